What follows belongs to an exercise in optimizing a design on an open flow for small area; a production flow would make more cautious choices.
RTL that was checked went through simulation tests only; none was proved equivalent to the original.
Runs are listed by start time; runs that overlapped did not see each other's results, and the first one shown may already differ from the original design.
Not every run is shown, and edits may drop behaviour that the tests do not exercise.
The RTL of runs 4 and 5 was laid out without a check of its function.

File: flow/config.mk
export PLATFORM = sky130hd
export DESIGN_NAME = game_engine
export DESIGN_NICKNAME = game_engine
export VERILOG_FILES = /design/flow/design.v
export SDC_FILE = /design/flow/constraint.sdc
export NUM_CORES = 4
export LEC_CHECK = 0
export CAP_MARGIN = 20
export CORE_MARGIN = 2
export CORE_UTILIZATION = 40
export SLEW_MARGIN = 20
File: flow/constraint.sdc
create_clock -name core_clock -period 10.0 [get_ports {clk_25MHz}]
set_input_delay 2.0000 -clock core_clock [delete_from_list [all_inputs] [get_ports {clk_25MHz}]]
set_output_delay 2.0000 -clock core_clock [all_outputs]
set_load 0.01 [all_outputs]
File: flow/design.v
`timescale 1ns/100ps
package game_pkg;
    typedef enum logic [2:0] {
        PH_REST,
        PH_INIT,
        PH_DEPLOY,
        PH_PLACE,
        PH_HURT,
        PH_PURSE,
        PH_INCOME,
        PH_FINISH
    } phase_t;
    typedef logic [14:0] money_t;
    typedef logic [2:0]  level_t;
    localparam int     NUM_LEVELS = 8;
    localparam level_t MAX_LEVEL  = level_t'(NUM_LEVELS - 1);
    localparam int     CD_W       = 5;   
    function automatic money_t UPGRADE_PRICE(input level_t lv);
        case (lv)
            3'd0:    UPGRADE_PRICE = 15'd50;
            3'd1:    UPGRADE_PRICE = 15'd100;
            3'd2:    UPGRADE_PRICE = 15'd150;
            3'd3:    UPGRADE_PRICE = 15'd200;
            3'd4:    UPGRADE_PRICE = 15'd300;
            3'd5:    UPGRADE_PRICE = 15'd400;
            3'd6:    UPGRADE_PRICE = 15'd500;
            default: UPGRADE_PRICE = 15'd0;
        endcase
    endfunction
    function automatic money_t MONEY_CAP(input level_t lv);
        case (lv)
            3'd0:    MONEY_CAP = 15'd200;
            3'd1:    MONEY_CAP = 15'd400;
            3'd2:    MONEY_CAP = 15'd600;
            3'd3:    MONEY_CAP = 15'd800;
            3'd4:    MONEY_CAP = 15'd1200;
            3'd5:    MONEY_CAP = 15'd1600;
            3'd6:    MONEY_CAP = 15'd2000;
            default: MONEY_CAP = 15'd2500;
        endcase
    endfunction
    function automatic logic [2:0] INCOME(input level_t lv);
        case (lv)
            3'd0:    INCOME = 3'd1;
            3'd1:    INCOME = 3'd2;
            3'd2:    INCOME = 3'd2;
            3'd3:    INCOME = 3'd3;
            3'd4:    INCOME = 3'd4;
            default: INCOME = 3'd5;
        endcase
    endfunction
endpackage
`timescale 1ns/100ps
package unit_pkg;
    typedef enum logic [1:0] {
        KILLER_BIRD,
        WHITE_BEAR,
        METAL_DUCK,
        BLACK_BEAR
    } unit_type_t;
    typedef logic [11:0] hp_t;
    function automatic game_pkg::money_t UNIT_COST(input logic [1:0] t);
        case (t)
            2'd0:    UNIT_COST = 15'd10;
            2'd1:    UNIT_COST = 15'd25;
            2'd2:    UNIT_COST = 15'd40;
            default: UNIT_COST = 15'd60;
        endcase
    endfunction
    function automatic hp_t UNIT_HP(input logic [1:0] t);
        case (t)
            2'd0:    UNIT_HP = 12'd100;
            2'd1:    UNIT_HP = 12'd300;
            2'd2:    UNIT_HP = 12'd200;
            default: UNIT_HP = 12'd500;
        endcase
    endfunction
endpackage
`timescale 1ns/100ps
module tick_sequencer (
    input  logic             clk_25MHz,
    input  logic             rst,
    input  logic             playing,
    input  logic             game_init,
    input  logic             frame_tick,
    output game_pkg::phase_t phase
);
    game_pkg::phase_t phase_nxt;
    always_comb begin
        if (!playing) begin
            if (phase == game_pkg::PH_REST && game_init) begin
                phase_nxt = game_pkg::PH_INIT;
            end else begin
                phase_nxt = game_pkg::PH_REST;
            end
        end else begin
            case (phase)
                game_pkg::PH_REST:   phase_nxt = frame_tick ? game_pkg::PH_DEPLOY
                                                            : game_pkg::PH_REST;
                game_pkg::PH_DEPLOY: phase_nxt = game_pkg::PH_PLACE;
                game_pkg::PH_PLACE:  phase_nxt = game_pkg::PH_HURT;
                game_pkg::PH_HURT:   phase_nxt = game_pkg::PH_PURSE;
                game_pkg::PH_PURSE:  phase_nxt = game_pkg::PH_INCOME;
                game_pkg::PH_INCOME: phase_nxt = game_pkg::PH_FINISH;
                default:             phase_nxt = game_pkg::PH_REST;    
            endcase
        end
    end
    always_ff @(posedge clk_25MHz) begin
        if (rst) begin
            phase <= game_pkg::PH_REST;
        end else begin
            phase <= phase_nxt;
        end
    end
endmodule
`timescale 1ns/100ps
module deploy_buttons #(
    parameter int NUM_SLOTS = 8
) (
    input  logic                 clk_25MHz,
    input  logic                 rst,
    input  game_pkg::phase_t     phase,
    input  logic [3:0]           deploy_press,
    input  game_pkg::money_t     money,
    input  logic                 roster_full,
    output logic                 deploy_go,
    output unit_pkg::unit_type_t deploy_type,
    output game_pkg::money_t     deploy_cost,
    output logic [3:0]           cd_busy
);
    localparam int NUM_BTN = (NUM_SLOTS < 4) ? NUM_SLOTS : 4;
    logic [3:0]                req;
    logic [game_pkg::CD_W-1:0] cd [4];
    logic                      any_req;
    unit_pkg::unit_type_t      pick;
    unit_pkg::unit_type_t      type_q;
    always_comb begin
        any_req = 1'b0;
        pick    = unit_pkg::KILLER_BIRD;
        for (int b = NUM_BTN - 1; b >= 0; b--) begin
            if (req[b]) begin
                any_req = 1'b1;
                pick    = unit_pkg::unit_type_t'(2'(b));
            end
        end
    end
    assign deploy_cost = unit_pkg::UNIT_COST(pick);
    assign deploy_go   = (phase == game_pkg::PH_DEPLOY) && any_req && !roster_full
                         && (money >= deploy_cost);
    assign deploy_type = type_q;
    always_ff @(posedge clk_25MHz) begin
        if (phase == game_pkg::PH_DEPLOY) begin
            type_q <= pick;      
        end
    end
    always_ff @(posedge clk_25MHz) begin
        if (rst || phase == game_pkg::PH_INIT) begin
            req <= '0;
            for (int b = 0; b < 4; b++) begin
                cd[b] <= '0;
            end
        end else begin
            for (int b = 0; b < 4; b++) begin
                if (phase == game_pkg::PH_DEPLOY) begin
                    req[b] <= 1'b0;
                end else if (b < NUM_BTN && deploy_press[b] && cd[b] == '0) begin
                    req[b] <= 1'b1;
                end
                if (deploy_go && pick == 2'(b)) begin
                    cd[b] <= 1;
                end else if (phase == game_pkg::PH_FINISH && cd[b] != '0) begin
                    cd[b] <= cd[b] + 1'b1;   
                end
            end
        end
    end
    always_comb begin
        for (int b = 0; b < 4; b++) begin
            cd_busy[b] = (cd[b] != '0);
        end
    end
endmodule
`timescale 1ns/100ps
module army_roster #(
    parameter int NUM_SLOTS = 8
) (
    input  logic                                clk_25MHz,
    input  logic                                rst,
    input  game_pkg::phase_t                    phase,
    input  unit_pkg::unit_type_t                deploy_type,
    input  logic                                spawn,
    input  logic                                hit_valid,
    input  logic [2:0]                          hit_slot,
    input  unit_pkg::hp_t                       hit_amount,
    output logic [NUM_SLOTS-1:0]                slot_alive,
    output logic [NUM_SLOTS-1:0][1:0]           slot_type,
    output logic [NUM_SLOTS-1:0][11:0]          slot_hp,
    output logic                                roster_full
);
    logic [NUM_SLOTS-1:0][11:0] slot_dmg;
    logic [NUM_SLOTS-1:0]       free_sel;      
    logic [NUM_SLOTS-1:0][11:0] dmg_nxt;
    assign free_sel    = ~slot_alive & (slot_alive + 1'b1);
    assign roster_full = &slot_alive;
    always_comb begin
        unit_pkg::hp_t base;
        unit_pkg::hp_t add;
        logic [12:0]   sum;
        for (int i = 0; i < NUM_SLOTS; i++) begin
            base = (phase == game_pkg::PH_HURT) ? '0 : slot_dmg[i];
            add  = (hit_valid && hit_slot == 3'(i)) ? hit_amount : '0;
            sum  = {1'b0, base} + {1'b0, add};
            dmg_nxt[i] = sum[12] ? '1 : sum[11:0];   
        end
    end
    always_ff @(posedge clk_25MHz) begin
        if (rst || phase == game_pkg::PH_INIT) begin
            slot_alive <= '0;
            slot_type  <= '0;
            slot_hp    <= '0;
            slot_dmg   <= '0;
        end else begin
            for (int i = 0; i < NUM_SLOTS; i++) begin
                if (spawn && phase == game_pkg::PH_PLACE && free_sel[i]) begin
                    slot_alive[i] <= 1'b1;
                    slot_type[i]  <= deploy_type;
                    slot_hp[i]    <= unit_pkg::UNIT_HP(deploy_type);
                    slot_dmg[i]   <= '0;
                end else if (slot_alive[i]) begin
                    slot_dmg[i] <= dmg_nxt[i];
                    if (phase == game_pkg::PH_HURT) begin
                        if (slot_dmg[i] >= slot_hp[i]) begin
                            slot_alive[i] <= 1'b0;
                            slot_dmg[i]   <= '0;
                        end else begin
                            slot_hp[i] <= slot_hp[i] - slot_dmg[i];
                        end
                    end
                end
            end
        end
    end
endmodule
`timescale 1ns/100ps
module purse_config (
    input  logic             clk_25MHz,
    input  logic             rst,
    input  game_pkg::phase_t phase,
    input  logic             upgrade_press,
    input  game_pkg::money_t money,
    output game_pkg::level_t level,
    output logic             upgrade_go,        
    output game_pkg::money_t upgrade_price,
    output game_pkg::money_t money_cap
);
    logic req;
    assign upgrade_price = game_pkg::UPGRADE_PRICE(level);
    assign money_cap     = game_pkg::MONEY_CAP(level);
    assign upgrade_go = (phase == game_pkg::PH_PURSE) && req
                        && (level != game_pkg::MAX_LEVEL)
                        && (money >= upgrade_price);
    always_ff @(posedge clk_25MHz) begin
        if (rst || phase == game_pkg::PH_INIT) begin
            req   <= 1'b0;
            level <= '0;
        end else begin
            if (phase == game_pkg::PH_PURSE) begin
                req <= 1'b0;
            end else if (upgrade_press) begin
                req <= 1'b1;
            end
            if (upgrade_go) begin
                level <= level + 1'b1;
            end
        end
    end
endmodule
`timescale 1ns/100ps
module money_ledger (
    input  logic             clk_25MHz,
    input  logic             rst,
    input  game_pkg::phase_t phase,
    input  logic             deploy_go,
    input  game_pkg::money_t deploy_cost,
    input  game_pkg::level_t level,
    input  logic             upgrade_go,
    input  game_pkg::money_t upgrade_price,
    input  game_pkg::money_t money_cap,
    output game_pkg::money_t money,
    output logic             able_to_upgrade
);
    logic [15:0] income_sum;     
    assign income_sum = {1'b0, money} + 16'(game_pkg::INCOME(level));
    assign able_to_upgrade = (money >= upgrade_price)
                             && (level != game_pkg::MAX_LEVEL);
    always_ff @(posedge clk_25MHz) begin
        if (rst || phase == game_pkg::PH_INIT) begin
            money <= '0;
        end else begin
            case (phase)
                game_pkg::PH_DEPLOY: begin
                    if (deploy_go) money <= money - deploy_cost;
                end
                game_pkg::PH_PURSE: begin
                    if (upgrade_go) money <= money - upgrade_price;
                end
                game_pkg::PH_INCOME: begin
                    if (income_sum > {1'b0, money_cap}) begin
                        money <= money_cap;
                    end else begin
                        money <= income_sum[14:0];
                    end
                end
                default: ;
            endcase
        end
    end
endmodule
`timescale 1ns/100ps
module game_engine #(
    parameter int NUM_SLOTS = 8
) (
    input  logic                    clk_25MHz,
    input  logic                    rst,
    input  logic                    playing,
    input  logic                    game_init,
    input  logic                    frame_tick,
    input  logic [3:0]              deploy_press,
    input  logic                    upgrade_press,
    input  logic                    hit_valid,
    input  logic [2:0]              hit_slot,
    input  logic [11:0]             hit_amount,
    output logic [14:0]             money,
    output logic [2:0]              purse_level,
    output logic                    able_to_upgrade,
    output logic [3:0]              cd_busy,
    output logic [NUM_SLOTS-1:0]    army_alive,
    output logic [2*NUM_SLOTS-1:0]  army_type,
    output logic [12*NUM_SLOTS-1:0] army_hp
);
    game_pkg::phase_t     phase;
    logic                 deploy_go;
    unit_pkg::unit_type_t deploy_type;
    game_pkg::money_t     deploy_cost;
    logic                 roster_full;
    logic                 spawn;
    game_pkg::money_t     econ_money;
    game_pkg::level_t     econ_level;
    logic                 econ_upgrade_go;
    game_pkg::money_t     econ_upgrade_price;
    game_pkg::money_t     econ_money_cap;
    tick_sequencer tick_sequencer_i (
        .clk_25MHz  (clk_25MHz),
        .rst        (rst),
        .playing    (playing),
        .game_init  (game_init),
        .frame_tick (frame_tick),
        .phase      (phase)
    );
    deploy_buttons #(.NUM_SLOTS(NUM_SLOTS)) deploy_buttons_i (
        .clk_25MHz    (clk_25MHz),
        .rst          (rst),
        .phase        (phase),
        .deploy_press (deploy_press),
        .money        (econ_money),
        .roster_full  (roster_full),
        .deploy_go    (deploy_go),
        .deploy_type  (deploy_type),
        .deploy_cost  (deploy_cost),
        .cd_busy      (cd_busy)
    );
    always_ff @(posedge clk_25MHz) begin
        if (rst) begin
            spawn <= 1'b0;
        end else begin
            spawn <= deploy_go;
        end
    end
    army_roster #(.NUM_SLOTS(NUM_SLOTS)) army_roster_i (
        .clk_25MHz   (clk_25MHz),
        .rst         (rst),
        .phase       (phase),
        .deploy_type (deploy_type),
        .spawn       (spawn),
        .hit_valid   (hit_valid),
        .hit_slot    (hit_slot),
        .hit_amount  (hit_amount),
        .slot_alive  (army_alive),
        .slot_type   (army_type),
        .slot_hp     (army_hp),
        .roster_full (roster_full)
    );
    purse_config purse_config_i (
        .clk_25MHz     (clk_25MHz),
        .rst           (rst),
        .phase         (phase),
        .upgrade_press (upgrade_press),
        .money         (econ_money),
        .level         (econ_level),
        .upgrade_go    (econ_upgrade_go),
        .upgrade_price (econ_upgrade_price),
        .money_cap     (econ_money_cap)
    );
    money_ledger money_ledger_i (
        .clk_25MHz       (clk_25MHz),
        .rst             (rst),
        .phase           (phase),
        .deploy_go       (deploy_go),
        .deploy_cost     (deploy_cost),
        .level           (econ_level),
        .upgrade_go      (econ_upgrade_go),
        .upgrade_price   (econ_upgrade_price),
        .money_cap       (econ_money_cap),
        .money           (econ_money),
        .able_to_upgrade (able_to_upgrade)
    );
    assign money       = econ_money;
    assign purse_level = econ_level;
endmodule
File: flow/run.sh
#!/bin/bash
# synth_recipe.tcl (not shown) runs the flow's synth.tcl, then flattens the netlist and writes it again
# the make line also repeats each setting of config.mk as NAME=value (left out here)
make -C /OpenROAD-flow-scripts/flow DESIGN_CONFIG=/design/flow/config.mk WORK_HOME=/design/flow/orfs CLKGATE_MAP_FILE= SYNTH_SCRIPT=/design/flow/synth_recipe.tcl finish
==> flow_summary.json, run 1 <==
{
  "fillers": 5576,
  "yosysTopAreaCell": "dfxtp_1",
  "synth_cell_types": 80,
  "num_io_pins": 169,
  "fin_nets": 3345,
  "die_y_um": 241.4,
  "clk_latency_ns": 0.57,
  "fin_crit_ns": 6.351,
  "critPathSlowestCell": "dfxtp_1",
  "dp_hpwl_mm": 54.30,
  "root_buffer": "clkbuf_16",
  "drc": 0,
  "synth_ff_type": "dfxtp_1",
  "dieWidth_um": 241.4,
  "async_reset_ff_share_pct": 0,
  "setup_viol": 0,
  "grt_pass1_wl_mm": 115.0,
  "relSlewSlack_pct": 21.78,
  "path_cells": "inv_1 -> ha_1 -> or4_1 -> nand2_1 -> ha_1 -> and3_1 -> a221oi_1 -> o21ai_0 -> nor2_1 -> nor2_1 -> clkdlybuf4s50_1",
  "synthTopCellsByArea": "dfxtp_1 23%, ha_1 13%, a21oi_1 7.2%, o21ai_0 4.6%, nor2_1 4.2%",
  "regArea_mm2": 0.005325,
  "grt-ovfl-total": 0,
  "crit_path_end_kind": "output pin",
  "critPathKind": "flip-flop to output pin",
  "firstDrtPassIters": 8,
  "synth-seq-cells": 265,
  "fmax_mhz": 157.4,
  "grtUsageTotal_pct": 24.86,
  "place_congestion": 0.9139,
  "worstPathMaxFanout": 16,
  "setup_tns_ns": 0,
  "hold_viol_final": 0,
  "vias": 22060,
  "final_common_cell": "a21oi_1",
  "worstMarginPinSlew_ns": 1.173,
  "clock_sinks": 265,
  "cts_tree": "done",
  "cts_resized": 0,
  "antennaDiodeCount": 0,
  "port_buffers": 168,
  "syn_inst": 2974,
  "ys_seq_area_share_pct": 23.63,
  "ant_nets": 0,
  "cp.arrival_ns": 4.35,
  "syn_area_per_cell_um2": 7.578,
  "grt_pass1_vias": 20940,
  "yosys_warnings": 7,
  "fp-row-count": 87,
  "max_stage_delay_ns": 0.61,
  "skew_ns": 0.01963,
  "period_share_pct": 63.51,
  "core_area_mm2": 0.05606,
  "start_util_pct": 40.20,
  "clk_path_buf_depth": 3,
  "slew_viol_final": 0,
  "cts_setup_buffers": 0,
  "synth_area_mm2": 0.02254,
  "grt_start_max_net_pins": 79,
  "hold_buffers": 0,
  "multi_input_area_mm2": 0.01602,
  "hp-class": "flip-flop to flip-flop",
  "drt-total-wl_mm": 73.45,
  "outcome": "finished clean",
  "maxCapViolations": 0,
  "avgViaCountPerCell": 5.740,
  "synth_edf_count": 2,
  "crit_required_ns": 8.00,
  "antenna_found_initial": 4,
  "cts_buffers": 36,
  "startpoint_type": "flip-flop",
  "drtIter0Drc": 1599,
  "rsz0062_at_grt": "no",
  "die_area_mm2": 0.05826,
  "htree_num_levels": 2,
  "cts.clk_slew.worst_paths_ns": 0.06,
  "synth_top_cell_area_share_pct": 23.36,
  "wl_per_cell_um": 19.11,
  "layout-drive-gt1-share_pct": 3.693,
  "area_growth_syn_to_layout_pct": 15.45,
  "final_cell_mix": "325 x a21oi_1, 263 x dfxtp_1, 254 x nor2_1"
}
## path summary, 6_finish.rpt
check / from / end / slack (ns) / cells past startpoint
setup / recovery: purse_config_i.level[2] / able_to_upgrade / 3.65 / 11
hold reg to reg: army_roster_i.slot_type[0] / army_roster_i.slot_type[0] / 0.45 / 2
setup reg to reg: purse_config_i.level[0] / money_ledger_i.money[9] / 4.86 / 21
hold / removal: army_roster_i.slot_type[0] / army_roster_i.slot_type[0] / 0.45 / 2
## final cells by class
class | instances | share of cell area (%)
Clock buffer | 53 | 4.217
Clock inverter | 9 | 0.4905
Inverter | 190 | 2.741
Multi-Input combinational cell | 2388 | 61.58
Sequential cell | 265 | 20.47
Tap cell | 756 | 3.635
Timing Repair Buffer | 182 | 6.867
## per-stage QoR
step | util [%] | hold WS [ns] | setup slack [ns] | cells | area (µm²)
2_1_floorplan | - | 0.4410 | 5.152 | 2974 | 22540
3_3_place_gp | 44.22 | 0.4414 | 3.974 | 3781 | 24790
3_5_place_dp | 44.22 | 0.4471 | 3.871 | 3781 | 24790
4_1_cts | 46.41 | 0.4554 | 3.613 | 3843 | 26020
5_1_grt | 46.41 | 0.4654 | 3.378 | 3843 | 26020
6_report | 46.41 | 0.4527 | 3.649 | 3843 | 26020
## state kept, by name (all words and copies together), names as in the netlist
register / count
tick_sequencer_i.phase: 3
army_roster_i.slot_alive: 8
purse_config_i.level: 3
army_roster_i.slot_dmg: 96
army_roster_i.slot_hp: 96
purse_config_i.req: 1
spawn: 1
deploy_buttons_i.type_q: 2
money_ledger_i.money: 15
army_roster_i.slot_type: 16
deploy_buttons_i.cd: 20
deploy_buttons_i.req: 4
## worst max-delay path: cells and delay by family (launching register included)
kind / cells / cell delay, ns
simple gates: 5 / 1.24
compound gates: 2 / 0.73
buf+inv: 2 / 0.63
flops: 1 / 0.61
fa+ha+maj: 2 / 0.57
## synth_stat cells (44+ instances only)
master    number
a21oi_1      326
nand2b_1     114
dfxtp_1      263
nor2_1       255
a21o_1        52
nor2b_1       44
inv_1        189
o21a_1        62
o21ai_0      206
xor2_1        67
clkbuf_1     122
nand2_1      187
and2_1       109
ha_1         237
nor3_1        51
xnor2_1       98
nand3_1      108
## layer usage
layer | track usage, % | wire, µm
met1 | 32.90 | 32820
met2 | 41.94 | 34140
met3 | 3.396 | 4504
met4 | 7.482 | 1978
met5 | 0 | 0
## cells by family (layout without fill, tap and decap cells)
logic type	after synthesis	count (layout)	share of synthesized area, %
simple gates	1005	1005	22.47
compound gates	934	934	25.95
buf+inv	321	434	5.435
flops	265	265	23.63
fa+ha+maj	256	256	14.84
xor+xnor	165	165	6.412
mux	28	28	1.266
Power of run 1 is not shown: the default activity estimate is doubtful for this run.
==> run 2: changes to the inputs <==
==> flow/design.v (replaced) <==
`timescale 1ns/100ps
package game_pkg;
    typedef enum logic [2:0] {
        PH_REST,
        PH_INIT,
        PH_DEPLOY,
        PH_PLACE,
        PH_HURT,
        PH_PURSE,
        PH_INCOME,
        PH_FINISH
    } phase_t;
    typedef logic [14:0] money_t;
    typedef logic [2:0]  level_t;
    localparam int     NUM_LEVELS = 8;
    localparam level_t MAX_LEVEL  = level_t'(NUM_LEVELS - 1);
    localparam int     CD_W       = 5;   
    function automatic money_t UPGRADE_PRICE(input level_t lv);
        case (lv)
            3'd0:    UPGRADE_PRICE = 15'd50;
            3'd1:    UPGRADE_PRICE = 15'd100;
            3'd2:    UPGRADE_PRICE = 15'd150;
            3'd3:    UPGRADE_PRICE = 15'd200;
            3'd4:    UPGRADE_PRICE = 15'd300;
            3'd5:    UPGRADE_PRICE = 15'd400;
            3'd6:    UPGRADE_PRICE = 15'd500;
            default: UPGRADE_PRICE = 15'd0;
        endcase
    endfunction
    function automatic money_t MONEY_CAP(input level_t lv);
        case (lv)
            3'd0:    MONEY_CAP = 15'd200;
            3'd1:    MONEY_CAP = 15'd400;
            3'd2:    MONEY_CAP = 15'd600;
            3'd3:    MONEY_CAP = 15'd800;
            3'd4:    MONEY_CAP = 15'd1200;
            3'd5:    MONEY_CAP = 15'd1600;
            3'd6:    MONEY_CAP = 15'd2000;
            default: MONEY_CAP = 15'd2500;
        endcase
    endfunction
    function automatic logic [2:0] INCOME(input level_t lv);
        case (lv)
            3'd0:    INCOME = 3'd1;
            3'd1:    INCOME = 3'd2;
            3'd2:    INCOME = 3'd2;
            3'd3:    INCOME = 3'd3;
            3'd4:    INCOME = 3'd4;
            default: INCOME = 3'd5;
        endcase
    endfunction
endpackage
`timescale 1ns/100ps
package unit_pkg;
    typedef enum logic [1:0] {
        KILLER_BIRD,
        WHITE_BEAR,
        METAL_DUCK,
        BLACK_BEAR
    } unit_type_t;
    typedef logic [11:0] hp_t;
    function automatic game_pkg::money_t UNIT_COST(input logic [1:0] t);
        case (t)
            2'd0:    UNIT_COST = 15'd10;
            2'd1:    UNIT_COST = 15'd25;
            2'd2:    UNIT_COST = 15'd40;
            default: UNIT_COST = 15'd60;
        endcase
    endfunction
    function automatic hp_t UNIT_HP(input logic [1:0] t);
        case (t)
            2'd0:    UNIT_HP = 12'd100;
            2'd1:    UNIT_HP = 12'd300;
            2'd2:    UNIT_HP = 12'd200;
            default: UNIT_HP = 12'd500;
        endcase
    endfunction
endpackage
`timescale 1ns/100ps
module game_engine #(
    parameter int NUM_SLOTS = 8
) (
    input  logic                    clk_25MHz,
    input  logic                    rst,
    input  logic                    playing,
    input  logic                    game_init,
    input  logic                    frame_tick,
    input  logic [3:0]              deploy_press,
    input  logic                    upgrade_press,
    input  logic                    hit_valid,
    input  logic [2:0]              hit_slot,
    input  logic [11:0]             hit_amount,
    output logic [14:0]             money,
    output logic [2:0]              purse_level,
    output logic                    able_to_upgrade,
    output logic [3:0]              cd_busy,
    output logic [NUM_SLOTS-1:0]    army_alive,
    output logic [2*NUM_SLOTS-1:0]  army_type,
    output logic [12*NUM_SLOTS-1:0] army_hp
);
    localparam logic [2:0] PH_REST   = 3'd0;
    localparam logic [2:0] PH_INIT   = 3'd1;
    localparam logic [2:0] PH_DEPLOY = 3'd2;
    localparam logic [2:0] PH_PLACE  = 3'd3;
    localparam logic [2:0] PH_HURT   = 3'd4;
    localparam logic [2:0] PH_PURSE  = 3'd5;
    localparam logic [2:0] PH_INCOME = 3'd6;
    localparam logic [2:0] PH_FINISH = 3'd7;
    logic [2:0] phase, phase_nxt;
    always_comb begin
        if (!playing) begin
            phase_nxt = (phase == PH_REST && game_init) ? PH_INIT : PH_REST;
        end else begin
            case (phase)
                PH_REST:   phase_nxt = frame_tick ? PH_DEPLOY : PH_REST;
                PH_DEPLOY: phase_nxt = PH_PLACE;
                PH_PLACE:  phase_nxt = PH_HURT;
                PH_HURT:   phase_nxt = PH_PURSE;
                PH_PURSE:  phase_nxt = PH_INCOME;
                PH_INCOME: phase_nxt = PH_FINISH;
                default:   phase_nxt = PH_REST;
            endcase
        end
    end
    always_ff @(posedge clk_25MHz) begin
        if (rst) phase <= PH_REST;
        else     phase <= phase_nxt;
    end
    wire ph_init   = (phase == PH_INIT);
    wire ph_deploy = (phase == PH_DEPLOY);
    wire ph_place  = (phase == PH_PLACE);
    wire ph_hurt   = (phase == PH_HURT);
    wire ph_purse  = (phase == PH_PURSE);
    wire ph_income = (phase == PH_INCOME);
    wire ph_finish = (phase == PH_FINISH);
    wire clr       = rst | ph_init;
    logic [11:0] m;
    logic [2:0]  level;
    logic        ureq;
    logic [11:0] price;
    logic [11:0] cap;
    logic [2:0]  inc;
    always_comb begin
        case (level)
            3'd0: begin price = 12'd50;  cap = 12'd200;  inc = 3'd1; end
            3'd1: begin price = 12'd100; cap = 12'd400;  inc = 3'd2; end
            3'd2: begin price = 12'd150; cap = 12'd600;  inc = 3'd2; end
            3'd3: begin price = 12'd200; cap = 12'd800;  inc = 3'd3; end
            3'd4: begin price = 12'd300; cap = 12'd1200; inc = 3'd4; end
            3'd5: begin price = 12'd400; cap = 12'd1600; inc = 3'd5; end
            3'd6: begin price = 12'd500; cap = 12'd2000; inc = 3'd5; end
            default: begin price = 12'd0; cap = 12'd2500; inc = 3'd5; end
        endcase
    end
    wire able = (m >= price) && (level != 3'd7);
    wire upgrade_go = ph_purse && ureq && able;
    logic [3:0] req;
    logic [4:0] cd [4];
    logic [1:0] pick;
    logic       any_req;
    logic [1:0] type_q;
    logic       spawn;
    logic [11:0] cost;
    logic       roster_full;
    always_comb begin
        any_req = |req;
        if (req[0])      pick = 2'd0;
        else if (req[1]) pick = 2'd1;
        else if (req[2]) pick = 2'd2;
        else if (req[3]) pick = 2'd3;
        else             pick = 2'd0;
        case (pick)
            2'd0: cost = 12'd10;
            2'd1: cost = 12'd25;
            2'd2: cost = 12'd40;
            default: cost = 12'd60;
        endcase
    end
    wire deploy_go = ph_deploy && any_req && !roster_full && (m >= cost);
    always_ff @(posedge clk_25MHz) begin
        if (clr) begin
            req <= '0;
            for (int b = 0; b < 4; b++) cd[b] <= '0;
        end else begin
            for (int b = 0; b < 4; b++) begin
                if (ph_deploy) req[b] <= 1'b0;
                else if (deploy_press[b] && cd[b] == '0) req[b] <= 1'b1;
                if (deploy_go && pick == 2'(b)) cd[b] <= 5'd1;
                else if (ph_finish && cd[b] != '0) cd[b] <= cd[b] + 5'd1;
            end
        end
    end
    always_comb begin
        for (int b = 0; b < 4; b++) cd_busy[b] = (cd[b] != '0);
    end
    wire [1:0] type_nxt = ph_deploy ? pick : type_q;
    always_ff @(posedge clk_25MHz) begin
        type_q <= type_nxt;
        if (rst) spawn <= 1'b0;
        else     spawn <= deploy_go;
    end
    always_ff @(posedge clk_25MHz) begin
        if (clr) begin
            m     <= '0;
            level <= '0;
            ureq  <= 1'b0;
        end else begin
            if (ph_purse) ureq <= 1'b0;
            else if (upgrade_press) ureq <= 1'b1;
            if (upgrade_go) level <= level + 3'd1;
            if (deploy_go) m <= m - cost;
            else if (upgrade_go) m <= m - price;
            else if (ph_income) begin
                if ({1'b0, m} + 13'(inc) > {1'b0, cap}) m <= cap;
                else m <= m + 12'(inc);
            end
        end
    end
    assign money           = {3'b000, m};
    assign purse_level     = level;
    assign able_to_upgrade = able;
    logic [7:0]      alive;
    logic [1:0]      utype [8];
    logic [8:0]      hp    [8];
    logic [8:0]      rem   [8];
    assign roster_full = &alive;
    wire [7:0] free_sel = ~alive & (alive + 8'd1);
    wire       spawn_place = spawn & ph_place;
    logic [8:0] hp_new;
    always_comb begin
        case (type_nxt)
            2'd0: hp_new = 9'd100;
            2'd1: hp_new = 9'd300;
            2'd2: hp_new = 9'd200;
            default: hp_new = 9'd500;
        endcase
    end
    wire [8:0]  rem_sel = rem[hit_slot];
    wire [12:0] rem_dif = {4'b0000, rem_sel} - {1'b0, hit_amount};
    wire [8:0]  rem_hit = rem_dif[12] ? 9'd0 : rem_dif[8:0];
    always_ff @(posedge clk_25MHz) begin
        for (int i = 0; i < 8; i++) begin
            if (!alive[i]) rem[i] <= hp_new;
            else if (hit_valid && hit_slot == 3'(i)) rem[i] <= rem_hit;
            if (clr) begin
                alive[i] <= 1'b0;
                utype[i] <= '0;
                hp[i]    <= '0;
            end else if (spawn_place && free_sel[i]) begin
                alive[i] <= 1'b1;
                utype[i] <= type_q;
                hp[i]    <= rem[i];
            end else if (ph_hurt && alive[i]) begin
                if (rem[i] == '0) alive[i] <= 1'b0;
                else hp[i] <= rem[i];
            end
        end
    end
    always_comb begin
        for (int i = 0; i < 8; i++) begin
            army_alive[i]          = alive[i];
            army_type[2*i +: 2]    = utype[i];
            army_hp[12*i +: 12]    = {3'b000, hp[i]};
        end
    end
endmodule
==> run 2 against run 1 <==
Net effect:
- still clean on timing, DRC and antenna
- critical path type unchanged
- final cell count shrank 54%
- critical path depth up 2
- clock-buffer cell count fell by 12
- sequential share of layout area is 15 points higher
- critical endpoint unchanged
- largest cell class unchanged
==> flow_summary.json, run 2 <==
{
  "outcome": "finished clean",
  "critPathKind": "flip-flop to output pin",
  "slew_viol_final": 0,
  "grt_pass1_vias": 9335,
  "hold_buffers": 0,
  "ant_nets": 0,
  "antenna_found_initial": 0,
  "fp-row-count": 62,
  "grt-ovfl-total": 0,
  "min_to": "utype[3][0]",
  "dp_slack_ns": 3.233,
  "cts_buffers": 26,
  "clock_sinks": 214,
  "min_from": "utype[3][0]",
  "skew_ns": 0.01539,
  "grtUsageTotal_pct": 23.37,
  "synthMostInstantiatedCell": "nor2_1",
  "root_buffer": "clkbuf_16",
  "dp_hpwl_mm": 26.78,
  "synth_area_mm2": 0.01163,
  "port_buffers": 141,
  "fillers": 2719,
  "cts_resized": 0,
  "syn_inst": 1250,
  "num_io_pins": 169,
  "reg_top3": "hp (72), rem (72), cd (20)",
  "worstMarginPinSlew_ns": 1.103,
  "rsz0062_at_grt": "no",
  "synth_compound_area_share_pct": 13.79,
  "synth-xor-area-share_pct": 3.237,
  "firstDrtPassIters": 5,
  "wl_per_cell_um": 20.34,
  "vias": 9707,
  "hold_depth": 2,
  "regToRegEndpoint": "m[8]",
  "avgViaCountPerCell": 5.475,
  "fmax_mhz": 152.6,
  "htree_num_levels": 1,
  "synth_commonest_cells": "199 x nor2_1, 142 x dfxtp_1, 105 x mux2i_1, 72 x a21oi_1, 72 x edfxtp_1",
  "max_stage_delay_ns": 0.80,
  "multi_input_area_mm2": 0.006027,
  "synth_simple_gate_area_share_pct": 16.69,
  "hp-class": "flip-flop to flip-flop",
  "maxCapViolations": 0,
  "path_cells": "inv_1 -> ha_1 -> nor4_1 -> inv_1 -> o311a_1 -> inv_1 -> ha_1 -> nand3b_1 -> a21oi_1 -> o31a_1 -> nor2_1 -> nor2_1 -> clkdlybuf4s50_1",
  "fin_crit_ns": 6.554,
  "antennaDiodeCount": 0,
  "clk_latency_ns": 0.53,
  "drt-total-wl_mm": 36.07,
  "grt_pass1_wl_mm": 54.99,
  "synth_top_cell_area_share_pct": 24.44,
  "crit_required_ns": 8.00,
  "die_y_um": 174.5,
  "regToRegSetupSlack_ns": 4.50,
  "hold_viol_final": 0,
  "synth_edf_count": 72,
  "final_cell_mix": "199 x nor2_1, 142 x dfxtp_1, 141 x clkdlybuf4s50_1",
  "critPathSlowestCell": "nor4_1",
  "dieWidth_um": 174.5,
  "yosys_warnings": 5,
  "ys_seq_area_share_pct": 43.02,
  "synth-seq-cells": 214,
  "synth_cell_types": 79,
  "start_util_pct": 40.53,
  "async_reset_ff_share_pct": 0,
  "drtIter0Drc": 863,
  "yosysTopAreaCell": "dfxtp_1",
  "synth_comb_area_leader": "simple AND/OR/NAND/NOR gates",
  "synthMuxAreaShare_pct": 10.78,
  "place_congestion": 0.9538,
  "regArea_mm2": 0.005005,
  "setup_tns_ns": 0,
  "layout-drive-gt1-share_pct": 7.991,
  "drc": 0,
  "startpoint_type": "flip-flop",
  "relSlewSlack_pct": 26.45,
  "synth_ff_type": "dfxtp_1",
  "worst-r2r-cell-count": 21,
  "area_growth_syn_to_layout_pct": 21.74,
  "crit_path_end_kind": "output pin",
  "period_share_pct": 65.54,
  "final_common_cell": "nor2_1",
  "whs_ns": 0.4764,
  "cts_tree": "done",
  "core_area_mm2": 0.02870,
  "die_area_mm2": 0.03046,
  "setup_ws_ns": 3.446,
  "post-route-util_pct": 49.34,
  "worstPathMaxFanout": 17,
  "syn_area_per_cell_um2": 9.307,
  "setup_viol": 0,
  "synthTopCellsByArea": "dfxtp_1 24%, edfxtp_1 19%, mux2i_1 9.0%, nor2_1 6.4%, ha_1 5.6%",
  "clk_path_buf_depth": 3,
  "fin_nets": 1451,
  "cts.clk_slew.worst_paths_ns": 0.06,
  "cp.arrival_ns": 4.55,
  "r2r_start": "level[0]",
  "synth_adder_area_share_pct": 6.281,
  "grt_start_max_net_pins": 105,
  "cts_setup_buffers": 0,
  "crit_top_cell": "inv_1"
}
-- run 2: cell count changes after synthesis, sizes merged, moves of 95 or more --
cell    change
o21ai     -162
nand2     -121
nand2b    -108
ha        -185
dfxtp     -121
and2       -95
inv       -130
a21oi     -253
-- run 2: area by class of cell --
cell class                 count  share of cell area [%]
clock buffer                  41                   5.796
clock inverter                 7                  0.3004
inverter                      61                   1.617
multi-input combinational    906                   42.56
sequential                   214                   35.34
tap                          384                   3.393
timing repair buffer         160                   11.00
-- run 2: per-stage QoR --
| step | instances | cell area (µm²) |
|---|---|---|
| after floorplan | 1276 | 11730 |
| after global placement | 1725 | 13290 |
| after detailed placement | 1725 | 13300 |
| after CTS | 1773 | 14160 |
| after global routing | 1773 | 14160 |
| final | 1773 | 14160 |
-- run 2: critical path: cells and delay by family, from the launching register on --
family | cells | cell delay [ns]
AO/OA/AOI/OAI | 3 | 0.72
adder cells (fa/ha/maj) | 2 | 0.53
buffers and inverters | 4 | 1.06
flip-flops | 1 | 0.63
AND/OR/NAND/NOR | 4 | 1.09
-- run 2: how the worst max path moves through the flow --
stage,cells after the start,start,end
floorplan,15,hit_slot[1],rem[0][4]
detailed placement,17,hit_slot[1],rem[2][5]
global route,13,level[2],able_to_upgrade
CTS,13,level[2],able_to_upgrade
global placement,17,hit_slot[1],rem[2][5]
finish,13,level[2],able_to_upgrade
-- run 2: cells by family (layout without fill, tap and decap cells) --
kind of cell             Yosys count  count (layout)
flip-flops                       214             214
AND/OR/NAND/NOR                  414             414
XOR/XNOR                          43              43
AO/OA/AOI/OAI                    244             244
multiplexers                     122             122
other                              1              27
buffers and inverters            156             269
adder cells (fa/ha/maj)           56              56
-- run 2: per-layer routing --
| metal | routed length, µm | GRT usage [%] |
|---|---|---|
| met5 | 41 | 0.9615 |
| met4 | 856 | 5.799 |
| met3 | 1988 | 3.128 |
| met2 | 17350 | 39.67 |
| met1 | 15830 | 31.45 |
Power of run 2 is not shown: the default activity estimate is doubtful for this run.
==> run 3: changes to the inputs <==
==> flow/flow/run.sh (new file) <==
#!/bin/bash
# Standard layout, with the ports buffered by the smallest buffer cell.
set -o pipefail
cp standard.sh standard_sh_copy.log 2>/dev/null
export BUFFER_PORTS_ARGS="-buffer_cell sky130_fd_sc_hd__buf_1"
bash standard.sh > standard.log 2>&1
==> flow/standard.sh (new file) <==
#!/bin/bash
# synth_recipe.tcl (not shown) runs the flow's synth.tcl, then flattens the netlist and writes it again
# the make line also repeats each setting of config.mk as NAME=value (left out here)
make -C /OpenROAD-flow-scripts/flow DESIGN_CONFIG=/design/flow/config.mk WORK_HOME=/design/flow/orfs CLKGATE_MAP_FILE= SYNTH_SCRIPT=/design/flow/synth_recipe.tcl "${@:-finish}"
--- a/flow/config.mk
+++ b/flow/config.mk
@@ -9,3 +9,4 @@
 export CORE_MARGIN = 2
 export CORE_UTILIZATION = 40
+export CTS_BUF_LIST = sky130_fd_sc_hd__clkbuf_4
 export SLEW_MARGIN = 20
removed: flow/run.sh
==> run 3 against run 2 <==
Net effect:
- first-iteration DRC count is 6.3% lower
- clock-buffer cell count is 50 higher
- synthesized cell count stayed put
- worst setup slack better by 0.61 ns
==> flow_summary.json, run 3 <==
{
  "crit_required_ns": 10.54,
  "async_reset_ff_share_pct": 0,
  "synth-seq-cells": 214,
  "ant_nets": 0,
  "relSlewSlack_pct": 21.34,
  "synth_commonest_cells": "199 x nor2_1, 142 x dfxtp_1, 105 x mux2i_1, 72 x a21oi_1, 72 x edfxtp_1",
  "grt_start_max_net_pins": 65,
  "rsz0062_at_grt": "no",
  "synth_ff_type": "dfxtp_1",
  "slew_viol_final": 0,
  "hold_viol_final": 0,
  "setup_viol": 0,
  "synth-xor-area-share_pct": 3.237,
  "clk_latency_ns": 0.73,
  "drc": 0,
  "dieWidth_um": 174.5,
  "critPathKind": "input pin to flip-flop",
  "worst-r2r-cell-count": 21,
  "wl_per_cell_um": 19.66,
  "final_cell_mix": "199 x nor2_1, 142 x dfxtp_1, 141 x buf_1",
  "regArea_mm2": 0.005005,
  "synth_comb_area_leader": "simple AND/OR/NAND/NOR gates",
  "hp-class": "flip-flop to flip-flop",
  "startpoint_type": "input pin",
  "synthMuxAreaShare_pct": 10.78,
  "cts_resized": 0,
  "core_area_mm2": 0.02870,
  "ys_seq_area_share_pct": 43.02,
  "outcome": "finished clean",
  "fmax_mhz": 168.3,
  "worstMarginPinSlew_ns": 1.177,
  "final_common_cell": "nor2_1",
  "cts_buffers": 57,
  "grt_pass1_vias": 9320,
  "grt_pass1_wl_mm": 54.91,
  "syn_inst": 1250,
  "hold_depth": 2,
  "yosysTopAreaCell": "dfxtp_1",
  "hold_buffers": 0,
  "synth_adder_area_share_pct": 6.281,
  "synthMostInstantiatedCell": "nor2_1",
  "clk_path_buf_depth": 3,
  "num_io_pins": 169,
  "worstPathMaxFanout": 22,
  "fillers": 2860,
  "synth_compound_area_share_pct": 13.79,
  "firstDrtPassIters": 5,
  "synth_top_cell_area_share_pct": 24.44,
  "fp-row-count": 62,
  "grtUsageTotal_pct": 23.25,
  "setup_tns_ns": 0,
  "die_y_um": 174.5,
  "fin_crit_ns": 5.942,
  "synth_simple_gate_area_share_pct": 16.69,
  "regToRegEndpoint": "m[8]",
  "synth_cell_types": 79,
  "skew_ns": 0.06919,
  "period_share_pct": 59.42,
  "r2r_start": "level[0]",
  "synthTopCellsByArea": "dfxtp_1 24%, edfxtp_1 19%, mux2i_1 9.0%, nor2_1 6.4%, ha_1 5.6%",
  "synth_edf_count": 72,
  "fin_nets": 1484,
  "min_to": "utype[0][0]",
  "drt-total-wl_mm": 36.03,
  "reg_top3": "hp (72), rem (72), cd (20)",
  "syn_area_per_cell_um2": 9.307,
  "clock_sinks": 214,
  "drtIter0Drc": 809,
  "regToRegSetupSlack_ns": 4.54,
  "min_from": "utype[0][0]",
  "root_buffer": "clkbuf_4",
  "cts.clk_slew.worst_paths_ns": 0.07,
  "start_util_pct": 40.53,
  "cp.arrival_ns": 6.48,
  "grt-ovfl-total": 0,
  "die_area_mm2": 0.03046,
  "dp_hpwl_mm": 26.62,
  "cts_tree": "done",
  "crit_path_end_kind": "flip-flop",
  "area_growth_syn_to_layout_pct": 13.56,
  "yosys_warnings": 5,
  "avgViaCountPerCell": 5.396,
  "synth_area_mm2": 0.01163,
  "layout-drive-gt1-share_pct": 11.81,
  "port_buffers": 141,
  "antenna_found_initial": 1,
  "place_congestion": 0.8830,
  "htree_num_levels": 2,
  "cts_setup_buffers": 0,
  "multi_input_area_mm2": 0.006035,
  "vias": 9891,
  "maxCapViolations": 0
}
## run 3: cell types whose count changed in the layout (fill, tap and decap cells not counted), sizes merged
cell / previous run / this run
diode: 0 / 1
buf: 19 / 162
inv: 60 / 59
clkbuf: 41 / 91
bufinv: 0 / 1
clkdlybuf4s50: 141 / 0
clkinv: 7 / 14
## run 3: worst max-delay path, cell delays in order
cell      delay, ns
buf_1          0.06
buf_4          0.28
inv_1          0.28
nor2_1         0.41
a22oi_1        0.13
nor2_1         0.13
o22a_1         0.19
inv_1          0.07
fa_1           0.42
nand2b_1       0.16
a21boi_0       0.21
o21ai_0        0.16
a21oi_1        0.17
a211o_1        0.16
a41oi_2        0.13
buf_4          0.23
nor3b_1        0.97
mux2_2         0.31
## run 3: logic make-up (layout without fill, tap and decap cells)
kind of cell	Yosys count	count (layout)
AOI/OAI and AO/OA	244	244
other	1	28
and+or+nand+nor	414	414
DFF	214	214
xor gates and xnor gates	43	43
buffers and inverters	156	328
muxes	122	122
adders and majority gates	56	56
## run 3: how the worst max path moves through the flow
stage                 from              end  slack (ns)  depth (start not counted)
3_5_place_dp   hit_slot[0]        rem[3][4]        3.52                         18
2_1_floorplan  hit_slot[1]        rem[0][4]        4.69                         15
6_report       hit_slot[0]        rem[3][4]        4.06                         18
3_3_place_gp   hit_slot[0]        rem[2][4]        3.58                         18
4_1_cts           level[2]  able_to_upgrade        4.20                         14
5_1_grt        hit_slot[0]        rem[3][4]        3.88                         18
## run 3: routing by layer
layer	vias to the layer above	track usage [%]	part of all wire (%)
met3	52	4.287	6.9
li1	4729	-	-
met1	4729	31.68	45
met4	0	6.632	2.1
met2	381	37.76	46
met5	-	0	0
## run 3: cell type report
class	instances	share of cell area [%]
clock inverter	14	0.6819
tap	384	3.637
sequential	214	37.88
antenna	1	0.01894
timing repair buffer	162	5.199
multi-input combinational	906	45.68
clock buffer	91	5.171
inverter	61	1.733
## run 3: through the flow
step	cell area, µm²	hold WS (ns)	setup slack, ns	util (%)	cells
6_report	13210	0.4628	4.058	46.03	1833
5_1_grt	13210	0.4903	3.885	46.03	1833
4_1_cts	13210	0.4649	4.201	46.02	1832
3_5_place_dp	12440	0.4552	3.521	43.33	1727
3_3_place_gp	12430	0.4442	3.579	43.30	1727
2_1_floorplan	11730	0.4514	4.686	-	1276
Power of run 3 is not shown: the default activity estimate is doubtful for this run.
==> run 4: changes to the inputs <==
--- a/flow/design.v
+++ b/flow/design.v
@@ -138,4 +138,5 @@
     logic [2:0]  level;
     logic        ureq;
+    logic [11:0] cost;    
     logic [11:0] price;
     logic [11:0] cap;
@@ -153,5 +154,33 @@
         endcase
     end
-    wire able = (m >= price) && (level != 3'd7);
+    function automatic logic ge12(input logic [11:0] a, input logic [11:0] b);
+        logic g;
+        g = 1'b1;
+        for (int k = 0; k < 12; k++) g = (a[k] & ~b[k]) | (a[k] & g) | (~b[k] & g);
+        ge12 = g;
+    endfunction
+    wire able = ge12(m, price) && (level != 3'd7);
+    logic [11:0] addend;
+    always_comb begin
+        if (ph_deploy)     addend = ~cost;
+        else if (ph_purse) addend = ~price;
+        else               addend = {9'd0, inc};
+    end
+    wire [12:0] m_sum = {1'b0, m} + {1'b0, addend} + {12'd0, ph_deploy | ph_purse};
+    wire        m_ge  = m_sum[12];    
+    logic [11:0] cap_less_inc;    
+    always_comb begin
+        case (level)
+            3'd0: cap_less_inc = 12'd200;
+            3'd1: cap_less_inc = 12'd399;
+            3'd2: cap_less_inc = 12'd599;
+            3'd3: cap_less_inc = 12'd798;
+            3'd4: cap_less_inc = 12'd1197;
+            3'd5: cap_less_inc = 12'd1596;
+            3'd6: cap_less_inc = 12'd1996;
+            default: cap_less_inc = 12'd2496;
+        endcase
+    end
+    wire [11:0] m_new = (ph_income && ge12(m, cap_less_inc)) ? cap : m_sum[11:0];
     wire upgrade_go = ph_purse && ureq && able;
     logic [3:0] req;
@@ -161,5 +190,4 @@
     logic [1:0] type_q;
     logic       spawn;
-    logic [11:0] cost;
     logic       roster_full;
     always_comb begin
@@ -177,5 +205,5 @@
         endcase
     end
-    wire deploy_go = ph_deploy && any_req && !roster_full && (m >= cost);
+    wire deploy_go = ph_deploy && any_req && !roster_full && m_ge;
     always_ff @(posedge clk_25MHz) begin
         if (clr) begin
@@ -185,7 +213,8 @@
             for (int b = 0; b < 4; b++) begin
                 if (ph_deploy) req[b] <= 1'b0;
-                else if (deploy_press[b] && cd[b] == '0) req[b] <= 1'b1;
+                else if (deploy_press[b] && !cd_busy[b]) req[b] <= 1'b1;
                 if (deploy_go && pick == 2'(b)) cd[b] <= 5'd1;
-                else if (ph_finish && cd[b] != '0) cd[b] <= cd[b] + 5'd1;
+                else if (ph_finish)
+                    cd[b] <= {cd[b][3:0], (cd[b][4] ^ cd[b][2]) & (|cd[b][3:0])};
             end
         end
@@ -209,10 +238,5 @@
             else if (upgrade_press) ureq <= 1'b1;
             if (upgrade_go) level <= level + 3'd1;
-            if (deploy_go) m <= m - cost;
-            else if (upgrade_go) m <= m - price;
-            else if (ph_income) begin
-                if ({1'b0, m} + 13'(inc) > {1'b0, cap}) m <= cap;
-                else m <= m + 12'(inc);
-            end
+            if (deploy_go || upgrade_go || ph_income) m <= m_new;
         end
     end
@@ -225,5 +249,8 @@
     logic [8:0]      rem   [8];
     assign roster_full = &alive;
-    wire [7:0] free_sel = ~alive & (alive + 8'd1);
+    logic [7:0] free_sel;
+    always_comb begin
+        for (int i = 0; i < 8; i++) free_sel[i] = ~alive[i] & (&(alive | ~((8'd1 << i) - 8'd1)));
+    end
     wire       spawn_place = spawn & ph_place;
     logic [8:0] hp_new;
==> flow/flow/run.sh (replaced) <==
#!/bin/bash
# Standard layout; ports buffered by the smallest buffer; clock tree without dummy loads.
export BUFFER_PORTS_ARGS="-buffer_cell sky130_fd_sc_hd__buf_1"
export CTS_ARGS="-sink_clustering_enable -repair_clock_nets -dont_use_dummy_load -buf_list sky130_fd_sc_hd__clkbuf_4"
bash standard.sh > standard.log 2>&1
--- a/flow/config.mk
+++ b/flow/config.mk
@@ -8,5 +8,4 @@
 export CAP_MARGIN = 20
 export CORE_MARGIN = 2
-export CORE_UTILIZATION = 40
-export CTS_BUF_LIST = sky130_fd_sc_hd__clkbuf_4
+export CORE_UTILIZATION = 65
 export SLEW_MARGIN = 20
==> run 4 against run 3 <==
Net effect:
- still clean
- non-clock buffer count is 2 lower
- sequential share of layout area up 3.0 points
- area after synthesis down 3.1%
- flip-flop and latch count stayed put
- critical path type unchanged
- highest routed layer unchanged
==> flow_summary.json, run 4 <==
{
  "fmax_mhz": 176.9,
  "area_growth_syn_to_layout_pct": 8.431,
  "place_congestion": 1.002,
  "synthTopCellsByArea": "dfxtp_1 25%, edfxtp_1 19%, mux2i_1 9.5%, nor2_1 5.8%, a21oi_1 4.1%",
  "port_buffers": 141,
  "yosys_warnings": 5,
  "grt-ovfl-total": 0,
  "final_cell_mix": "172 x nor2_1, 142 x dfxtp_1, 141 x buf_1",
  "die_area_mm2": 0.01842,
  "setup_tns_ns": 0,
  "vias": 9819,
  "cts.clk_slew.worst_paths_ns": 0.06,
  "fillers": 1449,
  "synthMostInstantiatedCell": "nor2_1",
  "outcome": "finished clean",
  "worstMarginPinSlew_ns": 1.106,
  "drt-total-wl_mm": 31.98,
  "fin_cells": 1578,
  "firstDrtPassIters": 5,
  "num_io_pins": 169,
  "synth_cell_types": 89,
  "clk_latency_ns": 0.66,
  "grt_start_max_net_pins": 107,
  "cts_tree": "done",
  "grt_pass1_wl_mm": 48.78,
  "rsz0062_at_grt": "no",
  "synth-seq-cells": 214,
  "relSlewSlack_pct": 25.75,
  "cp.arrival_ns": 6.18,
  "avgViaCountPerCell": 6.222,
  "synth_area_mm2": 0.01128,
  "path_cells": "buf_1 -> buf_4 -> inv_1 -> nor2_1 -> a22oi_1 -> o221ai_1 -> o21ai_0 -> ha_1 -> fa_1 -> nor2b_1 -> o21ai_0 -> a21oi_1 -> o21ai_1 -> a21boi_1 -> o2111ai_1 -> a21oi_1 -> a21o_1",
  "cts_resized": 0,
  "syn_inst": 1211,
  "async_reset_ff_share_pct": 0,
  "wl_per_cell_um": 20.26,
  "htree_num_levels": 2,
  "synth_edf_count": 72,
  "crit_family": "compound AO/OA/AOI/OAI gates",
  "layout-drive-gt1-share_pct": 9.246,
  "ys_seq_area_share_pct": 44.38,
  "setup_viol": 0,
  "synth_ff_type": "dfxtp_1",
  "max_stage_delay_ns": 0.74,
  "skew_ns": 0.05637,
  "cts_setup_buffers": 0,
  "cp.depth": 17,
  "hold_buffers": 0,
  "hold_viol_final": 0,
  "clock_sinks": 214,
  "clk_path_buf_depth": 3,
  "drc": 0,
  "fin_crit_ns": 5.654,
  "start_util_pct": 65.89,
  "core_area_mm2": 0.01712,
  "worstPathMaxFanout": 23,
  "critPathSlowestCell": "a21oi_1",
  "root_buffer": "clkbuf_4",
  "maxCapViolations": 0,
  "dp_hpwl_mm": 23.33,
  "worst-r2r-cell-count": 15,
  "synth_top_cell_area_share_pct": 25.21,
  "dieWidth_um": 135.7,
  "fin_nets": 1413,
  "grt_pass1_vias": 8909,
  "final_common_cell": "nor2_1",
  "crit_path_end_kind": "flip-flop",
  "antenna_found_initial": 1,
  "dp.cells": 1522,
  "grtUsageTotal_pct": 34.40,
  "fp-row-count": 48,
  "period_share_pct": 56.54,
  "startpoint_type": "input pin",
  "crit_required_ns": 10.53,
  "drtIter0Drc": 1142,
  "hp-class": "flip-flop to flip-flop",
  "slew_viol_final": 0,
  "hold_depth": 2,
  "reg_top3": "hp (72), rem (72), cd (20)",
  "die_y_um": 135.7,
  "ant_nets": 0,
  "syn_area_per_cell_um2": 9.313,
  "critPathKind": "input pin to flip-flop",
  "yosysTopAreaCell": "dfxtp_1",
  "cts_buffers": 55,
  "synth_commonest_cells": "173 x nor2_1, 142 x dfxtp_1, 107 x mux2i_1, 92 x a21oi_1, 85 x nand2_1",
  "worst-path-buf-inv": 3
}
[run 4: final timing paths]
path,start,end,slack [ns]
setup / recovery,hit_slot[0],rem[2][5],4.35
hold / removal,cd[1][3],cd[1][4],0.46
setup reg to reg,level[1],m[7],5.00
hold reg to reg,cd[1][3],cd[1][4],0.46
[run 4: layout make-up]
| type | count | area [µm²] | area share, % |
|---|---|---|---|
| multi-input cells | 877 | 5679 | 46.44 |
| well taps | 225 | 281.5 | 2.302 |
| clock buffers | 55 | 412.9 | 3.376 |
| inverters | 46 | 172.7 | 1.412 |
| diodes | 1 | 2.502 | 0.02046 |
| flip-flops and latches | 214 | 5005 | 40.92 |
| repair buffers | 160 | 675.6 | 5.525 |
[run 4: logic make-up (layout without fill, tap and decap cells)]
kind of cell / Yosys count / in the layout / share of synthesized area (%)
adder cells (fa/ha/maj): 35 / 35 / 4.060
AO/OA/AOI/OAI: 276 / 276 / 16.10
other: 1 / 28 / 0.03325
flip-flops: 214 / 214 / 44.38
buffers and inverters: 146 / 261 / 6.312
multiplexers: 123 / 123 / 11.42
AND/OR/NAND/NOR: 401 / 401 / 16.54
XOR/XNOR: 15 / 15 / 1.165
[run 4: per-layer routing]
layer	up-vias	share of wire, %	GRT usage [%]	wire, µm
met3	87	12	11.41	3886
li1	4551	-	-	-
met5	-	0	0	0
met2	563	43	50.34	13590
met4	0	3.2	11.75	1023
met1	4618	42	47.97	13470
[run 4: worst reg2reg max path: cells and delay by family, from the launching register on]
family / cells / cell delay (ns)
AOI/OAI and AO/OA: 8 / 1.69
and+or+nand+nor: 4 / 1.10
DFF: 1 / 0.55
adders and majority gates: 3 / 1.59
[run 4: metrics by stage]
stage / hold slack [ns] / util (%) / instance area, µm² / setup slack [ns]
after floorplan: 0.4397 / - / 11380 / 4.597
after global placement: 0.4417 / 68.93 / 11800 / 3.985
after detailed placement: 0.4558 / 68.98 / 11810 / 3.817
after CTS: 0.4662 / 71.40 / 12220 / 4.481
after global routing: 0.4877 / 71.45 / 12230 / 4.016
final: 0.4617 / 71.45 / 12230 / 4.346
Power of run 4 is not shown: the default activity estimate is doubtful for this run.
==> run 5: changes to the inputs <==
--- a/flow/design.v
+++ b/flow/design.v
@@ -188,5 +188,4 @@
     logic [1:0] pick;
     logic       any_req;
-    logic [1:0] type_q;
     logic       spawn;
     logic       roster_full;
@@ -223,9 +222,6 @@
         for (int b = 0; b < 4; b++) cd_busy[b] = (cd[b] != '0);
     end
-    wire [1:0] type_nxt = ph_deploy ? pick : type_q;
-    always_ff @(posedge clk_25MHz) begin
-        type_q <= type_nxt;
-        if (rst) spawn <= 1'b0;
-        else     spawn <= deploy_go;
+    always_ff @(posedge clk_25MHz) begin
+        spawn <= deploy_go;
     end
     always_ff @(posedge clk_25MHz) begin
@@ -256,5 +252,5 @@
     logic [8:0] hp_new;
     always_comb begin
-        case (type_nxt)
+        case (pick)
             2'd0: hp_new = 9'd100;
             2'd1: hp_new = 9'd300;
@@ -268,5 +264,7 @@
     always_ff @(posedge clk_25MHz) begin
         for (int i = 0; i < 8; i++) begin
-            if (!alive[i]) rem[i] <= hp_new;
+            if (!alive[i]) begin
+                if (ph_deploy) rem[i] <= hp_new;
+            end
             else if (hit_valid && hit_slot == 3'(i)) rem[i] <= rem_hit;
             if (clr) begin
@@ -276,5 +274,5 @@
             end else if (spawn_place && free_sel[i]) begin
                 alive[i] <= 1'b1;
-                utype[i] <= type_q;
+                utype[i] <= {rem[i][7], rem[i][8]};
                 hp[i]    <= rem[i];
             end else if (ph_hurt && alive[i]) begin
==> flow/flow/run.sh (replaced) <==
#!/bin/bash
# Standard layout; ports buffered by the smallest buffer; clock tree without dummy loads.
export BUFFER_PORTS_ARGS="-buffer_cell sky130_fd_sc_hd__buf_1"
export CTS_ARGS="-sink_clustering_enable -repair_clock_nets -dont_use_dummy_load -buf_list sky130_fd_sc_hd__clkbuf_16 -sink_clustering_size 30 -sink_clustering_max_diameter 150"
bash standard.sh > standard.log 2>&1
--- a/flow/config.mk
+++ b/flow/config.mk
@@ -6,4 +6,5 @@
 export NUM_CORES = 4
 export LEC_CHECK = 0
+export ABC_AREA = 1
 export CAP_MARGIN = 20
 export CORE_MARGIN = 2
==> run 5 against run 4 <==
Net effect:
- critical path depth increased by 4
- final cell count increased by 6.6%
- area after synthesis decreased by 5.9%
- synthesized cell count increased by 11%
- non-clock buffer count decreased by 6
- utilization increased by 0.74 points
- via count increased by 2.3%
- global-route usage about the same
- largest cell class is now registers
- clock-buffer cell count decreased by 44
- die area decreased by 5.8%
- sequential share of layout area increased by 2.2 points
- maximum frequency decreased by 9.7%
==> flow_summary.json, run 5 <==
{
  "outcome": "finished clean",
  "regToRegSetupSlack_ns": 5.64,
  "synth_area_mm2": 0.01061,
  "cts_buffers": 11,
  "layout-drive-gt1-share_pct": 3.888,
  "antennaDiodeCount": 0,
  "worst-r2r-cell-count": 18,
  "setup_tns_ns": 0,
  "dp_hpwl_mm": 22.61,
  "grt_pass1_vias": 8983,
  "hold_viol_final": 0,
  "slew_viol_final": 0,
  "ant_nets": 0,
  "critPathKind": "input pin to flip-flop",
  "clk_path_buf_depth": 3,
  "dp_slack_ns": 3.463,
  "htree_num_levels": 1,
  "cp-startpoint": "hit_slot[2]",
  "cp-endpoint": "rem[2][4]",
  "startpoint_type": "input pin",
  "setup_viol": 0,
  "rsz0062_at_grt": "no",
  "relSlewSlack_pct": 29.15,
  "synthTopCellsByArea": "dfxtp_1 26%, edfxtp_1 20%, o21ai_0 9.2%, nor2_1 7.5%, nand2_1 6.7%",
  "grt-ovfl-total": 0,
  "crit_path_end_kind": "flip-flop",
  "fp-row-count": 46,
  "firstDrtPassIters": 6,
  "ys_seq_area_share_pct": 46.80,
  "clk_latency_ns": 0.48,
  "core_area_mm2": 0.01594,
  "async_reset_ff_share_pct": 0,
  "synth_commonest_cells": "213 x nor2_1, 194 x o21ai_0, 188 x nand2_1, 140 x dfxtp_1, 131 x inv_1",
  "cts_tree": "done",
  "worstPathMaxFanout": 10,
  "period_share_pct": 62.59,
  "cts_setup_buffers": 0,
  "cts.clk_slew.worst_paths_ns": 0.12,
  "syn_area_per_cell_um2": 7.911,
  "synth_edf_count": 72,
  "hold_buffers": 0,
  "multi_input_area_mm2": 0.004828,
  "setup_ws_ns": 3.741,
  "drtIter0Drc": 1247,
  "antenna_found_initial": 0,
  "r2r_start": "phase[2]",
  "fillers": 1347,
  "synth_top_cell_area_share_pct": 26.42,
  "grt_start_max_net_pins": 99,
  "yosys_warnings": 5,
  "worstMarginPinSlew_ns": 1.055,
  "final_cell_mix": "213 x nor2_1, 193 x o21ai_0, 188 x nand2_1",
  "fin_crit_ns": 6.259,
  "yosysTopAreaCell": "dfxtp_1",
  "fin_nets": 1523,
  "wl_per_cell_um": 18.35,
  "syn_inst": 1341,
  "post-route-util_pct": 72.19,
  "synth_ff_type": "dfxtp_1",
  "avgViaCountPerCell": 5.970,
  "synthMostInstantiatedCell": "nor2_1",
  "fmax_mhz": 159.8,
  "die_area_mm2": 0.01736,
  "dieWidth_um": 131.8,
  "maxCapViolations": 0,
  "grtUsageTotal_pct": 34.43,
  "die_y_um": 131.8,
  "place_congestion": 1.028,
  "reg_top3": "hp (72), rem (72), cd (20)",
  "synth_cell_types": 53,
  "area_growth_syn_to_layout_pct": 8.479,
  "drc": 0,
  "hp-class": "flip-flop to flip-flop",
  "final_common_cell": "nor2_1",
  "grt_pass1_wl_mm": 47.69,
  "regArea_mm2": 0.004965,
  "skew_ns": 0.08403,
  "clock_sinks": 212,
  "num_io_pins": 169,
  "drt-total-wl_mm": 30.87,
  "regToRegEndpoint": "m[11]",
  "whs_ns": 0.4511,
  "synth-seq-cells": 212,
  "root_buffer": "clkbuf_16",
  "port_buffers": 141,
  "cp.arrival_ns": 6.56,
  "crit_required_ns": 10.30,
  "vias": 10040,
  "cts_resized": 0,
  "start_util_pct": 66.54
}
run 5: cell types whose count changed after synthesis, sizes merged, moves of 25 or more:
cell,before,now
nand3,24,50
nor2,176,216
o21ai,50,202
mux2i,108,0
inv,45,136
buf,61,36
nand2,86,199
run 5: cell type report:
| cell class | count | share of cell area (%) |
|---|---|---|
| flip-flops and latches | 212 | 43.14 |
| multi-input cells | 945 | 41.95 |
| repair buffers | 154 | 5.425 |
| inverters | 144 | 4.740 |
| clock buffers | 11 | 2.392 |
| well taps | 216 | 2.348 |
run 5: worst min-delay path by stage:
stage                      startpoint     endpoint  slack [ns]  depth (start not counted)
after global placement    utype[4][0]  utype[4][0]        0.43                          2
final                     utype[4][0]  utype[4][0]        0.45                          2
after detailed placement  utype[4][0]  utype[4][0]        0.44                          2
after CTS                 utype[4][0]  utype[4][0]        0.45                          2
after global routing      utype[5][0]  utype[5][0]        0.49                          2
after floorplan              phase[0]     phase[0]        0.45                          1
run 5: cells by family (layout without fill, tap and decap cells):
family | Yosys count | count (layout) | synth area share [%]
other cells | 1 | 27 | 0.03535
flops | 212 | 212 | 46.80
fa+ha+maj | 29 | 29 | 3.633
compound gates | 364 | 364 | 19.18
simple gates | 512 | 512 | 20.59
buf+inv | 210 | 309 | 8.692
xor+xnor | 13 | 13 | 1.073
run 5: routing by layer:
metal  GRT usage, %  up-vias  share of wire, %
li1               -     4752                 -
met1          46.35     4551                40
met2          54.94      623                45
met3          5.805      115                11
met4          15.64        0               4.8
met5              0        -                 0
run 5: stage by stage:
step	instance area [µm²]	cells
2_1_floorplan	10710	1367
3_3_place_gp	11220	1670
3_5_place_dp	11230	1671
4_1_cts	11500	1682
5_1_grt	11510	1682
6_report	11510	1682
run 5: worst max-delay path, cell delays in order:
cell	delay [ns]
buf_1	0.22
clkinv_1	0.26
nor3_1	0.91
a22oi_1	0.20
nand4_1	0.16
a21oi_1	0.05
ha_1	0.23
fa_1	0.38
nor2_1	0.18
nor2_1	0.06
nor2_1	0.10
nor2_1	0.06
nor2_1	0.11
o21ai_0	0.09
nand2_1	0.10
a21oi_1	0.07
o21bai_1	0.16
nand2_1	0.10
a21oi_2	0.38
nand3b_1	0.43
o21ai_0	0.30
Power of run 5 is not shown: the default activity estimate is doubtful for this run.
==> run 6: changes to the inputs <==
--- a/flow/design.v
+++ b/flow/design.v
@@ -167,5 +167,14 @@
         else               addend = {9'd0, inc};
     end
-    wire [12:0] m_sum = {1'b0, m} + {1'b0, addend} + {12'd0, ph_deploy | ph_purse};
+    logic [12:0] m_sum;
+    always_comb begin
+        logic c;
+        c = ph_deploy | ph_purse;
+        for (int k = 0; k < 12; k++) begin
+            m_sum[k] = m[k] ^ addend[k] ^ c;
+            c = (m[k] & addend[k]) | (m[k] & c) | (addend[k] & c);
+        end
+        m_sum[12] = c;
+    end
     wire        m_ge  = m_sum[12];    
     logic [11:0] cap_less_inc;    
@@ -260,6 +269,16 @@
     end
     wire [8:0]  rem_sel = rem[hit_slot];
-    wire [12:0] rem_dif = {4'b0000, rem_sel} - {1'b0, hit_amount};
-    wire [8:0]  rem_hit = rem_dif[12] ? 9'd0 : rem_dif[8:0];
+    logic [8:0] rem_dif;
+    logic       rem_ok;      
+    always_comb begin
+        logic c;             
+        c = 1'b1;
+        for (int k = 0; k < 9; k++) begin
+            rem_dif[k] = rem_sel[k] ^ ~hit_amount[k] ^ c;
+            c = (rem_sel[k] & ~hit_amount[k]) | (rem_sel[k] & c) | (~hit_amount[k] & c);
+        end
+        rem_ok = c & ~|hit_amount[11:9];
+    end
+    wire [8:0]  rem_hit = rem_ok ? rem_dif : 9'd0;
     always_ff @(posedge clk_25MHz) begin
         for (int i = 0; i < 8; i++) begin
==> flow/run.sh (new file) <==
#!/bin/bash
# synth_recipe.tcl (not shown) runs the flow's synth.tcl, then flattens the netlist and writes it again
# the make line also repeats each setting of config.mk as NAME=value (left out here)
make -C /OpenROAD-flow-scripts/flow DESIGN_CONFIG=/design/flow/config.mk WORK_HOME=/design/flow/orfs CLKGATE_MAP_FILE= SYNTH_SCRIPT=/design/flow/synth_recipe.tcl finish
--- a/flow/config.mk
+++ b/flow/config.mk
@@ -9,4 +9,7 @@
 export CAP_MARGIN = 20
 export CORE_MARGIN = 2
-export CORE_UTILIZATION = 65
+export CORE_UTILIZATION = 40
+export CTS_BUF_LIST = sky130_fd_sc_hd__clkbuf_16
+export CTS_CLUSTER_DIAMETER = 150
+export CTS_CLUSTER_SIZE = 28
 export SLEW_MARGIN = 20
removed: flow/flow/run.sh
removed: flow/standard.sh
==> run 6 against run 5 <==
Net effect:
- still clean
- synthesized cell count decreased by 4.8%
- register-to-register slack got worse by 2.9 ns
- first-iteration DRC count is 39% lower
- sequential share of layout area is 2.8 points lower
- hold slack about the same
- clock skew down 0.060 ns
- utilization is 23 points lower
- maximum frequency is 19% lower
- global-route usage decreased by 12 points
- critical endpoint is now rem[2][8]
- largest cell class unchanged
==> flow_summary.json, run 6 <==
{
  "outcome": "finished clean",
  "cts.clk_slew.worst_paths_ns": 0.12,
  "fin_crit_ns": 7.731,
  "cts_tree": "done",
  "area_growth_syn_to_layout_pct": 19.24,
  "period_share_pct": 77.31,
  "setup_viol": 0,
  "worstMarginPinSlew_ns": 1.016,
  "crit_path_end_kind": "flip-flop",
  "antennaDiodeCount": 0,
  "grt-ovfl-total": 0,
  "final_cell_mix": "187 x nand2_1, 187 x o21ai_0, 184 x nor2_1",
  "ant_nets": 0,
  "die_area_mm2": 0.02713,
  "syn_inst": 1276,
  "firstDrtPassIters": 5,
  "layout-drive-gt1-share_pct": 4.979,
  "wl_per_cell_um": 17.74,
  "vias": 9167,
  "syn_area_per_cell_um2": 8.097,
  "drt-total-wl_mm": 30.80,
  "setup_tns_ns": 0,
  "grtUsageTotal_pct": 22.60,
  "synth_edf_count": 72,
  "synth_top_cell_area_share_pct": 27.13,
  "grt_pass1_vias": 8590,
  "slew_viol_final": 0,
  "cp.arrival_ns": 8.05,
  "fmax_mhz": 129.4,
  "avgViaCountPerCell": 5.281,
  "synth-seq-cells": 212,
  "fillers": 2484,
  "htree_num_levels": 1,
  "dp_hpwl_mm": 22.70,
  "dp.cells": 1720,
  "yosysTopAreaCell": "dfxtp_1",
  "dieWidth_um": 164.7,
  "critPathKind": "input pin to flip-flop",
  "reg_top3": "hp (72), rem (72), cd (20)",
  "maxCapViolations": 0,
  "cts_buffers": 11,
  "path_cells": "clkdlybuf4s50_1 -> clkinv_1 -> nor3_1 -> buf_4 -> a22o_1 -> a221oi_1 -> nand3_1 -> a21oi_1 -> ha_1 -> fa_1 -> fa_1 -> fa_1 -> fa_1 -> fa_1 -> fa_1 -> inv_1 -> fa_1 -> fa_1 -> inv_1 -> nor4_1 -> inv_1 -> nor2_1 -> nand2_1 -> o21ai_0",
  "synth_area_mm2": 0.01033,
  "regToRegSetupSlack_ns": 2.76,
  "crit_required_ns": 10.32,
  "num_io_pins": 169,
  "synth_commonest_cells": "189 x o21ai_0, 187 x nand2_1, 184 x nor2_1, 140 x dfxtp_1, 124 x inv_1",
  "ys_seq_area_share_pct": 48.06,
  "worstPathMaxFanout": 10,
  "core_area_mm2": 0.02525,
  "hold_viol_final": 0,
  "cts_setup_buffers": 0,
  "fp-row-count": 58,
  "regToRegEndpoint": "m[4]",
  "hold_buffers": 0,
  "worst-r2r-cell-count": 29,
  "skew_ns": 0.02398,
  "place_congestion": 0.9493,
  "cts_resized": 0,
  "critPathSlowestCell": "nor2_1",
  "cp-startpoint": "hit_slot[2]",
  "start_util_pct": 40.91,
  "clock_sinks": 212,
  "drc": 0,
  "cp-endpoint": "rem[2][8]",
  "crit_top_cell": "fa_1",
  "drtIter0Drc": 759,
  "rsz0062_at_grt": "no",
  "grt_start_max_net_pins": 56,
  "clk_latency_ns": 0.48,
  "synthMostInstantiatedCell": "o21ai_0",
  "synthTopCellsByArea": "dfxtp_1 27%, edfxtp_1 21%, o21ai_0 9.2%, nand2_1 6.8%, nor2_1 6.7%",
  "antenna_found_initial": 0,
  "placed_cell_area_mm2": 0.01201,
  "max_stage_delay_ns": 0.60,
  "die_y_um": 164.7,
  "synth_ff_type": "dfxtp_1",
  "startpoint_type": "input pin",
  "r2r_start": "phase[0]",
  "yosys_warnings": 5,
  "clk_path_buf_depth": 3,
  "grt_pass1_wl_mm": 47.71,
  "fin_cells": 1736,
  "synth_cell_types": 48,
  "port_buffers": 141,
  "relSlewSlack_pct": 30.50,
  "async_reset_ff_share_pct": 0,
  "hp-class": "flip-flop to flip-flop",
  "fin_nets": 1456,
  "root_buffer": "clkbuf_16",
  "fin_area_mm2": 0.01232
}
==> run 6: logic make-up after synthesis <==
group           Yosys count  synth area share [%]
buf+inv                 209                 8.780
xor+xnor                  4                0.3391
compound gates          326                 17.10
other cells               1               0.03630
simple gates            496                 20.85
flops                   212                 48.06
fa+ha+maj                28                 4.832
==> run 6: cell type report <==
| class | instances | area [µm²] | area share (%) |
|---|---|---|---|
| clock buffers | 11 | 275.3 | 2.234 |
| clock inverters | 5 | 31.28 | 0.2539 |
| inverters | 135 | 509.2 | 4.134 |
| multi-input cells | 881 | 4557 | 36.99 |
| flip-flops and latches | 212 | 4965 | 40.30 |
| well taps | 330 | 412.9 | 3.352 |
| repair buffers | 162 | 1569 | 12.74 |
==> run 6: routing by layer <==
metal	vias to the layer above	GRT usage [%]	wire length, µm
met5	-	0	0
met1	4345	31.14	13820
met2	298	37.98	14480
li1	4476	-	-
met4	0	6.206	804
met3	48	2.310	1699
==> run 6: worst min-delay path by stage <==
| stage | from | end | slack (ns) | cells after the start |
|---|---|---|---|---|
| 2_1_floorplan | req[1] | req[1] | 0.45 | 2 |
| 3_3_place_gp | utype[3][1] | utype[3][1] | 0.44 | 2 |
| 3_5_place_dp | utype[4][1] | utype[4][1] | 0.44 | 2 |
| 4_1_cts | utype[4][1] | utype[4][1] | 0.46 | 2 |
| 5_1_grt | utype[3][0] | utype[3][0] | 0.47 | 2 |
| 6_report | utype[4][1] | utype[4][1] | 0.45 | 2 |
==> run 6: critical path, delay by kind of cell <==
kind	cells	cell delay (ns)
adder cells (fa/ha/maj)	9	3.10
buffers and inverters	6	1.27
AO/OA/AOI/OAI	4	0.42
AND/OR/NAND/NOR	5	1.25
==> run 6: through the flow <==
| stage | util [%] | hold slack, ns | setup slack, ns |
|---|---|---|---|
| floorplan | - | 0.4513 | 2.770 |
| global placement | 47.57 | 0.4411 | 2.047 |
| detailed placement | 47.57 | 0.4389 | 1.902 |
| CTS | 48.78 | 0.4553 | 2.295 |
| global route | 48.78 | 0.4737 | 1.772 |
| finish | 48.78 | 0.4510 | 2.269 |
Power of run 6 is not shown: the default activity estimate is doubtful for this run.
==> run 7: changes to the inputs <==
==> flow/flow/run.sh (new file) <==
#!/bin/bash
# Layout flow: the standard synthesis, then the combinational logic is
# re-mapped for area by ABC (registers, ports and their names are kept), then
# the standard layout from floorplan on. Ports are buffered with buf_1 and
# the clock tree is built without dummy loads.
set -euo pipefail
HERE=$(pwd)
FLOWDIR=$HERE/flow
RES=$HERE/orfs/results/$FLOW_PLATFORM/game_engine/base
YOSYS=$(command -v yosys || echo "$FLOW_HOME/../tools/install/yosys/bin/yosys")
LIB=$FLOW_HOME/platforms/$FLOW_PLATFORM/lib/sky130_fd_sc_hd__tt_025C_1v80.lib

export BUFFER_PORTS_ARGS="-buffer_cell sky130_fd_sc_hd__buf_1"
export CTS_ARGS="-sink_clustering_enable -repair_clock_nets -dont_use_dummy_load -buf_list sky130_fd_sc_hd__clkbuf_16 -sink_clustering_size 28 -sink_clustering_max_diameter 150"

# 1. standard synthesis
bash standard.sh "$RES/1_2_yosys.v" > standard_synth.log 2>&1

# 2. area re-mapping of the combinational logic
cp "$RES/1_2_yosys.v" "$HERE/synth_standard.v"
# the combinational cells' functions, as Verilog modules
"$YOSYS" -q -p "read_liberty -ignore_miss_func $LIB; delete sky130_fd_sc_hd__df* sky130_fd_sc_hd__edf* sky130_fd_sc_hd__sdf* sky130_fd_sc_hd__sedf* sky130_fd_sc_hd__dl* sky130_fd_sc_hd__conb_1 sky130_fd_sc_hd__lpflow* sky130_fd_sc_hd__probe*; write_verilog -noattr $HERE/comb_cells.v" > "$HERE/comb_cells.log" 2>&1
DONT=$(grep -o 'cell *( *"\?sky130_fd_sc_hd__\(lpflow\|probe\)[a-z0-9_]*' "$LIB" | sed 's/.*(\s*"\?//' | sort -u | sed 's/^/-dont_use /' | tr '\n' ' ')
sed -e "s#@LIB@#$LIB#g" -e "s#@IN@#$HERE/synth_standard.v#" -e "s#@OUT@#$HERE/synth_remapped.v#" \
    -e "s#@SCRIPT@#$FLOWDIR/remap.abc#" -e "s#@COMB@#$HERE/comb_cells.v#" -e "s#@DONT@#$DONT#" "$FLOWDIR/remap.ys" > "$HERE/remap_run.ys"
"$YOSYS" -s "$HERE/remap_run.ys" > "$HERE/remap.log" 2>&1
cp "$HERE/synth_remapped.v" "$RES/1_2_yosys.v"
touch "$RES/1_2_yosys.v"

# 3. the rest of the standard layout
bash standard.sh > standard_layout.log 2>&1
==> flow/flow/remap.abc (new file) <==
strash
dch -f
map -a
strash
balance
rewrite
refactor
balance
rewrite
rewrite -z
balance
refactor -z
rewrite -z
balance
dch -f
map -a
strash
dch -f
map -a
topo
==> flow/flow/remap.ys (new file) <==
# Registers and tie cells stay library cells; every combinational cell is
# turned back into plain logic and mapped again by ABC for area.
read_liberty -lib @LIB@
read_verilog @IN@
hierarchy -check -top game_engine
techmap -map @COMB@
techmap
rename -hide w:* o:* %d i:* %d
opt -purge
check -assert
abc -liberty @LIB@ -script @SCRIPT@ @DONT@
opt_clean -purge
setundef -zero
splitnets
opt_clean -purge
hilomap -singleton -hicell sky130_fd_sc_hd__conb_1 HI -locell sky130_fd_sc_hd__conb_1 LO
insbuf -buf sky130_fd_sc_hd__buf_4 A X
check -assert
stat -liberty @LIB@
write_verilog -noattr -nohex -nodec @OUT@
==> flow/standard.sh (new file) <==
#!/bin/bash
# synth_recipe.tcl (not shown) runs the flow's synth.tcl, then flattens the netlist and writes it again
# the make line also repeats each setting of config.mk as NAME=value (left out here)
make -C /OpenROAD-flow-scripts/flow DESIGN_CONFIG=/design/flow/config.mk WORK_HOME=/design/flow/orfs CLKGATE_MAP_FILE= SYNTH_SCRIPT=/design/flow/synth_recipe.tcl "${@:-finish}"
--- a/flow/config.mk
+++ b/flow/config.mk
@@ -10,6 +10,3 @@
 export CORE_MARGIN = 2
 export CORE_UTILIZATION = 40
-export CTS_BUF_LIST = sky130_fd_sc_hd__clkbuf_16
-export CTS_CLUSTER_DIAMETER = 150
-export CTS_CLUSTER_SIZE = 28
 export SLEW_MARGIN = 20
removed: flow/run.sh
==> run 7 against run 6 <==
Net effect:
- via count is 0.57% higher
- worst setup slack better by 0.078 ns
- maximum frequency rose by 1.0%
- first-iteration DRC count up 21%
- still clean
- hold slack better by 0.013 ns
- sequential share of layout area up 4.6 points
- flip-flop and latch count unchanged
- global-route usage rose by 0.86 points
- final area decreased by 10%
- die area decreased by 4.8%
- critical endpoint is now rem[0][7]
- highest routed layer unchanged
- final cell count stayed put
==> flow_summary.json, run 7 <==
{
  "outcome": "finished clean",
  "rsz0062_at_grt": "no",
  "multi_input_area_mm2": 0.004258,
  "fin_crit_ns": 7.653,
  "relSlewSlack_pct": 28.18,
  "firstDrtPassIters": 5,
  "worst-path-buf-inv": 3,
  "fin_nets": 1440,
  "antenna_found_initial": 0,
  "fp-row-count": 57,
  "htree_num_levels": 1,
  "die_y_um": 160.7,
  "place_congestion": 0.9555,
  "num_io_pins": 169,
  "cts_resized": 0,
  "cts.clk_slew.worst_paths_ns": 0.11,
  "worstMarginPinSlew_ns": 1.070,
  "dp_slack_ns": 2.147,
  "root_buffer": "clkbuf_16",
  "grt_pass1_wl_mm": 47.62,
  "cts_buffers": 11,
  "cp.arrival_ns": 7.95,
  "drt-total-wl_mm": 31.12,
  "grt_start_max_net_pins": 60,
  "clk_latency_ns": 0.48,
  "worstPathMaxFanout": 9,
  "startpoint_type": "input pin",
  "final_cell_mix": "236 x nor2_1, 193 x o21ai_0, 170 x nand2_1",
  "dp_hpwl_mm": 23.19,
  "wl_per_cell_um": 17.93,
  "final_common_cell": "nor2_1",
  "crit_top_cell": "nand2_1",
  "drtIter0Drc": 920,
  "hp-class": "flip-flop to flip-flop",
  "crit_family": "simple AND/OR/NAND/NOR gates",
  "syn_area_per_cell_um2": 7.890,
  "fmax_mhz": 130.7,
  "setup_ws_ns": 2.347,
  "area_growth_syn_to_layout_pct": 12.47,
  "avgViaCountPerCell": 5.310,
  "skew_ns": 0.04951,
  "reg_top3": "hp (72), rem (72), cd (20)",
  "yosys_warnings": 5,
  "port_buffers": 141,
  "cts_setup_buffers": 0,
  "maxCapViolations": 0,
  "antennaDiodeCount": 0,
  "clk_path_buf_depth": 3,
  "start_util_pct": 40.51,
  "max_stage_delay_ns": 0.82,
  "layout-drive-gt1-share_pct": 2.691,
  "clock_sinks": 212,
  "regArea_mm2": 0.004965,
  "synth_area_mm2": 0.009823,
  "crit_path_end_kind": "flip-flop",
  "grtUsageTotal_pct": 23.46,
  "fillers": 2557,
  "syn_inst": 1245,
  "critPathKind": "input pin to flip-flop",
  "ant_nets": 0,
  "core_area_mm2": 0.02425,
  "critPathSlowestCell": "a211oi_1",
  "setup_viol": 0,
  "cts_tree": "done",
  "hold_buffers": 0,
  "drc": 0,
  "dieWidth_um": 160.7,
  "period_share_pct": 76.53,
  "slew_viol_final": 0,
  "vias": 9219,
  "hold_viol_final": 0,
  "crit_required_ns": 10.29,
  "die_area_mm2": 0.02583,
  "grt_pass1_vias": 8286,
  "setup_tns_ns": 0,
  "grt-ovfl-total": 0
}
[run 7: final cells by class]
type / instances / area share (%)
Inverter: 134 / 4.553
Sequential cell: 212 / 44.94
Multi-Input combinational cell: 899 / 38.54
Clock buffer: 11 / 2.492
Timing Repair Buffer: 156 / 5.810
Tap cell: 324 / 3.669
[run 7: path summary, 6_finish.rpt]
| check | startpoint | to | slack (ns) | depth (start not counted) |
|---|---|---|---|---|
| hold / removal | cd[3][3] | cd[3][4] | 0.46 | 2 |
| setup reg to reg | phase[1] | m[0] | 4.56 | 31 |
| hold reg to reg | cd[3][3] | cd[3][4] | 0.46 | 2 |
| setup / recovery | hit_slot[2] | rem[0][7] | 2.35 | 26 |
[run 7: stage by stage]
stage / utilization [%] / cells / instance area, µm² / hold WS [ns]
5_1_grt: 45.56 / 1736 / 11050 / 0.4970
6_report: 45.56 / 1736 / 11050 / 0.4645
2_1_floorplan: - / 1271 / 9921 / 0.4391
3_5_place_dp: 44.43 / 1725 / 10770 / 0.4544
4_1_cts: 45.56 / 1736 / 11050 / 0.4673
3_3_place_gp: 44.43 / 1725 / 10770 / 0.4487
[run 7: routing by layer]
layer	GRT usage (%)	share of wire, %	up-vias
li1	-	-	4572
met1	34.15	46	4303
met2	37.52	45	311
met3	3.228	7.2	33
met4	4.789	1.8	0
met5	0	0	-
[run 7: worst register-to-register path, delay by kind of cell, from the launching register on]
kind,cells,cell delay [ns]
DFF,1,0.40
and+or+nand+nor,18,2.57
buffers and inverters,5,0.73
AOI/OAI and AO/OA,8,1.64
Power of run 7 is not shown: the default activity estimate is doubtful for this run.
==> run 8: changes to the inputs <==
--- a/flow/flow/remap.ys
+++ b/flow/flow/remap.ys
@@ -14,5 +14,5 @@
 splitnets
 opt_clean -purge
-hilomap -singleton -hicell sky130_fd_sc_hd__conb_1 HI -locell sky130_fd_sc_hd__conb_1 LO
+hilomap -hicell sky130_fd_sc_hd__conb_1 HI -locell sky130_fd_sc_hd__conb_1 LO
 insbuf -buf sky130_fd_sc_hd__buf_4 A X
 check -assert
--- a/flow/config.mk
+++ b/flow/config.mk
@@ -7,6 +7,7 @@
 export LEC_CHECK = 0
 export ABC_AREA = 1
-export CAP_MARGIN = 20
+export CAP_MARGIN = 10
 export CORE_MARGIN = 2
 export CORE_UTILIZATION = 40
-export SLEW_MARGIN = 20
+export GPL_TIMING_DRIVEN = 0
+export SLEW_MARGIN = 10
==> run 8 against run 7 <==
Net effect:
- global-route usage down 0.49 points
- critical endpoint is now rem[5][7]
- maximum frequency decreased by 9.6%
- clock-buffer cell count is the same
- area after synthesis stayed put
- sequential share of layout area decreased by 0.59 points
- die area stayed put
- final cell count is 0.86% higher
- critical path depth is the same
- wire length fell by 1.6%
- clock skew fell by 0.0069 ns
- worst setup slack worse by 0.82 ns
- critical path type unchanged
==> flow_summary.json, run 8 <==
{
  "grt_pass1_wl_mm": 46.66,
  "cp.arrival_ns": 8.75,
  "final_common_cell": "nor2_1",
  "routed-wl-met3_mm": 2.554,
  "final_cell_mix": "236 x nor2_1, 189 x o21ai_0, 170 x nand2_1",
  "grt_start_max_net_pins": 109,
  "dieWidth_um": 160.7,
  "fp-row-count": 57,
  "worstMarginPinSlew_ns": 1.254,
  "synth_area_mm2": 0.009823,
  "hold_buffers": 0,
  "period_share_pct": 84.69,
  "fmax_mhz": 118.1,
  "syn_inst": 1245,
  "fin_nets": 1455,
  "ant_nets": 0,
  "dp.cells": 1740,
  "clk_latency_ns": 0.48,
  "reg_top3": "hp (72), rem (72), cd (20)",
  "hp-class": "flip-flop to flip-flop",
  "yosys_warnings": 5,
  "start_util_pct": 40.51,
  "min_to": "cd[3][3]",
  "htree_num_levels": 1,
  "cp-startpoint": "hit_slot[2]",
  "maxCapViolations": 0,
  "rsz0062_at_grt": "no",
  "met1_length_mm": 13.42,
  "antennaDiodeCount": 0,
  "firstDrtPassIters": 6,
  "regToRegEndpoint": "rem[5][7]",
  "crit_top_cell": "nand2_1",
  "fin_area_mm2": 0.01120,
  "wl_per_cell_um": 17.49,
  "startpoint_type": "input pin",
  "core_area_mm2": 0.02425,
  "root_buffer": "clkbuf_16",
  "die_area_mm2": 0.02583,
  "critPathSlowestCell": "a211oi_1",
  "cts_tree": "done",
  "placed_cell_area_mm2": 0.01091,
  "min_from": "cd[3][3]",
  "worstPathMaxFanout": 9,
  "routed.top_layer": "met4",
  "syn_area_per_cell_um2": 7.890,
  "fin_cells": 1751,
  "regToRegSetupSlack_ns": 4.30,
  "avgViaCountPerCell": 5.290,
  "cts.clk_slew.worst_paths_ns": 0.10,
  "crit_path_end_kind": "flip-flop",
  "vias": 9263,
  "die_y_um": 160.7,
  "skew_ns": 0.04263,
  "grtUsageTotal_pct": 22.97,
  "slew_viol_final": 0,
  "max_stage_delay_ns": 0.88,
  "clk_path_buf_depth": 3,
  "place_congestion": 0.9124,
  "r2r_start": "rem[1][0]",
  "crit_required_ns": 10.28,
  "hold_depth": 2,
  "drc": 0,
  "antenna_found_initial": 0,
  "num_io_pins": 169,
  "setup_tns_ns": 0,
  "post-route-util_pct": 46.17,
  "critPathKind": "input pin to flip-flop",
  "grt_pass1_vias": 8446,
  "layout-drive-gt1-share_pct": 3.994,
  "dp_hpwl_mm": 22.11,
  "cts_setup_buffers": 0,
  "relSlewSlack_pct": 15.52,
  "worst-r2r-cell-count": 23,
  "grt-ovfl-total": 0,
  "outcome": "finished clean",
  "hold_viol_final": 0,
  "cts_resized": 0,
  "drtIter0Drc": 770,
  "fin_crit_ns": 8.469,
  "port_buffers": 141,
  "area_growth_syn_to_layout_pct": 13.97,
  "setup_viol": 0,
  "clock_sinks": 212,
  "dr_wl_met2_mm": 13.84,
  "cts_buffers": 11,
  "drt-total-wl_mm": 30.63
}
-- run 8: changes by cell type in the layout (fill, tap and decap cells not counted), moves of 3 or more --
cell / previous run / this run
o21ai_0: 193 / 189
nor3_1: 30 / 27
nor3_2: 0 / 3
buf_4: 15 / 28
o21ai_1: 6 / 9
-- run 8: how the worst max path moves through the flow --
| stage | endpoint | slack, ns | depth (start not counted) |
|---|---|---|---|
| final | rem[5][7] | 1.53 | 26 |
| after global routing | rem[5][7] | 1.14 | 26 |
| after CTS | rem[6][7] | 2.02 | 26 |
| after detailed placement | rem[6][7] | 1.51 | 26 |
| after global placement | rem[6][0] | 1.53 | 26 |
| after floorplan | rem[0][0] | 3.50 | 25 |
-- run 8: cell type report --
cell class	instances	area, µm²
Buffer	26	195.2
Clock buffer	11	275.3
Fill cell	2531	13050
Inverter	134	508.0
Multi-Input combinational cell	899	4277
Sequential cell	212	4965
Tap cell	324	405.4
Timing Repair Buffer	145	570.5
-- run 8: metrics by stage --
| step | hold slack, ns | setup slack, ns |
|---|---|---|
| floorplan | 0.4391 | 3.501 |
| global placement | 0.4481 | 1.533 |
| detailed placement | 0.4599 | 1.505 |
| CTS | 0.4737 | 2.015 |
| global route | 0.4920 | 1.138 |
| finish | 0.4705 | 1.531 |
-- run 8: layer usage --
metal  vias to the layer above  GRT usage, %
li1                       4610             -
met1                      4253         31.39
met2                       346         37.11
met3                        54         4.468
met4                         0         6.859
met5                         -             0
-- run 8: critical path: cells and delay by family --
kind	cells	cell delay [ns]
AND/OR/NAND/NOR	14	3.20
buffers and inverters	3	0.81
AO/OA/AOI/OAI	9	2.72
Power of run 8 is not shown: the default activity estimate is doubtful for this run.
==> run 9: changes to the inputs <==
--- a/flow/design.v
+++ b/flow/design.v
@@ -161,8 +161,22 @@
     endfunction
     wire able = ge12(m, price) && (level != 3'd7);
+    logic over;
+    always_comb begin
+        case (level)
+            3'd0: over = m[7] & m[6] & m[3];
+            3'd1: over = m[8] & m[7] & (m[4] | (m[3] & m[2] & m[1] & m[0]));
+            3'd2: over = m[9] & m[6] & m[4] & (m[3] | (m[2] & m[1] & m[0]));
+            3'd3: over = m[9] & m[8] & (m[5] | (m[4] & m[3] & m[2] & m[1]));
+            3'd4: over = m[10] & m[7] & m[5] & (m[4] | (m[3] & m[2] & (m[1] | m[0])));
+            3'd5: over = m[10] & m[9] & (m[6] | (m[5] & m[4] & m[3] & m[2]));
+            3'd6: over = m[10] & m[9] & m[8] & m[7] & m[6] & (m[4] | (m[3] & m[2]));
+            default: over = m[11] & m[8] & m[7] & m[6];
+        endcase
+    end
     logic [11:0] addend;
     always_comb begin
         if (ph_deploy)     addend = ~cost;
         else if (ph_purse) addend = ~price;
+        else if (over)     addend = {9'd0, cap[2:0] - m[2:0]};
         else               addend = {9'd0, inc};
     end
@@ -178,18 +192,5 @@
     end
     wire        m_ge  = m_sum[12];    
-    logic [11:0] cap_less_inc;    
-    always_comb begin
-        case (level)
-            3'd0: cap_less_inc = 12'd200;
-            3'd1: cap_less_inc = 12'd399;
-            3'd2: cap_less_inc = 12'd599;
-            3'd3: cap_less_inc = 12'd798;
-            3'd4: cap_less_inc = 12'd1197;
-            3'd5: cap_less_inc = 12'd1596;
-            3'd6: cap_less_inc = 12'd1996;
-            default: cap_less_inc = 12'd2496;
-        endcase
-    end
-    wire [11:0] m_new = (ph_income && ge12(m, cap_less_inc)) ? cap : m_sum[11:0];
+    wire [11:0] m_new = m_sum[11:0];
     wire upgrade_go = ph_purse && ureq && able;
     logic [3:0] req;
--- a/flow/flow/run.sh
+++ b/flow/flow/run.sh
@@ -1,5 +1,5 @@
 #!/bin/bash
 # Layout flow: the standard synthesis, then the combinational logic is
-# re-mapped for area by ABC (registers, ports and their names are kept), then
+# re-mapped for area by ABC (amap) (registers, ports and their names are kept), then
 # the standard layout from floorplan on. Ports are buffered with buf_1 and
 # the clock tree is built without dummy loads.
==> flow/flow/remap.abc (replaced) <==
strash
dch -f
amap -F 10 -A 10
topo
--- a/flow/flow/remap.ys
+++ b/flow/flow/remap.ys
@@ -14,5 +14,5 @@
 splitnets
 opt_clean -purge
-hilomap -hicell sky130_fd_sc_hd__conb_1 HI -locell sky130_fd_sc_hd__conb_1 LO
+hilomap -singleton -hicell sky130_fd_sc_hd__conb_1 HI -locell sky130_fd_sc_hd__conb_1 LO
 insbuf -buf sky130_fd_sc_hd__buf_4 A X
 check -assert
--- a/flow/config.mk
+++ b/flow/config.mk
@@ -7,7 +7,6 @@
 export LEC_CHECK = 0
 export ABC_AREA = 1
-export CAP_MARGIN = 10
+export CAP_MARGIN = 20
 export CORE_MARGIN = 2
 export CORE_UTILIZATION = 40
-export GPL_TIMING_DRIVEN = 0
-export SLEW_MARGIN = 10
+export SLEW_MARGIN = 20
==> run 9 against run 8 <==
Net effect:
- utilization down 0.091 points
- register-to-register slack worse by 1.4 ns
- critical path depth down 2
- still clean
- synthesized cell count down 16%
==> flow_summary.json, run 9 <==
{
  "outcome": "finished clean",
  "rsz0062_at_grt": "no",
  "port_buffers": 141,
  "relSlewSlack_pct": 22.03,
  "fp-row-count": 56,
  "placed_cell_area_mm2": 0.01048,
  "num_io_pins": 169,
  "crit_path_end_kind": "flip-flop",
  "cp.arrival_ns": 7.74,
  "die_y_um": 157.8,
  "cts_buffers": 11,
  "hold_buffers": 0,
  "maxCapViolations": 0,
  "fin_nets": 1243,
  "drtIter0Drc": 1028,
  "avgViaCountPerCell": 5.840,
  "wl_per_cell_um": 19.78,
  "start_util_pct": 40.57,
  "drt-total-wl_mm": 30.34,
  "area_growth_syn_to_layout_pct": 13.59,
  "final_cell_mix": "188 x nor2_1, 141 x buf_1, 140 x dfxtp_1",
  "vias": 8958,
  "cts_setup_buffers": 0,
  "grt_start_max_net_pins": 79,
  "fin_crit_ns": 7.430,
  "period_share_pct": 74.30,
  "startpoint_type": "input pin",
  "die_area_mm2": 0.02491,
  "clock_sinks": 212,
  "setup_tns_ns": 0,
  "place_congestion": 0.9332,
  "cts.clk_slew.worst_paths_ns": 0.11,
  "dp_hpwl_mm": 21.80,
  "skew_ns": 0.03562,
  "synth_area_mm2": 0.009465,
  "syn_inst": 1044,
  "slew_viol_final": 0,
  "grt_pass1_vias": 7916,
  "yosys_warnings": 5,
  "fillers": 2370,
  "antenna_found_initial": 0,
  "crit_top_cell": "nor2_1",
  "antennaDiodeCount": 0,
  "grt-ovfl-total": 0,
  "dieWidth_um": 157.8,
  "hp-class": "flip-flop to flip-flop",
  "core_area_mm2": 0.02333,
  "clk_latency_ns": 0.48,
  "ant_nets": 0,
  "htree_num_levels": 1,
  "path_cells": "buf_1 -> clkinv_1 -> nor3_1 -> a222oi_1 -> nand4_1 -> clkinv_1 -> and3_1 -> nor2_1 -> nor2_1 -> a222oi_1 -> nor2b_1 -> nor2_1 -> and2_0 -> o22ai_1 -> nor2_1 -> o21ai_0 -> nor2_1 -> o21ai_0 -> nor2_1 -> o21ai_0 -> nand2_1 -> a21oi_1 -> o211ai_1 -> o22ai_1",
  "critPathSlowestCell": "nor3_1",
  "firstDrtPassIters": 5,
  "crit_required_ns": 10.31,
  "hold_viol_final": 0,
  "root_buffer": "clkbuf_16",
  "worstPathMaxFanout": 9,
  "grtUsageTotal_pct": 23.83,
  "worstMarginPinSlew_ns": 1.164,
  "max_stage_delay_ns": 0.73,
  "final_common_cell": "nor2_1",
  "layout-drive-gt1-share_pct": 2.881,
  "cts_resized": 0,
  "fmax_mhz": 134.6,
  "critPathKind": "input pin to flip-flop",
  "setup_viol": 0,
  "fin_area_mm2": 0.01075,
  "reg_top3": "hp (72), rem (72), cd (20)",
  "drc": 0,
  "whs_ns": 0.4980,
  "syn_area_per_cell_um2": 9.066,
  "grt_pass1_wl_mm": 45.84,
  "post-route-util_pct": 46.08,
  "clk_path_buf_depth": 3,
  "cts_tree": "done"
}
==> run 9: path summary, 6_finish.rpt <==
path	startpoint	to	slack, ns	depth (start not counted)
hold reg to reg	utype[6][1]	utype[6][1]	0.50	1
setup / recovery	hit_slot[2]	rem[7][2]	2.57	24
setup reg to reg	level[2]	m[10]	2.94	32
hold / removal	utype[6][1]	utype[6][1]	0.50	1
==> run 9: stage by stage <==
step           setup slack (ns)  instances
2_1_floorplan            0.1503       1070
3_3_place_gp              2.439       1523
3_5_place_dp              2.296       1523
4_1_cts                   2.766       1534
5_1_grt                   1.897       1534
6_report                  2.570       1534
==> run 9: cell type report <==
| cell class | instances | area (µm²) | share of cell area (%) |
|---|---|---|---|
| multi-input combinational | 731 | 4061 | 37.77 |
| sequential | 212 | 4965 | 46.18 |
| tap | 319 | 399.1 | 3.712 |
| inverter | 101 | 379.1 | 3.526 |
| timing repair buffer | 160 | 671.9 | 6.249 |
| clock buffer | 11 | 275.3 | 2.560 |
==> run 9: routing by layer <==
layer,global-route usage (%),routed length (µm),up-vias
li1,-,-,4258
met1,33.23,12930,4241
met2,37.76,13730,402
met3,4.654,2860,57
met4,6.537,816,0
met5,0,0,-
==> run 9: critical path: cells and delay by family <==
family          cells  cell delay [ns]
buf+inv             3             0.56
compound gates      9             3.01
simple gates       12             2.16
Power of run 9 is not shown: the default activity estimate is doubtful for this run.
==> run 10: changes to the inputs <==
--- a/flow/config.mk
+++ b/flow/config.mk
@@ -7,6 +7,6 @@
 export LEC_CHECK = 0
 export ABC_AREA = 1
-export CAP_MARGIN = 20
+export CAP_MARGIN = 5
 export CORE_MARGIN = 2
 export CORE_UTILIZATION = 40
-export SLEW_MARGIN = 20
+export SLEW_MARGIN = 5
==> run 10 against run 9 <==
Net effect:
- flip-flop and latch count unchanged
- register-to-register slack about the same
- clock-buffer cell count unchanged
- critical endpoint unchanged
- highest routed layer unchanged
- area after synthesis unchanged
- critical path type unchanged
- synthesized cell count unchanged
- first-iteration DRC count unchanged
- final cell count unchanged
- hold slack unchanged
- critical path depth unchanged
- global-route usage unchanged
- sequential share of layout area unchanged
==> flow_summary.json, run 10 <==
{
  "dieWidth_um": 157.8,
  "grt_pass1_wl_mm": 45.84,
  "port_buffers": 141,
  "fillers": 2370,
  "crit_required_ns": 10.31,
  "place_congestion": 0.9332,
  "crit_path_end_kind": "flip-flop",
  "outcome": "finished clean",
  "setup_viol": 0,
  "vias": 8958,
  "clock_sinks": 212,
  "start_util_pct": 40.57,
  "drc": 0,
  "whs_ns": 0.4980,
  "cts.clk_slew.worst_paths_ns": 0.11,
  "cts_buffers": 11,
  "yosys_warnings": 5,
  "grt-ovfl-total": 0,
  "hold_buffers": 0,
  "slew_viol_final": 0,
  "hold_viol_final": 0,
  "antennaDiodeCount": 0,
  "relSlewSlack_pct": 22.03,
  "grt_start_max_net_pins": 79,
  "syn_inst": 1044,
  "cts_resized": 0,
  "cts_tree": "done",
  "grtUsageTotal_pct": 23.83,
  "root_buffer": "clkbuf_16",
  "avgViaCountPerCell": 5.840,
  "drt-total-wl_mm": 30.34,
  "clk_latency_ns": 0.48,
  "final_common_cell": "nor2_1",
  "ant_nets": 0,
  "final_cell_mix": "188 x nor2_1, 141 x buf_1, 140 x dfxtp_1",
  "dp_hpwl_mm": 21.80,
  "cts_setup_buffers": 0,
  "r2r_start": "level[2]",
  "worstMarginPinSlew_ns": 1.164,
  "synth_area_mm2": 0.009465,
  "worstPathMaxFanout": 9,
  "fin_nets": 1243,
  "skew_ns": 0.03562,
  "area_growth_syn_to_layout_pct": 13.59,
  "multi_input_area_mm2": 0.004061,
  "syn_area_per_cell_um2": 9.066,
  "setup_tns_ns": 0,
  "wl_per_cell_um": 19.78,
  "regToRegEndpoint": "m[10]",
  "grt_pass1_vias": 7916,
  "die_area_mm2": 0.02491,
  "htree_num_levels": 1,
  "fin_crit_ns": 7.430,
  "hp-class": "flip-flop to flip-flop",
  "regArea_mm2": 0.004965,
  "cp.arrival_ns": 7.74,
  "fp-row-count": 56,
  "core_area_mm2": 0.02333,
  "startpoint_type": "input pin",
  "rsz0062_at_grt": "no",
  "antenna_found_initial": 0,
  "drtIter0Drc": 1028,
  "critPathKind": "input pin to flip-flop",
  "fmax_mhz": 134.6,
  "num_io_pins": 169,
  "period_share_pct": 74.30,
  "die_y_um": 157.8,
  "firstDrtPassIters": 5,
  "hold_depth": 1,
  "reg_top3": "hp (72), rem (72), cd (20)",
  "regToRegSetupSlack_ns": 2.94,
  "min_to": "utype[6][1]",
  "clk_path_buf_depth": 3,
  "layout-drive-gt1-share_pct": 2.881,
  "min_from": "utype[6][1]",
  "maxCapViolations": 0,
  "worst-r2r-cell-count": 32
}
## run 10: final cells by class
class                           instances  area share (%)
Tap cell                              319           3.712
Timing Repair Buffer                  160           6.249
Multi-Input combinational cell        731           37.77
Clock buffer                           11           2.560
Inverter                              101           3.526
Sequential cell                       212           46.18
## run 10: how the worst max path moves through the flow
stage	cells after the start	endpoint	slack (ns)	start
final	24	rem[7][2]	2.57	hit_slot[2]
after global routing	33	m[10]	1.90	level[0]
after CTS	24	rem[7][2]	2.77	hit_slot[2]
after detailed placement	24	rem[7][2]	2.30	hit_slot[2]
after global placement	24	rem[7][2]	2.44	hit_slot[2]
after floorplan	4	utype[6][0]	0.15	phase[0]
## run 10: through the flow
step | cell area [µm²] | util [%] | worst slack (ns) | cells
after floorplan | 9563 | - | 0.1503 | 1070
final | 10750 | 46.08 | 2.570 | 1534
after global placement | 10480 | 44.90 | 2.439 | 1523
after global routing | 10750 | 46.08 | 1.897 | 1534
after detailed placement | 10480 | 44.90 | 2.296 | 1523
after CTS | 10750 | 46.08 | 2.766 | 1534
## run 10: layer usage
metal	vias up	part of all wire, %	GRT usage [%]
li1	4258	-	-
met1	4241	43	33.23
met2	402	45	37.76
met3	57	9.4	4.654
met4	0	2.7	6.537
met5	-	0	0
## run 10: critical path, cell delays in order
cell and delay (ns):
buf_1 0.20, clkinv_1 0.26, nor3_1 0.73, a222oi_1 0.19, nand4_1 0.21, clkinv_1 0.10, and3_1 0.20, nor2_1 0.10
nor2_1 0.08, a222oi_1 0.37, nor2b_1 0.25, nor2_1 0.10, and2_0 0.18, o22ai_1 0.22, nor2_1 0.06, o21ai_0 0.28
nor2_1 0.06, o21ai_0 0.27, nor2_1 0.07, o21ai_0 0.19, nand2_1 0.12, a21oi_1 0.56, o211ai_1 0.60, o22ai_1 0.33
Power of run 10 is not shown: the default activity estimate is doubtful for this run.
==> run 11: changes to the inputs <==
--- a/flow/flow/run.sh
+++ b/flow/flow/run.sh
@@ -12,5 +12,5 @@
 
 export BUFFER_PORTS_ARGS="-buffer_cell sky130_fd_sc_hd__buf_1"
-export CTS_ARGS="-sink_clustering_enable -repair_clock_nets -dont_use_dummy_load -buf_list sky130_fd_sc_hd__clkbuf_16 -sink_clustering_size 28 -sink_clustering_max_diameter 150"
+export CTS_ARGS="-sink_clustering_enable -repair_clock_nets -dont_use_dummy_load -buf_list sky130_fd_sc_hd__clkbuf_8 -sink_clustering_size 14 -sink_clustering_max_diameter 150"
 
 # 1. standard synthesis
--- a/flow/config.mk
+++ b/flow/config.mk
@@ -7,6 +7,6 @@
 export LEC_CHECK = 0
 export ABC_AREA = 1
-export CAP_MARGIN = 5
+export CAP_MARGIN = 20
 export CORE_MARGIN = 2
 export CORE_UTILIZATION = 40
-export SLEW_MARGIN = 5
+export SLEW_MARGIN = 20
==> run 11 against run 10 <==
Net effect:
- clock-buffer cell count rose by 8
- non-clock buffer count did not move
- clock skew rose by 0.023 ns
- via count rose by 0.27%
- worst setup slack improved by 0.023 ns
- utilization fell by 0.059 points
- critical path type unchanged
==> flow_summary.json, run 11 <==
{
  "period_share_pct": 74.07,
  "critPathKind": "input pin to flip-flop",
  "fin_cells": 1542,
  "grt_pass1_vias": 7976,
  "cts_tree": "done",
  "hold_buffers": 0,
  "core_area_mm2": 0.02333,
  "die_y_um": 157.8,
  "clock_sinks": 212,
  "reg_top3": "hp (72), rem (72), cd (20)",
  "htree_num_levels": 1,
  "startpoint_type": "input pin",
  "num_io_pins": 169,
  "worstMarginPinSlew_ns": 1.074,
  "firstDrtPassIters": 6,
  "ant_nets": 0,
  "outcome": "finished clean",
  "fin_nets": 1251,
  "start_util_pct": 40.57,
  "hold_viol_final": 0,
  "dp.cells": 1523,
  "final_cell_mix": "188 x nor2_1, 141 x buf_1, 140 x dfxtp_1",
  "fin_area_mm2": 0.01074,
  "grt-ovfl-total": 0,
  "cts_buffers": 19,
  "root_buffer": "clkbuf_8",
  "placed_cell_area_mm2": 0.01048,
  "drt-total-wl_mm": 30.59,
  "worstPathMaxFanout": 9,
  "grt_pass1_wl_mm": 45.89,
  "multi_input_area_mm2": 0.004061,
  "fmax_mhz": 135.0,
  "avgViaCountPerCell": 5.825,
  "syn_area_per_cell_um2": 9.066,
  "synth_area_mm2": 0.009465,
  "fillers": 2383,
  "wl_per_cell_um": 19.84,
  "drtIter0Drc": 1002,
  "grt_start_max_net_pins": 79,
  "clk_latency_ns": 0.52,
  "fp-row-count": 56,
  "yosys_warnings": 5,
  "place_congestion": 0.9332,
  "cts_setup_buffers": 0,
  "fin_crit_ns": 7.407,
  "cts_resized": 0,
  "syn_inst": 1044,
  "slew_viol_final": 0,
  "dieWidth_um": 157.8,
  "skew_ns": 0.05819,
  "relSlewSlack_pct": 27.76,
  "setup_tns_ns": 0,
  "post-route-util_pct": 46.02,
  "layout-drive-gt1-share_pct": 3.516,
  "cp.arrival_ns": 7.75,
  "antennaDiodeCount": 0,
  "vias": 8982,
  "drc": 0,
  "rsz0062_at_grt": "no",
  "crit_required_ns": 10.34,
  "hp-class": "flip-flop to flip-flop",
  "clk_path_buf_depth": 3,
  "final_common_cell": "nor2_1",
  "crit_path_end_kind": "flip-flop",
  "cts.clk_slew.worst_paths_ns": 0.09,
  "area_growth_syn_to_layout_pct": 13.44,
  "maxCapViolations": 0,
  "grtUsageTotal_pct": 23.92,
  "port_buffers": 141,
  "dp_hpwl_mm": 21.80,
  "regArea_mm2": 0.004965,
  "die_area_mm2": 0.02491,
  "setup_viol": 0,
  "antenna_found_initial": 0
}
run 11: cell type report:
cell class              count  share of cell area [%]
clock buffers              19                   2.435
well taps                 319                   3.717
repair buffers            160                   6.257
multi-input cells         731                   37.82
inverters                 101                   3.531
flip-flops and latches    212                   46.24
run 11: routing by layer:
metal	GRT usage, %	wire length [µm]	up-vias	part of all wire [%]
li1	-	-	4264	-
met1	32.76	12920	4260	42
met2	37.85	13880	395	45
met3	5.448	2910	63	9.5
met4	6.926	880	0	2.9
met5	0	0	-	0
run 11: path summary, 6_finish.rpt:
kind / start / endpoint / slack [ns] / cells past startpoint
max reg2reg: level[2] / m[10] / 2.95 / 32
min: utype[7][0] / utype[7][0] / 0.50 / 2
max: hit_slot[2] / rem[7][2] / 2.59 / 24
min reg2reg: utype[7][0] / utype[7][0] / 0.50 / 2
run 11: through the flow:
step	hold WS (ns)	setup WS (ns)
after CTS	0.5049	2.816
final	0.4999	2.593
after detailed placement	0.4804	2.296
after floorplan	0.4903	0.1503
after global routing	0.5328	1.908
after global placement	0.4759	2.439
run 11: critical path, cell delays in order:
cell and delay [ns]:
buf_1 0.20, clkinv_1 0.26, nor3_1 0.73, a222oi_1 0.19, nand4_1 0.21, clkinv_1 0.10
and3_1 0.20, nor2_1 0.11, nor2_1 0.08, a222oi_1 0.37, nor2b_1 0.25, nor2_1 0.10
and2_0 0.18, o22ai_1 0.22, nor2_1 0.06, o21ai_0 0.28, nor2_1 0.06, o21ai_0 0.27
nor2_1 0.07, o21ai_0 0.19, nand2_1 0.12, a21oi_1 0.56, o211ai_1 0.61, o22ai_1 0.34
Power of run 11 is not shown: the default activity estimate is doubtful for this run.
==> run 12: changes to the inputs <==
--- a/flow/flow/run.sh
+++ b/flow/flow/run.sh
@@ -12,5 +12,5 @@
 
 export BUFFER_PORTS_ARGS="-buffer_cell sky130_fd_sc_hd__buf_1"
-export CTS_ARGS="-sink_clustering_enable -repair_clock_nets -dont_use_dummy_load -buf_list sky130_fd_sc_hd__clkbuf_8 -sink_clustering_size 14 -sink_clustering_max_diameter 150"
+export CTS_ARGS="-sink_clustering_enable -repair_clock_nets -dont_use_dummy_load -buf_list sky130_fd_sc_hd__clkbuf_16 -sink_clustering_size 28 -sink_clustering_max_diameter 150"
 
 # 1. standard synthesis
--- a/flow/config.mk
+++ b/flow/config.mk
@@ -9,4 +9,4 @@
 export CAP_MARGIN = 20
 export CORE_MARGIN = 2
-export CORE_UTILIZATION = 40
+export CORE_UTILIZATION = 60
 export SLEW_MARGIN = 20
==> run 12 against run 11 <==
Net effect:
- critical path type unchanged
- non-clock buffer count grew 2
- highest routed layer unchanged
- critical path depth did not move
- clock skew fell by 0.0061 ns
- register-to-register slack got worse by 0.34 ns
==> flow_summary.json, run 12 <==
{
  "outcome": "finished clean",
  "cts_tree": "done",
  "cts.clk_slew.worst_paths_ns": 0.10,
  "drc": 0,
  "clk_latency_ns": 0.48,
  "grtUsageTotal_pct": 34.00,
  "final_cell_mix": "188 x nor2_1, 141 x buf_1, 140 x dfxtp_1",
  "hold_viol_final": 0,
  "syn_area_per_cell_um2": 9.066,
  "fin_crit_ns": 7.521,
  "drtIter0Drc": 1259,
  "core_area_mm2": 0.01531,
  "start_util_pct": 61.81,
  "critPathKind": "input pin to flip-flop",
  "final_common_cell": "nor2_1",
  "setup_viol": 0,
  "grt_pass1_vias": 8169,
  "regToRegEndpoint": "m[10]",
  "root_buffer": "clkbuf_16",
  "drt-total-wl_mm": 28.98,
  "fin_nets": 1245,
  "setup_tns_ns": 0,
  "num_io_pins": 169,
  "startpoint_type": "input pin",
  "slew_viol_final": 0,
  "vias": 9155,
  "dp_hpwl_mm": 20.60,
  "skew_ns": 0.05212,
  "clk_path_buf_depth": 3,
  "crit_path_end_kind": "flip-flop",
  "area_growth_syn_to_layout_pct": 12.24,
  "synth_area_mm2": 0.009465,
  "maxCapViolations": 0,
  "min_from": "utype[6][0]",
  "firstDrtPassIters": 7,
  "avgViaCountPerCell": 6.411,
  "ant_nets": 0,
  "regToRegSetupSlack_ns": 2.61,
  "rsz0062_at_grt": "no",
  "cts_setup_buffers": 0,
  "cts_buffers": 11,
  "fp-row-count": 45,
  "worstMarginPinSlew_ns": 1.186,
  "die_area_mm2": 0.01680,
  "grt_pass1_wl_mm": 44.30,
  "worst-r2r-cell-count": 33,
  "r2r_start": "level[0]",
  "min_to": "utype[6][0]",
  "regArea_mm2": 0.004965,
  "multi_input_area_mm2": 0.004054,
  "syn_inst": 1044,
  "die_y_um": 129.6,
  "hold_buffers": 0,
  "htree_num_levels": 1,
  "fmax_mhz": 133.0,
  "antenna_found_initial": 0,
  "hp-class": "flip-flop to flip-flop",
  "reg_top3": "hp (72), rem (72), cd (20)",
  "relSlewSlack_pct": 20.83,
  "hold_depth": 1,
  "cp.arrival_ns": 7.82,
  "antennaDiodeCount": 0,
  "clock_sinks": 212,
  "layout-drive-gt1-share_pct": 2.958,
  "crit_required_ns": 10.30,
  "place_congestion": 0.9671,
  "cp-startpoint": "hit_slot[2]",
  "cts_resized": 0,
  "period_share_pct": 75.21,
  "worstPathMaxFanout": 9,
  "fillers": 1286,
  "yosys_warnings": 5,
  "wl_per_cell_um": 20.30,
  "grt-ovfl-total": 0,
  "grt_start_max_net_pins": 73,
  "port_buffers": 141,
  "dieWidth_um": 129.6
}
[run 12: worst max-delay path by stage]
| stage | to | cells after the start |
|---|---|---|
| after floorplan | utype[6][0] | 4 |
| after global placement | rem[3][7] | 25 |
| after detailed placement | rem[7][2] | 23 |
| after CTS | rem[5][7] | 24 |
| after global routing | m[10] | 33 |
| final | rem[4][7] | 24 |
[run 12: through the flow]
| step | setup slack, ns | hold slack, ns | util, % | cells | cell area, µm² |
|---|---|---|---|---|---|
| after detailed placement | 2.290 | 0.4656 | 67.57 | 1417 | 10350 |
| after floorplan | 0.1503 | 0.4903 | - | 1070 | 9563 |
| after global routing | 1.719 | 0.5252 | 69.37 | 1428 | 10620 |
| after CTS | 2.722 | 0.4900 | 69.37 | 1428 | 10620 |
| final | 2.479 | 0.4915 | 69.37 | 1428 | 10620 |
| after global placement | 2.510 | 0.4578 | 67.57 | 1417 | 10350 |
[run 12: layout make-up]
cell class	instances	share of cell area [%]
inverter	101	3.569
timing repair buffer	162	6.466
tap	211	2.485
clock buffer	11	2.591
sequential	212	46.73
multi-input combinational	731	38.16
[run 12: metal layers]
metal	wire [µm]	track usage (%)	up-vias	share of wire (%)
met3	2881	4.996	94	9.9
met5	0	0	-	0
met4	1149	13.66	0	4.0
met1	11500	46.90	4264	40
li1	-	-	4267	-
met2	13450	54.33	530	46
[run 12: worst max-delay path, cell delays in order]
cell and delay, ns:
buf_1 0.18, clkinv_1 0.26, nor3_1 0.77, a222oi_1 0.18, nand4_1 0.20, clkinv_1 0.10, a21oi_1 0.27, nor2_1 0.13
a222oi_1 0.38, nor2b_1 0.25, nor2_1 0.10, and2_0 0.17, o22ai_1 0.21, nor2_1 0.06, o21ai_0 0.28, nor2_1 0.06
o21ai_0 0.29, nor2_1 0.07, o21ai_0 0.19, nand2_1 0.11, a21oi_1 0.61, clkinv_1 0.18, or2_0 0.48, o22ai_1 0.26
Power of run 12 is not shown: the default activity estimate is doubtful for this run.
==> run 13: changes to the inputs <==
--- a/flow/design.v
+++ b/flow/design.v
@@ -154,11 +154,17 @@
         endcase
     end
-    function automatic logic ge12(input logic [11:0] a, input logic [11:0] b);
-        logic g;
-        g = 1'b1;
-        for (int k = 0; k < 12; k++) g = (a[k] & ~b[k]) | (a[k] & g) | (~b[k] & g);
-        ge12 = g;
-    endfunction
-    wire able = ge12(m, price) && (level != 3'd7);
+    logic able;
+    always_comb begin
+        case (level)
+            3'd0: able = m[7] | m[6] | (m[5] & m[4] & (m[3] | m[2] | m[1]));                           
+            3'd1: able = m[8] | m[7] | (m[6] & m[5] & (m[4] | m[3] | m[2]));                           
+            3'd2: able = m[9] | m[8] | (m[7] & (m[6] | m[5] | (m[4] & (m[3] | (m[2] & m[1])))));       
+            3'd3: able = m[9] | m[8] | (m[7] & m[6] & (m[5] | m[4] | m[3]));                           
+            3'd4: able = m[10] | m[9] | (m[8] & (m[7] | m[6] | (m[5] & (m[4] | (m[3] & m[2])))));     
+            3'd5: able = m[10] | m[9] | (m[8] & m[7] & (m[6] | m[5] | m[4]));                          
+            3'd6: able = m[10] | m[9] | (m[8] & m[7] & m[6] & m[5] & m[4] & (m[3] | m[2]));           
+            default: able = 1'b0;                                                                      
+        endcase
+    end
     logic over;
     always_comb begin
--- a/flow/flow/run.sh
+++ b/flow/flow/run.sh
@@ -12,5 +12,5 @@
 
 export BUFFER_PORTS_ARGS="-buffer_cell sky130_fd_sc_hd__buf_1"
-export CTS_ARGS="-sink_clustering_enable -repair_clock_nets -dont_use_dummy_load -buf_list sky130_fd_sc_hd__clkbuf_16 -sink_clustering_size 28 -sink_clustering_max_diameter 150"
+export CTS_ARGS="-sink_clustering_enable -repair_clock_nets -dont_use_dummy_load -buf_list sky130_fd_sc_hd__clkbuf_8 -sink_clustering_size 14 -sink_clustering_max_diameter 150"
 
 # 1. standard synthesis
--- a/flow/config.mk
+++ b/flow/config.mk
@@ -9,4 +9,4 @@
 export CAP_MARGIN = 20
 export CORE_MARGIN = 2
-export CORE_UTILIZATION = 60
+export CORE_UTILIZATION = 40
 export SLEW_MARGIN = 20
==> run 13 against run 12 <==
Net effect:
- largest cell class unchanged
- wire length increased by 8.6%
- flip-flop and latch count unchanged
- utilization decreased by 24 points
- critical endpoint is now rem[6][3]
- highest routed layer is now met5
==> flow_summary.json, run 13 <==
{
  "syn_area_per_cell_um2": 9.036,
  "regToRegSetupSlack_ns": 2.95,
  "synth_area_mm2": 0.009398,
  "cts.clk_slew.worst_paths_ns": 0.09,
  "num_io_pins": 169,
  "drt-total-wl_mm": 31.48,
  "fin_nets": 1242,
  "yosys_warnings": 5,
  "min_to": "utype[2][1]",
  "root_buffer": "clkbuf_8",
  "reg_top3": "hp (72), rem (72), cd (20)",
  "relSlewSlack_pct": 31.23,
  "placed_cell_area_mm2": 0.01039,
  "min_from": "utype[2][1]",
  "setup_ws_ns": 2.653,
  "wl_per_cell_um": 20.52,
  "final_cell_mix": "191 x nor2_1, 150 x o22ai_1, 141 x buf_1",
  "fp-row-count": 56,
  "worstPathMaxFanout": 12,
  "fin_crit_ns": 7.347,
  "drc": 0,
  "cts_resized": 0,
  "start_util_pct": 40.40,
  "grtUsageTotal_pct": 24.67,
  "skew_ns": 0.07537,
  "core_area_mm2": 0.02326,
  "outcome": "finished clean",
  "place_congestion": 0.9126,
  "dp_slack_ns": 2.263,
  "hold_viol_final": 0,
  "dp_hpwl_mm": 22.55,
  "startpoint_type": "input pin",
  "grt_pass1_wl_mm": 47.06,
  "fillers": 2347,
  "period_share_pct": 73.47,
  "regToRegEndpoint": "cd[2][0]",
  "avgViaCountPerCell": 5.887,
  "die_y_um": 157.3,
  "dieWidth_um": 157.3,
  "cts_tree": "done",
  "clock_sinks": 212,
  "firstDrtPassIters": 6,
  "drtIter0Drc": 811,
  "crit_path_end_kind": "flip-flop",
  "worst-r2r-cell-count": 32,
  "regArea_mm2": 0.004965,
  "layout-drive-gt1-share_pct": 3.377,
  "maxCapViolations": 0,
  "syn_inst": 1040,
  "final_common_cell": "nor2_1",
  "cp.arrival_ns": 7.74,
  "area_growth_syn_to_layout_pct": 13.39,
  "rsz0062_at_grt": "no",
  "setup_viol": 0,
  "fmax_mhz": 136.1,
  "crit_required_ns": 10.39,
  "port_buffers": 141,
  "multi_input_area_mm2": 0.004041,
  "clk_path_buf_depth": 3,
  "hold_buffers": 0,
  "vias": 9031,
  "hold_depth": 2,
  "grt_start_max_net_pins": 81,
  "clk_latency_ns": 0.54,
  "r2r_start": "level[2]",
  "hp-class": "flip-flop to flip-flop",
  "cts_setup_buffers": 0,
  "cts_buffers": 19,
  "die_area_mm2": 0.02474,
  "critPathKind": "input pin to flip-flop",
  "worstMarginPinSlew_ns": 1.024,
  "slew_viol_final": 0,
  "antenna_found_initial": 3,
  "htree_num_levels": 1,
  "grt_pass1_vias": 8217,
  "setup_tns_ns": 0,
  "fin_area_mm2": 0.01066,
  "grt-ovfl-total": 0,
  "ant_nets": 0
}
## run 13: routing by layer
| metal | wire length [µm] | vias to the layer above | GRT usage (%) |
|---|---|---|---|
| li1 | - | 4282 | - |
| met1 | 13570 | 4227 | 33.92 |
| met2 | 14160 | 443 | 39.09 |
| met3 | 2578 | 75 | 4.433 |
| met4 | 1147 | 4 | 8.745 |
| met5 | 21 | - | 0 |
## run 13: layout make-up
| type | instances | area share, % |
|---|---|---|
| inverter | 94 | 3.311 |
| antenna | 1 | 0.02348 |
| tap | 319 | 3.745 |
| clock buffer | 19 | 2.454 |
| sequential | 212 | 46.59 |
| timing repair buffer | 155 | 5.953 |
| multi-input combinational | 734 | 37.92 |
## run 13: worst max-delay path, stage by stage
cell	delay (ns)
buf_1	0.22
clkinv_1	0.34
nor3_1	0.91
a222oi_1	0.20
o2111ai_1	0.26
nand2b_1	0.20
nand2_1	0.08
clkinv_1	0.05
o22ai_1	0.13
a222oi_1	0.38
nor2b_1	0.25
o21bai_1	0.12
o21ai_0	0.15
nand2_1	0.10
o21ai_0	0.15
nand2_1	0.10
o21ai_0	0.15
nand2_1	0.10
nand2_1	0.09
clkinv_1	0.06
o22ai_1	0.16
nor2b_1	0.20
o221ai_1	0.42
nor2_1	0.70
o22a_1	0.22
## run 13: worst max-delay path by stage
stage | from | endpoint | slack [ns] | cells after the start
finish | hit_slot[2] | rem[6][3] | 2.65 | 25
global route | level[2] | cd[0][2] | 1.86 | 30
CTS | hit_slot[2] | rem[4][3] | 2.81 | 25
detailed placement | hit_slot[2] | rem[4][3] | 2.26 | 25
global placement | hit_slot[2] | rem[5][5] | 2.45 | 25
floorplan | phase[0] | alive[5] | 0.26 | 4
## run 13: metrics by stage
stage          hold slack (ns)  cells  utilization (%)
2_1_floorplan           0.4748   1066                -
3_3_place_gp            0.4789   1514            44.66
3_5_place_dp            0.4841   1514            44.68
4_1_cts                 0.5077   1533            45.80
5_1_grt                 0.5427   1533            45.80
6_report                0.5000   1534            45.81
Power of run 13 is not shown: the default activity estimate is doubtful for this run.
==> run 14: changes to the inputs <==
--- a/flow/flow/run.sh
+++ b/flow/flow/run.sh
@@ -12,5 +12,5 @@
 
 export BUFFER_PORTS_ARGS="-buffer_cell sky130_fd_sc_hd__buf_1"
-export CTS_ARGS="-sink_clustering_enable -repair_clock_nets -dont_use_dummy_load -buf_list sky130_fd_sc_hd__clkbuf_8 -sink_clustering_size 14 -sink_clustering_max_diameter 150"
+export CTS_ARGS="-sink_clustering_enable -repair_clock_nets -dont_use_dummy_load -buf_list sky130_fd_sc_hd__clkbuf_8 -sink_clustering_size 15 -sink_clustering_max_diameter 150"
 
 # 1. standard synthesis
==> run 14 against run 13 <==
Net effect:
- utilization shrank 0.059 points
- non-clock buffer count unchanged
- maximum frequency about the same
- first-iteration DRC count up 14%
- critical path depth is the same
- clock-buffer cell count fell by 1
- critical path type unchanged
- clock skew decreased by 0.0073 ns
- global-route usage is 0.060 points lower
- final cell count about the same
==> flow_summary.json, run 14 <==
{
  "syn_inst": 1040,
  "cp.arrival_ns": 7.73,
  "startpoint_type": "input pin",
  "critPathKind": "input pin to flip-flop",
  "place_congestion": 0.9126,
  "drc": 0,
  "root_buffer": "clkbuf_8",
  "worstPathMaxFanout": 12,
  "avgViaCountPerCell": 5.873,
  "grt_pass1_vias": 8218,
  "clk_path_buf_depth": 3,
  "skew_ns": 0.06805,
  "dieWidth_um": 157.3,
  "met1_usage_pct": 34.03,
  "slew_viol_final": 0,
  "ant_nets": 0,
  "area_growth_syn_to_layout_pct": 13.25,
  "cts_tree": "done",
  "fmax_mhz": 136.2,
  "die_y_um": 157.3,
  "yosys_warnings": 5,
  "grt_pass1_wl_mm": 47.15,
  "crit_required_ns": 10.39,
  "grt.met2_usage_pct": 40.07,
  "fin_nets": 1241,
  "cts_resized": 0,
  "hp-class": "flip-flop to flip-flop",
  "final_cell_mix": "191 x nor2_1, 150 x o22ai_1, 141 x buf_1",
  "grt_start_max_net_pins": 81,
  "setup_tns_ns": 0,
  "setup_viol": 0,
  "cts_buffers": 18,
  "fp-row-count": 56,
  "crit_path_end_kind": "flip-flop",
  "clock_sinks": 212,
  "worstMarginPinSlew_ns": 1.020,
  "dp_hpwl_mm": 22.55,
  "reg_top3": "hp (72), rem (72), cd (20)",
  "core_area_mm2": 0.02326,
  "num_io_pins": 169,
  "worst-path-buf-inv": 4,
  "critPathSlowestCell": "nor3_1",
  "drt-total-wl_mm": 31.35,
  "clk_latency_ns": 0.53,
  "crit_top_cell": "nand2_1",
  "fin_crit_ns": 7.342,
  "crit_family": "simple AND/OR/NAND/NOR gates",
  "relSlewSlack_pct": 31.47,
  "die_area_mm2": 0.02474,
  "grt-ovfl-total": 0,
  "outcome": "finished clean",
  "drtIter0Drc": 925,
  "rsz0062_at_grt": "no",
  "vias": 9003,
  "synth_area_mm2": 0.009398,
  "htree_num_levels": 1,
  "period_share_pct": 73.42,
  "start_util_pct": 40.40,
  "grtUsageTotal_pct": 24.61,
  "port_buffers": 141,
  "top_usage_layer": "met2",
  "wl_per_cell_um": 20.45,
  "hold_viol_final": 0,
  "hold_buffers": 0,
  "antenna_found_initial": 3,
  "final_common_cell": "nor2_1",
  "cts.clk_slew.worst_paths_ns": 0.09,
  "firstDrtPassIters": 5,
  "cts_setup_buffers": 0,
  "max_stage_delay_ns": 0.91,
  "grt_use_met3_pct": 3.965,
  "layout-drive-gt1-share_pct": 3.298,
  "maxCapViolations": 0,
  "syn_area_per_cell_um2": 9.036
}
-- run 14: tightest hold or removal path: stages, from the launching register on --
cell	delay, ns
dfxtp_1	0.34
a22oi_1	0.06
nor2_1	0.07
-- run 14: cell type report --
cell class | count | area [µm²]
fillers | 2366 | 12620
flip-flops and latches | 212 | 4965
multi-input cells | 734 | 4041
repair buffers | 155 | 634.4
well taps | 319 | 399.1
inverters | 94 | 352.8
clock buffers | 18 | 247.7
diodes | 1 | 2.502
-- run 14: final timing paths --
check	slack [ns]	from	cells after the start	end
worst max-delay path	2.66	hit_slot[2]	25	rem[4][3]
worst min register to register	0.50	utype[2][1]	2	utype[2][1]
worst min-delay path	0.50	utype[2][1]	2	utype[2][1]
worst max register to register	2.95	level[1]	34	cd[2][0]
-- run 14: stage by stage --
step | instance area [µm²] | hold slack (ns) | cells | setup WS, ns | util, %
2_1_floorplan | 9495 | 0.4748 | 1066 | 0.2643 | -
3_3_place_gp | 10390 | 0.4789 | 1514 | 2.452 | 44.66
3_5_place_dp | 10390 | 0.4841 | 1514 | 2.263 | 44.68
4_1_cts | 10640 | 0.5083 | 1532 | 2.767 | 45.74
5_1_grt | 10640 | 0.5430 | 1532 | 1.863 | 45.74
6_report | 10640 | 0.5005 | 1533 | 2.658 | 45.75
-- run 14: layer usage --
metal	wire, µm	part of all wire [%]	up-vias
met4	800	2.6	4
met5	21	0.067	-
met3	2486	7.9	59
li1	-	-	4274
met2	14420	46	419
met1	13620	43	4247
Power of run 14 is not shown: the default activity estimate is doubtful for this run.
==> run 15: changes to the inputs <==
--- a/flow/flow/run.sh
+++ b/flow/flow/run.sh
@@ -12,5 +12,5 @@
 
 export BUFFER_PORTS_ARGS="-buffer_cell sky130_fd_sc_hd__buf_1"
-export CTS_ARGS="-sink_clustering_enable -repair_clock_nets -dont_use_dummy_load -buf_list sky130_fd_sc_hd__clkbuf_8 -sink_clustering_size 15 -sink_clustering_max_diameter 150"
+export CTS_ARGS="-sink_clustering_enable -repair_clock_nets -dont_use_dummy_load -buf_list sky130_fd_sc_hd__clkbuf_8 -sink_clustering_size 16 -sink_clustering_max_diameter 150"
 
 # 1. standard synthesis
==> run 15 against run 14 <==
Net effect:
- still clean
- clock-buffer cell count decreased by 1
- wire length about the same
- synthesized cell count unchanged
- final area decreased by 0.13%
- non-clock buffer count unchanged
- critical path depth unchanged
- first-iteration DRC count decreased by 3.7%
- final cell count about the same
==> flow_summary.json, run 15 <==
{
  "grt-ovfl-total": 0,
  "skew_ns": 0.07145,
  "outcome": "finished clean",
  "slew_viol_final": 0,
  "htree_num_levels": 1,
  "critPathKind": "input pin to flip-flop",
  "drt-total-wl_mm": 31.34,
  "cts_tree": "done",
  "cp.arrival_ns": 7.72,
  "dp.cells": 1514,
  "crit_path_end_kind": "flip-flop",
  "cts.clk_slew.worst_paths_ns": 0.10,
  "fmax_mhz": 136.4,
  "drtIter0Drc": 891,
  "die_y_um": 157.3,
  "worstPathMaxFanout": 12,
  "relSlewSlack_pct": 32.08,
  "dp_hpwl_mm": 22.55,
  "grt_pass1_vias": 8185,
  "hold_viol_final": 0,
  "die_area_mm2": 0.02474,
  "reg_top3": "hp (72), rem (72), cd (20)",
  "final_cell_mix": "191 x nor2_1, 150 x o22ai_1, 141 x buf_1",
  "core_area_mm2": 0.02326,
  "syn_area_per_cell_um2": 9.036,
  "clk_path_buf_depth": 3,
  "rsz0062_at_grt": "no",
  "worst-path-buf-inv": 4,
  "max_stage_delay_ns": 0.90,
  "num_io_pins": 169,
  "start_util_pct": 40.40,
  "worstMarginPinSlew_ns": 1.018,
  "fin_nets": 1240,
  "setup_tns_ns": 0,
  "maxCapViolations": 0,
  "hold_buffers": 0,
  "drc": 0,
  "fp-row-count": 56,
  "root_buffer": "clkbuf_8",
  "hp-class": "flip-flop to flip-flop",
  "grtUsageTotal_pct": 24.58,
  "startpoint_type": "input pin",
  "cts_setup_buffers": 0,
  "final_common_cell": "nor2_1",
  "antenna_found_initial": 3,
  "cts_resized": 0,
  "fin_crit_ns": 7.332,
  "setup_viol": 0,
  "avgViaCountPerCell": 5.845,
  "crit_top_cell": "nand2_1",
  "place_congestion": 0.9126,
  "synth_area_mm2": 0.009398,
  "area_growth_syn_to_layout_pct": 13.10,
  "cts_buffers": 17,
  "clock_sinks": 212,
  "firstDrtPassIters": 5,
  "grt_pass1_wl_mm": 46.95,
  "dieWidth_um": 157.3,
  "ant_nets": 0,
  "fin_cells": 1532,
  "post-route-util_pct": 45.69,
  "crit_family": "simple AND/OR/NAND/NOR gates",
  "clk_latency_ns": 0.54,
  "whs_ns": 0.5038,
  "port_buffers": 141,
  "grt_start_max_net_pins": 81,
  "period_share_pct": 73.32,
  "wl_per_cell_um": 20.46,
  "crit_required_ns": 10.39,
  "layout-drive-gt1-share_pct": 3.218,
  "vias": 8955,
  "syn_inst": 1040,
  "critPathSlowestCell": "nor3_1",
  "yosys_warnings": 5
}
## run 15: routing by layer
layer / vias to the layer above / part of all wire (%) / track usage, %
li1: 4284 / - / -
met4: 4 / 3.2 / 8.052
met2: 411 / 45 / 39.13
met3: 63 / 8.5 / 4.681
met5: - / 0.067 / 0
met1: 4193 / 43 / 33.72
## run 15: layout make-up
| class | instances | area (µm²) |
|---|---|---|
| Antenna cell | 1 | 2.502 |
| Clock buffer | 17 | 234.0 |
| Fill cell | 2361 | 12630 |
| Inverter | 94 | 352.8 |
| Multi-Input combinational cell | 734 | 4041 |
| Sequential cell | 212 | 4965 |
| Tap cell | 319 | 399.1 |
| Timing Repair Buffer | 155 | 634.4 |
## run 15: path summary, 6_finish.rpt
| check | start | to | slack [ns] | cells after the start |
|---|---|---|---|---|
| setup / recovery | hit_slot[2] | rem[4][3] | 2.67 | 25 |
| hold / removal | utype[3][0] | utype[3][0] | 0.50 | 2 |
| setup reg to reg | level[2] | cd[2][3] | 2.94 | 31 |
| hold reg to reg | utype[3][0] | utype[3][0] | 0.50 | 2 |
## run 15: worst reg2reg max path: cells and delay by family, from the launching register on
kind                   cells  cell delay (ns)
DFF                        1             0.52
and+or+nand+nor           15             2.83
AOI/OAI and AO/OA         13             2.76
buffers and inverters      3             0.73
## run 15: stage by stage
stage,worst slack [ns],instance area (µm²)
2_1_floorplan,0.2643,9495
3_3_place_gp,2.452,10390
3_5_place_dp,2.263,10390
4_1_cts,2.797,10630
5_1_grt,1.855,10630
6_report,2.668,10630
Power of run 15 is not shown: the default activity estimate is doubtful for this run.
==> run 16: changes to the inputs <==
--- a/flow/flow/run.sh
+++ b/flow/flow/run.sh
@@ -12,5 +12,5 @@
 
 export BUFFER_PORTS_ARGS="-buffer_cell sky130_fd_sc_hd__buf_1"
-export CTS_ARGS="-sink_clustering_enable -repair_clock_nets -dont_use_dummy_load -buf_list sky130_fd_sc_hd__clkbuf_8 -sink_clustering_size 16 -sink_clustering_max_diameter 150"
+export CTS_ARGS="-sink_clustering_enable -repair_clock_nets -dont_use_dummy_load -buf_list sky130_fd_sc_hd__clkbuf_8 -sink_clustering_size 15 -sink_clustering_max_diameter 150"
 
 # 1. standard synthesis
@@ -28,4 +28,5 @@
 touch "$RES/1_2_yosys.v"
 
-# 3. the rest of the standard layout
+# 3. the rest of the standard layout; repairs may only use the small buffers
+export DONT_USE_CELLS="sky130_fd_sc_hd__buf_4 sky130_fd_sc_hd__buf_6 sky130_fd_sc_hd__buf_8 sky130_fd_sc_hd__buf_12 sky130_fd_sc_hd__buf_16"
 bash standard.sh > standard_layout.log 2>&1
==> run 16 against run 15 <==
Net effect:
- first-iteration DRC count up 3.8%
- register-to-register slack barely moved
- critical path depth did not move
- flip-flop and latch count unchanged
- utilization increased by 0.059 points
- clock skew shrank 0.0034 ns
- via count increased by 0.54%
- die area unchanged
- global-route usage about the same
- clock-buffer cell count grew 1
- hold slack worse by 0.0032 ns
- sequential share of layout area decreased by 0.061 points
- largest cell class unchanged
==> flow_summary.json, run 16 <==
{
  "vias": 9003,
  "antenna_found_initial": 3,
  "place_congestion": 0.9126,
  "worst-path-buf-inv": 4,
  "slew_viol_final": 0,
  "drc": 0,
  "whs_ns": 0.5005,
  "avgViaCountPerCell": 5.873,
  "cts_buffers": 18,
  "maxCapViolations": 0,
  "hp-class": "flip-flop to flip-flop",
  "fin_nets": 1241,
  "multi_input_area_mm2": 0.004041,
  "hold_viol_final": 0,
  "drt-total-wl_mm": 31.35,
  "clock_sinks": 212,
  "crit_path_end_kind": "flip-flop",
  "cts.clk_slew.worst_paths_ns": 0.09,
  "outcome": "finished clean",
  "synth_area_mm2": 0.009398,
  "critPathKind": "input pin to flip-flop",
  "drtIter0Drc": 925,
  "setup_ws_ns": 2.658,
  "die_y_um": 157.3,
  "fin_crit_ns": 7.342,
  "clk_latency_ns": 0.53,
  "setup_tns_ns": 0,
  "startpoint_type": "input pin",
  "crit_required_ns": 10.39,
  "fp-row-count": 56,
  "start_util_pct": 40.40,
  "root_buffer": "clkbuf_8",
  "num_io_pins": 169,
  "cts_resized": 0,
  "rsz0062_at_grt": "no",
  "die_area_mm2": 0.02474,
  "dp_hpwl_mm": 22.55,
  "fillers": 2366,
  "port_buffers": 141,
  "critPathSlowestCell": "nor3_1",
  "worstMarginPinSlew_ns": 1.020,
  "htree_num_levels": 1,
  "yosys_warnings": 5,
  "fmax_mhz": 136.2,
  "cts_setup_buffers": 0,
  "max_stage_delay_ns": 0.91,
  "dp_slack_ns": 2.263,
  "relSlewSlack_pct": 31.47,
  "firstDrtPassIters": 5,
  "crit_family": "simple AND/OR/NAND/NOR gates",
  "setup_viol": 0,
  "grtUsageTotal_pct": 24.61,
  "crit_top_cell": "nand2_1",
  "grt_pass1_wl_mm": 47.15,
  "hold_buffers": 0,
  "dieWidth_um": 157.3,
  "area_growth_syn_to_layout_pct": 13.25,
  "ant_nets": 0,
  "cp.arrival_ns": 7.73,
  "period_share_pct": 73.42,
  "core_area_mm2": 0.02326,
  "grt_pass1_vias": 8218,
  "grt-ovfl-total": 0,
  "syn_inst": 1040,
  "grt_start_max_net_pins": 81,
  "final_cell_mix": "191 x nor2_1, 150 x o22ai_1, 141 x buf_1",
  "regArea_mm2": 0.004965,
  "cts_tree": "done",
  "skew_ns": 0.06805,
  "worstPathMaxFanout": 12,
  "final_common_cell": "nor2_1",
  "clk_path_buf_depth": 3,
  "wl_per_cell_um": 20.45,
  "syn_area_per_cell_um2": 9.036,
  "reg_top3": "hp (72), rem (72), cd (20)",
  "layout-drive-gt1-share_pct": 3.298
}
-- run 16: metrics by stage --
stage	cell area [µm²]	instances	utilization [%]
finish	10640	1533	45.75
global route	10640	1532	45.74
CTS	10640	1532	45.74
detailed placement	10390	1514	44.68
global placement	10390	1514	44.66
floorplan	9495	1066	-
-- run 16: per-layer routing --
metal  routed length (µm)  vias up  GRT usage [%]
met5                   21        -              0
met4                  800        4          6.710
met3                 2486       59          3.965
met2                14420      419          40.07
met1                13620     4247          34.03
li1                     -     4274              -
-- run 16: worst paths after layout --
| path | startpoint | to | slack [ns] | cells past startpoint |
|---|---|---|---|---|
| max | hit_slot[2] | rem[4][3] | 2.66 | 25 |
| min | utype[2][1] | utype[2][1] | 0.50 | 2 |
| max reg2reg | level[1] | cd[2][0] | 2.95 | 34 |
| min reg2reg | utype[2][1] | utype[2][1] | 0.50 | 2 |
-- run 16: final cells by class --
cell class / count / area share, %
diodes: 1 / 0.02351
clock buffers: 18 / 2.328
inverters: 94 / 3.315
multi-input cells: 734 / 37.97
flip-flops and latches: 212 / 46.65
well taps: 319 / 3.750
repair buffers: 155 / 5.960
-- run 16: worst reg2reg max path: cells and delay by family, from the launching register on --
| kind | cells | cell delay (ns) |
|---|---|---|
| AO/OA/AOI/OAI | 13 | 2.76 |
| buffers and inverters | 4 | 0.84 |
| flip-flops | 1 | 0.58 |
| AND/OR/NAND/NOR | 17 | 2.80 |
Power of run 16 is not shown: the default activity estimate is doubtful for this run.
==> run 17: changes to the inputs <==
--- a/flow/flow/run.sh
+++ b/flow/flow/run.sh
@@ -12,5 +12,5 @@
 
 export BUFFER_PORTS_ARGS="-buffer_cell sky130_fd_sc_hd__buf_1"
-export CTS_ARGS="-sink_clustering_enable -repair_clock_nets -dont_use_dummy_load -buf_list sky130_fd_sc_hd__clkbuf_8 -sink_clustering_size 15 -sink_clustering_max_diameter 150"
+export CTS_ARGS="-sink_clustering_enable -repair_clock_nets -dont_use_dummy_load -buf_list sky130_fd_sc_hd__clkbuf_8 -root_buf sky130_fd_sc_hd__clkbuf_4 -tree_buf sky130_fd_sc_hd__clkbuf_4 -sink_clustering_size 15 -sink_clustering_max_diameter 150"
 
 # 1. standard synthesis
@@ -28,5 +28,4 @@
 touch "$RES/1_2_yosys.v"
 
-# 3. the rest of the standard layout; repairs may only use the small buffers
-export DONT_USE_CELLS="sky130_fd_sc_hd__buf_4 sky130_fd_sc_hd__buf_6 sky130_fd_sc_hd__buf_8 sky130_fd_sc_hd__buf_12 sky130_fd_sc_hd__buf_16"
+# 3. the rest of the standard layout
 bash standard.sh > standard_layout.log 2>&1
==> run 17 against run 16 <==
Net effect:
- clock-buffer cell count stayed put
- critical path depth stayed put
- sequential share of layout area is 0.072 points higher
- critical path type unchanged
- flip-flop and latch count stayed put
- clock skew hardly changed
- non-clock buffer count stayed put
- final area is 0.15% lower
- register-to-register slack better by 0.06 ns
- area after synthesis stayed put
==> flow_summary.json, run 17 <==
{
  "outcome": "finished clean",
  "crit_family": "simple AND/OR/NAND/NOR gates",
  "port_buffers": 141,
  "cts_resized": 0,
  "startpoint_type": "input pin",
  "num_io_pins": 169,
  "area_growth_syn_to_layout_pct": 13.07,
  "wl_per_cell_um": 20.40,
  "core_area_mm2": 0.02326,
  "firstDrtPassIters": 7,
  "dp.cells": 1514,
  "grt-ovfl-total": 0,
  "cts.clk_slew.worst_paths_ns": 0.10,
  "fin_nets": 1241,
  "place_congestion": 0.9126,
  "start_util_pct": 40.40,
  "setup_viol": 0,
  "grt_pass1_vias": 8243,
  "maxCapViolations": 0,
  "max_stage_delay_ns": 0.94,
  "rsz0062_at_grt": "no",
  "yosys_warnings": 5,
  "cts_buffers": 18,
  "fin_crit_ns": 7.205,
  "worstPathMaxFanout": 12,
  "hold_viol_final": 0,
  "hold_buffers": 0,
  "critPathKind": "input pin to flip-flop",
  "grt_start_max_net_pins": 81,
  "crit_path_end_kind": "flip-flop",
  "clk_path_buf_depth": 3,
  "die_area_mm2": 0.02474,
  "cp.arrival_ns": 7.71,
  "synth_area_mm2": 0.009398,
  "syn_area_per_cell_um2": 9.036,
  "die_y_um": 157.3,
  "period_share_pct": 72.05,
  "worstMarginPinSlew_ns": 1.054,
  "drt-total-wl_mm": 31.30,
  "reg_top3": "hp (72), rem (72), cd (20)",
  "antenna_found_initial": 4,
  "post-route-util_pct": 45.68,
  "drc": 0,
  "clk_latency_ns": 0.64,
  "grtUsageTotal_pct": 24.62,
  "syn_inst": 1040,
  "worst-path-buf-inv": 4,
  "placed_cell_area_mm2": 0.01039,
  "hold_depth": 2,
  "min_from": "utype[2][1]",
  "htree_num_levels": 1,
  "r2r_start": "level[2]",
  "fin_area_mm2": 0.01063,
  "setup_tns_ns": 0,
  "fin_cells": 1534,
  "vias": 8959,
  "final_cell_mix": "191 x nor2_1, 150 x o22ai_1, 141 x buf_1",
  "avgViaCountPerCell": 5.840,
  "dieWidth_um": 157.3,
  "crit_top_cell": "nand2_1",
  "skew_ns": 0.06813,
  "layout-drive-gt1-share_pct": 3.298,
  "regToRegSetupSlack_ns": 3.01,
  "hp-class": "flip-flop to flip-flop",
  "fp-row-count": 56,
  "cts_setup_buffers": 0,
  "fillers": 2372,
  "root_buffer": "clkbuf_4",
  "min_to": "utype[2][1]",
  "crit_required_ns": 10.50,
  "grt_pass1_wl_mm": 47.00,
  "ant_nets": 0,
  "regToRegEndpoint": "cd[2][0]",
  "relSlewSlack_pct": 29.23,
  "worst-r2r-cell-count": 32,
  "cts_tree": "done",
  "fmax_mhz": 138.8,
  "critPathSlowestCell": "nor3_1",
  "final_common_cell": "nor2_1",
  "clock_sinks": 212,
  "drtIter0Drc": 924,
  "dp_hpwl_mm": 22.55,
  "slew_viol_final": 0
}
## run 17: cell type report
cell class	instances	area (µm²)	share of cell area (%)
diodes	2	5.005	0.04710
multi-input cells	734	4041	38.03
inverters	94	352.8	3.320
flip-flops and latches	212	4965	46.72
repair buffers	155	634.4	5.970
clock buffers	18	229.0	2.155
well taps	319	399.1	3.756
## run 17: worst register-to-register path, delay by kind of cell, from the launching register on
kind / cells / cell delay [ns]
AOI/OAI and AO/OA: 14 / 2.85
and+or+nand+nor: 15 / 2.82
DFF: 1 / 0.51
buffers and inverters: 3 / 0.72
## run 17: stage by stage
stage | hold slack (ns) | setup WS (ns)
after floorplan | 0.4748 | 0.2643
after global placement | 0.4789 | 2.452
after detailed placement | 0.4841 | 2.263
after CTS | 0.5086 | 2.894
after global routing | 0.5432 | 1.860
final | 0.5010 | 2.795
## run 17: layer usage
layer | wire [µm] | global-route usage, %
met3 | 2566 | 4.818
met2 | 14070 | 39.30
met5 | 21 | 0
met1 | 13500 | 33.49
met4 | 1141 | 8.355
## run 17: worst max path at each step
stage                           start   endpoint  slack [ns]  cells past startpoint
after floorplan              phase[0]   alive[5]        0.26                      4
after global placement    hit_slot[2]  rem[5][5]        2.45                     25
after detailed placement  hit_slot[2]  rem[4][3]        2.26                     25
after CTS                 hit_slot[2]  rem[4][3]        2.89                     25
after global routing         level[2]   cd[0][2]        1.86                     30
final                     hit_slot[2]  rem[4][3]        2.80                     25
Power of run 17 is not shown: the default activity estimate is doubtful for this run.
==> run 18: changes to the inputs <==
--- a/flow/flow/run.sh
+++ b/flow/flow/run.sh
@@ -3,5 +3,5 @@
 # re-mapped for area by ABC (amap) (registers, ports and their names are kept), then
 # the standard layout from floorplan on. Ports are buffered with buf_1 and
-# the clock tree is built without dummy loads.
+# the clock tree is built without dummy loads (clkbuf_8 leaves, clkbuf_4 above them).
 set -euo pipefail
 HERE=$(pwd)
==> run 18 against run 17 <==
Net effect:
- clock-buffer cell count unchanged
- non-clock buffer count unchanged
- final area unchanged
- area after synthesis unchanged
- clock skew unchanged
- die area unchanged
- worst setup slack unchanged
- synthesized cell count unchanged
- highest routed layer unchanged
- global-route usage unchanged
- via count unchanged
- flip-flop and latch count unchanged
==> flow_summary.json, run 18 <==
{
  "hold_viol_final": 0,
  "skew_ns": 0.06813,
  "final_cell_mix": "191 x nor2_1, 150 x o22ai_1, 141 x buf_1",
  "setup_tns_ns": 0,
  "port_buffers": 141,
  "cts.clk_slew.worst_paths_ns": 0.10,
  "grt_pass1_wl_mm": 47.00,
  "cts_tree": "done",
  "clk_path_buf_depth": 3,
  "worstPathMaxFanout": 12,
  "fin_nets": 1241,
  "layout-drive-gt1-share_pct": 3.298,
  "grt_use_met3_pct": 4.818,
  "post-route-util_pct": 45.68,
  "area_growth_syn_to_layout_pct": 13.07,
  "grt.met2_usage_pct": 39.30,
  "htree_num_levels": 1,
  "dp_hpwl_mm": 22.55,
  "hold_buffers": 0,
  "start_util_pct": 40.40,
  "maxCapViolations": 0,
  "drtIter0Drc": 924,
  "avgViaCountPerCell": 5.840,
  "root_buffer": "clkbuf_4",
  "die_y_um": 157.3,
  "crit_required_ns": 10.50,
  "drt-total-wl_mm": 31.30,
  "startpoint_type": "input pin",
  "firstDrtPassIters": 7,
  "multi_input_area_mm2": 0.004041,
  "syn_area_per_cell_um2": 9.036,
  "synth_area_mm2": 0.009398,
  "syn_inst": 1040,
  "yosys_warnings": 5,
  "relSlewSlack_pct": 29.23,
  "cts_setup_buffers": 0,
  "fin_crit_ns": 7.205,
  "antenna_found_initial": 4,
  "placed_cell_area_mm2": 0.01039,
  "top_usage_layer": "met2",
  "grtUsageTotal_pct": 24.62,
  "clk_latency_ns": 0.64,
  "ant_nets": 0,
  "regArea_mm2": 0.004965,
  "outcome": "finished clean",
  "place_congestion": 0.9126,
  "hp-class": "flip-flop to flip-flop",
  "cts_resized": 0,
  "setup_viol": 0,
  "period_share_pct": 72.05,
  "die_area_mm2": 0.02474,
  "grt-ovfl-total": 0,
  "fin_area_mm2": 0.01063,
  "drc": 0,
  "cp.arrival_ns": 7.71,
  "crit_path_end_kind": "flip-flop",
  "wl_per_cell_um": 20.40,
  "final_common_cell": "nor2_1",
  "num_io_pins": 169,
  "vias": 8959,
  "rsz0062_at_grt": "no",
  "fp-row-count": 56,
  "cts_buffers": 18,
  "core_area_mm2": 0.02326,
  "grt_start_max_net_pins": 81,
  "grt_pass1_vias": 8243,
  "met1_usage_pct": 33.49,
  "reg_top3": "hp (72), rem (72), cd (20)",
  "dieWidth_um": 157.3,
  "critPathKind": "input pin to flip-flop",
  "fillers": 2372,
  "worstMarginPinSlew_ns": 1.054,
  "slew_viol_final": 0,
  "fmax_mhz": 138.8,
  "clock_sinks": 212
}
==> run 18: through the flow <==
stage | worst slack (ns) | cells | hold WS, ns
floorplan | 0.2643 | 1066 | 0.4748
CTS | 2.894 | 1532 | 0.5086
finish | 2.795 | 1534 | 0.5010
detailed placement | 2.263 | 1514 | 0.4841
global placement | 2.452 | 1514 | 0.4789
global route | 1.860 | 1533 | 0.5432
==> run 18: critical path: stages <==
cell and delay [ns]:
buf_1 0.22, clkinv_1 0.33, nor3_1 0.94, a222oi_1 0.20, o2111ai_1 0.25, nand2b_1 0.20
nand2_1 0.08, clkinv_1 0.05, o22ai_1 0.13, a222oi_1 0.38, nor2b_1 0.25, o21bai_1 0.12
o21ai_0 0.16, nand2_1 0.10, o21ai_0 0.15, nand2_1 0.10, o21ai_0 0.15, nand2_1 0.10
nand2_1 0.09, clkinv_1 0.06, o22ai_1 0.16, nor2b_1 0.20, o221ai_1 0.41, nor2_1 0.65
o22a_1 0.23
==> run 18: layout make-up <==
class	count	area share, %
inverter	94	3.320
timing repair buffer	155	5.970
clock buffer	18	2.155
sequential	212	46.72
multi-input combinational	734	38.03
antenna	2	0.04710
tap	319	3.756
==> run 18: worst paths after layout <==
check | startpoint | end | slack (ns) | cells after the start
max | hit_slot[2] | rem[4][3] | 2.80 | 25
min | utype[2][1] | utype[2][1] | 0.50 | 2
max reg2reg | level[2] | cd[2][0] | 3.01 | 32
min reg2reg | utype[2][1] | utype[2][1] | 0.50 | 2
==> run 18: layer usage <==
layer	part of all wire [%]	vias up
li1	-	4283
met5	0.067	-
met3	8.2	78
met2	45	417
met1	43	4177
met4	3.6	4
Power of run 18 is not shown: the default activity estimate is doubtful for this run.

static timing again, ports no longer ideal:
In the flow no input, the clock included, has a driving cell. The finished layouts below were timed again as built, in two steps. Step 1: set_driving_cell puts a clkbuf_16 on clk_25MHz and a buf_2 on each other input, an assumption about the parent block. Step 2 moves the port delays by t, midway between the first and last clock arrival at a register: inputs arrive t later, outputs are due t later. That takes back most of the time a late clock gives input paths. Three values: ideal, step 1, step 2; two values: the first two.
run	t (ns)	slack for setup (ns)	hold WS [ns]	worst slew at a driven data input, ns
run 1	0.612	3.649 / 3.591 / 3.834	0.453 / 0.453 / 0.453	0.05
run 2	0.571	3.446 / 3.396 / 3.162	0.476 / 0.476 / 0.476	0.04
run 3	0.738	4.058 / 4.072 / 3.334	0.463 / 0.463 / 0.463	0.05
run 4	0.681	4.346 / 4.365 / 3.684	0.462 / 0.462 / 0.462	0.03
run 5	0.484	3.741 / 3.760 / 3.276	0.451 / 0.451 / 0.451	0.04
run 6	0.515	2.269 / 2.285 / 1.770	0.451 / 0.451 / 0.451	0.04
run 7	0.504	2.347 / 2.345 / 1.842	0.464 / 0.464 / 0.464	0.05
run 8	0.510	1.531 / 1.507 / 0.997	0.471 / 0.471 / 0.471	0.07
run 9	0.508	2.570 / 2.570 / 2.063	0.498 / 0.498 / 0.498	0.06
run 10	0.508	2.570 / 2.570 / 2.063	0.498 / 0.498 / 0.498	0.06
run 11	0.540	2.593 / 2.593 / 2.052	0.500 / 0.500 / 0.500	0.06
run 12	0.500	2.479 / 2.487 / 1.987	0.492 / 0.492 / 0.492	0.05
run 13	0.539	2.653 / 2.649 / 2.109	0.500 / 0.500 / 0.500	0.08
run 14	0.539	2.658 / 2.658 / 2.119	0.501 / 0.501 / 0.501	0.08
run 15	0.546	2.668 / 2.670 / 2.124	0.504 / 0.504 / 0.504	0.08
run 16	0.539	2.658 / 2.658 / 2.119	0.501 / 0.501 / 0.501	0.08
run 17	0.642	2.795 / 2.790 / 2.148	0.501 / 0.501 / 0.501	0.07
run 18	0.642	2.795 / 2.790 / 2.148	0.501 / 0.501 / 0.501	0.07
After both steps setup and hold are still met in every run listed. The setup slack of run 3, which loses most, moves by +0.014 ns with the drivers and by -0.724 ns with both steps.
